Context: an optimization exercise on an open-source flow, tuned for small area, a short achievable clock period and few clock cycles per item. The choices shown serve that exercise and are no tape-out recipe. At most, simulation tests tie the RTL to the original design; equivalence was not proved. The runs stand in the order in which they began. Some may have run side by side, so a run need not build on the results above it, and the first need not be the original design. Some runs may be left out. An edit can pass the tests and still lose a function that they never use. For runs 2 to 12, 15, 16, 18, 19 and 21 to 23, only the layout was checked, not whether the RTL still works. Power is estimated from default activity; no workload was simulated.

<file path="flow/run.sh">
#!/bin/bash
# synth_recipe.tcl (not shown) runs the flow's synth.tcl, then flattens the netlist and writes it again
# the make line also repeats each setting of config.mk as NAME=value (left out here)
make -C /OpenROAD-flow-scripts/flow DESIGN_CONFIG=/design/flow/config.mk WORK_HOME=/design/flow/orfs CLKGATE_MAP_FILE= SYNTH_SCRIPT=/design/flow/synth_recipe.tcl finish
</file>
<file path="flow/config.mk">
export PLATFORM = sky130hd
export DESIGN_NAME = keyed_ordered_member_list_top
export DESIGN_NICKNAME = keyed_ordered_member_list_top
export VERILOG_FILES = /design/flow/design.v
export SDC_FILE = /design/flow/constraint.sdc
export NUM_CORES = 4
export LEC_CHECK = 0
export CAP_MARGIN = 20
export CORE_MARGIN = 2
export CORE_UTILIZATION = 40
export SLEW_MARGIN = 20
</file>
<file path="flow/constraint.sdc">
create_clock -name core_clock -period 10.0 [get_ports {clk}]
set_input_delay 2.0000 -clock core_clock [delete_from_list [all_inputs] [get_ports {clk}]]
set_output_delay 2.0000 -clock core_clock [all_outputs]
set_load 0.01 [all_outputs]
</file>
<file path="flow/design.v">
package kom_pkg;
	localparam int CAPACITY = 16;
	localparam int SLOT_W   = $clog2(CAPACITY);
	localparam int CNT_W    = $clog2(CAPACITY + 1);
	localparam int KEY_W    = 16;
	localparam int STAT_W   = 3;
	localparam logic [1:0] MODE_INSERT = 2'd0;
	localparam logic [1:0] MODE_REMOVE = 2'd1;
	localparam logic [1:0] MODE_LEADER = 2'd2;
	localparam logic [1:0] MODE_LOOKUP = 2'd3;
	localparam logic [STAT_W-1:0] STAT_OK     = 3'd0;
	localparam logic [STAT_W-1:0] STAT_DUP    = 3'd1;
	localparam logic [STAT_W-1:0] STAT_ABSENT = 3'd2;
	localparam logic [STAT_W-1:0] STAT_EMPTY  = 3'd3;
	localparam logic [STAT_W-1:0] STAT_FULL   = 3'd4;
endpackage
module kom_ctrl (
	input  logic                      clk,
	input  logic                      arst_n,
	input  logic                      in_valid,
	output logic                      in_ready,
	input  logic [1:0]                mode,
	input  logic [kom_pkg::KEY_W-1:0] member_id,
	input  logic                      exec,
	output logic                      b_valid,
	output logic [1:0]                b_mode,
	output logic [kom_pkg::KEY_W-1:0] b_key
);
	localparam int KEY_W = kom_pkg::KEY_W;
	logic             b_v_q;
	logic [1:0]       b_mode_q;
	logic [KEY_W-1:0] b_key_q;
	logic             s_v_q;
	logic [1:0]       s_mode_q;
	logic [KEY_W-1:0] s_key_q;
	logic acc;
	logic b_take;
	assign in_ready = !s_v_q;
	assign acc      = in_valid && !s_v_q;
	assign b_take   = !b_v_q || exec;
	always_ff @(posedge clk or negedge arst_n) begin
		if (!arst_n) begin
			b_v_q <= 1'b0;
			s_v_q <= 1'b0;
		end else begin
			if (b_take) begin
				b_v_q <= s_v_q || acc;
				s_v_q <= 1'b0;
			end else if (acc) begin
				s_v_q <= 1'b1;
			end
		end
	end
	always_ff @(posedge clk) begin
		if (b_take) begin
			if (s_v_q) begin
				b_mode_q <= s_mode_q;
				b_key_q  <= s_key_q;
			end else begin
				b_mode_q <= mode;
				b_key_q  <= member_id;
			end
		end
		if (!s_v_q) begin
			s_mode_q <= mode;
			s_key_q  <= member_id;
		end
	end
	assign b_valid = b_v_q;
	assign b_mode  = b_mode_q;
	assign b_key   = b_key_q;
endmodule
module kom_dp (
	input  logic                       clk,
	input  logic                       arst_n,
	input  logic                       b_valid,
	input  logic [1:0]                 b_mode,
	input  logic [kom_pkg::KEY_W-1:0]  b_key,
	output logic                       exec,
	output logic                       out_valid,
	input  logic                       out_ready,
	output logic [kom_pkg::STAT_W-1:0] status,
	output logic                       leader_valid,
	output logic [kom_pkg::KEY_W-1:0]  leader_id,
	output logic [kom_pkg::CNT_W-1:0]  group_size
);
	localparam int CAPACITY = kom_pkg::CAPACITY;
	localparam int CNT_W = kom_pkg::CNT_W;
	localparam int KEY_W = kom_pkg::KEY_W;
	localparam int STAT_W = kom_pkg::STAT_W;
	logic [KEY_W-1:0]    key_q [CAPACITY];
	logic [CAPACITY-1:0] v_q;
	logic [CNT_W-1:0]    cnt_q;
	logic [STAT_W-1:0]   status_q;
	logic                out_valid_q;
	logic [CAPACITY-1:0] hit;
	logic [CAPACITY-1:0] at_or_above;
	logic [CAPACITY-1:0] shift;
	logic [CAPACITY-1:0] load;
	logic                found;
	logic                is_ins, is_rem, is_ldr;
	logic                grow, shrink;
	logic [STAT_W-1:0]   dec_status;
	assign exec = b_valid && (!out_valid_q || out_ready);
	always_comb begin
		for (int i = 0; i < CAPACITY; i++) begin
			hit[i] = v_q[i] && (key_q[i] == b_key);
		end
		at_or_above[0] = hit[0];
		for (int i = 1; i < CAPACITY; i++) begin
			at_or_above[i] = at_or_above[i-1] || hit[i];
		end
	end
	assign found  = |hit;
	assign is_ins = (b_mode == kom_pkg::MODE_INSERT);
	assign is_rem = (b_mode == kom_pkg::MODE_REMOVE);
	assign is_ldr = (b_mode == kom_pkg::MODE_LEADER);
	assign grow   = is_ins && !found && !v_q[CAPACITY-1];
	assign shrink = (is_rem && found) || (is_ldr && v_q[0]);
	always_comb begin
		for (int i = 0; i < CAPACITY; i++) begin
			shift[i] = exec && ((is_rem && at_or_above[i]) || is_ldr);
			load[i]  = exec && is_ins && !found && !v_q[i] && ((i == 0) || v_q[(i == 0) ? 0 : i-1]);
		end
	end
	always_comb begin
		dec_status = kom_pkg::STAT_OK;
		case (b_mode)
			kom_pkg::MODE_INSERT: begin
				if (found) dec_status = kom_pkg::STAT_DUP;
				else if (v_q[CAPACITY-1]) dec_status = kom_pkg::STAT_FULL;
			end
			kom_pkg::MODE_REMOVE: if (!found) dec_status = kom_pkg::STAT_ABSENT;
			kom_pkg::MODE_LEADER: if (!v_q[0]) dec_status = kom_pkg::STAT_EMPTY;
			default:              if (!found) dec_status = kom_pkg::STAT_ABSENT;
		endcase
	end
	always_ff @(posedge clk or negedge arst_n) begin
		if (!arst_n) begin
			key_q[0] <= '0;
		end else if (load[0]) begin
			key_q[0] <= b_key;
		end else if (shift[0]) begin
			key_q[0] <= key_q[1] & {KEY_W{v_q[1]}};
		end
	end
	for (genvar i = 1; i < CAPACITY; i++) begin : g_slot
		always_ff @(posedge clk) begin
			if (load[i]) begin
				key_q[i] <= b_key;
			end else if (shift[i]) begin
				key_q[i] <= (i == CAPACITY - 1) ? key_q[i] : key_q[(i == CAPACITY - 1) ? i : i+1];
			end
		end
	end
	always_ff @(posedge clk or negedge arst_n) begin
		if (!arst_n) begin
			v_q         <= '0;
			cnt_q       <= '0;
			out_valid_q <= 1'b0;
		end else begin
			for (int i = 0; i < CAPACITY; i++) begin
				if (load[i]) begin
					v_q[i] <= 1'b1;
				end else if (shift[i]) begin
					v_q[i] <= (i == CAPACITY - 1) ? 1'b0 : v_q[(i == CAPACITY - 1) ? i : i+1];
				end
			end
			if (exec && grow) begin
				cnt_q <= cnt_q + 1'b1;
			end else if (exec && shrink) begin
				cnt_q <= cnt_q - 1'b1;
			end
			if (exec) begin
				out_valid_q <= 1'b1;
			end else if (out_ready) begin
				out_valid_q <= 1'b0;
			end
		end
	end
	always_ff @(posedge clk) begin
		if (exec) begin
			status_q <= dec_status;
		end
	end
	assign out_valid    = out_valid_q;
	assign status       = status_q;
	assign leader_valid = v_q[0];
	assign leader_id    = key_q[0];
	assign group_size   = cnt_q;
endmodule
module keyed_ordered_member_list_top (
	input  logic                       clk,
	input  logic                       arst_n,
	input  logic                       in_valid,
	output logic                       in_ready,
	input  logic [1:0]                 mode,
	input  logic [kom_pkg::KEY_W-1:0]  member_id,
	output logic                       out_valid,
	input  logic                       out_ready,
	output logic [kom_pkg::STAT_W-1:0] status,
	output logic                       leader_valid,
	output logic [kom_pkg::KEY_W-1:0]  leader_id,
	output logic [kom_pkg::CNT_W-1:0]  group_size
);
	logic                      exec;
	logic                      b_valid;
	logic [1:0]                b_mode;
	logic [kom_pkg::KEY_W-1:0] b_key;
	kom_ctrl u_ctrl (
		.clk       (clk),
		.arst_n    (arst_n),
		.in_valid  (in_valid),
		.in_ready  (in_ready),
		.mode      (mode),
		.member_id (member_id),
		.exec      (exec),
		.b_valid   (b_valid),
		.b_mode    (b_mode),
		.b_key     (b_key)
	);
	kom_dp u_dp (
		.clk          (clk),
		.arst_n       (arst_n),
		.b_valid      (b_valid),
		.b_mode       (b_mode),
		.b_key        (b_key),
		.exec         (exec),
		.out_valid    (out_valid),
		.out_ready    (out_ready),
		.status       (status),
		.leader_valid (leader_valid),
		.leader_id    (leader_id),
		.group_size   (group_size)
	);
endmodule
</file>
==> summary.txt, run 1 <==
Run status
  • Outcome: finished clean

Worst setup path
  • CP max stage cell: nor3b_4
  • Worst Path Class, Setup: input pin to register
  • Req. time, crit path: 10.16 ns
  • Max incr delay on CP: 0.81 ns
  • Worst setup EP type: register
  • Arr. time, crit path: 4.96 ns
  • Reg2reg setup slack: 5.33 ns
  • Highest net fanout along the worst path: 18
  • Worst-path cell chain: clkdlybuf4s50_1, nand2b_1, and2_1, nand3_4, nor3b_4, nand2b_1
  • Most used cell, CP: nand2b_1
  • Worst setup SP type: input pin

Yosys
  • FF+latch count, synth: 319
  • Post-synth top flop: edfxtp_1
  • Post-synthesis mux area share: 17.1%
  • Largest family of logic cells by synthesized area: multiplexers
  • Yosys warnings: 3
  • Synth Instances: 1321
  • Mapped Avg Cell Area: 13.7 µm²
  • Synth async-reset ratio: 12.5%
  • Synth unique cells: 63
  • Post-synth EDFFs: 261
  • Compound-cell area share of the yosys netlist: 3.23%
  • Sequential area share after synthesis: 51.0%
  • Cell Area, Synth: 18100 µm²
  • Adder-Cell Fraction of Synth Area: 0.319%
  • Simple-gate share of the synthesized area: 10.6%
  • Xor and xnor fraction of the mapped netlist area: 12.7%

Global route
  • Initial antenna violation count: 0
  • Vias in the first global route: 10974
  • Total GRT Usage: 18.3%
  • Gr ovfl total: 0
  • Largest net degree at the start of global routing: 34
  • First-pass GRT wire length: 66000 µm

Detailed routing
  • Post-DRT Antenna Nets: 0
  • Pre-Repair DR Iteration Count: 5
  • Final wirelength: 43100 µm
  • DRT iter0 DRCs: 854
  • Vias per Instance: 5.52
  • Via Count: 10767
  • Wire per inst: 22.1 µm
  • Post-route DRC: 0

Floorplanning
  • I/O pins: 49
  • Site Rows: 77
  • Initial core utilization: 40.6%
  • Core Region: 44400 µm²
  • Die Span X: 216 µm
  • Die ar.: 46800 µm²
  • Die height: 216 µm

Clocking
  • Post-CTS setup buffers: 0
  • Post-cts repair resize count: 0
  • Clock Tree Buf Depth: 3
  • Cts hold-fix bufs: 0
  • Clk Latency, worst-skew pair: 0.53 ns
  • Clock Sinks: 319
  • CTS tree: done
  • Num CTS Buffers: 36
  • Clock root buffer: clkbuf_16
  • H-tree depth: 2
  • Clock transition at path regs: 0.06 ns

Finish
  • Area of the multi-input gates: 7990 µm²
  • Antenna diode instance count: 0
  • # fillers: 3985
  • Share of cells above drive strength 1: 26.9%
  • Nets: 1358
  • Layout area overhead: 9.81%
  • Storage element area: 9200 µm²
  • Final non-filler cell total: 1952

STA
  • Unrepaired setup endpoints after global routing: no
  • Fin crit share: 47.9%
  • Fmax achieved: 0.209 GHz
  • Clk_skew: 0.0244 ns
  • Setup violators final: 0
  • Setup TNS: 0 ns
  • Final Hold Fails: 0
  • Relative slew slack: 30.8%
  • Slew @ Worst Pin: 1.04 ns
  • Slew Limit Fails: 0
  • Minimum clock period: 4.79 ns

Place
  • Dpl cells: 1886
  • Buffers on Ports: 48
  • GPL Wtd Cong: 0.858
  • Post-DP HPWL: 28400 µm

Pwr
  • PwrDens: 201 nW/µm²
  • Maximum VDD drop: 0.000125 V
  • Static Leakage: 6.73 nW

Run
  • Max_cap viols: 0

Worst hold path
  • Min-Delay Path Class: register to register
==> logic make-up (layout without fill, tap and decap cells) <==
logic type                 count (synthesis)  count (layout)
buffers and inverters                    106             145
AOI/OAI and AO/OA                         78              78
DFF                                      319             319
muxes                                    251             251
xor gates and xnor gates                 261             261
and+or+nand+nor                          302             302
adders and majority gates                  4               4
==> through the flow <==
step | setup WS (ns) | power [mW] | util (%) | area (µm²) | hold slack [ns]
after global routing | 5.02 | 4.14 | 44.6 | 19800 | 0.476
after detailed placement | 4.38 | 2.68 | 41.9 | 18600 | 0.457
after global placement | 4.53 | 2.66 | 41.9 | 18600 | 0.454
after floorplan | 5.59 | 2.40 | - | 18100 | 0.428
final | 5.21 | 3.97 | 44.6 | 19800 | 0.468
after CTS | 4.94 | 4.00 | 44.6 | 19800 | 0.469
==> final timing paths <==
path                                           to               from  cells past startpoint
worst max-delay path            u_dp.key_q[1][15]          out_ready                      6
worst min-delay path                u_dp.cnt_q[4]      u_dp.cnt_q[4]                      1
worst max register to register  u_dp.key_q[1][15]  u_ctrl.b_key_q[6]                     10
worst min register to register      u_dp.cnt_q[4]      u_dp.cnt_q[4]                      1
max in group asynchronous             u_dp.v_q[6]             arst_n                      2
min in group asynchronous             u_dp.v_q[1]             arst_n                      1
==> cell usage after synthesis, types with 3 or more instances <==
library cell  number  share of area, %
a211o_1            8              0.39
a21o_1            17              0.71
a21oi_1           10              0.28
a22o_1            15              0.73
and3_1             6              0.21
buf_12            11               1.2
buf_2             13              0.36
buf_4             29               1.2
buf_6             23               1.4
buf_8              5              0.42
clkbuf_1          22              0.46
dfrtp_1           40               5.5
dfxtp_1           18               2.0
edfxtp_1         261                43
ha_1               3              0.21
mux2_2           174                11
mux2_4            72               6.0
mux2i_1            5              0.28
nand2_1           38              0.79
nand2b_1          22              0.76
nand3_1           28              0.78
nand3b_1           6              0.25
nand4_1           58               2.0
nand4b_1           6              0.29
nor2_1            18              0.37
nor2b_1            7              0.24
nor3_1            14              0.39
nor3b_1           12              0.50
nor3b_2            9              0.62
nor4_1            21              0.73
o211a_1            4              0.22
o21ai_0            9              0.25
o22ai_1            7              0.24
or2_2              9              0.31
or3_1              8              0.28
or4_1             20              0.83
or4bb_1            4              0.25
xnor2_1          177               8.6
xor2_1            84               4.1
==> worst max-delay path: cells and delay by family <==
kind / cells / cell delay (ns)
AND/OR/NAND/NOR: 5 / 2.48
buffers and inverters: 1 / 0.47
==> final cells by class <==
cell class,count,area share [%]
repair buffers,77,3.56
clock inverters,11,0.448
flip-flops and latches,319,46.4
inverters,2,0.0379
well taps,592,3.74
clock buffers,55,5.53
multi-input cells,896,40.3
==> metal layers <==
metal,track usage [%],vias up,part of all wire [%]
met1,24.3,5448,44
met3,2.74,73,5.2
met2,30.9,338,49
li1,-,4908,-
met4,5.64,0,2.4
met5,0,-,0
==> registers in the layout, summed over array words and instances (netlist names) <==
name	count
u_ctrl.b_v_q	1
u_ctrl.s_mode_q	2
u_ctrl.s_v_q	1
u_dp.v_q	16
u_dp.key_q	256
u_dp.status_q	3
u_ctrl.b_mode_q	2
u_ctrl.s_key_q	16
u_dp.cnt_q	5
u_ctrl.b_key_q	16
u_dp.out_valid_q	1
==> where the power goes <==
| part | switching (mW) | leakage, nW | total, mW | internal, mW |
|---|---|---|---|---|
| registers | 0.158 | 3.07 | 1.78 | 1.62 |
| logic | 0.461 | 3.07 | 0.879 | 0.417 |
| clock network | 0.529 | 0.587 | 1.31 | 0.784 |
==> cells in the final DEF (no fill, tap or decap), types with 28 or more instances in the layout <==
cell type	n
edfxtp_1	261
xnor2_1	177
mux2_2	174
xor2_1	84
mux2_4	72
nand4_1	58
clkdlybuf4s50_1	47
dfrtp_1	40
clkbuf_16	39
nand2_1	38
nand3_1	28
buf_4	28
Testbench counts, summed over its fixed seeds: cycles 24,016, items 24,000.
==> inputs of run 2 (changes only) <==
--- a/flow/design.v
+++ b/flow/design.v
@@ -137,2 +137,14 @@
 	end
+	logic [KEY_W-1:0] key_d [CAPACITY];
+	always_comb begin
+		for (int i = 0; i < CAPACITY; i++) begin
+			key_d[i] = ({KEY_W{!(load[i] || shift[i])}} & key_q[i]) |
+			           ({KEY_W{load[i]}} & b_key);
+			if (i == 0) begin
+				key_d[i] = key_d[i] | ({KEY_W{shift[i] && v_q[1]}} & key_q[1]);
+			end else if (i < CAPACITY - 1) begin
+				key_d[i] = key_d[i] | ({KEY_W{shift[i]}} & key_q[(i < CAPACITY - 1) ? i+1 : i]);
+			end
+		end
+	end
 	always_ff @(posedge clk or negedge arst_n) begin
@@ -140,6 +152,4 @@
 			key_q[0] <= '0;
-		end else if (load[0]) begin
-			key_q[0] <= b_key;
-		end else if (shift[0]) begin
-			key_q[0] <= key_q[1] & {KEY_W{v_q[1]}};
+		end else begin
+			key_q[0] <= key_d[0];
 		end
@@ -148,7 +158,3 @@
 		always_ff @(posedge clk) begin
-			if (load[i]) begin
-				key_q[i] <= b_key;
-			end else if (shift[i]) begin
-				key_q[i] <= (i == CAPACITY - 1) ? key_q[i] : key_q[(i == CAPACITY - 1) ? i : i+1];
-			end
+			key_q[i] <= key_d[i];
 		end
==> summary.txt, run 2 <==
Run status
  • Outcome: finished clean

STA
  • Relative slew slack: 26.3% (-4.5 points)
  • Slew @ Worst Pin: 1.10 ns (+0.0676 ns)
  • Final WS setup: 5.15 ns (-0.0560 ns)
  • Setup TNS: 0 ns (unchanged)
  • Fmax achieved: 0.206 GHz (-1.2%)
  • Setup violators final: 0 (unchanged)
  • Hold Slack: 0.468 ns (+0.000650 ns)
  • Unrepaired setup endpoints after global routing: no
  • Slew Limit Fails: 0 (unchanged)
  • Clk_skew: 0.0130 ns (-0.0114 ns)
  • Final Hold Fails: 0 (unchanged)
  • Fin crit share: 48.5% (+0.56 points)
  • Minimum clock period: 4.85 ns (+0.0560 ns)

Place
  • Cell Area, Placed: 17000 µm² (-8.5%)
  • Post-DP HPWL: 27800 µm (-1.9%)
  • Buffers on Ports: 48 (unchanged)
  • Pre-CTS setup slack: 4.60 ns (+0.216 ns)
  • GPL Wtd Cong: 0.834 (-2.8%)

Yosys
  • Largest family of logic cells by synthesized area: compound AO/OA/AOI/OAI gates
  • Post-synth EDFFs: 21 (-92%)
  • Post-synth top flop: dfxtp_1
  • Commonest cells in the netlist: 258 x dfxtp_1, 150 x a22o_1, 148 x xor2_1
  • Post-synthesis mux area share: 1.57% (-16 points)
  • Synth async-reset ratio: 12.5% (unchanged)
  • Sequential area share after synthesis: 41.5% (-9.4 points)
  • Top-count cell post-synth: dfxtp_1
  • Yosys warnings: 4 (+1)
  • Synth unique cells: 68 (+7.9%)
  • Adder-Cell Fraction of Synth Area: 0.352% (+0.033 points)
  • Synth top area share: 31.5% (-12 points)
  • Mapped Avg Cell Area: 10.8 µm² (-21%)
  • Synth Instances: 1514 (+15%)
  • Synth area leader: dfxtp_1
  • Main area contributors after synthesis: dfxtp_1 32%, a22o_1 8.0%, xor2_1 7.9%, a21o_1 6.7%, dfrtp_1 6.1%
  • Cell Area, Synth: 16400 µm² (-9.3%)
  • Simple-gate share of the synthesized area: 13.7% (+3.1 points)
  • FF+latch count, synth: 319 (unchanged)
  • Compound-cell area share of the yosys netlist: 24.0% (+21 points)
  • Xor and xnor fraction of the mapped netlist area: 13.9% (+1.2 points)

Global route
  • Largest net degree at the start of global routing: 41 (+21%)
  • Gr ovfl total: 0 (unchanged)
  • Vias in the first global route: 11776 (+7.3%)
  • First-pass GRT wire length: 66200 µm (+0.41%)
  • Total GRT Usage: 19.4% (+1.1 points)
  • Initial antenna violation count: 0 (unchanged)

Detailed routing
  • Pre-Repair DR Iteration Count: 5 (unchanged)
  • DRT iter0 DRCs: 860 (+0.70%)
  • Post-DRT Antenna Nets: 0 (unchanged)
  • Post-route DRC: 0 (unchanged)
  • Vias per Instance: 5.74 (+4.0%)
  • Wire per inst: 20.0 µm (-9.4%)
  • Final wirelength: 41700 µm (-3.4%)
  • Via Count: 11939 (+11%)

Pwr
  • PwrDens: 289 nW/µm² (+44%)
  • Static Leakage: 8.04 nW (+19%)
  • Maximum VDD drop: 0.000107 V (-14%)

Clocking
  • CTS tree: done
  • Post-CTS setup buffers: 0 (unchanged)
  • Clock transition at path regs: 0.06 ns (about the same)
  • Clock Tree Buf Depth: 3 (unchanged)
  • Cts hold-fix bufs: 0 (unchanged)
  • Clock root buffer: clkbuf_16
  • H-tree depth: 2 (unchanged)
  • Clock Sinks: 319 (unchanged)
  • Clk Latency, worst-skew pair: 0.53 ns (about the same)
  • Num CTS Buffers: 38 (+5.6%)
  • Post-cts repair resize count: 0 (unchanged)

Floorplanning
  • Core Region: 40600 µm² (-8.5%)
  • Die Span X: 206 µm (-4.7%)
  • Initial core utilization: 40.3% (-0.37 points)
  • Die ar.: 42600 µm² (-9.1%)
  • Die height: 206 µm (-4.7%)
  • Site Rows: 74 (-3.9%)
  • I/O pins: 49 (unchanged)

Finish
  • Design Area, Final: 18300 µm² (-7.7%)
  • Largest register FFs: 256 (unchanged)
  • Most common cell after layout, fill and taps aside: dfxtp_1
  • Share of cells above drive strength 1: 11.4% (-16 points)
  • Antenna diode instance count: 0 (unchanged)
  • Register bank with the most flops: u_dp.key_q
  • Nets: 1545 (+14%)
  • Storage element area: 6800 µm² (-26%)
  • Layout area overhead: 11.7%
  • Most frequent cells in the layout: 258 x dfxtp_1, 150 x a22o_1, 148 x xor2_1, 147 x a21o_1, 111 x xnor2_1
  • Final core utilization: 45.0% (+0.37 points)
  • # fillers: 3798 (-4.7%)
  • Area of the multi-input gates: 8760 µm² (+9.7%)

Worst setup path
  • Worst Path Class, Setup: input pin to register
  • Worst setup SP type: input pin
  • Worst R2R Start: u_ctrl.b_key_q[11]
  • Worst setup path start: out_ready
  • Highest net fanout along the worst path: 17 (-1)
  • Worst setup EP type: register
  • Req. time, crit path: 10.46 ns (+0.30 ns)
  • Arr. time, crit path: 5.31 ns (+0.35 ns)

Worst hold path
  • Min-Delay Path Class: register to register
  • Hold_sp: u_ctrl.s_key_q[13]

Run
  • Max_cap viols: 0 (unchanged)
==> run 2: cell count changes after synthesis, sizes merged, moves of 47 or more <==
| cell | delta |
|---|---|
| mux2 | -225 |
| xnor2 | -66 |
| a22o | +144 |
| edfxtp | -240 |
| a21o | +130 |
| a221o | +95 |
| and2 | +47 |
| dfxtp | +240 |
| xor2 | +64 |
==> run 2: cell families after synthesis <==
group,Yosys count
mux,23
compound gates,448
xor+xnor,259
fa+ha+maj,4
simple gates,325
flops,319
buf+inv,136
==> run 2: routing by layer <==
metal / wire [µm] / vias to the layer above / track usage [%]
li1: - / 5695 / -
met3: 1440 / 71 / 2.60
met2: 19300 / 195 / 31.3
met4: 931 / 0 / 5.71
met1: 20100 / 5978 / 27.1
met5: 0 / - / 0
==> run 2: per-stage QoR <==
step	total power, mW	std cells
2_1_floorplan	3.48	1514
3_3_place_gp	3.91	2010
3_5_place_dp	3.95	2010
4_1_cts	5.31	2080
5_1_grt	5.59	2081
6_report	5.29	2081
==> run 2: critical path, cell delays in order <==
cell and delay, ns:
clkdlybuf4s50_1 0.46, nand2b_1 0.12, nand2_1 0.11, or3_2 0.80, or3_1 0.61, fa_1 0.44
a21o_1 0.19, a21oi_1 0.17, mux2i_1 0.23, xor2_1 0.16
==> run 2: layout make-up <==
type	instances	area share [%]
tap	532	3.64
sequential	319	37.2
clock inverter	9	0.410
multi-input combinational	1059	47.9
timing repair buffer	92	4.47
inverter	9	0.185
clock buffer	61	6.24
==> run 2: path summary, 6_finish.rpt <==
check                                endpoint  slack (ns)  cells after the start
min in group asynchronous    u_dp.key_q[0][8]        1.34                      1
max in group asynchronous        u_dp.v_q[14]        8.19                      2
hold reg to reg            u_ctrl.s_key_q[13]        0.47                      1
setup / recovery                u_dp.cnt_q[4]        5.15                     10
setup reg to reg                u_dp.cnt_q[4]        5.56                     13
hold / removal             u_ctrl.s_key_q[13]        0.47                      1
==> run 2: where the power goes <==
part	switching (mW)	total (mW)	internal, mW
clock	0.532	1.34	0.808
sequential	0.568	2.37	1.80
combinational	0.725	1.58	0.859
total	1.82	5.29	3.47
==> inputs of run 3 (changes only) <==
--- a/flow/config.mk
+++ b/flow/config.mk
@@ -10,2 +10,3 @@
 export CORE_UTILIZATION = 40
+export SETUP_SLACK_MARGIN = 5
 export SLEW_MARGIN = 20
==> summary.txt, run 3 <==
Finish
  • Most frequent cells in the layout: 258 x dfxtp_1, 150 x a22o_1, 148 x xor2_1, 147 x a21o_1, 111 x xnor2_1
  • Nets: 1545 (unchanged)
  • Register bank with the most flops: u_dp.key_q
  • Final non-filler cell total: 2081 (unchanged)
  • Layout area overhead: 11.7% (about the same)
  • Antenna diode instance count: 0 (unchanged)
  • Most common cell after layout, fill and taps aside: dfxtp_1
  • # fillers: 3796 (-0.053%)
  • Largest register FFs: 256 (unchanged)
  • Share of cells above drive strength 1: 11.4% (unchanged)

Detailed routing
  • DRT iter0 DRCs: 830 (-3.5%)
  • Final wirelength: 41700 µm (about the same)
  • Via Count: 11938 (-0.0084%)
  • Post-route DRC: 0 (unchanged)
  • Post-DRT Antenna Nets: 0 (unchanged)
  • Pre-Repair DR Iteration Count: 5 (unchanged)
  • Vias per Instance: 5.74 (about the same)
  • Wire per inst: 20.0 µm (about the same)

Yosys
  • Mapped Avg Cell Area: 10.8 µm² (unchanged)
  • Top-count cell post-synth: dfxtp_1
  • Commonest cells in the netlist: 258 x dfxtp_1, 150 x a22o_1, 148 x xor2_1
  • Synth top area share: 31.5% (unchanged)
  • Synth unique cells: 68 (unchanged)
  • Synth area leader: dfxtp_1
  • Post-synth EDFFs: 21 (unchanged)
  • Yosys warnings: 4 (unchanged)
  • Post-synth top flop: dfxtp_1
  • FF+latch count, synth: 319 (unchanged)
  • Synth Instances: 1514 (unchanged)
  • Sequential area share after synthesis: 41.5% (unchanged)
  • Cell Area, Synth: 16400 µm² (unchanged)
  • Synth async-reset ratio: 12.5% (unchanged)
  • Main area contributors after synthesis: dfxtp_1 32%, a22o_1 8.0%, xor2_1 7.9%, a21o_1 6.7%, dfrtp_1 6.1%

Floorplanning
  • Site Rows: 74 (unchanged)
  • Core Region: 40600 µm² (unchanged)
  • Initial core utilization: 40.3% (unchanged)
  • Die height: 206 µm (unchanged)
  • I/O pins: 49 (unchanged)
  • Die ar.: 42600 µm² (unchanged)
  • Die Span X: 206 µm (unchanged)

Global route
  • Total GRT Usage: 19.4% (unchanged)
  • Vias in the first global route: 11776 (unchanged)
  • First-pass GRT wire length: 66200 µm (unchanged)
  • Largest net degree at the start of global routing: 41 (unchanged)
  • Initial antenna violation count: 0 (unchanged)
  • Gr ovfl total: 0 (unchanged)

STA
  • Unrepaired setup endpoints after global routing: no
  • Relative slew slack: 27.7% (+1.4 points)
  • Slew @ Worst Pin: 1.08 ns (-0.0211 ns)
  • Minimum clock period: 4.55 ns (-0.296 ns)
  • Final Hold Fails: 0 (unchanged)
  • Final WS setup: 5.45 ns (+0.296 ns)
  • Fmax achieved: 0.220 GHz (+6.5%)
  • Setup TNS: 0 ns (unchanged)
  • Fin crit share: 45.5% (-3.0 points)
  • Clk_skew: 0.0143 ns (+0.00133 ns)
  • Slew Limit Fails: 0 (unchanged)
  • Setup violators final: 0 (unchanged)
  • Hold Slack: 0.468 ns (+0.0000420 ns)

Clocking
  • Clk Latency, worst-skew pair: 0.53 ns (about the same)
  • Clock transition at path regs: 0.06 ns (about the same)
  • H-tree depth: 2 (unchanged)
  • Clock root buffer: clkbuf_16
  • CTS tree: done
  • Clock Sinks: 319 (unchanged)
  • Post-CTS setup buffers: 0 (unchanged)
  • Clock Tree Buf Depth: 3 (unchanged)
  • Post-cts repair resize count: 0 (unchanged)
  • Num CTS Buffers: 38 (unchanged)
  • Cts hold-fix bufs: 0 (unchanged)

Place
  • Dpl cells: 2010 (unchanged)
  • Buffers on Ports: 48 (unchanged)
  • GPL Wtd Cong: 0.834 (unchanged)
  • Post-DP HPWL: 27800 µm (unchanged)
  • Pre-CTS setup slack: 4.60 ns (unchanged)

Pwr
  • Final Total Pwr: 5.29 mW (about the same)
  • Static Leakage: 8.04 nW (about the same)
  • Maximum VDD drop: 0.000107 V (about the same)
  • PwrDens: 289 nW/µm² (about the same)

Worst setup path
  • Arr. time, crit path: 5.01 ns (-0.30 ns)
  • Worst Path Class, Setup: input pin to register
  • Worst setup SP type: input pin
  • Worst setup EP type: register
  • Req. time, crit path: 10.45 ns (about the same)
  • Highest net fanout along the worst path: 17 (unchanged)

Worst hold path
  • Min-Delay Path Class: register to register

Run status
  • Outcome: finished clean

Run
  • Max_cap viols: 0 (unchanged)
-- run 3: cell types whose count changed in the layout (fill, tap and decap cells not counted) --
cell	delta
or3_2	-1
or3_4	+1
-- run 3: where the power goes --
group | switching, mW | total, mW | internal, mW
Clock | 0.531 | 1.34 | 0.808
Sequential | 0.568 | 2.37 | 1.80
Combinational | 0.725 | 1.58 | 0.859
-- run 3: per-stage QoR --
step	util [%]	instance area [µm²]
after floorplan	-	16400
after global placement	41.9	17000
after detailed placement	41.9	17000
after CTS	44.9	18300
after global routing	45.0	18300
final	45.0	18300
-- run 3: area by class of cell --
type / count / area, µm² / area share [%]
multi-input combinational: 1059 / 8760 / 47.9
sequential: 319 / 6800 / 37.2
clock buffer: 61 / 1140 / 6.24
timing repair buffer: 92 / 818 / 4.47
tap: 532 / 666 / 3.64
clock inverter: 9 / 75.1 / 0.410
inverter: 9 / 33.8 / 0.185
-- run 3: per-layer routing --
layer  up-vias  global-route usage (%)  share of wire [%]
li1       5687                       -                  -
met1      5980                    27.1                 48
met2       194                    31.3                 46
met3        77                    2.60                3.1
met4         0                    5.71                2.3
met5         -                       0                  0
-- run 3: final timing paths --
check,end,start,slack (ns),cells after the start
hold / removal,u_ctrl.s_key_q[13],u_ctrl.s_key_q[13],0.47,1
min in group asynchronous,u_dp.key_q[0][8],arst_n,1.34,1
setup / recovery,u_dp.cnt_q[4],out_ready,5.45,10
setup reg to reg,u_dp.cnt_q[4],u_ctrl.b_key_q[11],5.55,13
max in group asynchronous,u_dp.v_q[14],arst_n,8.19,2
hold reg to reg,u_ctrl.s_key_q[13],u_ctrl.s_key_q[13],0.47,1
-- run 3: cells by family (layout without fill, tap and decap cells) --
group,Yosys count,in the layout,share of synthesized area [%]
AO/OA/AOI/OAI,448,448,24.0
XOR/XNOR,259,259,13.9
adder cells (fa/ha/maj),4,4,0.352
buffers and inverters,136,171,5.07
flip-flops,319,319,41.5
multiplexers,23,23,1.57
AND/OR/NAND/NOR,325,325,13.7
-- run 3: worst max-delay path, stage by stage --
cell	delay [ns]
clkdlybuf4s50_1	0.46
nand2b_1	0.12
nand2_1	0.11
or3_4	0.56
or3_1	0.55
fa_1	0.44
a21o_1	0.19
a21oi_1	0.17
mux2i_1	0.23
xor2_1	0.16
==> inputs of run 4 (changes only) <==
--- a/flow/config.mk
+++ b/flow/config.mk
@@ -7,2 +7,3 @@
 export LEC_CHECK = 0
+export ABC_AREA = 1
 export CAP_MARGIN = 20
@@ -10,3 +11,2 @@
 export CORE_UTILIZATION = 40
-export SETUP_SLACK_MARGIN = 5
 export SLEW_MARGIN = 20
==> summary.txt, run 4 <==
Floorplanning
  • Die ar.: 49700 µm² (+17%)
  • Initial core utilization: 40.4% (+0.077 points)
  • I/O pins: 49 (unchanged)
  • Site Rows: 80 (+8.1%)
  • Core Region: 47500 µm² (+17%)
  • Die height: 223 µm (+8.1%)
  • Die Span X: 223 µm (+8.1%)

Worst setup path
  • Worst-path cell chain: buf_4, inv_2, buf_4, nand2_1, nor3b_1, nand2_1, nor2_1, nand3_1, nand2_1, nor2_1, nand2_2, nor2_4, nand2_1, nor2_4, buf_12, nand3_1, o21ai_0
  • Most used cell, CP: nand2_1
  • CP max stage cell: nand3_1
  • Req. time, crit path: 10.46 ns (about the same)
  • Crit Reg-Reg Endpoint: u_dp.key_q[15][6]
  • Max incr delay on CP: 0.91 ns (+0.35 ns)
  • Crit path buf inv count: 4 (+3)
  • Highest net fanout along the worst path: 138 (+121)
  • Worst Path Class, Setup: register to register
  • Worst R2R Start: u_ctrl.b_key_q[9]
  • CP Capture Point: u_dp.key_q[15][6]
  • Reg2reg setup slack: 4.68 ns (-0.87 ns)
  • Worst path depth: 17 (+7)
  • CP top delay family: simple AND/OR/NAND/NOR gates
  • Worst setup path start: u_ctrl.b_key_q[9]
  • Worst setup EP type: register
  • Worst setup SP type: register
  • Reg2Reg Depth: 17 (+4)
  • Arr. time, crit path: 5.79 ns (+0.78 ns)

Detailed routing
  • Post-route DRC: 0 (unchanged)
  • Post-DRT Antenna Nets: 0 (unchanged)
  • Via Count: 20516 (+72%)
  • Vias per Instance: 5.71 (-0.38%)
  • Final wirelength: 73000 µm (+75%)
  • Wire per inst: 20.3 µm (+1.6%)
  • DRT iter0 DRCs: 2233 (+170%)
  • Pre-Repair DR Iteration Count: 8 (+3)

Clocking
  • Post-cts repair resize count: 0 (unchanged)
  • Cts hold-fix bufs: 0 (unchanged)
  • Clock Sinks: 319 (unchanged)
  • CTS tree: done
  • Clock transition at path regs: 0.06 ns (about the same)
  • Clock Tree Buf Depth: 3 (unchanged)
  • Num CTS Buffers: 38 (unchanged)
  • H-tree depth: 2 (unchanged)
  • Post-CTS setup buffers: 0 (unchanged)
  • Clock root buffer: clkbuf_16
  • Clk Latency, worst-skew pair: 0.58 ns (+0.05 ns)

Finish
  • Storage element area: 6800 µm² (unchanged)
  • # fillers: 4966 (+31%)
  • Most common cell after layout, fill and taps aside: nand2_1
  • Share of cells above drive strength 1: 5.14% (-6.2 points)
  • Register bank with the most flops: u_dp.key_q
  • Layout area overhead: 10.2%
  • Most frequent cells in the layout: 846 x nand2_1, 598 x nand3_1, 348 x nor2_1, 258 x dfxtp_1, 201 x inv_1
  • Largest register FFs: 256 (unchanged)
  • Antenna diode instance count: 0 (unchanged)
  • Nets: 2972 (+92%)
  • Area of the multi-input gates: 10700 µm² (+22%)

Pwr
  • PwrDens: 297 nW/µm² (+2.7%)
  • Maximum VDD drop: 0.000142 V (+33%)
  • Static Leakage: 9.64 nW (+20%)

STA
  • Minimum clock period: 5.32 ns (+0.769 ns)
  • Final WS setup: 4.68 ns (-0.769 ns)
  • Fmax achieved: 0.188 GHz (-14%)
  • Unrepaired setup endpoints after global routing: no
  • Hold Slack: 0.450 ns (-0.0187 ns)
  • Slew @ Worst Pin: 1.04 ns (-0.0464 ns)
  • Final Hold Fails: 0 (unchanged)
  • Fin crit share: 53.2% (+7.7 points)
  • Clk_skew: 0.0202 ns (+0.00586 ns)
  • Setup violators final: 0 (unchanged)
  • Relative slew slack: 30.7% (+3.0 points)
  • Slew Limit Fails: 0 (unchanged)
  • Setup TNS: 0 ns (unchanged)

Yosys
  • Sequential area share after synthesis: 35.4% (-6.1 points)
  • Mapped Avg Cell Area: 6.40 µm² (-41%)
  • Synth async-reset ratio: 12.5% (unchanged)
  • Yosys warnings: 4 (unchanged)
  • Synth Instances: 2996 (+98%)
  • Synth area leader: dfxtp_1
  • Top-count cell post-synth: nand2_1
  • Cell Area, Synth: 19200 µm² (+17%)
  • Post-synth EDFFs: 21 (unchanged)
  • Commonest cells in the netlist: 846 x nand2_1, 602 x nand3_1, 352 x nor2_1
  • Synth unique cells: 46 (-32%)
  • Post-synth top flop: dfxtp_1
  • Main area contributors after synthesis: dfxtp_1 27%, nand2_1 17%, nand3_1 16%, nor2_1 6.9%, dfrtp_1 5.2%
  • Synth top area share: 26.9% (-4.6 points)
  • FF+latch count, synth: 319 (unchanged)

Worst hold path
  • Min-Delay Path Class: register to register

Place
  • GPL Wtd Cong: 0.951 (+14%)
  • Buffers on Ports: 48 (unchanged)
  • Pre-CTS setup slack: 4.38 ns (-0.220 ns)
  • Post-DP HPWL: 47000 µm (+69%)

Global route
  • Total GRT Usage: 28.9% (+9.5 points)
  • Initial antenna violation count: 0 (unchanged)
  • Vias in the first global route: 19070 (+62%)
  • First-pass GRT wire length: 112000 µm (+69%)
  • Gr ovfl total: 0 (unchanged)
  • Largest net degree at the start of global routing: 139 (+240%)

Run status
  • Outcome: finished clean

Run
  • Max_cap viols: 0 (unchanged)
## run 4: cell types whose count changed after synthesis, moves of 94 or more
cell	delta
a21o_1	-146
a221o_1	-96
a22o_1	-150
inv_1	+192
nand2_1	+824
nand3_1	+588
nor2_1	+333
xnor2_1	-94
## run 4: worst min path at each step
| stage | endpoint | cells past startpoint | from | slack [ns] |
|---|---|---|---|---|
| 2_1_floorplan | u_ctrl.s_key_q[14] | 2 | u_ctrl.s_key_q[14] | 0.41 |
| 3_3_place_gp | u_ctrl.s_key_q[15] | 2 | u_ctrl.s_key_q[15] | 0.43 |
| 3_5_place_dp | u_ctrl.s_key_q[15] | 2 | u_ctrl.s_key_q[15] | 0.44 |
| 4_1_cts | u_ctrl.s_key_q[15] | 2 | u_ctrl.s_key_q[15] | 0.45 |
| 5_1_grt | u_ctrl.s_key_q[15] | 2 | u_ctrl.s_key_q[15] | 0.49 |
| 6_report | u_ctrl.s_key_q[15] | 2 | u_ctrl.s_key_q[15] | 0.45 |
## run 4: power breakdown
group	switching [mW]	internal, mW	total, mW
registers	0.670	1.80	2.47
clock network	0.594	0.875	1.47
logic	1.49	0.854	2.34
total	2.75	3.53	6.28
## run 4: metrics by stage
stage | cell area (µm²) | utilization [%] | std cells | power [mW]
floorplan | 19200 | - | 2996 | 3.93
global placement | 19800 | 41.7 | 3520 | 4.70
detailed placement | 19800 | 41.7 | 3520 | 4.74
CTS | 21100 | 44.4 | 3589 | 6.21
global route | 21100 | 44.5 | 3590 | 6.67
finish | 21100 | 44.5 | 3590 | 6.28
## run 4: metal layers
layer | wire (µm) | global-route usage, %
met2 | 32400 | 45.5
met1 | 31200 | 39.2
met3 | 6210 | 4.28
met5 | 0 | 0
met4 | 3090 | 13.0
## run 4: worst register-to-register path, cell delays in order (launching register included)
cell,delay (ns)
edfxtp_1,0.35
buf_4,0.29
inv_2,0.39
buf_4,0.43
nand2_1,0.12
nor3b_1,0.15
nand2_1,0.07
nor2_1,0.04
nand3_1,0.10
nand2_1,0.13
nor2_1,0.31
nand2_2,0.16
nor2_4,0.17
nand2_1,0.13
nor2_4,0.38
buf_12,0.49
nand3_1,1.03
o21ai_0,0.48
## run 4: layout make-up
type | count | area share [%]
repair buffers | 80 | 3.45
clock inverters | 19 | 1.12
well taps | 615 | 3.64
multi-input cells | 2284 | 50.6
inverters | 223 | 4.00
clock buffers | 50 | 5.00
flip-flops and latches | 319 | 32.2
## run 4: cell families after synthesis
logic type	count (synthesis)	synth area share [%]
flip-flops	319	35.4
buffers and inverters	393	9.04
AO/OA/AOI/OAI	173	5.20
XOR/XNOR	83	3.79
adder cells (fa/ha/maj)	4	0.300
AND/OR/NAND/NOR	2024	46.3
==> inputs of run 5 (changes only) <==
--- a/flow/config.mk
+++ b/flow/config.mk
@@ -7,3 +7,3 @@
 export LEC_CHECK = 0
-export ABC_AREA = 1
+export ABC_CLOCK_PERIOD_IN_PS = 3000
 export CAP_MARGIN = 20
==> summary.txt, run 5 <==
STA
  • Slew Limit Fails: 0 (unchanged)
  • Fin crit share: 48.5% (-4.7 points)
  • Slew @ Worst Pin: 1.10 ns (+0.0675 ns)
  • Setup violators final: 0 (unchanged)
  • Unrepaired setup endpoints after global routing: no
  • Relative slew slack: 26.3% (-4.4 points)
  • Hold Slack: 0.468 ns (+0.0187 ns)
  • Fmax achieved: 0.206 GHz (+9.8%)
  • Final Hold Fails: 0 (unchanged)
  • Setup TNS: 0 ns (unchanged)
  • Minimum clock period: 4.85 ns (-0.474 ns)
  • Clk_skew: 0.0130 ns (-0.00720 ns)

Worst setup path
  • Reg2reg setup slack: 5.56 ns (+0.88 ns)
  • Worst setup EP type: register
  • Max incr delay on CP: 0.80 ns (-0.11 ns)
  • Highest net fanout along the worst path: 17 (-88%)
  • CP max stage cell: or3_2
  • CP top delay family: simple AND/OR/NAND/NOR gates
  • Arr. time, crit path: 5.31 ns (-0.48 ns)
  • Worst Path Class, Setup: input pin to register
  • Worst-path cell chain: clkdlybuf4s50_1, nand2b_1, nand2_1, or3_2, or3_1, fa_1, a21o_1, a21oi_1, mux2i_1, xor2_1
  • Crit path buf inv count: 1 (-3)
  • Req. time, crit path: 10.46 ns (about the same)
  • Worst setup SP type: input pin

Floorplanning
  • I/O pins: 49 (unchanged)
  • Die height: 206 µm (-7.5%)
  • Initial core utilization: 40.3% (-0.077 points)
  • Die Span X: 206 µm (-7.5%)
  • Site Rows: 74 (-7.5%)
  • Core Region: 40600 µm² (-15%)
  • Die ar.: 42600 µm² (-14%)

Yosys
  • Sequential area share after synthesis: 41.5% (+6.1 points)
  • Synth async-reset ratio: 12.5% (unchanged)
  • Cell Area, Synth: 16400 µm² (-15%)
  • Mapped Avg Cell Area: 10.8 µm² (+69%)
  • Commonest cells in the netlist: 258 x dfxtp_1, 150 x a22o_1, 148 x xor2_1
  • Synth unique cells: 68 (+48%)
  • Yosys warnings: 4 (unchanged)
  • Synth Instances: 1514 (-49%)
  • Main area contributors after synthesis: dfxtp_1 32%, a22o_1 8.0%, xor2_1 7.9%, a21o_1 6.7%, dfrtp_1 6.1%
  • FF+latch count, synth: 319 (unchanged)
  • Synth area leader: dfxtp_1
  • Top-count cell post-synth: dfxtp_1
  • Synth top area share: 31.5% (+4.6 points)
  • Post-synth top flop: dfxtp_1
  • Post-synth EDFFs: 21 (unchanged)

Pwr
  • Internal: 3.47 mW (-1.7%)
  • Maximum VDD drop: 0.000107 V (-25%)
  • Switching Share: 34.5% (-9.3 points)
  • Sw power: 1.82 mW (-34%)
  • PwrDens: 289 nW/µm² (-2.6%)
  • Logic pwr share: 29.9% (-7.4 points)
  • Static Leakage: 8.04 nW (-17%)
  • Seq pwr share: 44.7% (+5.4 points)
  • Power share of the clock group: 25.3% (+1.9 points)

Clocking
  • CTS tree: done
  • Post-CTS setup buffers: 0 (unchanged)
  • Clock Tree Buf Depth: 3 (unchanged)
  • Post-cts repair resize count: 0 (unchanged)
  • Cts hold-fix bufs: 0 (unchanged)
  • Clock Sinks: 319 (unchanged)
  • Clk Latency, worst-skew pair: 0.53 ns (-0.05 ns)
  • Clock root buffer: clkbuf_16
  • Clock transition at path regs: 0.06 ns (about the same)
  • H-tree depth: 2 (unchanged)
  • Num CTS Buffers: 38 (unchanged)

Detailed routing
  • Vias per Instance: 5.74 (+0.39%)
  • Pre-Repair DR Iteration Count: 5 (-3)
  • Final wirelength: 41700 µm (-43%)
  • Post-DRT Antenna Nets: 0 (unchanged)
  • DRT iter0 DRCs: 860 (-61%)
  • Post-route DRC: 0 (unchanged)
  • Via Count: 11939 (-42%)
  • Wire per inst: 20.0 µm (-1.5%)

Finish
  • Nets: 1545 (-48%)
  • Layout area overhead: 11.7%
  • Share of cells above drive strength 1: 11.4% (+6.2 points)
  • Register bank with the most flops: u_dp.key_q
  • Most frequent cells in the layout: 258 x dfxtp_1, 150 x a22o_1, 148 x xor2_1, 147 x a21o_1, 111 x xnor2_1
  • Final non-filler cell total: 2081 (-42%)
  • Design Area, Final: 18300 µm² (-13%)
  • Largest register FFs: 256 (unchanged)
  • Antenna diode instance count: 0 (unchanged)
  • # fillers: 3798 (-24%)
  • Most common cell after layout, fill and taps aside: dfxtp_1

Run status
  • Outcome: finished clean

Worst hold path
  • Min-Delay Path Class: register to register

Place
  • Dpl cells: 2010 (-43%)
  • Cell Area, Placed: 17000 µm² (-14%)
  • Post-DP HPWL: 27800 µm (-41%)
  • Buffers on Ports: 48 (unchanged)
  • GPL Wtd Cong: 0.834 (-12%)

Global route
  • Total GRT Usage: 19.4% (-9.5 points)
  • Initial antenna violation count: 0 (unchanged)
  • Gr ovfl total: 0 (unchanged)
  • First-pass GRT wire length: 66200 µm (-41%)
  • Vias in the first global route: 11776 (-38%)
  • Largest net degree at the start of global routing: 41 (-71%)

Run
  • Max_cap viols: 0 (unchanged)
==> run 5: cell count changes after synthesis, sizes merged, moves of 96 or more <==
cell / delta
nand3: -590
inv: -212
nor2: -329
nand2: -839
a221o: +96
a21o: +146
a22o: +159
==> run 5: through the flow <==
| stage | worst slack (ns) | power (mW) | util, % |
|---|---|---|---|
| 2_1_floorplan | 5.18 | 3.48 | - |
| 3_3_place_gp | 4.63 | 3.91 | 41.9 |
| 3_5_place_dp | 4.60 | 3.95 | 41.9 |
| 4_1_cts | 5.14 | 5.31 | 44.9 |
| 5_1_grt | 4.91 | 5.59 | 45.0 |
| 6_report | 5.15 | 5.29 | 45.0 |
==> run 5: per-layer routing <==
metal	share of wire (%)	track usage [%]
met4	2.2	5.71
met3	3.4	2.60
met1	48	27.1
met2	46	31.3
met5	0	0
==> run 5: path summary, 6_finish.rpt <==
path,startpoint,endpoint,cells past startpoint
setup / recovery,out_ready,u_dp.cnt_q[4],10
hold / removal,u_ctrl.s_key_q[13],u_ctrl.s_key_q[13],1
setup reg to reg,u_ctrl.b_key_q[11],u_dp.cnt_q[4],13
hold reg to reg,u_ctrl.s_key_q[13],u_ctrl.s_key_q[13],1
max in group asynchronous,arst_n,u_dp.v_q[14],2
min in group asynchronous,arst_n,u_dp.key_q[0][8],1
==> run 5: power groups by stage <==
stage                     registers, mW  clock network [mW]  logic [mW]
after global routing               2.43                1.41        1.74
after detailed placement           2.38                   0        1.57
after floorplan                    2.21                   0        1.27
after global placement             2.37                   0        1.54
after CTS                          2.36                1.36        1.58
final                              2.37                1.34        1.58
==> run 5: area by class of cell <==
cell class              instances  area [µm²]  share of cell area [%]
clock buffers                  61        1140                    6.24
multi-input cells            1059        8760                    47.9
repair buffers                 92         818                    4.47
flip-flops and latches        319        6800                    37.2
well taps                     532         666                    3.64
inverters                       9        33.8                   0.185
clock inverters                 9        75.1                   0.410
==> run 5: cell families (layout without fill, tap and decap cells) <==
family                   Yosys count  count (layout)  synth area share, %
AO/OA/AOI/OAI                    448             448                 24.0
AND/OR/NAND/NOR                  325             325                 13.7
flip-flops                       319             319                 41.5
XOR/XNOR                         259             259                 13.9
buffers and inverters            136             171                 5.07
multiplexers                      23              23                 1.57
adder cells (fa/ha/maj)            4               4                0.352
==> run 5: worst register-to-register path: cells and delay by family (launching register included) <==
family | cells | cell delay, ns
mux | 1 | 0.23
simple gates | 6 | 2.16
buf+inv | 1 | 0.44
compound gates | 2 | 0.36
fa+ha+maj | 1 | 0.44
xor+xnor | 2 | 0.39
flops | 1 | 0.33
==> inputs of run 6 (changes only) <==
--- a/flow/design.v
+++ b/flow/design.v
@@ -125,2 +125,10 @@
 	end
+	logic [CNT_W-1:0] cnt_up, cnt_dn, cnt_d;
+	logic             do_grow, do_shrink;
+	assign cnt_up    = cnt_q + 1'b1;
+	assign cnt_dn    = cnt_q - 1'b1;
+	assign do_grow   = exec && grow;
+	assign do_shrink = exec && shrink;
+	assign cnt_d     = ({CNT_W{do_grow}} & cnt_up) | ({CNT_W{do_shrink}} & cnt_dn) |
+	                   ({CNT_W{!do_grow && !do_shrink}} & cnt_q);
 	always_comb begin
@@ -174,7 +182,3 @@
 			end
-			if (exec && grow) begin
-				cnt_q <= cnt_q + 1'b1;
-			end else if (exec && shrink) begin
-				cnt_q <= cnt_q - 1'b1;
-			end
+			cnt_q <= cnt_d;
 			if (exec) begin
--- a/flow/config.mk
+++ b/flow/config.mk
@@ -7,3 +7,2 @@
 export LEC_CHECK = 0
-export ABC_CLOCK_PERIOD_IN_PS = 3000
 export CAP_MARGIN = 20
==> summary.txt, run 6 <==
Detailed routing
  • DRT iter0 DRCs: 923 (+7.3%)
  • Pre-Repair DR Iteration Count: 5 (unchanged)
  • Post-DRT Antenna Nets: 0 (unchanged)
  • Wire per inst: 21.2 µm (+5.8%)
  • Via Count: 12777 (+7.0%)
  • Vias per Instance: 5.95 (+3.7%)
  • Final wirelength: 45500 µm (+9.2%)
  • Post-route DRC: 0 (unchanged)

Clocking
  • Clock Sinks: 319 (unchanged)
  • Clk Latency, worst-skew pair: 0.55 ns (+0.02 ns)
  • H-tree depth: 2 (unchanged)
  • Num CTS Buffers: 37 (-2.6%)
  • Post-cts repair resize count: 0 (unchanged)
  • Post-CTS setup buffers: 0 (unchanged)
  • Clock Tree Buf Depth: 3 (unchanged)
  • Cts hold-fix bufs: 0 (unchanged)
  • Clock transition at path regs: 0.06 ns (about the same)
  • CTS tree: done
  • Clock root buffer: clkbuf_16

Yosys
  • Synth area leader: dfxtp_1
  • Yosys warnings: 4 (unchanged)
  • Synth top area share: 31.0% (-0.50 points)
  • Sequential area share after synthesis: 40.9% (-0.66 points)
  • FF+latch count, synth: 319 (unchanged)
  • Commonest cells in the netlist: 258 x dfxtp_1, 207 x xor2_1, 190 x a22o_1
  • Post-synth EDFFs: 21 (unchanged)
  • Cell Area, Synth: 16600 µm² (+1.6%)
  • Mapped Avg Cell Area: 10.5 µm² (-3.1%)
  • Top-count cell post-synth: dfxtp_1
  • Synth async-reset ratio: 12.5% (unchanged)
  • Main area contributors after synthesis: dfxtp_1 31%, xor2_1 11%, a22o_1 10%, a21o_1 7.9%, dfrtp_1 6.0%
  • Synth Instances: 1588 (+4.9%)
  • Post-synth top flop: dfxtp_1
  • Synth unique cells: 70 (+2.9%)

Pwr
  • Static Leakage: 8.42 nW (+4.8%)
  • Sw power: 2.07 mW (+13%)
  • Seq pwr share: 44.1% (-0.6 points)
  • Final Total Pwr: 5.64 mW (+6.5%)
  • Logic pwr share: 31.8% (+1.9 points)
  • Maximum VDD drop: 0.000111 V (+4.0%)
  • Internal: 3.57 mW (+3.0%)
  • Power share of the clock group: 24.1% (-1.2 points)
  • PwrDens: 304 nW/µm² (+4.9%)
  • Switching Share: 36.7% (+2.2 points)

STA
  • Setup TNS: 0 ns (unchanged)
  • Setup violators final: 0 (unchanged)
  • Final Hold Fails: 0 (unchanged)
  • Slew Limit Fails: 0 (unchanged)
  • Clk_skew: 0.0208 ns (+0.00779 ns)
  • Hold Slack: 0.469 ns (+0.00118 ns)
  • Minimum clock period: 4.92 ns (+0.0696 ns)
  • Fin crit share: 49.2% (+0.70 points)
  • Relative slew slack: 25.5% (-0.76 points)
  • Final WS setup: 5.08 ns (-0.0696 ns)
  • Unrepaired setup endpoints after global routing: no
  • Slew @ Worst Pin: 1.12 ns (+0.0134 ns)
  • Fmax achieved: 0.203 GHz (-1.4%)

Worst setup path
  • Max incr delay on CP: 1.08 ns (+0.28 ns)
  • CP top delay family: simple AND/OR/NAND/NOR gates
  • Worst Path Class, Setup: register to register
  • Crit path buf inv count: 1 (unchanged)
  • Highest net fanout along the worst path: 23 (+6)
  • Worst-path cell chain: buf_4, xor2_1, nor4_1, nand4_1, o32ai_1, nor4_2, nand3_4, nor4_4, nor3_2, a221o_1
  • Worst setup EP type: register
  • Worst setup SP type: register
  • Arr. time, crit path: 5.34 ns (+0.03 ns)
  • CP max stage cell: edfxtp_1
  • Req. time, crit path: 10.42 ns (-0.04 ns)

Floorplanning
  • Core Region: 40900 µm² (+0.68%)
  • Die height: 208 µm (+0.79%)
  • Site Rows: 74 (unchanged)
  • I/O pins: 49 (unchanged)
  • Initial core utilization: 40.7% (+0.37 points)
  • Die ar.: 43200 µm² (+1.6%)
  • Die Span X: 208 µm (+0.79%)

Finish
  • Final non-filler cell total: 2147 (+3.2%)
  • Share of cells above drive strength 1: 10.5% (-0.84 points)
  • Antenna diode instance count: 0 (unchanged)
  • Largest register FFs: 256 (unchanged)
  • Most frequent cells in the layout: 258 x dfxtp_1, 207 x xor2_1, 190 x a22o_1, 175 x a21o_1, 69 x nor4_1
  • Register bank with the most flops: u_dp.key_q
  • Nets: 1610 (+4.2%)
  • Most common cell after layout, fill and taps aside: dfxtp_1
  • Layout area overhead: 11.7% (about the same)
  • # fillers: 3909 (+2.9%)

Place
  • Post-DP HPWL: 31200 µm (+12%)
  • Pre-CTS setup slack: 4.72 ns (+0.123 ns)
  • Buffers on Ports: 48 (unchanged)
  • Dpl cells: 2079 (+3.4%)
  • GPL Wtd Cong: 0.830 (-0.44%)

Run
  • Max_cap viols: 0 (unchanged)

Global route
  • Vias in the first global route: 12727 (+8.1%)
  • First-pass GRT wire length: 72600 µm (+9.7%)
  • Total GRT Usage: 20.6% (+1.2 points)
  • Initial antenna violation count: 0 (unchanged)
  • Gr ovfl total: 0 (unchanged)
  • Largest net degree at the start of global routing: 41 (unchanged)

Run status
  • Outcome: finished clean

Worst hold path
  • Min-Delay Path Class: register to register
## run 6: per-stage QoR
step	utilization [%]	instance area [µm²]
5_1_grt	45.4	18600
6_report	45.4	18600
3_3_place_gp	42.3	17300
4_1_cts	45.4	18600
3_5_place_dp	42.4	17300
2_1_floorplan	-	16600
## run 6: power groups by stage
stage                     Combinational (mW)  Clock, mW  Sequential [mW]
after floorplan                         1.40          0             2.30
after global placement                  1.72          0             2.48
after detailed placement                1.77          0             2.49
after CTS                               1.78       1.39             2.48
after global routing                    1.96       1.44             2.55
final                                   1.79       1.36             2.48
## run 6: path summary, 6_finish.rpt
kind                                     from            endpoint  slack, ns  cells after the start
max                         u_ctrl.b_key_q[7]  u_dp.key_q[12][15]       5.08                     10
min                        u_ctrl.s_key_q[15]  u_ctrl.s_key_q[15]       0.47                      1
max reg2reg                 u_ctrl.b_key_q[7]  u_dp.key_q[12][15]       5.08                     10
min reg2reg                u_ctrl.s_key_q[15]  u_ctrl.s_key_q[15]       0.47                      1
max in group asynchronous              arst_n         u_dp.v_q[6]       8.09                      1
min in group asynchronous              arst_n        u_ctrl.s_v_q       1.47                      1
## run 6: cells by family (layout without fill, tap and decap cells)
| logic type | count (synthesis) | in the layout | share of synthesized area, % |
|---|---|---|---|
| xor+xnor | 258 | 258 | 13.6 |
| fa+ha+maj | 2 | 2 | 0.150 |
| flops | 319 | 319 | 40.9 |
| compound gates | 483 | 483 | 24.6 |
| buf+inv | 146 | 173 | 4.87 |
| mux | 20 | 20 | 1.35 |
| simple gates | 360 | 360 | 14.6 |
## run 6: final cells by class
type / count / area [µm²] / share of cell area [%]
Inverter: 21 / 78.8 / 0.424
Multi-Input combinational cell: 1123 / 9040 / 48.7
Tap cell: 532 / 666 / 3.58
Clock buffer: 57 / 1130 / 6.10
Sequential cell: 319 / 6800 / 36.6
Timing Repair Buffer: 84 / 756 / 4.07
Clock inverter: 11 / 105 / 0.566
## run 6: layer usage
metal | GRT usage (%) | vias to the layer above | part of all wire, %
met4 | 5.72 | 0 | 1.9
met3 | 2.96 | 66 | 4.5
li1 | - | 5966 | -
met5 | 0 | - | 0
met2 | 33.5 | 284 | 47
met1 | 28.5 | 6461 | 47
==> inputs of run 7 (changes only) <==
--- a/flow/design.v
+++ b/flow/design.v
@@ -24,2 +24,4 @@
 	input  logic                      exec,
+	output logic                      b_take,
+	output logic [kom_pkg::KEY_W-1:0] nxt_key,
 	output logic                      b_valid,
@@ -35,4 +37,4 @@
 	logic [KEY_W-1:0] s_key_q;
-	logic acc;
-	logic b_take;
+	logic             acc;
+	logic [1:0]       nxt_mode;
 	assign in_ready = !s_v_q;
@@ -40,2 +42,4 @@
 	assign b_take   = !b_v_q || exec;
+	assign nxt_mode = s_v_q ? s_mode_q : mode;
+	assign nxt_key  = s_v_q ? s_key_q : member_id;
 	always_ff @(posedge clk or negedge arst_n) begin
@@ -55,9 +59,4 @@
 		if (b_take) begin
-			if (s_v_q) begin
-				b_mode_q <= s_mode_q;
-				b_key_q  <= s_key_q;
-			end else begin
-				b_mode_q <= mode;
-				b_key_q  <= member_id;
-			end
+			b_mode_q <= nxt_mode;
+			b_key_q  <= nxt_key;
 		end
@@ -78,2 +77,4 @@
 	input  logic [kom_pkg::KEY_W-1:0]  b_key,
+	input  logic                       b_take,
+	input  logic [kom_pkg::KEY_W-1:0]  nxt_key,
 	output logic                       exec,
@@ -104,5 +105,25 @@
 	assign exec = b_valid && (!out_valid_q || out_ready);
-	always_comb begin
-		for (int i = 0; i < CAPACITY; i++) begin
-			hit[i] = v_q[i] && (key_q[i] == b_key);
+	logic [CAPACITY-1:0] eq_q;
+	logic [CAPACITY-1:0] eq_new;
+	logic [CAPACITY-1:0] eq_d;
+	logic                same_new;
+	always_comb begin
+		for (int i = 0; i < CAPACITY; i++) begin
+			eq_new[i] = (key_q[i] == nxt_key);
+		end
+		same_new = (b_key == nxt_key);
+		for (int i = 0; i < CAPACITY; i++) begin
+			eq_d[i] = (load[i] && same_new) ||
+			          (shift[i] && (i < CAPACITY - 1) && eq_new[(i < CAPACITY - 1) ? i+1 : i]) ||
+			          (!load[i] && !shift[i] && eq_new[i]);
+		end
+	end
+	always_ff @(posedge clk) begin
+		if (b_take) begin
+			eq_q <= eq_d;
+		end
+	end
+	always_comb begin
+		for (int i = 0; i < CAPACITY; i++) begin
+			hit[i] = v_q[i] && eq_q[i];
 		end
@@ -219,2 +240,4 @@
 	logic [kom_pkg::KEY_W-1:0] b_key;
+	logic                      b_take;
+	logic [kom_pkg::KEY_W-1:0] nxt_key;
 	kom_ctrl u_ctrl (
@@ -227,2 +250,4 @@
 		.exec      (exec),
+		.b_take    (b_take),
+		.nxt_key   (nxt_key),
 		.b_valid   (b_valid),
@@ -237,2 +262,4 @@
 		.b_key        (b_key),
+		.b_take       (b_take),
+		.nxt_key      (nxt_key),
 		.exec         (exec),
==> summary.txt, run 7 <==
Run status
  • Outcome: finished clean

STA
  • Fmax achieved: 0.193 GHz (-4.9%)
  • Clk_skew: 0.0204 ns (-0.000433 ns)
  • Fin crit share: 51.7% (+2.6 points)
  • Setup TNS: 0 ns (unchanged)
  • Slew Limit Fails: 0 (unchanged)
  • Minimum clock period: 5.17 ns (+0.255 ns)
  • Final Hold Fails: 0 (unchanged)
  • Relative slew slack: 26.2% (+0.68 points)
  • Slew @ Worst Pin: 1.10 ns (-0.0137 ns)
  • Unrepaired setup endpoints after global routing: no
  • Setup violators final: 0 (unchanged)

Finish
  • Final non-filler cell total: 2378 (+11%)
  • Design Area, Final: 19000 µm² (+2.1%)
  • Largest register FFs: 256 (unchanged)
  • Antenna diode instance count: 0 (unchanged)
  • Most common cell after layout, fill and taps aside: nand2_1
  • Most frequent cells in the layout: 412 x nand2_1, 258 x xnor2_1, 258 x dfxtp_1, 211 x a22oi_1, 65 x nor4_1
  • Nets: 1842 (+14%)
  • # fillers: 3873 (-0.92%)
  • Share of cells above drive strength 1: 9.75% (-0.78 points)
  • Register bank with the most flops: u_dp.key_q
  • Storage element area: 7280 µm² (+7.1%)
  • Layout area overhead: 14.8%
  • Area of the multi-input gates: 8620 µm² (-4.7%)
  • Final core utilization: 46.5% (+1.1 points)

Yosys
  • Post-synth top flop: dfxtp_1
  • Commonest cells in the netlist: 412 x nand2_1, 258 x dfxtp_1, 258 x xnor2_1
  • Mapped Avg Cell Area: 9.09 µm² (-13%)
  • Synth unique cells: 59 (-16%)
  • Post-synth EDFFs: 37 (+76%)
  • Synth area leader: dfxtp_1
  • Sequential area share after synthesis: 44.0% (+3.2 points)
  • Top-count cell post-synth: nand2_1
  • Cell Area, Synth: 16500 µm² (-0.65%)
  • FF+latch count, synth: 335 (+5.0%)
  • Synth async-reset ratio: 11.9% (-0.60 points)
  • Main area contributors after synthesis: dfxtp_1 31%, xnor2_1 14%, a22oi_1 9.6%, nand2_1 9.4%, edfxtp_1 6.7%
  • Yosys warnings: 4 (unchanged)
  • Synth top area share: 31.2% (+0.20 points)
  • Synth Instances: 1819 (+15%)

Clocking
  • Clock Tree Buf Depth: 3 (unchanged)
  • Num CTS Buffers: 38 (+2.7%)
  • Clock Sinks: 335 (+5.0%)
  • Clock root buffer: clkbuf_16
  • H-tree depth: 2 (unchanged)
  • Post-cts repair resize count: 0 (unchanged)
  • Clk Latency, worst-skew pair: 0.53 ns (-0.02 ns)
  • CTS tree: done
  • Cts hold-fix bufs: 0 (unchanged)
  • Clock transition at path regs: 0.06 ns (about the same)
  • Post-CTS setup buffers: 0 (unchanged)

Worst hold path
  • Min-Delay Path Class: register to register
  • Hold Path Stages: 1 (unchanged)
  • Hold Path Sink: u_dp.cnt_q[4]
  • Hold_sp: u_dp.cnt_q[4]

Pwr
  • Power share of the clock group: 27.4% (+3.3 points)
  • Logic pwr share: 28.7% (-3.1 points)
  • Switching Share: 35.8% (-0.90 points)
  • Sw power: 1.88 mW (-9.0%)
  • Final Total Pwr: 5.26 mW (-6.7%)
  • Maximum VDD drop: 0.000127 V (+14%)
  • Internal: 3.38 mW (-5.4%)
  • Seq pwr share: 43.9% (-0.2 points)
  • PwrDens: 277 nW/µm² (-8.6%)
  • Static Leakage: 7.52 nW (-11%)

Worst setup path
  • Max incr delay on CP: 1.02 ns (-0.06 ns)
  • Reg2Reg Depth: 6 (-4)
  • Crit path buf inv count: 1 (unchanged)
  • Worst Path Class, Setup: input pin to register
  • Reg2reg setup slack: 5.82 ns (+0.74 ns)
  • Worst setup SP type: input pin
  • Arr. time, crit path: 5.41 ns (+0.07 ns)
  • Crit Reg-Reg Endpoint: u_dp.eq_q[0]
  • CP top delay family: simple AND/OR/NAND/NOR gates
  • Highest net fanout along the worst path: 18 (-22%)
  • CP max stage cell: nor4_4
  • Worst R2R Start: u_dp.v_q[14]
  • Worst-path cell chain: clkdlybuf4s50_1, nand2b_1, nand4_2, nor4_4, nor2_1, a2bb2oi_1, o31ai_1
  • Req. time, crit path: 10.24 ns (-0.18 ns)
  • Worst setup path start: out_ready
  • Worst setup EP type: register

Detailed routing
  • Post-route DRC: 0 (unchanged)
  • Pre-Repair DR Iteration Count: 7 (+2)
  • DRT iter0 DRCs: 1446 (+57%)
  • Via Count: 13472 (+5.4%)
  • Post-DRT Antenna Nets: 0 (unchanged)
  • Wire per inst: 21.0 µm (-0.76%)
  • Vias per Instance: 5.67 (-4.8%)
  • Final wirelength: 50000 µm (+9.9%)

Floorplanning
  • Site Rows: 74 (unchanged)
  • Die height: 207 µm (-0.32%)
  • I/O pins: 49 (unchanged)
  • Die ar.: 43000 µm² (-0.63%)
  • Core Region: 40800 µm² (-0.23%)
  • Die Span X: 207 µm (-0.32%)
  • Initial core utilization: 40.5% (-0.17 points)

Place
  • Buffers on Ports: 48 (unchanged)
  • Dpl cells: 2310 (+11%)
  • Post-DP HPWL: 32700 µm (+4.8%)
  • Cell Area, Placed: 17700 µm² (+1.9%)
  • GPL Wtd Cong: 0.819 (-1.4%)

Global route
  • Initial antenna violation count: 1 (+1)
  • Vias in the first global route: 12959 (+1.8%)
  • Largest net degree at the start of global routing: 41 (unchanged)
  • Total GRT Usage: 22.6% (+2.0 points)
  • Gr ovfl total: 0 (unchanged)
  • First-pass GRT wire length: 77300 µm (+6.5%)

Run
  • Max_cap viols: 0 (unchanged)
run 7: stage by stage:
| step | setup WS [ns] | hold WS [ns] |
|---|---|---|
| 2_1_floorplan | 6.24 | 0.446 |
| 3_3_place_gp | 4.39 | 0.458 |
| 3_5_place_dp | 4.29 | 0.463 |
| 4_1_cts | 4.87 | 0.474 |
| 5_1_grt | 4.60 | 0.484 |
| 6_report | 4.83 | 0.466 |
run 7: routing by layer:
layer / vias up / routed length [µm] / track usage (%)
met1: 6594 / 24000 / 33.9
li1: 6363 / - / -
met5: - / 0 / 0
met3: 74 / 3140 / 2.66
met2: 441 / 21700 / 34.5
met4: 0 / 1210 / 5.99
run 7: worst max-delay path by stage:
| stage | depth (start not counted) | slack, ns | end |
|---|---|---|---|
| 2_1_floorplan | 9 | 6.24 | u_dp.key_q[0][10] |
| 3_3_place_gp | 7 | 4.39 | u_dp.eq_q[0] |
| 3_5_place_dp | 7 | 4.29 | u_dp.eq_q[0] |
| 4_1_cts | 7 | 4.87 | u_dp.eq_q[0] |
| 5_1_grt | 7 | 4.60 | u_dp.key_q[0][15] |
| 6_report | 7 | 4.83 | u_dp.eq_q[0] |
run 7: cells by family after synthesis:
group,after synthesis,share of synthesized area (%)
simple gates,622,18.3
compound gates,358,16.3
flops,335,44.0
xor+xnor,276,14.6
buf+inv,204,5.23
mux,22,1.35
fa+ha+maj,2,0.151
run 7: cell type report:
class	instances	area share [%]
multi-input cells	1280	45.4
flip-flops and latches	335	38.4
clock buffers	58	6.33
repair buffers	100	4.58
well taps	532	3.51
inverters	63	1.25
clock inverters	10	0.541
run 7: power by group through the flow:
stage	logic (mW)	clock network (mW)	registers (mW)
6_report	1.51	1.44	2.31
5_1_grt	1.67	1.51	2.36
4_1_cts	1.50	1.46	2.29
3_5_place_dp	1.49	0	2.31
3_3_place_gp	1.46	0	2.31
2_1_floorplan	1.10	0	2.14
==> inputs of run 8 (changes only) <==
--- a/flow/design.v
+++ b/flow/design.v
@@ -24,4 +24,2 @@
 	input  logic                      exec,
-	output logic                      b_take,
-	output logic [kom_pkg::KEY_W-1:0] nxt_key,
 	output logic                      b_valid,
@@ -37,4 +35,4 @@
 	logic [KEY_W-1:0] s_key_q;
-	logic             acc;
-	logic [1:0]       nxt_mode;
+	logic acc;
+	logic b_take;
 	assign in_ready = !s_v_q;
@@ -42,4 +40,2 @@
 	assign b_take   = !b_v_q || exec;
-	assign nxt_mode = s_v_q ? s_mode_q : mode;
-	assign nxt_key  = s_v_q ? s_key_q : member_id;
 	always_ff @(posedge clk or negedge arst_n) begin
@@ -59,4 +55,9 @@
 		if (b_take) begin
-			b_mode_q <= nxt_mode;
-			b_key_q  <= nxt_key;
+			if (s_v_q) begin
+				b_mode_q <= s_mode_q;
+				b_key_q  <= s_key_q;
+			end else begin
+				b_mode_q <= mode;
+				b_key_q  <= member_id;
+			end
 		end
@@ -77,4 +78,2 @@
 	input  logic [kom_pkg::KEY_W-1:0]  b_key,
-	input  logic                       b_take,
-	input  logic [kom_pkg::KEY_W-1:0]  nxt_key,
 	output logic                       exec,
@@ -105,25 +104,5 @@
 	assign exec = b_valid && (!out_valid_q || out_ready);
-	logic [CAPACITY-1:0] eq_q;
-	logic [CAPACITY-1:0] eq_new;
-	logic [CAPACITY-1:0] eq_d;
-	logic                same_new;
 	always_comb begin
 		for (int i = 0; i < CAPACITY; i++) begin
-			eq_new[i] = (key_q[i] == nxt_key);
-		end
-		same_new = (b_key == nxt_key);
-		for (int i = 0; i < CAPACITY; i++) begin
-			eq_d[i] = (load[i] && same_new) ||
-			          (shift[i] && (i < CAPACITY - 1) && eq_new[(i < CAPACITY - 1) ? i+1 : i]) ||
-			          (!load[i] && !shift[i] && eq_new[i]);
-		end
-	end
-	always_ff @(posedge clk) begin
-		if (b_take) begin
-			eq_q <= eq_d;
-		end
-	end
-	always_comb begin
-		for (int i = 0; i < CAPACITY; i++) begin
-			hit[i] = v_q[i] && eq_q[i];
+			hit[i] = v_q[i] && (key_q[i] == b_key);
 		end
@@ -240,4 +219,2 @@
 	logic [kom_pkg::KEY_W-1:0] b_key;
-	logic                      b_take;
-	logic [kom_pkg::KEY_W-1:0] nxt_key;
 	kom_ctrl u_ctrl (
@@ -250,4 +227,2 @@
 		.exec      (exec),
-		.b_take    (b_take),
-		.nxt_key   (nxt_key),
 		.b_valid   (b_valid),
@@ -262,4 +237,2 @@
 		.b_key        (b_key),
-		.b_take       (b_take),
-		.nxt_key      (nxt_key),
 		.exec         (exec),
==> flow/flow/run.sh (new file) <==
#!/bin/bash
# The standard layout, with the setup repair aimed 7 ns below the clock
# period so that it keeps sizing the critical paths.
set -euo pipefail
bash standard.sh SETUP_SLACK_MARGIN=7 finish > standard_flow.log 2>&1
==> flow/standard.sh (new file) <==
#!/bin/bash
# synth_recipe.tcl (not shown) runs the flow's synth.tcl, then flattens the netlist and writes it again
# the make line also repeats each setting of config.mk as NAME=value (left out here)
make -C /OpenROAD-flow-scripts/flow DESIGN_CONFIG=/design/flow/config.mk WORK_HOME=/design/flow/orfs CLKGATE_MAP_FILE= SYNTH_SCRIPT=/design/flow/synth_recipe.tcl "${@:-finish}"
removed: flow/run.sh
==> summary.txt, run 8 <==
Run status
  • Outcome: finished clean

Floorplanning
  • Die height: 208 µm (+0.32%)
  • Die ar.: 43200 µm² (+0.64%)
  • Initial core utilization: 40.7% (+0.17 points)
  • Core Region: 40900 µm² (+0.23%)
  • Site Rows: 74 (unchanged)
  • Die Span X: 208 µm (+0.32%)
  • I/O pins: 49 (unchanged)

STA
  • Final Hold Fails: 0 (unchanged)
  • Slew @ Worst Pin: 0.609 ns (-0.494 ns)
  • Unrepaired setup endpoints after global routing: yes
  • Final WS setup: 6.67 ns (+1.84 ns)
  • Setup violators final: 0 (unchanged)
  • Hold Slack: 0.469 ns (+0.00359 ns)
  • Fmax achieved: 0.300 GHz (+55%)
  • Minimum clock period: 3.33 ns (-1.84 ns)
  • Setup TNS: 0 ns (unchanged)
  • Fin crit share: 33.3% (-18 points)
  • Slew Limit Fails: 0 (unchanged)
  • Relative slew slack: 59.4% (+33 points)
  • Clk_skew: 0.0102 ns (-0.0102 ns)

Place
  • Post-DP HPWL: 30800 µm (-5.9%)
  • Pre-CTS setup slack: 5.09 ns (+0.803 ns)
  • Buffers on Ports: 48 (unchanged)
  • GPL Wtd Cong: 0.828 (+1.1%)
  • Cell Area, Placed: 17400 µm² (-1.4%)
  • Dpl cells: 2075 (-10%)

Finish
  • Largest register FFs: 256 (unchanged)
  • Storage element area: 6800 µm² (-6.5%)
  • Most frequent cells in the layout: 258 x dfxtp_1, 190 x a22o_1, 178 x xor2_1, 175 x a21o_1, 152 x buf_4
  • Final core utilization: 55.9% (+9.5 points)
  • # fillers: 3394 (-12%)
  • Nets: 1892 (+2.7%)
  • Area of the multi-input gates: 10200 µm² (+18%)
  • Most common cell after layout, fill and taps aside: dfxtp_1
  • Layout area overhead: 37.6%
  • Final non-filler cell total: 2429 (+2.1%)
  • Share of cells above drive strength 1: 30.5% (+21 points)
  • Register bank with the most flops: u_dp.key_q
  • Antenna diode instance count: 0 (unchanged)
  • Design Area, Final: 22900 µm² (+21%)

Worst setup path
  • Worst R2R Start: u_ctrl.b_key_q[0]
  • Max incr delay on CP: 0.50 ns (-0.52 ns)
  • Crit path buf inv count: 5 (+4)
  • Worst-path cell chain: buf_6, buf_16, xor2_1, nor4_1, nand2_1, nor4b_2, nor4_4, buf_4, nand3_4, nor4_4, buf_4, buf_6, a22o_1, a21o_1
  • Req. time, crit path: 10.45 ns (+0.21 ns)
  • Arr. time, crit path: 3.78 ns (-1.63 ns)
  • Highest net fanout along the worst path: 6 (-12)
  • Reg2reg setup slack: 6.67 ns (+0.85 ns)
  • Worst setup EP type: register
  • Worst setup SP type: register
  • Worst Path Class, Setup: register to register
  • Reg2Reg Depth: 14 (+8)
  • Crit Reg-Reg Endpoint: u_dp.key_q[7][13]
  • CP top delay family: simple AND/OR/NAND/NOR gates
  • CP max stage cell: nor4b_2

Yosys
  • Post-synth EDFFs: 21 (-43%)
  • Post-synth top flop: dfxtp_1
  • Commonest cells in the netlist: 258 x dfxtp_1, 207 x xor2_1, 190 x a22o_1
  • Top-count cell post-synth: dfxtp_1
  • Synth unique cells: 70 (+19%)
  • Mapped Avg Cell Area: 10.5 µm² (+15%)
  • Synth area leader: dfxtp_1
  • Cell Area, Synth: 16600 µm² (+0.65%)
  • FF+latch count, synth: 319 (-4.8%)
  • Sequential area share after synthesis: 40.9% (-3.2 points)
  • Synth async-reset ratio: 12.5% (+0.60 points)
  • Yosys warnings: 4 (unchanged)
  • Synth Instances: 1588 (-13%)
  • Main area contributors after synthesis: dfxtp_1 31%, xor2_1 11%, a22o_1 10%, a21o_1 7.9%, dfrtp_1 6.0%
  • Synth top area share: 31.0% (-0.20 points)

Detailed routing
  • Wire per inst: 24.8 µm (+18%)
  • Via Count: 14831 (+10%)
  • Final wirelength: 60200 µm (+20%)
  • DRT iter0 DRCs: 1460 (+0.97%)
  • Pre-Repair DR Iteration Count: 5 (-2)
  • Post-route DRC: 0 (unchanged)
  • Post-DRT Antenna Nets: 0 (unchanged)
  • Vias per Instance: 6.11 (+7.8%)

Global route
  • Vias in the first global route: 14877 (+15%)
  • Total GRT Usage: 26.5% (+3.9 points)
  • Gr ovfl total: 0 (unchanged)
  • Initial antenna violation count: 0 (-1)
  • First-pass GRT wire length: 90100 µm (+16%)
  • Largest net degree at the start of global routing: 41 (unchanged)

Worst hold path
  • Hold_sp: u_ctrl.s_key_q[12]
  • Hold Path Stages: 1 (unchanged)
  • Hold Path Sink: u_ctrl.s_key_q[12]
  • Min-Delay Path Class: register to register

Pwr
  • Static Leakage: 10.5 nW (+40%)
  • Final Total Pwr: 6.36 mW (+21%)
  • PwrDens: 278 nW/µm² (+0.16%)
  • Maximum VDD drop: 0.000123 V (-3.0%)

Clocking
  • H-tree depth: 2 (unchanged)
  • Cts hold-fix bufs: 0 (unchanged)
  • Clock Sinks: 319 (-4.8%)
  • CTS tree: done
  • Num CTS Buffers: 38 (unchanged)
  • Clock root buffer: clkbuf_16
  • Clock Tree Buf Depth: 3 (unchanged)
  • Clk Latency, worst-skew pair: 0.56 ns (+0.03 ns)
  • Clock transition at path regs: 0.06 ns (about the same)

Run
  • Max_cap viols: 0 (unchanged)
run 8: routing by layer:
layer / GRT usage, % / part of all wire (%) / up-vias
li1: - / - / 6554
met1: 34.2 / 42 / 7517
met2: 44.1 / 48 / 599
met3: 4.85 / 6.7 / 161
met4: 9.98 / 4.2 / 0
met5: 0 / 0 / -
run 8: timing repair:
item,in CTS,in global routing
setup buffers,201,34
endpoints found under the setup margin,327,307
resized for setup,366,61
cloned,44,5
pin swaps,178,112
run 8: worst max-delay path by stage:
stage,startpoint,to,slack (ns),cells after the start
3_3_place_gp,out_ready,u_dp.key_q[0][5],5.09,7
5_1_grt,u_ctrl.b_key_q[15],u_dp.key_q[14][6],6.62,14
6_report,u_ctrl.b_key_q[0],u_dp.key_q[7][13],6.67,14
4_1_cts,out_ready,u_dp.key_q[9][15],6.75,11
2_1_floorplan,out_ready,u_dp.key_q[3][10],6.22,8
3_5_place_dp,out_ready,u_dp.key_q[0][6],5.09,7
run 8: final cells by class:
type / instances / share of cell area [%]
Multi-Input combinational cell: 1140 / 44.4
Sequential cell: 319 / 29.7
Timing Repair Buffer: 348 / 16.8
Clock buffer: 58 / 5.20
Tap cell: 532 / 2.91
Clock inverter: 11 / 0.580
Inverter: 21 / 0.366
run 8: power by group:
group	internal, mW	switching [mW]
clock network	0.897	0.571
logic	1.21	1.19
registers	1.86	0.633
run 8: cell families after synthesis:
| group | synth area share [%] |
|---|---|
| buffers and inverters | 4.87 |
| AO/OA/AOI/OAI | 24.6 |
| multiplexers | 1.35 |
| XOR/XNOR | 13.6 |
| AND/OR/NAND/NOR | 14.6 |
| adder cells (fa/ha/maj) | 0.150 |
| flip-flops | 40.9 |
==> inputs of run 9 (changes only) <==
--- a/flow/design.v
+++ b/flow/design.v
@@ -24,2 +24,4 @@
 	input  logic                      exec,
+	output logic                      b_take,
+	output logic [kom_pkg::KEY_W-1:0] nxt_key,
 	output logic                      b_valid,
@@ -35,4 +37,4 @@
 	logic [KEY_W-1:0] s_key_q;
-	logic acc;
-	logic b_take;
+	logic             acc;
+	logic [1:0]       nxt_mode;
 	assign in_ready = !s_v_q;
@@ -40,2 +42,4 @@
 	assign b_take   = !b_v_q || exec;
+	assign nxt_mode = s_v_q ? s_mode_q : mode;
+	assign nxt_key  = s_v_q ? s_key_q : member_id;
 	always_ff @(posedge clk or negedge arst_n) begin
@@ -55,9 +59,4 @@
 		if (b_take) begin
-			if (s_v_q) begin
-				b_mode_q <= s_mode_q;
-				b_key_q  <= s_key_q;
-			end else begin
-				b_mode_q <= mode;
-				b_key_q  <= member_id;
-			end
+			b_mode_q <= nxt_mode;
+			b_key_q  <= nxt_key;
 		end
@@ -78,2 +77,4 @@
 	input  logic [kom_pkg::KEY_W-1:0]  b_key,
+	input  logic                       b_take,
+	input  logic [kom_pkg::KEY_W-1:0]  nxt_key,
 	output logic                       exec,
@@ -104,5 +105,25 @@
 	assign exec = b_valid && (!out_valid_q || out_ready);
-	always_comb begin
-		for (int i = 0; i < CAPACITY; i++) begin
-			hit[i] = v_q[i] && (key_q[i] == b_key);
+	logic [CAPACITY-1:0] eq_q;
+	logic [CAPACITY-1:0] eq_new;
+	logic [CAPACITY-1:0] eq_d;
+	logic                same_new;
+	always_comb begin
+		for (int i = 0; i < CAPACITY; i++) begin
+			eq_new[i] = (key_q[i] == nxt_key);
+		end
+		same_new = (b_key == nxt_key);
+		for (int i = 0; i < CAPACITY; i++) begin
+			eq_d[i] = (load[i] && same_new) ||
+			          (shift[i] && (i < CAPACITY - 1) && eq_new[(i < CAPACITY - 1) ? i+1 : i]) ||
+			          (!load[i] && !shift[i] && eq_new[i]);
+		end
+	end
+	always_ff @(posedge clk) begin
+		if (b_take) begin
+			eq_q <= eq_d;
+		end
+	end
+	always_comb begin
+		for (int i = 0; i < CAPACITY; i++) begin
+			hit[i] = v_q[i] && eq_q[i];
 		end
@@ -219,2 +240,4 @@
 	logic [kom_pkg::KEY_W-1:0] b_key;
+	logic                      b_take;
+	logic [kom_pkg::KEY_W-1:0] nxt_key;
 	kom_ctrl u_ctrl (
@@ -227,2 +250,4 @@
 		.exec      (exec),
+		.b_take    (b_take),
+		.nxt_key   (nxt_key),
 		.b_valid   (b_valid),
@@ -237,2 +262,4 @@
 		.b_key        (b_key),
+		.b_take       (b_take),
+		.nxt_key      (nxt_key),
 		.exec         (exec),
==> summary.txt, run 9 <==
Run status
  • Outcome: finished clean

Finish
  • Largest register FFs: 256 (unchanged)
  • Share of cells above drive strength 1: 37.5% (+7.0 points)
  • Nets: 2161 (+14%)
  • Most frequent cells in the layout: 297 x nand2_1, 258 x dfxtp_1, 209 x xnor2_1, 188 x a22oi_1, 187 x buf_4
  • Register bank with the most flops: u_dp.key_q
  • Most common cell after layout, fill and taps aside: nand2_1
  • Antenna diode instance count: 0 (unchanged)
  • # fillers: 3136 (-7.6%)
  • Storage element area: 7290 µm² (+7.2%)
  • Area of the multi-input gates: 10300 µm² (+1.3%)
  • Layout area overhead: 49.7%

Clocking
  • Cts hold-fix bufs: 0 (unchanged)
  • Clock transition at path regs: 0.07 ns (about the same)
  • CTS tree: done
  • Clk Latency, worst-skew pair: 0.54 ns (-0.02 ns)
  • Clock Tree Buf Depth: 3 (unchanged)
  • Clock Sinks: 335 (+5.0%)
  • Num CTS Buffers: 37 (-2.6%)
  • Clock root buffer: clkbuf_16
  • H-tree depth: 2 (unchanged)

Floorplanning
  • I/O pins: 49 (unchanged)
  • Core Region: 40800 µm² (-0.23%)
  • Die Span X: 207 µm (-0.32%)
  • Die height: 207 µm (-0.32%)
  • Initial core utilization: 40.5% (-0.17 points)
  • Site Rows: 74 (unchanged)
  • Die ar.: 43000 µm² (-0.63%)

Yosys
  • Synth top area share: 31.2% (+0.20 points)
  • Main area contributors after synthesis: dfxtp_1 31%, xnor2_1 14%, a22oi_1 9.6%, nand2_1 9.4%, edfxtp_1 6.7%
  • FF+latch count, synth: 335 (+5.0%)
  • Sequential area share after synthesis: 44.0% (+3.2 points)
  • Commonest cells in the netlist: 412 x nand2_1, 258 x dfxtp_1, 258 x xnor2_1
  • Largest family of logic cells by synthesized area: simple AND/OR/NAND/NOR gates
  • Cell Area, Synth: 16500 µm² (-0.65%)
  • Synth Instances: 1819 (+15%)
  • Mapped Avg Cell Area: 9.09 µm² (-13%)
  • Post-synth EDFFs: 37 (+76%)
  • Yosys warnings: 4 (unchanged)
  • Top-count cell post-synth: nand2_1
  • Synth async-reset ratio: 11.9% (-0.60 points)
  • Adder-Cell Fraction of Synth Area: 0.151% (+0.00098 points)
  • Synth area leader: dfxtp_1
  • Post-synth top flop: dfxtp_1
  • Post-synthesis mux area share: 1.35% (about the same)
  • Simple-gate share of the synthesized area: 18.3% (+3.7 points)
  • Compound-cell area share of the yosys netlist: 16.3% (-8.3 points)
  • Synth unique cells: 59 (-16%)
  • Xor and xnor fraction of the mapped netlist area: 14.6% (+1.0 points)

Place
  • GPL Wtd Cong: 0.862 (+4.2%)
  • Buffers on Ports: 48 (unchanged)
  • Post-DP HPWL: 34500 µm (+12%)
  • Pre-CTS setup slack: 5.05 ns (-0.0476 ns)

Global route
  • Total GRT Usage: 28.7% (+2.2 points)
  • Initial antenna violation count: 0 (unchanged)
  • Busiest layer in global routing: met2
  • First-pass GRT wire length: 95300 µm (+5.8%)
  • Vias in the first global route: 15184 (+2.1%)
  • Largest net degree at the start of global routing: 41 (unchanged)
  • Gr ovfl total: 0 (unchanged)
  • Grt met2 use: 42.9% (-1.3 points)
  • GR met1 Demand/Resource: 38.6% (+4.3 points)
  • Grt met3 use: 7.03% (+2.2 points)

STA
  • Fin crit share: 35.0% (+1.6 points)
  • Slew Limit Fails: 0 (unchanged)
  • Slew @ Worst Pin: 1.14 ns (+0.531 ns)
  • Fmax achieved: 0.286 GHz (-4.7%)
  • Relative slew slack: 23.8% (-36 points)
  • Minimum clock period: 3.50 ns (+0.165 ns)
  • Setup TNS: 0 ns (unchanged)
  • Unrepaired setup endpoints after global routing: yes
  • Final WS setup: 6.50 ns (-0.165 ns)
  • Clk_skew: 0.0137 ns (+0.00356 ns)
  • Final Hold Fails: 0 (unchanged)
  • Setup violators final: 0 (unchanged)

Detailed routing
  • DRT iter0 DRCs: 2234 (+53%)
  • Final wirelength: 68700 µm (+14%)
  • Wire per inst: 25.5 µm (+2.8%)
  • Post-DRT Antenna Nets: 0 (unchanged)
  • Pre-Repair DR Iteration Count: 7 (+2)
  • Post-route DRC: 0 (unchanged)
  • Vias per Instance: 6.08 (-0.40%)
  • Via Count: 16401 (+11%)

Worst setup path
  • Req. time, crit path: 10.38 ns (-0.07 ns)
  • Reg2Reg Depth: 11 (-3)
  • Crit Reg-Reg Endpoint: u_dp.eq_q[3]
  • Worst R2R Start: u_ctrl.s_v_q
  • Arr. time, crit path: 3.87 ns (+0.09 ns)
  • Reg2reg setup slack: 6.84 ns (+0.17 ns)
  • Highest net fanout along the worst path: 6 (unchanged)
  • Worst setup EP type: register
  • CP Capture Point: u_dp.eq_q[3]
  • Worst setup path start: member_id[9]
  • Worst Path Class, Setup: input pin to register
  • Worst setup SP type: input pin

Pwr
  • Maximum VDD drop: 0.000161 V (+31%)
  • PwrDens: 244 nW/µm² (-12%)
  • Static Leakage: 10.2 nW (-2.7%)

Run
  • Max_cap viols: 0 (unchanged)

Worst hold path
  • Min-Delay Path Class: register to register
[run 9: changes by cell type after synthesis, sizes merged, moves of 19 or more]
cell	before	now
nand2	32	413
a22oi	2	211
xnor2	51	258
xor2	207	18
a21o	175	16
a22o	190	33
a221o	64	0
and2	48	7
inv	21	62
clkbuf	40	68
nor3	26	5
a222oi	0	20
o21ai	9	29
mux2i	1	20
[run 9: repair_timing]
item                                    CTS  global route
pin swaps                               103           144
resized for setup                       450           265
setup buffers                           209            63
cloned                                   26            16
endpoints found under the setup margin  319           306
[run 9: per-layer routing]
| layer | routed length (µm) | vias to the layer above | part of all wire [%] |
|---|---|---|---|
| met4 | 4540 | 0 | 6.6 |
| met3 | 7780 | 305 | 11 |
| met2 | 29700 | 1157 | 43 |
| met1 | 26700 | 7906 | 39 |
| li1 | - | 7033 | - |
| met5 | 0 | - | 0 |
[run 9: power breakdown]
group	internal, mW	switching [mW]	leakage [nW]
combinational	1.12	1.18	6.65
sequential	1.78	0.540	2.99
clock	0.820	0.586	0.601
[run 9: worst min path at each step]
stage	startpoint	end	slack, ns	cells after the start
after global routing	u_dp.key_q[12][6]	u_dp.key_q[12][6]	0.49	2
after global placement	u_ctrl.s_mode_q[1]	u_ctrl.s_mode_q[1]	0.45	1
final	u_dp.key_q[5][12]	u_dp.key_q[5][12]	0.47	2
after CTS	u_dp.key_q[5][13]	u_dp.key_q[5][13]	0.47	2
after floorplan	u_ctrl.s_mode_q[0]	u_ctrl.s_mode_q[0]	0.45	1
after detailed placement	u_dp.key_q[5][13]	u_dp.key_q[5][13]	0.46	2
[run 9: through the flow]
step | total power [mW] | instance area [µm²] | instances | hold slack, ns | util [%]
5_1_grt | 6.24 | 24700 | 2697 | 0.491 | 60.6
3_3_place_gp | 3.76 | 17800 | 2316 | 0.455 | 43.6
4_1_cts | 5.65 | 22700 | 2618 | 0.470 | 55.7
2_1_floorplan | 3.31 | 17000 | 1819 | 0.446 | -
3_5_place_dp | 3.79 | 17800 | 2316 | 0.461 | 43.6
6_report | 6.03 | 24700 | 2697 | 0.473 | 60.6
[run 9: cell families (layout without fill, tap and decap cells)]
kind of cell,Yosys count,after routing
simple gates,622,626
compound gates,358,358
flops,335,335
xor+xnor,276,276
buf+inv,204,546
mux,22,22
fa+ha+maj,2,2
[run 9: worst max-delay path: stages]
cell      delay (ns)
buf_2           0.12
mux2i_4         0.17
buf_12          0.18
buf_4           0.12
buf_6           0.08
xnor2_1         0.05
nor4_1          0.36
nand4_1         0.31
or3_1           0.41
o221ai_2        0.07
[run 9: layout make-up]
class                           instances  share of cell area (%)
Multi-Input combinational cell       1284                    41.6
Sequential cell                       335                    29.5
Timing Repair Buffer                  416                    20.3
Clock buffer                           54                    4.46
Tap cell                              532                    2.69
Inverter                               63                   0.986
Clock inverter                         13                   0.490
==> inputs of run 10 (changes only) <==
--- a/flow/design.v
+++ b/flow/design.v
@@ -24,4 +24,2 @@
 	input  logic                      exec,
-	output logic                      b_take,
-	output logic [kom_pkg::KEY_W-1:0] nxt_key,
 	output logic                      b_valid,
@@ -37,4 +35,4 @@
 	logic [KEY_W-1:0] s_key_q;
-	logic             acc;
-	logic [1:0]       nxt_mode;
+	logic acc;
+	logic b_take;
 	assign in_ready = !s_v_q;
@@ -42,4 +40,2 @@
 	assign b_take   = !b_v_q || exec;
-	assign nxt_mode = s_v_q ? s_mode_q : mode;
-	assign nxt_key  = s_v_q ? s_key_q : member_id;
 	always_ff @(posedge clk or negedge arst_n) begin
@@ -59,4 +55,9 @@
 		if (b_take) begin
-			b_mode_q <= nxt_mode;
-			b_key_q  <= nxt_key;
+			if (s_v_q) begin
+				b_mode_q <= s_mode_q;
+				b_key_q  <= s_key_q;
+			end else begin
+				b_mode_q <= mode;
+				b_key_q  <= member_id;
+			end
 		end
@@ -77,4 +78,2 @@
 	input  logic [kom_pkg::KEY_W-1:0]  b_key,
-	input  logic                       b_take,
-	input  logic [kom_pkg::KEY_W-1:0]  nxt_key,
 	output logic                       exec,
@@ -105,25 +104,5 @@
 	assign exec = b_valid && (!out_valid_q || out_ready);
-	logic [CAPACITY-1:0] eq_q;
-	logic [CAPACITY-1:0] eq_new;
-	logic [CAPACITY-1:0] eq_d;
-	logic                same_new;
 	always_comb begin
 		for (int i = 0; i < CAPACITY; i++) begin
-			eq_new[i] = (key_q[i] == nxt_key);
-		end
-		same_new = (b_key == nxt_key);
-		for (int i = 0; i < CAPACITY; i++) begin
-			eq_d[i] = (load[i] && same_new) ||
-			          (shift[i] && (i < CAPACITY - 1) && eq_new[(i < CAPACITY - 1) ? i+1 : i]) ||
-			          (!load[i] && !shift[i] && eq_new[i]);
-		end
-	end
-	always_ff @(posedge clk) begin
-		if (b_take) begin
-			eq_q <= eq_d;
-		end
-	end
-	always_comb begin
-		for (int i = 0; i < CAPACITY; i++) begin
-			hit[i] = v_q[i] && eq_q[i];
+			hit[i] = v_q[i] && (key_q[i] == b_key);
 		end
@@ -240,4 +219,2 @@
 	logic [kom_pkg::KEY_W-1:0] b_key;
-	logic                      b_take;
-	logic [kom_pkg::KEY_W-1:0] nxt_key;
 	kom_ctrl u_ctrl (
@@ -250,4 +227,2 @@
 		.exec      (exec),
-		.b_take    (b_take),
-		.nxt_key   (nxt_key),
 		.b_valid   (b_valid),
@@ -262,4 +237,2 @@
 		.b_key        (b_key),
-		.b_take       (b_take),
-		.nxt_key      (nxt_key),
 		.exec         (exec),
==> flow/flow/run.sh (replaced) <==
#!/bin/bash
# The standard layout, with the setup repair aimed 7 ns below the clock
# period and only at the worst path, so that it keeps sizing the critical
# path without spending area on endpoints that do not set the period.
set -euo pipefail
bash standard.sh SETUP_SLACK_MARGIN=7 TNS_END_PERCENT=0 finish > standard_flow.log 2>&1
==> summary.txt, run 10 <==
Detailed routing
  • Final wirelength: 51200 µm (-26%)
  • Post-route DRC: 0 (unchanged)
  • Post-DRT Antenna Nets: 0 (unchanged)
  • Wire per inst: 22.4 µm (-12%)
  • Vias per Instance: 5.95 (-2.1%)
  • Pre-Repair DR Iteration Count: 5 (-2)
  • Via Count: 13599 (-17%)
  • DRT iter0 DRCs: 965 (-57%)

Global route
  • Largest net degree at the start of global routing: 41 (unchanged)
  • Initial antenna violation count: 0 (unchanged)
  • Gr ovfl total: 0 (unchanged)
  • First-pass GRT wire length: 80400 µm (-16%)
  • Vias in the first global route: 13701 (-9.8%)
  • Total GRT Usage: 23.3% (-5.5 points)

Finish
  • Most frequent cells in the layout: 258 x dfxtp_1, 193 x xor2_1, 190 x a22o_1, 175 x a21o_1, 99 x buf_4
  • Nets: 1752 (-19%)
  • Layout area overhead: 25.9%
  • Antenna diode instance count: 0 (unchanged)
  • Largest register FFs: 256 (unchanged)
  • Share of cells above drive strength 1: 20.3% (-17 points)
  • Most common cell after layout, fill and taps aside: dfxtp_1
  • Register bank with the most flops: u_dp.key_q
  • # fillers: 3705 (+18%)
  • Final non-filler cell total: 2285 (-15%)

Worst setup path
  • Max incr delay on CP: 0.38 ns (-0.03 ns)
  • Reg2reg setup slack: 6.62 ns (-0.22 ns)
  • Worst Path Class, Setup: input pin to register
  • CP max stage cell: or3_4
  • Req. time, crit path: 10.41 ns (+0.03 ns)
  • Reg2Reg Depth: 12 (+1)
  • Worst setup SP type: input pin
  • Worst setup EP type: register
  • Crit Reg-Reg Endpoint: u_dp.key_q[6][0]
  • Highest net fanout along the worst path: 8 (+2)
  • Worst R2R Start: u_ctrl.b_key_q[10]
  • Worst-path cell chain: buf_6, nand2b_4, nand2_8, or3_4, buf_6, nor4_4, nor3_4, buf_6, buf_12, a221o_1
  • Most used cell, CP: buf_6
  • Arr. time, crit path: 3.81 ns (-0.06 ns)
  • Worst setup path start: out_ready

STA
  • Relative slew slack: 49.8% (+26 points)
  • Setup TNS: 0 ns (unchanged)
  • Fin crit share: 34.0% (-1.0 points)
  • Unrepaired setup endpoints after global routing: yes
  • Slew @ Worst Pin: 0.745 ns (-0.395 ns)
  • Slew Limit Fails: 0 (unchanged)
  • Setup violators final: 0 (unchanged)
  • Clk_skew: 0.0287 ns (+0.0149 ns)
  • Minimum clock period: 3.40 ns (-0.100 ns)
  • Final Hold Fails: 0 (unchanged)
  • Fmax achieved: 0.295 GHz (+3.0%)

Place
  • GPL Wtd Cong: 0.806 (-6.6%)
  • Buffers on Ports: 48 (unchanged)
  • Post-DP HPWL: 29900 µm (-13%)
  • Dpl cells: 2077 (-10%)

Pwr
  • Maximum VDD drop: 0.000136 V (-16%)
  • PwrDens: 284 nW/µm² (+16%)
  • Static Leakage: 9.60 nW (-6.3%)

Floorplanning
  • I/O pins: 49 (unchanged)
  • Site Rows: 74 (unchanged)
  • Initial core utilization: 40.7% (+0.17 points)
  • Core Region: 40900 µm² (+0.23%)
  • Die ar.: 43200 µm² (+0.64%)
  • Die height: 208 µm (+0.32%)
  • Die Span X: 208 µm (+0.32%)

Worst hold path
  • Hold_sp: u_ctrl.s_key_q[12]
  • Hold Path Sink: u_ctrl.s_key_q[12]
  • Min-Delay Path Class: register to register
  • Hold Path Stages: 1 (-1)

Yosys
  • Commonest cells in the netlist: 258 x dfxtp_1, 207 x xor2_1, 190 x a22o_1
  • Synth Instances: 1588 (-13%)
  • Top-count cell post-synth: dfxtp_1
  • Synth async-reset ratio: 12.5% (+0.60 points)
  • Sequential area share after synthesis: 40.9% (-3.2 points)
  • Synth top area share: 31.0% (-0.20 points)
  • Post-synth EDFFs: 21 (-43%)
  • Main area contributors after synthesis: dfxtp_1 31%, xor2_1 11%, a22o_1 10%, a21o_1 7.9%, dfrtp_1 6.0%
  • Synth unique cells: 70 (+19%)
  • Synth area leader: dfxtp_1
  • Yosys warnings: 4 (unchanged)
  • FF+latch count, synth: 319 (-4.8%)
  • Post-synth top flop: dfxtp_1
  • Mapped Avg Cell Area: 10.5 µm² (+15%)
  • Cell Area, Synth: 16600 µm² (+0.65%)

Clocking
  • Clock Tree Buf Depth: 3 (unchanged)
  • Clock transition at path regs: 0.06 ns (about the same)
  • Clk Latency, worst-skew pair: 0.55 ns (about the same)
  • H-tree depth: 2 (unchanged)
  • Cts hold-fix bufs: 0 (unchanged)
  • CTS tree: done
  • Clock root buffer: clkbuf_16
  • Clock Sinks: 319 (-4.8%)
  • Num CTS Buffers: 37 (unchanged)

Run
  • Max_cap viols: 0 (unchanged)

Run status
  • Outcome: finished clean
run 10: kinds of logic (layout without fill, tap and decap cells):
| kind of cell | count (synthesis) | count (layout) | synth area share [%] |
|---|---|---|---|
| adders and majority gates | 2 | 2 | 0.150 |
| DFF | 319 | 319 | 40.9 |
| and+or+nand+nor | 360 | 368 | 14.6 |
| AOI/OAI and AO/OA | 483 | 483 | 24.6 |
| buffers and inverters | 146 | 303 | 4.87 |
| xor gates and xnor gates | 258 | 258 | 13.6 |
| muxes | 20 | 20 | 1.35 |
run 10: critical path: cells and delay by family:
kind / cells / cell delay, ns
AOI/OAI and AO/OA: 1 / 0.29
buffers and inverters: 4 / 0.47
and+or+nand+nor: 5 / 1.04
run 10: what timing repair did:
action                     4_1_cts  5_1_grt
gates cloned                    16        3
pin swaps                       37       31
setup buffers                   94       30
gates resized for setup        157       34
setup endpoints to repair      327      307
run 10: cell type report:
cell class / instances / area, µm² / area share [%]
clock buffers: 53 / 1070 / 5.09
well taps: 532 / 666 / 3.18
flip-flops and latches: 319 / 6800 / 32.5
clock inverters: 11 / 160 / 0.765
repair buffers: 218 / 2500 / 11.9
inverters: 21 / 83.8 / 0.400
multi-input cells: 1131 / 9660 / 46.1
run 10: how the worst max path moves through the flow:
stage	endpoint	slack (ns)	depth (start not counted)
after floorplan	u_dp.key_q[5][11]	6.22	8
after global placement	u_dp.key_q[4][13]	5.05	8
after detailed placement	u_dp.key_q[7][10]	4.96	8
after CTS	u_dp.key_q[12][0]	6.70	10
after global routing	u_dp.key_q[10][13]	6.55	16
final	u_dp.key_q[12][0]	6.60	10
run 10: power by group:
part,internal [mW],leakage (nW),switching (mW),total [mW]
Combinational,1.05,6.16,1.02,2.07
Sequential,1.86,2.84,0.621,2.48
Clock,0.843,0.602,0.547,1.39
Total,3.75,9.60,2.18,5.94
run 10: layer usage:
layer / wire [µm] / track usage [%]
met1: 23000 / 31.5
met4: 1240 / 8.61
met5: 0 / 0
met3: 2610 / 3.25
met2: 24300 / 37.8
run 10: stage by stage:
step | worst slack, ns | instance area, µm² | hold WS (ns) | util, % | total power [mW]
2_1_floorplan | 6.22 | 16700 | 0.446 | - | 3.71
3_3_place_gp | 5.05 | 17400 | 0.453 | 42.4 | 4.20
6_report | 6.60 | 20900 | 0.468 | 51.2 | 5.94
4_1_cts | 6.70 | 20400 | 0.472 | 49.8 | 5.84
5_1_grt | 6.55 | 20900 | 0.487 | 51.2 | 6.26
3_5_place_dp | 4.96 | 17400 | 0.458 | 42.4 | 4.25
==> inputs of run 11 (changes only) <==
==> flow/flow/run.sh (replaced) <==
#!/bin/bash
# The standard layout, with two changes to how it is optimised:
# - the setup repair aims 7 ns below the clock period, at the worst path only
#   (TNS_END_PERCENT 0), so it keeps sizing the path that sets the period;
# - the port buffers are buf_4 rather than the delay-cell buffers that
#   buffer_ports picks on its own.
set -euo pipefail
bash standard.sh SETUP_SLACK_MARGIN=7 TNS_END_PERCENT=0 \
	'BUFFER_PORTS_ARGS=-buffer_cell sky130_fd_sc_hd__buf_4' finish > standard_flow.log 2>&1
--- a/flow/config.mk
+++ b/flow/config.mk
@@ -10,2 +10,3 @@
 export CORE_UTILIZATION = 40
+export CTS_BUF_LIST = sky130_fd_sc_hd__clkbuf_8
 export SLEW_MARGIN = 20
==> summary.txt, run 11 <==
Finish
  • Most common cell after layout, fill and taps aside: dfxtp_1
  • Layout area overhead: 23.1%
  • Most frequent cells in the layout: 258 x dfxtp_1, 200 x xor2_1, 190 x a22o_1, 175 x a21o_1, 129 x buf_4
  • Share of cells above drive strength 1: 22.9% (+2.6 points)
  • Largest register FFs: 256 (unchanged)
  • Register bank with the most flops: u_dp.key_q
  • Antenna diode instance count: 0 (unchanged)
  • Design Area, Final: 20500 µm² (-2.2%)
  • Final core utilization: 50.0% (-1.1 points)
  • Nets: 1753 (+0.057%)

Yosys
  • FF+latch count, synth: 319 (unchanged)
  • Post-synth EDFFs: 21 (unchanged)
  • Cell Area, Synth: 16600 µm² (unchanged)
  • Sequential area share after synthesis: 40.9% (unchanged)
  • Top-count cell post-synth: dfxtp_1
  • Synth unique cells: 70 (unchanged)
  • Commonest cells in the netlist: 258 x dfxtp_1, 207 x xor2_1, 190 x a22o_1
  • Main area contributors after synthesis: dfxtp_1 31%, xor2_1 11%, a22o_1 10%, a21o_1 7.9%, dfrtp_1 6.0%
  • Synth area leader: dfxtp_1
  • Yosys warnings: 4 (unchanged)
  • Synth top area share: 31.0% (unchanged)
  • Mapped Avg Cell Area: 10.5 µm² (unchanged)
  • Synth Instances: 1588 (unchanged)
  • Post-synth top flop: dfxtp_1
  • Synth async-reset ratio: 12.5% (unchanged)

Detailed routing
  • Post-DRT Antenna Nets: 0 (unchanged)
  • Pre-Repair DR Iteration Count: 5 (unchanged)
  • Post-route DRC: 0 (unchanged)
  • Wire per inst: 22.7 µm (+1.5%)
  • Vias per Instance: 5.97 (+0.36%)
  • DRT iter0 DRCs: 1064 (+10%)
  • Final wirelength: 52300 µm (+2.3%)
  • Via Count: 13756 (+1.2%)

Clocking
  • Cts hold-fix bufs: 0 (unchanged)
  • Num CTS Buffers: 55 (+49%)
  • Clock root buffer: clkbuf_8
  • Clk Latency, worst-skew pair: 0.66 ns (+0.11 ns)
  • H-tree depth: 2 (unchanged)
  • Clock transition at path regs: 0.06 ns (about the same)
  • Clock Tree Buf Depth: 3 (unchanged)
  • Clock Sinks: 319 (unchanged)
  • CTS tree: done

Pwr
  • Sw power: 2.20 mW (+0.64%)
  • Internal: 3.55 mW (-5.4%)
  • Maximum VDD drop: 0.000109 V (-20%)
  • Switching Share: 38.2% (+1.5 points)
  • Logic pwr share: 35.4% (+0.6 points)
  • Power share of the clock group: 21.4% (-2.0 points)
  • PwrDens: 281 nW/µm² (-1.0%)
  • Seq pwr share: 43.2% (+1.4 points)
  • Static Leakage: 9.53 nW (-0.78%)
  • Final Total Pwr: 5.75 mW (-3.2%)

STA
  • Setup TNS: 0 ns (unchanged)
  • Unrepaired setup endpoints after global routing: yes
  • Final Hold Fails: 0 (unchanged)
  • Final WS setup: 6.64 ns (+0.0361 ns)
  • Setup violators final: 0 (unchanged)
  • Relative slew slack: 60.1% (+10 points)
  • Clk_skew: 0.0375 ns (+0.00886 ns)
  • Fmax achieved: 0.298 GHz (+1.1%)
  • Slew Limit Fails: 0 (unchanged)
  • Minimum clock period: 3.36 ns (-0.0361 ns)
  • Slew @ Worst Pin: 0.599 ns (-0.147 ns)
  • Fin crit share: 33.6% (-0.36 points)

Worst setup path
  • Worst setup EP type: register
  • Worst setup SP type: input pin
  • Reg2Reg Depth: 14 (+2)
  • Worst Path Class, Setup: input pin to register
  • Arr. time, crit path: 3.89 ns (+0.08 ns)
  • Req. time, crit path: 10.53 ns (+0.12 ns)
  • Highest net fanout along the worst path: 16 (+8)

Global route
  • Total GRT Usage: 22.6% (-0.69 points)
  • Vias in the first global route: 13387 (-2.3%)
  • First-pass GRT wire length: 78300 µm (-2.5%)
  • Largest net degree at the start of global routing: 41 (unchanged)
  • Gr ovfl total: 0 (unchanged)
  • Initial antenna violation count: 0 (unchanged)

Worst hold path
  • Min-Delay Path Class: register to register
  • Hold Path Stages: 1 (unchanged)

Floorplanning
  • Initial core utilization: 40.7% (unchanged)
  • Die height: 208 µm (unchanged)
  • I/O pins: 49 (unchanged)
  • Core Region: 40900 µm² (unchanged)
  • Site Rows: 74 (unchanged)
  • Die Span X: 208 µm (unchanged)
  • Die ar.: 43200 µm² (unchanged)

Place
  • Pre-CTS setup slack: 5.20 ns (+0.248 ns)
  • GPL Wtd Cong: 0.841 (+4.4%)
  • Buffers on Ports: 48 (unchanged)
  • Cell Area, Placed: 17200 µm² (-0.71%)
  • Post-DP HPWL: 29900 µm (about the same)

Run status
  • Outcome: finished clean

Run
  • Max_cap viols: 0 (unchanged)
run 11: layer usage:
layer | up-vias | part of all wire (%) | global-route usage, %
met5 | - | 0 | 0
li1 | 6278 | - | -
met3 | 104 | 6.0 | 4.42
met4 | 0 | 2.8 | 7.26
met1 | 6931 | 45 | 30.6
met2 | 443 | 46 | 36.1
run 11: final timing paths:
check / start / endpoint / slack (ns)
worst max-delay path: out_ready / u_dp.key_q[10][10] / 6.64
worst min-delay path: u_ctrl.s_key_q[12] / u_ctrl.s_key_q[12] / 0.47
worst max register to register: u_ctrl.b_key_q[0] / u_dp.key_q[5][11] / 6.69
worst min register to register: u_ctrl.s_key_q[12] / u_ctrl.s_key_q[12] / 0.47
max in group asynchronous: arst_n / u_ctrl.s_v_q / 8.21
min in group asynchronous: arst_n / u_ctrl.b_v_q / 1.34
run 11: worst max-delay path, stage by stage:
cell and delay [ns]:
buf_4 0.08, nand2b_4 0.12, nand2_4 0.08, or3_4 0.50
buf_4 0.20, nor4_4 0.32, buf_6 0.19, nor2_4 0.05
buf_12 0.14, a21o_1 0.18
run 11: cell families (layout without fill, tap and decap cells):
family | after synthesis | in the layout | share of synthesized area (%)
fa+ha+maj | 2 | 2 | 0.150
simple gates | 360 | 367 | 14.6
buf+inv | 146 | 322 | 4.87
mux | 20 | 20 | 1.35
compound gates | 483 | 483 | 24.6
flops | 319 | 319 | 40.9
xor+xnor | 258 | 258 | 13.6
run 11: power by group through the flow:
stage               sequential, mW  clock [mW]  combinational (mW)
finish                        2.49        1.23                2.03
global route                  2.55        1.30                2.20
CTS                           2.46        1.25                1.92
detailed placement            2.47           0                1.76
global placement              2.46           0                1.72
floorplan                     2.30           0                1.41
run 11: cell type report:
class,instances,area (µm²)
clock inverters,28,156
well taps,532,666
clock buffers,71,977
inverters,21,78.8
repair buffers,202,2300
flip-flops and latches,319,6800
fillers,3707,20400
multi-input cells,1130,9500
run 11: metrics by stage:
stage | hold WS, ns | std cells
floorplan | 0.446 | 1588
global placement | 0.452 | 2076
detailed placement | 0.461 | 2076
CTS | 0.475 | 2259
global route | 0.485 | 2303
finish | 0.471 | 2303
run 11: what timing repair did:
item                                    4_1_cts  5_1_grt
gates resized for setup                      89       42
cloned                                        9        8
pin swaps                                    30       22
setup buffers                                75       35
endpoints found under the setup margin      307      307
==> inputs of run 12 (changes only) <==
--- a/flow/config.mk
+++ b/flow/config.mk
@@ -10,3 +10,2 @@
 export CORE_UTILIZATION = 40
-export CTS_BUF_LIST = sky130_fd_sc_hd__clkbuf_8
 export SLEW_MARGIN = 20
==> summary.txt, run 12 <==
Yosys
  • Synth async-reset ratio: 12.5% (unchanged)
  • Yosys warnings: 4 (unchanged)
  • Synth unique cells: 70 (unchanged)
  • Synth top area share: 31.0% (unchanged)
  • Cell Area, Synth: 16600 µm² (unchanged)
  • Top-count cell post-synth: dfxtp_1
  • Main area contributors after synthesis: dfxtp_1 31%, xor2_1 11%, a22o_1 10%, a21o_1 7.9%, dfrtp_1 6.0%
  • FF+latch count, synth: 319 (unchanged)
  • Post-synth EDFFs: 21 (unchanged)
  • Sequential area share after synthesis: 40.9% (unchanged)
  • Synth area leader: dfxtp_1
  • Mapped Avg Cell Area: 10.5 µm² (unchanged)
  • Commonest cells in the netlist: 258 x dfxtp_1, 207 x xor2_1, 190 x a22o_1
  • Synth Instances: 1588 (unchanged)
  • Post-synth top flop: dfxtp_1

Global route
  • Largest net degree at the start of global routing: 41 (unchanged)
  • Vias in the first global route: 13613 (+1.7%)
  • Grt met2 use: 38.0% (+1.9 points)
  • Grt met3 use: 3.56% (-0.86 points)
  • Busiest layer in global routing: met2
  • GR met1 Demand/Resource: 30.6% (about the same)
  • First-pass GRT wire length: 79200 µm (+1.1%)
  • Gr ovfl total: 0 (unchanged)
  • Total GRT Usage: 22.8% (+0.21 points)
  • Initial antenna violation count: 0 (unchanged)

STA
  • Minimum clock period: 3.38 ns (+0.0226 ns)
  • Setup violators final: 0 (unchanged)
  • Slew Limit Fails: 0 (unchanged)
  • Fin crit share: 33.8% (+0.23 points)
  • Setup TNS: 0 ns (unchanged)
  • Unrepaired setup endpoints after global routing: yes
  • Final Hold Fails: 0 (unchanged)
  • Slew @ Worst Pin: 0.613 ns (+0.0142 ns)
  • Relative slew slack: 59.1% (-0.95 points)
  • Hold Slack: 0.473 ns (+0.00212 ns)
  • Clk_skew: 0.0195 ns (-0.0180 ns)
  • Fmax achieved: 0.296 GHz (-0.67%)

Detailed routing
  • Post-route DRC: 0 (unchanged)
  • Pre-Repair DR Iteration Count: 5 (unchanged)
  • Via Count: 13477 (-2.0%)
  • Post-DRT Antenna Nets: 0 (unchanged)
  • DRT iter0 DRCs: 892 (-16%)
  • Final wirelength: 50200 µm (-4.0%)
  • Vias per Instance: 5.94 (-0.60%)
  • Wire per inst: 22.1 µm (-2.6%)

Pwr
  • PwrDens: 286 nW/µm² (+1.8%)
  • Seq pwr share: 42.6% (-0.6 points)
  • Sw power: 2.15 mW (-2.1%)
  • Internal: 3.68 mW (+3.7%)
  • Switching Share: 36.9% (-1.3 points)
  • Maximum VDD drop: 0.000134 V (+24%)
  • Power share of the clock group: 23.2% (+1.8 points)
  • Logic pwr share: 34.2% (-1.2 points)
  • Static Leakage: 9.42 nW (-1.1%)
  • Final Total Pwr: 5.83 mW (+1.5%)

Finish
  • Most common cell after layout, fill and taps aside: dfxtp_1
  • Area of the multi-input gates: 9470 µm² (-0.34%)
  • Design Area, Final: 20400 µm² (-0.25%)
  • Register bank with the most flops: u_dp.key_q
  • # fillers: 3717 (+0.27%)
  • Final core utilization: 49.9% (-0.13 points)
  • Most frequent cells in the layout: 258 x dfxtp_1, 202 x xor2_1, 190 x a22o_1, 175 x a21o_1, 131 x buf_4
  • Largest register FFs: 256 (unchanged)
  • Storage element area: 6800 µm² (about the same)
  • Layout area overhead: 22.8%
  • Share of cells above drive strength 1: 21.5% (-1.4 points)
  • Nets: 1736 (-0.97%)
  • Antenna diode instance count: 0 (unchanged)

Place
  • GPL Wtd Cong: 0.841 (unchanged)
  • Buffers on Ports: 48 (unchanged)
  • Post-DP HPWL: 29900 µm (unchanged)
  • Cell Area, Placed: 17200 µm² (unchanged)

Floorplanning
  • Site Rows: 74 (unchanged)
  • Die height: 208 µm (unchanged)
  • I/O pins: 49 (unchanged)
  • Die Span X: 208 µm (unchanged)
  • Die ar.: 43200 µm² (unchanged)
  • Core Region: 40900 µm² (unchanged)
  • Initial core utilization: 40.7% (unchanged)

Clocking
  • H-tree depth: 2 (unchanged)
  • Clock transition at path regs: 0.06 ns (about the same)
  • CTS tree: done
  • Clock Sinks: 319 (unchanged)
  • Num CTS Buffers: 38 (-31%)
  • Cts hold-fix bufs: 0 (unchanged)
  • Clock Tree Buf Depth: 3 (unchanged)
  • Clock root buffer: clkbuf_16
  • Clk Latency, worst-skew pair: 0.54 ns (-0.12 ns)

Worst setup path
  • Arr. time, crit path: 3.80 ns (-0.09 ns)
  • Worst setup path start: out_ready
  • Req. time, crit path: 10.42 ns (-0.11 ns)
  • Worst Path Class, Setup: input pin to register
  • Highest net fanout along the worst path: 16 (unchanged)
  • Worst R2R Start: u_ctrl.b_key_q[8]
  • Worst setup EP type: register
  • Worst setup SP type: input pin

Worst hold path
  • Min-Delay Path Class: register to register
  • Hold_sp: u_ctrl.s_key_q[9]

Run status
  • Outcome: finished clean

Run
  • Max_cap viols: 0 (unchanged)
-- run 12: cell counts after synthesis --
No cell type changed its count.
-- run 12: stage by stage --
stage | std cells | setup slack, ns
after floorplan | 1588 | 6.22
after global placement | 2076 | 5.34
after detailed placement | 2076 | 5.20
after CTS | 2252 | 6.68
after global routing | 2270 | 6.57
final | 2270 | 6.62
-- run 12: kinds of logic (layout without fill, tap and decap cells) --
logic type | after synthesis | after routing | synth area share [%]
mux | 20 | 20 | 1.35
buf+inv | 146 | 289 | 4.87
fa+ha+maj | 2 | 2 | 0.150
xor+xnor | 258 | 258 | 13.6
compound gates | 483 | 483 | 24.6
flops | 319 | 319 | 40.9
simple gates | 360 | 367 | 14.6
-- run 12: power groups by stage --
stage | clock (mW) | combinational (mW) | sequential, mW
after CTS | 1.38 | 1.94 | 2.47
after detailed placement | 0 | 1.76 | 2.47
final | 1.35 | 1.99 | 2.49
after global placement | 0 | 1.72 | 2.46
after global routing | 1.43 | 2.17 | 2.55
after floorplan | 0 | 1.41 | 2.30
-- run 12: final timing paths --
path	to	slack, ns	cells after the start
max	u_dp.key_q[12][1]	6.62	8
min	u_ctrl.s_key_q[9]	0.47	1
max reg2reg	u_dp.key_q[6][12]	6.68	12
min reg2reg	u_ctrl.s_key_q[9]	0.47	1
max in group asynchronous	u_ctrl.s_v_q	8.10	1
min in group asynchronous	u_ctrl.s_v_q	1.47	1
-- run 12: critical path, stage by stage --
cell,delay [ns]
buf_6,0.07
nand2b_4,0.14
nand2_8,0.07
or3_4,0.54
nor4_4,0.41
nor3_4,0.09
buf_12,0.16
a221o_1,0.30
-- run 12: final cells by class --
class	instances	area share, %
Multi-Input combinational cell	1130	46.4
Sequential cell	319	33.3
Timing Repair Buffer	202	10.7
Clock buffer	55	5.52
Tap cell	532	3.26
Clock inverter	11	0.459
Inverter	21	0.386
-- run 12: metal layers --
layer / share of wire, % / wire length, µm
met3: 4.6 / 2340
met4: 2.4 / 1210
met1: 45 / 22800
met5: 0 / 0
met2: 48 / 23900
-- run 12: timing repair --
| item | 4_1_cts | 5_1_grt |
|---|---|---|
| pin swaps | 40 | 16 |
| endpoints found under the setup margin | 307 | 307 |
| cloned | 16 | 0 |
| setup buffers | 94 | 17 |
| gates resized for setup | 102 | 27 |
==> inputs of run 13 (changes only) <==
--- a/flow/design.v
+++ b/flow/design.v
@@ -92,2 +92,3 @@
 	logic [CAPACITY-1:0] v_q;
+	logic                lv_q;
 	logic [CNT_W-1:0]    cnt_q;
@@ -106,2 +107,7 @@
 		for (int i = 0; i < CAPACITY; i++) begin
+			v_q[i] = (cnt_q > CNT_W'(i));
+		end
+	end
+	always_comb begin
+		for (int i = 0; i < CAPACITY; i++) begin
 			hit[i] = v_q[i] && (key_q[i] == b_key);
@@ -171,3 +177,3 @@
 		if (!arst_n) begin
-			v_q         <= '0;
+			lv_q        <= 1'b0;
 			cnt_q       <= '0;
@@ -175,9 +181,3 @@
 		end else begin
-			for (int i = 0; i < CAPACITY; i++) begin
-				if (load[i]) begin
-					v_q[i] <= 1'b1;
-				end else if (shift[i]) begin
-					v_q[i] <= (i == CAPACITY - 1) ? 1'b0 : v_q[(i == CAPACITY - 1) ? i : i+1];
-				end
-			end
+			lv_q <= cnt_d != '0;
 			cnt_q <= cnt_d;
@@ -197,3 +197,3 @@
 	assign status       = status_q;
-	assign leader_valid = v_q[0];
+	assign leader_valid = lv_q;
 	assign leader_id    = key_q[0];
--- a/flow/config.mk
+++ b/flow/config.mk
@@ -10,2 +10,4 @@
 export CORE_UTILIZATION = 40
+export CTS_CLUSTER_DIAMETER = 150
+export CTS_CLUSTER_SIZE = 30
 export SLEW_MARGIN = 20
==> summary.txt, run 13 <==
Worst setup path
  • Crit path buf inv count: 8 (+6)
  • CP top delay family: buffers and inverters
  • CP max stage cell: a221o_1
  • Worst setup SP type: input pin
  • Highest net fanout along the worst path: 17 (+1)
  • Worst setup EP type: register
  • Max incr delay on CP: 0.31 ns (-0.23 ns)
  • Arr. time, crit path: 3.97 ns (+0.17 ns)
  • Worst Path Class, Setup: input pin to register
  • Most used cell, CP: buf_4
  • Worst-path cell chain: buf_6, nand2b_4, nand2_4, inv_4, nand3b_1, buf_12, buf_4, buf_4, buf_4, o21ai_1, buf_6, nor2_4, buf_12, a221o_1
  • Req. time, crit path: 10.40 ns (-0.02 ns)

Yosys
  • Synth area leader: dfxtp_1
  • Cell Area, Synth: 15400 µm² (-7.3%)
  • Post-synth top flop: dfxtp_1
  • Yosys warnings: 4 (unchanged)
  • Main area contributors after synthesis: dfxtp_1 34%, xnor2_1 9.0%, a22o_1 8.2%, a21o_1 6.3%, xor2_1 5.9%
  • Synth top area share: 33.5% (+2.5 points)
  • Synth Instances: 1534 (-3.4%)
  • Mapped Avg Cell Area: 10.0 µm² (-4.1%)
  • Commonest cells in the netlist: 258 x dfxtp_1, 158 x xnor2_1, 144 x a22o_1
  • Top-count cell post-synth: dfxtp_1
  • Sequential area share after synthesis: 41.7% (+0.80 points)
  • Synth unique cells: 70 (unchanged)
  • FF+latch count, synth: 304 (-4.7%)
  • Post-synth EDFFs: 21 (unchanged)
  • Synth async-reset ratio: 8.22% (-4.3 points)

Finish
  • Largest registers: u_dp.key_q: 256 flops, u_ctrl.b_key_q: 16 flops, u_ctrl.s_key_q: 16 flops
  • Nets: 1575 (-9.3%)
  • Final core utilization: 45.9% (-4.0 points)
  • Share of cells above drive strength 1: 16.1% (-5.4 points)
  • Area of the multi-input gates: 8480 µm² (-10%)
  • Layout area overhead: 12.7%
  • Most common cell after layout, fill and taps aside: dfxtp_1
  • Register bank with the most flops: u_dp.key_q
  • Antenna diode instance count: 0 (unchanged)
  • Storage element area: 6430 µm² (-5.4%)
  • Most frequent cells in the layout: 258 x dfxtp_1, 158 x xnor2_1, 144 x a22o_1, 129 x a21o_1, 103 x xor2_1
  • # fillers: 3632 (-2.3%)
  • Final non-filler cell total: 2063 (-9.1%)
  • Largest register FFs: 256 (unchanged)
  • Design Area, Final: 17400 µm² (-15%)

STA
  • Hold Slack: 0.484 ns (+0.0117 ns)
  • Setup violators final: 0 (unchanged)
  • Clk_skew: 0.0473 ns (+0.0278 ns)
  • Final Hold Fails: 0 (unchanged)
  • Minimum clock period: 3.57 ns (+0.192 ns)
  • Relative slew slack: 55.5% (-3.6 points)
  • Fmax achieved: 0.280 GHz (-5.4%)
  • Slew @ Worst Pin: 0.666 ns (+0.0528 ns)
  • Slew Limit Fails: 0 (unchanged)
  • Setup TNS: 0 ns (unchanged)
  • Unrepaired setup endpoints after global routing: yes
  • Fin crit share: 35.7% (+1.9 points)

Clocking
  • Num CTS Buffers: 14 (-63%)
  • CTS tree: done
  • Clock Tree Buf Depth: 3 (unchanged)
  • Clk Latency, worst-skew pair: 0.52 ns (-0.02 ns)
  • H-tree depth: 1 (-1)
  • Clock root buffer: clkbuf_16
  • Clock Sinks: 304 (-4.7%)
  • Clock transition at path regs: 0.11 ns (+0.05 ns)

Floorplanning
  • Core Region: 37800 µm² (-7.5%)
  • I/O pins: 49 (unchanged)
  • Site Rows: 71 (-4.1%)
  • Die Span X: 200 µm (-3.7%)
  • Initial core utilization: 40.7% (+0.085 points)
  • Die ar.: 40100 µm² (-7.2%)
  • Die height: 200 µm (-3.7%)

Detailed routing
  • Via Count: 11936 (-11%)
  • Pre-Repair DR Iteration Count: 5 (unchanged)
  • DRT iter0 DRCs: 920 (+3.1%)
  • Wire per inst: 20.3 µm (-8.3%)
  • Post-DRT Antenna Nets: 0 (unchanged)
  • Final wirelength: 41900 µm (-17%)
  • Vias per Instance: 5.79 (-2.5%)
  • Post-route DRC: 0 (unchanged)

Place
  • Dpl cells: 1993 (-4.0%)
  • Post-DP HPWL: 26700 µm (-11%)
  • Buffers on Ports: 48 (unchanged)
  • GPL Wtd Cong: 0.817 (-2.9%)
  • Cell Area, Placed: 15900 µm² (-7.6%)

Global route
  • Largest net degree at the start of global routing: 33 (-20%)
  • First-pass GRT wire length: 65900 µm (-17%)
  • Initial antenna violation count: 0 (unchanged)
  • Gr ovfl total: 0 (unchanged)
  • Total GRT Usage: 20.1% (-2.7 points)
  • Vias in the first global route: 11521 (-15%)

Pwr
  • Static Leakage: 7.54 nW (-20%)
  • PwrDens: 254 nW/µm² (-11%)
  • Maximum VDD drop: 0.000132 V (-1.8%)

Run status
  • Outcome: finished clean

Worst hold path
  • Min-Delay Path Class: register to register

Run
  • Max_cap viols: 0 (unchanged)
## run 13: cell types whose count changed in the layout (fill, tap and decap cells not counted), moves of 19 or more
cell / before / now
o21ai_0: 4 / 39
buf_12: 30 / 5
a21o_1: 175 / 129
and2_1: 48 / 0
xor2_1: 202 / 103
clkbuf_16: 40 / 16
a22o_1: 190 / 144
xnor2_1: 51 / 158
dfrtp_1: 39 / 20
buf_4: 131 / 101
inv_1: 20 / 53
a22oi_1: 2 / 32
nor4_1: 63 / 21
## run 13: final cells by class
type / instances / area share [%]
clock inverters: 1 / 0.173
multi-input cells: 1041 / 48.8
inverters: 56 / 1.24
well taps: 511 / 3.68
clock buffers: 20 / 2.27
repair buffers: 130 / 6.80
flip-flops and latches: 304 / 37.0
## run 13: repair_timing
item | in CTS | in global routing
gates resized for setup | 82 | 55
hold buffers | 0 | 0
pin swaps | 10 | 24
setup buffers | 26 | 18
endpoints found under the setup margin | 292 | 292
gates cloned | 2 | 2
## run 13: through the flow
stage,power [mW],setup slack (ns)
after floorplan,3.19,6.00
after global placement,3.53,4.65
after detailed placement,3.57,4.52
after CTS,4.33,6.37
after global routing,4.66,6.35
final,4.40,6.43
## run 13: power breakdown
group	total, mW	switching, mW	internal (mW)	leakage [nW]
Combinational	1.54	0.735	0.809	4.68
Clock	0.694	0.409	0.286	0.202
Sequential	2.17	0.488	1.68	2.66
## run 13: cell families (layout without fill, tap and decap cells)
logic type / after synthesis / count (layout) / synth area share (%)
flip-flops: 304 / 304 / 41.7
AO/OA/AOI/OAI: 479 / 479 / 24.9
AND/OR/NAND/NOR: 271 / 273 / 10.2
buffers and inverters: 191 / 207 / 6.36
multiplexers: 22 / 22 / 1.59
adder cells (fa/ha/maj): 6 / 6 / 0.487
XOR/XNOR: 261 / 261 / 14.8
## run 13: routing by layer
metal	vias to the layer above	GRT usage, %	share of wire, %	wire length [µm]
li1	5632	-	-	-
met1	5966	28.0	47	19600
met2	293	33.3	47	19600
met3	45	2.36	4.5	1880
met4	0	4.55	1.9	795
met5	-	0	0	0
## run 13: path summary, 6_finish.rpt
check	endpoint	start	slack, ns	depth (start not counted)
hold / removal	u_ctrl.s_key_q[11]	u_ctrl.s_key_q[11]	0.48	1
setup reg to reg	u_dp.key_q[11][9]	u_dp.cnt_q[1]	6.48	12
setup / recovery	u_dp.key_q[11][9]	out_ready	6.43	14
max in group asynchronous	u_dp.cnt_q[2]	arst_n	8.31	1
hold reg to reg	u_ctrl.s_key_q[11]	u_ctrl.s_key_q[11]	0.48	1
min in group asynchronous	u_dp.key_q[0][6]	arst_n	1.37	1
Testbench counts for the RTL of run 13, summed over its fixed seeds: cycles 24,016, items 24,000.
==> inputs of run 14 (changes only) <==
--- a/flow/config.mk
+++ b/flow/config.mk
@@ -10,4 +10,2 @@
 export CORE_UTILIZATION = 40
-export CTS_CLUSTER_DIAMETER = 150
-export CTS_CLUSTER_SIZE = 30
 export SLEW_MARGIN = 20
==> summary.txt, run 14 <==
Detailed routing
  • Wire per inst: 20.2 µm (-0.75%)
  • Post-DRT Antenna Nets: 0 (unchanged)
  • Post-route DRC: 0 (unchanged)
  • Pre-Repair DR Iteration Count: 8 (+3)
  • Via Count: 12051 (+0.96%)
  • Final wirelength: 42200 µm (+0.84%)
  • Vias per Instance: 5.75 (-0.63%)
  • DRT iter0 DRCs: 979 (+6.4%)

Yosys
  • Yosys warnings: 4 (unchanged)
  • Synth unique cells: 70 (unchanged)
  • Cell Area, Synth: 15400 µm² (unchanged)
  • Commonest cells in the netlist: 258 x dfxtp_1, 158 x xnor2_1, 144 x a22o_1
  • Synth area leader: dfxtp_1
  • Top-count cell post-synth: dfxtp_1
  • FF+latch count, synth: 304 (unchanged)
  • Mapped Avg Cell Area: 10.0 µm² (unchanged)
  • Sequential area share after synthesis: 41.7% (unchanged)
  • Main area contributors after synthesis: dfxtp_1 34%, xnor2_1 9.0%, a22o_1 8.2%, a21o_1 6.3%, xor2_1 5.9%
  • Post-synth EDFFs: 21 (unchanged)
  • Synth Instances: 1534 (unchanged)
  • Synth top area share: 33.5% (unchanged)
  • Post-synth top flop: dfxtp_1
  • Synth async-reset ratio: 8.22% (unchanged)

Finish
  • Layout area overhead: 16.4%
  • Most common cell after layout, fill and taps aside: dfxtp_1
  • Register bank with the most flops: u_dp.key_q
  • Design Area, Final: 17900 µm² (+3.3%)
  • Antenna diode instance count: 0 (unchanged)
  • Most frequent cells in the layout: 258 x dfxtp_1, 158 x xnor2_1, 144 x a22o_1, 130 x a21o_1, 103 x xor2_1
  • Nets: 1590 (+0.95%)
  • Largest registers: u_dp.key_q: 256 flops, u_ctrl.b_key_q: 16 flops, u_ctrl.s_key_q: 16 flops
  • Share of cells above drive strength 1: 17.7% (+1.6 points)
  • Largest register FFs: 256 (unchanged)

STA
  • Final Hold Fails: 0 (unchanged)
  • Slew Limit Fails: 0 (unchanged)
  • Clk_skew: 0.0152 ns (-0.0321 ns)
  • Relative slew slack: 54.6% (-0.90 points)
  • Slew @ Worst Pin: 0.679 ns (+0.0134 ns)
  • Unrepaired setup endpoints after global routing: yes
  • Setup violators final: 0 (unchanged)
  • Minimum clock period: 3.56 ns (-0.0181 ns)
  • Fin crit share: 35.6% (-0.18 points)
  • Setup TNS: 0 ns (unchanged)
  • Fmax achieved: 0.281 GHz (+0.51%)

Worst setup path
  • Crit path buf inv count: 5 (-3)
  • Worst-path cell chain: buf_4, nand2b_4, nand2_4, inv_4, nand3b_1, buf_12, o21a_1, inv_2, o21ai_4, buf_6, o22ai_4, a2bb2oi_2, or4_1
  • Worst setup SP type: input pin
  • Worst Path Class, Setup: input pin to register
  • Max incr delay on CP: 0.54 ns (+0.23 ns)
  • Worst setup EP type: register
  • CP max stage cell: or4_1
  • Req. time, crit path: 10.38 ns (-0.02 ns)
  • CP top delay family: simple AND/OR/NAND/NOR gates
  • Arr. time, crit path: 3.94 ns (-0.03 ns)
  • Highest net fanout along the worst path: 8 (-9)

Clocking
  • Clock transition at path regs: 0.06 ns (-0.05 ns)
  • Clock root buffer: clkbuf_16
  • H-tree depth: 2 (+1)
  • Clk Latency, worst-skew pair: 0.52 ns (about the same)
  • Num CTS Buffers: 35 (+21)
  • Clock Tree Buf Depth: 3 (unchanged)
  • Clock Sinks: 304 (unchanged)
  • CTS tree: done

Worst hold path
  • Min-Delay Path Class: register to register

Place
  • Cell Area, Placed: 15900 µm² (unchanged)
  • Post-DP HPWL: 26700 µm (unchanged)
  • Buffers on Ports: 48 (unchanged)
  • GPL Wtd Cong: 0.817 (unchanged)

Floorplanning
  • Die ar.: 40100 µm² (unchanged)
  • Die Span X: 200 µm (unchanged)
  • Initial core utilization: 40.7% (unchanged)
  • Core Region: 37800 µm² (unchanged)
  • Die height: 200 µm (unchanged)
  • I/O pins: 49 (unchanged)
  • Site Rows: 71 (unchanged)

Global route
  • Gr ovfl total: 0 (unchanged)
  • Largest net degree at the start of global routing: 33 (unchanged)
  • First-pass GRT wire length: 66800 µm (+1.4%)
  • Vias in the first global route: 11734 (+1.8%)
  • Total GRT Usage: 20.5% (+0.44 points)
  • Initial antenna violation count: 0 (unchanged)

Pwr
  • PwrDens: 274 nW/µm² (+8.1%)
  • Static Leakage: 7.84 nW (+4.0%)
  • Maximum VDD drop: 0.000154 V (+17%)

Run status
  • Outcome: finished clean

Run
  • Max_cap viols: 0 (unchanged)
[run 14: cell types whose count changed in the layout (fill, tap and decap cells not counted), sizes merged]
cell	change
buf	-5
clkinv	+9
clkbuf	+29
[run 14: metal layers]
metal | GRT usage [%] | share of wire [%]
met1 | 28.2 | 46
met2 | 33.5 | 47
met3 | 2.75 | 4.8
met4 | 6.27 | 2.1
met5 | 0 | 0
[run 14: worst paths after layout]
path	startpoint	end	slack, ns	depth (start not counted)
worst max-delay path	out_ready	u_dp.lv_q	6.44	13
worst min-delay path	u_ctrl.s_key_q[11]	u_ctrl.s_key_q[11]	0.47	1
worst max register to register	u_dp.cnt_q[1]	u_dp.key_q[13][14]	6.48	12
worst min register to register	u_ctrl.s_key_q[11]	u_ctrl.s_key_q[11]	0.47	1
max in group asynchronous	arst_n	u_dp.cnt_q[2]	8.31	1
min in group asynchronous	arst_n	u_dp.key_q[0][13]	1.39	1
[run 14: cells by family after synthesis]
family | count (synthesis) | share of synthesized area [%]
compound gates | 479 | 24.9
xor+xnor | 261 | 14.8
fa+ha+maj | 6 | 0.487
buf+inv | 191 | 6.36
flops | 304 | 41.7
mux | 22 | 1.59
simple gates | 271 | 10.2
[run 14: area by class of cell]
type                    count  area (µm²)
repair buffers            124        1120
well taps                 511         639
multi-input cells        1041        8450
clock buffers              50        1030
flip-flops and latches    304        6430
inverters                  56         215
fillers                  3574       19900
clock inverters            10        61.3
[run 14: power breakdown]
part	internal (mW)	switching [mW]	total (mW)
Clock	0.720	0.508	1.23
Combinational	0.796	0.717	1.51
Sequential	1.68	0.496	2.18
[run 14: worst register-to-register path: cells and delay by family (launching register included)]
family	cells	cell delay [ns]
flops	1	0.44
buf+inv	2	0.33
simple gates	7	1.91
compound gates	3	0.71
[run 14: timing repair]
| item | 4_1_cts | 5_1_grt |
|---|---|---|
| endpoints found under the hold margin | 0 | 0 |
| cloned | 2 | 1 |
| pin swaps | 11 | 21 |
| setup endpoints to repair | 292 | 292 |
| setup buffers | 24 | 15 |
| gates resized for setup | 86 | 43 |
| hold buffers | 0 | 0 |
[run 14: through the flow]
| step | util (%) | setup WS, ns | instances | power, mW | hold WS, ns |
|---|---|---|---|---|---|
| 6_report | 47.4 | 6.44 | 2096 | 4.92 | 0.471 |
| 5_1_grt | 47.4 | 6.36 | 2096 | 5.20 | 0.488 |
| 4_1_cts | 46.5 | 6.43 | 2079 | 4.86 | 0.472 |
| 3_5_place_dp | 42.1 | 4.52 | 1993 | 3.57 | 0.458 |
| 3_3_place_gp | 42.1 | 4.65 | 1993 | 3.53 | 0.452 |
| 2_1_floorplan | - | 6.00 | 1534 | 3.19 | 0.446 |
==> inputs of run 15 (changes only) <==
--- a/flow/design.v
+++ b/flow/design.v
@@ -96,2 +96,3 @@
 	logic                out_valid_q;
+	logic [CAPACITY-1:0] eq;
 	logic [CAPACITY-1:0] hit;
@@ -112,7 +113,8 @@
 		for (int i = 0; i < CAPACITY; i++) begin
-			hit[i] = v_q[i] && (key_q[i] == b_key);
-		end
-		at_or_above[0] = hit[0];
+			eq[i]  = (key_q[i] == b_key);
+			hit[i] = v_q[i] && eq[i];
+		end
+		at_or_above[0] = eq[0];
 		for (int i = 1; i < CAPACITY; i++) begin
-			at_or_above[i] = at_or_above[i-1] || hit[i];
+			at_or_above[i] = at_or_above[i-1] || eq[i];
 		end
@@ -181,3 +183,3 @@
 		end else begin
-			lv_q <= cnt_d != '0;
+			lv_q <= do_grow || (lv_q && !(do_shrink && cnt_q == CNT_W'(1)));
 			cnt_q <= cnt_d;
--- a/flow/config.mk
+++ b/flow/config.mk
@@ -10,2 +10,4 @@
 export CORE_UTILIZATION = 40
+export CTS_CLUSTER_DIAMETER = 120
+export CTS_CLUSTER_SIZE = 24
 export SLEW_MARGIN = 20
==> summary.txt, run 15 <==
Finish
  • # fillers: 3669 (+2.7%)
  • Final non-filler cell total: 2139 (+2.1%)
  • Most frequent cells in the layout: 258 x dfxtp_1, 225 x xnor2_1, 202 x a221o_1, 100 x buf_4, 82 x nand2_1
  • Register bank with the most flops: u_dp.key_q
  • Share of cells above drive strength 1: 16.2% (-1.5 points)
  • Largest register FFs: 256 (unchanged)
  • Largest registers: u_dp.key_q: 256 flops, u_ctrl.b_key_q: 16 flops, u_ctrl.s_key_q: 16 flops
  • Nets: 1642 (+3.3%)
  • Antenna diode instance count: 0 (unchanged)
  • Most common cell after layout, fill and taps aside: dfxtp_1
  • Layout area overhead: 15.5%

Detailed routing
  • Vias per Instance: 6.10 (+6.0%)
  • Post-DRT Antenna Nets: 0 (unchanged)
  • DRT iter0 DRCs: 1242 (+27%)
  • Wire per inst: 23.0 µm (+14%)
  • Final wirelength: 49100 µm (+16%)
  • Via Count: 13038 (+8.2%)
  • Pre-Repair DR Iteration Count: 5 (-3)
  • Post-route DRC: 0 (unchanged)

Clocking
  • Clock Sinks: 304 (unchanged)
  • Clock transition at path regs: 0.10 ns (+0.04 ns)
  • CTS tree: done
  • Clock Tree Buf Depth: 3 (unchanged)
  • Clk Latency, worst-skew pair: 0.53 ns (about the same)
  • Clock root buffer: clkbuf_16
  • H-tree depth: 1 (-1)
  • Cts hold-fix bufs: 0 (unchanged)
  • Num CTS Buffers: 16 (-54%)

Pwr
  • Maximum VDD drop: 0.000102 V (-34%)
  • Static Leakage: 6.35 nW (-19%)
  • PwrDens: 262 nW/µm² (-4.4%)

STA
  • Fmax achieved: 0.289 GHz (+2.7%)
  • Hold Slack: 0.478 ns (+0.00682 ns)
  • Slew Limit Fails: 0 (unchanged)
  • Setup TNS: 0 ns (unchanged)
  • Relative slew slack: 45.9% (-8.8 points)
  • Final WS setup: 6.54 ns (+0.0947 ns)
  • Fin crit share: 34.6% (-0.95 points)
  • Unrepaired setup endpoints after global routing: yes
  • Setup violators final: 0 (unchanged)
  • Final Hold Fails: 0 (unchanged)
  • Clk_skew: 0.0211 ns (+0.00590 ns)
  • Minimum clock period: 3.46 ns (-0.0947 ns)
  • Slew @ Worst Pin: 0.812 ns (+0.133 ns)

Global route
  • Initial antenna violation count: 0 (unchanged)
  • Largest net degree at the start of global routing: 42 (+27%)
  • First-pass GRT wire length: 75700 µm (+13%)
  • Gr ovfl total: 0 (unchanged)
  • Total GRT Usage: 23.3% (+2.8 points)
  • Vias in the first global route: 12694 (+8.2%)

Worst setup path
  • CP max stage cell: or4b_4
  • Worst Path Class, Setup: input pin to register
  • Reg2reg setup slack: 6.61 ns (+0.13 ns)
  • Req. time, crit path: 10.42 ns (+0.04 ns)
  • Reg2Reg Depth: 11 (-1)
  • CP Capture Point: u_dp.key_q[3][13]
  • Worst setup path start: out_ready
  • Highest net fanout along the worst path: 8 (unchanged)
  • Max incr delay on CP: 0.55 ns (about the same)
  • Worst R2R Start: u_dp.cnt_q[1]
  • Crit Reg-Reg Endpoint: u_dp.key_q[3][13]
  • Worst setup SP type: input pin
  • Worst setup EP type: register
  • Worst-path cell chain: buf_4, nand2b_4, nand2_4, nor3_4, or4b_4, buf_12, o31a_4, a221o_1
  • Arr. time, crit path: 3.88 ns (-0.06 ns)

Worst hold path
  • Min-Delay Path Class: register to register

Floorplanning
  • Die height: 201 µm (+0.46%)
  • Die Span X: 201 µm (+0.46%)
  • Die ar.: 40500 µm² (+0.93%)
  • Core Region: 38600 µm² (+1.9%)
  • Initial core utilization: 40.4% (-0.38 points)
  • I/O pins: 49 (unchanged)
  • Site Rows: 72 (+1.4%)

Yosys
  • Post-synth top flop: dfxtp_1
  • Post-synth EDFFs: 21 (unchanged)
  • Synth unique cells: 71 (+1.4%)
  • Synth async-reset ratio: 8.22% (unchanged)
  • Synth area leader: dfxtp_1
  • Cell Area, Synth: 15600 µm² (+0.94%)
  • Mapped Avg Cell Area: 9.82 µm² (-2.3%)
  • Sequential area share after synthesis: 41.3% (-0.39 points)
  • Commonest cells in the netlist: 258 x dfxtp_1, 225 x xnor2_1, 202 x a221o_1
  • Synth Instances: 1585 (+3.3%)
  • Yosys warnings: 4 (unchanged)
  • Main area contributors after synthesis: dfxtp_1 33%, a221o_1 13%, xnor2_1 13%, edfxtp_1 4.1%, dfrtp_1 4.0%
  • Top-count cell post-synth: dfxtp_1
  • FF+latch count, synth: 304 (unchanged)
  • Synth top area share: 33.2% (-0.31 points)

Place
  • Dpl cells: 2054 (+3.1%)
  • Buffers on Ports: 48 (unchanged)
  • Pre-CTS setup slack: 5.18 ns (+0.661 ns)
  • GPL Wtd Cong: 0.899 (+10%)
  • Post-DP HPWL: 30600 µm (+15%)

Run status
  • Outcome: finished clean

Run
  • Max_cap viols: 0 (unchanged)
==> run 15: metal layers <==
layer | GRT usage [%] | routed length, µm
met2 | 38.6 | 23100
met4 | 7.22 | 1430
met1 | 31.4 | 21600
met5 | 0 | 0
met3 | 3.39 | 3020
==> run 15: per-stage QoR <==
step | utilization, % | instance area [µm²] | power [mW]
6_report | 46.6 | 18000 | 4.71
4_1_cts | 45.8 | 17600 | 4.62
2_1_floorplan | - | 15600 | 3.32
3_3_place_gp | 42.1 | 16200 | 3.77
3_5_place_dp | 42.2 | 16300 | 3.80
5_1_grt | 46.6 | 18000 | 4.97
==> run 15: worst min-delay path by stage <==
stage                  startpoint                  to  slack (ns)  cells after the start
4_1_cts        u_ctrl.s_key_q[11]  u_ctrl.s_key_q[11]        0.48                      1
2_1_floorplan   u_ctrl.s_key_q[0]   u_ctrl.s_key_q[0]        0.45                      1
3_5_place_dp   u_ctrl.s_key_q[13]  u_ctrl.s_key_q[13]        0.46                      1
3_3_place_gp    u_ctrl.s_key_q[2]   u_ctrl.s_key_q[2]        0.45                      1
5_1_grt         u_ctrl.s_key_q[2]   u_ctrl.s_key_q[2]        0.49                      1
6_report       u_ctrl.s_key_q[14]  u_ctrl.s_key_q[14]        0.48                      1
==> run 15: cell type report <==
cell class	instances	area (µm²)	share of cell area [%]
clock inverters	1	8.76	0.0487
inverters	59	221	1.23
clock buffers	23	448	2.49
repair buffers	140	1350	7.53
well taps	518	648	3.61
flip-flops and latches	304	6430	35.8
multi-input cells	1094	8860	49.3
==> run 15: cells by family (layout without fill, tap and decap cells) <==
kind of cell | count (synthesis) | after routing | synth area share [%]
fa+ha+maj | 5 | 5 | 0.402
mux | 19 | 19 | 1.37
compound gates | 357 | 360 | 20.3
buf+inv | 193 | 223 | 5.69
flops | 304 | 304 | 41.3
simple gates | 449 | 452 | 16.5
xor+xnor | 258 | 258 | 14.5
==> run 15: repair_timing <==
item / in CTS / in global routing
pin swaps: 21 / 8
endpoints found under the setup margin: 292 / 292
gates cloned: 5 / 2
gates resized for setup: 87 / 25
setup buffers: 33 / 21
==> run 15: power by group <==
group | total [mW] | switching (mW) | leakage (nW) | internal (mW)
combinational | 1.78 | 0.863 | 3.47 | 0.916
clock | 0.727 | 0.410 | 0.221 | 0.317
sequential | 2.20 | 0.526 | 2.65 | 1.68
==> run 15: worst max-delay path: cells and delay by family <==
family	cells	cell delay (ns)
AOI/OAI and AO/OA	2	0.69
buffers and inverters	2	0.25
and+or+nand+nor	4	0.94
==> inputs of run 16 (changes only) <==
--- a/flow/config.mk
+++ b/flow/config.mk
@@ -9,5 +9,6 @@
 export CORE_MARGIN = 2
-export CORE_UTILIZATION = 40
+export CORE_UTILIZATION = 55
 export CTS_CLUSTER_DIAMETER = 120
 export CTS_CLUSTER_SIZE = 24
+export PLACE_DENSITY = 0.75
 export SLEW_MARGIN = 20
==> summary.txt, run 16 <==
STA
  • Setup violators final: 0 (unchanged)
  • Minimum clock period: 3.57 ns (+0.104 ns)
  • Slew Limit Fails: 0 (unchanged)
  • Final Hold Fails: 0 (unchanged)
  • Slew @ Worst Pin: 0.858 ns (+0.0461 ns)
  • Relative slew slack: 42.3% (-3.6 points)
  • Setup TNS: 0 ns (unchanged)
  • Clk_skew: 0.0310 ns (+0.00986 ns)
  • Unrepaired setup endpoints after global routing: yes
  • Fin crit share: 35.7% (+1.0 points)
  • Fmax achieved: 0.280 GHz (-2.9%)

Floorplanning
  • Site Rows: 61 (-15%)
  • Core Region: 27900 µm² (-28%)
  • Die ar.: 29700 µm² (-27%)
  • Initial core utilization: 55.9% (+16 points)
  • Die Span X: 172 µm (-14%)
  • Die height: 172 µm (-14%)
  • I/O pins: 49 (unchanged)

Detailed routing
  • Via Count: 13748 (+5.4%)
  • DRT iter0 DRCs: 2096 (+69%)
  • Vias per Instance: 6.83 (+12%)
  • Post-route DRC: 0 (unchanged)
  • Final wirelength: 48200 µm (-1.9%)
  • Pre-Repair DR Iteration Count: 9 (+4)
  • Post-DRT Antenna Nets: 0 (unchanged)
  • Wire per inst: 23.9 µm (+4.2%)

Clocking
  • Clock Sinks: 304 (unchanged)
  • Clock root buffer: clkbuf_16
  • Clock transition at path regs: 0.10 ns (about the same)
  • Clk Latency, worst-skew pair: 0.53 ns (about the same)
  • Clock Tree Buf Depth: 3 (unchanged)
  • Num CTS Buffers: 16 (unchanged)
  • CTS tree: done
  • H-tree depth: 1 (unchanged)
  • Cts hold-fix bufs: 0 (unchanged)

Pwr
  • Power share of the clock group: 15.2% (-0.2 points)
  • Internal: 2.92 mW (+0.45%)
  • Logic pwr share: 38.5% (+0.7 points)
  • PwrDens: 264 nW/µm² (+0.64%)
  • Seq pwr share: 46.3% (-0.5 points)
  • Sw power: 1.82 mW (+1.5%)
  • Static Leakage: 6.44 nW (+1.4%)
  • Maximum VDD drop: 0.000136 V (+34%)
  • Switching Share: 38.4% (+0.24 points)

Global route
  • Largest net degree at the start of global routing: 42 (unchanged)
  • Vias in the first global route: 12632 (-0.49%)
  • First-pass GRT wire length: 72000 µm (-4.8%)
  • Gr ovfl total: 0 (unchanged)
  • Initial antenna violation count: 0 (unchanged)
  • Total GRT Usage: 30.7% (+7.5 points)

Yosys
  • Post-synth top flop: dfxtp_1
  • Commonest cells in the netlist: 258 x dfxtp_1, 225 x xnor2_1, 202 x a221o_1
  • Yosys warnings: 4 (unchanged)
  • Top-count cell post-synth: dfxtp_1
  • Main area contributors after synthesis: dfxtp_1 33%, a221o_1 13%, xnor2_1 13%, edfxtp_1 4.1%, dfrtp_1 4.0%
  • Synth unique cells: 71 (unchanged)
  • Cell Area, Synth: 15600 µm² (unchanged)
  • Synth Instances: 1585 (unchanged)
  • Mapped Avg Cell Area: 9.82 µm² (unchanged)
  • Synth top area share: 33.2% (unchanged)
  • Sequential area share after synthesis: 41.3% (unchanged)
  • Synth async-reset ratio: 8.22% (unchanged)
  • FF+latch count, synth: 304 (unchanged)
  • Post-synth EDFFs: 21 (unchanged)
  • Synth area leader: dfxtp_1

Finish
  • Storage element area: 6440 µm² (about the same)
  • Final core utilization: 64.6% (+18 points)
  • Layout area overhead: 15.7%
  • Antenna diode instance count: 0 (unchanged)
  • Most common cell after layout, fill and taps aside: dfxtp_1
  • Largest register FFs: 256 (unchanged)
  • Most frequent cells in the layout: 258 x dfxtp_1, 225 x xnor2_1, 202 x a221o_1, 108 x buf_4, 82 x nand2_1
  • Register bank with the most flops: u_dp.key_q
  • # fillers: 2103 (-43%)
  • Area of the multi-input gates: 8960 µm² (+1.1%)
  • Nets: 1657 (+0.91%)
  • Design Area, Final: 18000 µm² (+0.19%)
  • Share of cells above drive strength 1: 17.0% (+0.84 points)
  • Largest registers: u_dp.key_q: 256 flops, u_ctrl.b_key_q: 16 flops, u_ctrl.s_key_q: 16 flops

Worst hold path
  • Min-Delay Path Class: register to register

Worst setup path
  • Arr. time, crit path: 3.98 ns (+0.10 ns)
  • Worst Path Class, Setup: input pin to register
  • Req. time, crit path: 10.41 ns (about the same)
  • Highest net fanout along the worst path: 8 (unchanged)
  • Worst setup SP type: input pin
  • Worst setup EP type: register

Place
  • Buffers on Ports: 48 (unchanged)
  • Cell Area, Placed: 16100 µm² (-1.3%)
  • GPL Wtd Cong: 0.946 (+5.2%)
  • Post-DP HPWL: 28500 µm (-6.8%)

Run status
  • Outcome: finished clean

Run
  • Max_cap viols: 0 (unchanged)
## run 16: per-stage QoR
stage               total power [mW]  hold WS [ns]  instances  setup WS, ns
finish                          4.75         0.481       2013          6.43
global route                    4.95         0.495       2013          6.43
CTS                             4.56         0.482       1975          6.48
detailed placement              3.77         0.460       1911          5.10
global placement                3.72         0.451       1910          4.94
floorplan                       3.32         0.446       1585          6.06
## run 16: logic make-up after synthesis
group / after synthesis / share of synthesized area (%)
buffers and inverters: 193 / 5.69
adder cells (fa/ha/maj): 5 / 0.402
AO/OA/AOI/OAI: 357 / 20.3
XOR/XNOR: 258 / 14.5
multiplexers: 19 / 1.37
flip-flops: 304 / 41.3
AND/OR/NAND/NOR: 449 / 16.5
## run 16: critical path, cell delays in order
cell	delay (ns)
buf_6	0.07
nand2b_4	0.12
nand2_4	0.07
nor3_4	0.20
or4b_4	0.52
buf_12	0.16
buf_4	0.14
o31a_4	0.38
a221o_1	0.31
## run 16: worst paths after layout
kind	endpoint	depth (start not counted)	slack [ns]	from
worst min-delay path	u_ctrl.s_key_q[1]	1	0.48	u_ctrl.s_key_q[1]
worst max register to register	u_dp.key_q[3][1]	12	6.45	u_dp.cnt_q[0]
worst max-delay path	u_dp.key_q[3][1]	9	6.43	out_ready
min in group asynchronous	u_dp.cnt_q[3]	1	1.36	arst_n
worst min register to register	u_ctrl.s_key_q[1]	1	0.48	u_ctrl.s_key_q[1]
max in group asynchronous	u_ctrl.s_v_q	1	8.34	arst_n
## run 16: timing repair
action	CTS	global route
cloned	6	5
setup endpoints to repair	292	292
gates resized for setup	74	57
pin swaps	18	19
setup buffers	35	33
## run 16: cell type report
class	instances	share of cell area, %
multi-input combinational	1099	49.7
clock buffer	22	2.47
timing repair buffer	150	8.12
inverter	59	1.23
sequential	304	35.8
tap	378	2.63
clock inverter	1	0.0487
## run 16: per-layer routing
layer / global-route usage (%) / share of wire, % / vias to the layer above
li1: - / - / 6006
met1: 41.9 / 40 / 6645
met2: 49.0 / 45 / 870
met3: 5.70 / 10 / 227
met4: 10.6 / 4.5 / 0
met5: 0 / 0 / -
## run 16: power groups by stage
stage          sequential, mW  clock (mW)  combinational [mW]
6_report                 2.20       0.720                1.83
3_3_place_gp             2.19           0                1.53
4_1_cts                  2.17       0.721                1.67
2_1_floorplan            2.02           0                1.29
3_5_place_dp             2.19           0                1.58
5_1_grt                  2.24       0.762                1.95
==> inputs of run 17 (changes only) <==
--- a/flow/design.v
+++ b/flow/design.v
@@ -127,8 +127,19 @@
 	assign shrink = (is_rem && found) || (is_ldr && v_q[0]);
+	logic [CAPACITY-1:0] shift_pre;
+	logic [CAPACITY-1:0] load_pre;
+	logic [CAPACITY-1:0] sel_hold;
 	always_comb begin
 		for (int i = 0; i < CAPACITY; i++) begin
-			shift[i] = exec && ((is_rem && at_or_above[i]) || is_ldr);
-			load[i]  = exec && is_ins && !found && !v_q[i] && ((i == 0) || v_q[(i == 0) ? 0 : i-1]);
-		end
-	end
+			shift_pre[i] = (is_rem && at_or_above[i]) || is_ldr;
+			load_pre[i]  = is_ins && !found && !v_q[i] && ((i == 0) || v_q[(i == 0) ? 0 : i-1]);
+		end
+	end
+	kom_gate u_gate (
+		.exec      (exec),
+		.shift_pre (shift_pre),
+		.load_pre  (load_pre),
+		.sel_hold  (sel_hold),
+		.sel_shift (shift),
+		.sel_load  (load)
+	);
 	logic [CNT_W-1:0] cnt_up, cnt_dn, cnt_d;
@@ -153,25 +164,25 @@
 	end
-	logic [KEY_W-1:0] key_d [CAPACITY];
+	logic [KEY_W-1:0] up [CAPACITY];
 	always_comb begin
 		for (int i = 0; i < CAPACITY; i++) begin
-			key_d[i] = ({KEY_W{!(load[i] || shift[i])}} & key_q[i]) |
-			           ({KEY_W{load[i]}} & b_key);
 			if (i == 0) begin
-				key_d[i] = key_d[i] | ({KEY_W{shift[i] && v_q[1]}} & key_q[1]);
+				up[i] = key_q[1] & {KEY_W{v_q[1]}};
 			end else if (i < CAPACITY - 1) begin
-				key_d[i] = key_d[i] | ({KEY_W{shift[i]}} & key_q[(i < CAPACITY - 1) ? i+1 : i]);
-			end
-		end
-	end
-	always_ff @(posedge clk or negedge arst_n) begin
-		if (!arst_n) begin
-			key_q[0] <= '0;
-		end else begin
-			key_q[0] <= key_d[0];
-		end
-	end
-	for (genvar i = 1; i < CAPACITY; i++) begin : g_slot
-		always_ff @(posedge clk) begin
-			key_q[i] <= key_d[i];
-		end
+				up[i] = key_q[(i < CAPACITY - 1) ? i+1 : i];
+			end else begin
+				up[i] = '0;
+			end
+		end
+	end
+	for (genvar i = 0; i < CAPACITY; i++) begin : g_slot
+		kom_slot #(.RESET(i == 0)) u_slot (
+			.clk       (clk),
+			.arst_n    (arst_n),
+			.sel_hold  (sel_hold[i]),
+			.sel_shift (shift[i]),
+			.sel_load  (load[i]),
+			.up        (up[i]),
+			.key       (b_key),
+			.q         (key_q[i])
+		);
 	end
@@ -202,2 +213,46 @@
 	assign group_size   = cnt_q;
+endmodule
+module kom_gate (
+	input  logic                          exec,
+	input  logic [kom_pkg::CAPACITY-1:0]  shift_pre,
+	input  logic [kom_pkg::CAPACITY-1:0]  load_pre,
+	output logic [kom_pkg::CAPACITY-1:0]  sel_hold,
+	output logic [kom_pkg::CAPACITY-1:0]  sel_shift,
+	output logic [kom_pkg::CAPACITY-1:0]  sel_load
+);
+	assign sel_shift = {kom_pkg::CAPACITY{exec}} & shift_pre;
+	assign sel_load  = {kom_pkg::CAPACITY{exec}} & load_pre;
+	assign sel_hold  = ~({kom_pkg::CAPACITY{exec}} & (shift_pre | load_pre));
+endmodule
+module kom_slot #(
+	parameter bit RESET = 1'b0
+) (
+	input  logic                      clk,
+	input  logic                      arst_n,
+	input  logic                      sel_hold,
+	input  logic                      sel_shift,
+	input  logic                      sel_load,
+	input  logic [kom_pkg::KEY_W-1:0] up,
+	input  logic [kom_pkg::KEY_W-1:0] key,
+	output logic [kom_pkg::KEY_W-1:0] q
+);
+	localparam int KEY_W = kom_pkg::KEY_W;
+	logic [KEY_W-1:0] key_q;
+	logic [KEY_W-1:0] key_d;
+	assign key_d = ({KEY_W{sel_hold}} & key_q) | ({KEY_W{sel_shift}} & up) |
+	               ({KEY_W{sel_load}} & key);
+	if (RESET) begin : g_rst
+		always_ff @(posedge clk or negedge arst_n) begin
+			if (!arst_n) begin
+				key_q <= '0;
+			end else begin
+				key_q <= key_d;
+			end
+		end
+	end else begin : g_nrst
+		always_ff @(posedge clk) begin
+			key_q <= key_d;
+		end
+	end
+	assign q = key_q;
 endmodule
==> flow/flow/run.sh (replaced) <==
#!/bin/bash
# The standard layout, with two changes to how it is optimised:
# - the setup repair aims 7 ns below the clock period, at the worst path only
#   (TNS_END_PERCENT 10), so it keeps sizing the paths that set the period;
# - the port buffers are buf_4 rather than the delay-cell buffers that
#   buffer_ports picks on its own.
set -euo pipefail
bash standard.sh SETUP_SLACK_MARGIN=7 TNS_END_PERCENT=10 \
	'BUFFER_PORTS_ARGS=-buffer_cell sky130_fd_sc_hd__buf_4' finish > standard_flow.log 2>&1
--- a/flow/config.mk
+++ b/flow/config.mk
@@ -9,6 +9,6 @@
 export CORE_MARGIN = 2
-export CORE_UTILIZATION = 55
+export CORE_UTILIZATION = 40
 export CTS_CLUSTER_DIAMETER = 120
 export CTS_CLUSTER_SIZE = 24
-export PLACE_DENSITY = 0.75
 export SLEW_MARGIN = 20
+export SYNTH_HIERARCHICAL = 1
==> summary.txt, run 17 <==
Run status
  • Outcome: finished clean

STA
  • Hold Slack: 0.475 ns (-0.00548 ns)
  • Clk_skew: 0.0222 ns (-0.00880 ns)
  • Slew Limit Fails: 0 (unchanged)
  • Minimum clock period: 3.52 ns (-0.0477 ns)
  • Slew @ Worst Pin: 0.990 ns (+0.131 ns)
  • Unrepaired setup endpoints after global routing: yes
  • Relative slew slack: 34.0% (-8.2 points)
  • Fin crit share: 35.2% (-0.48 points)
  • Final Hold Fails: 0 (unchanged)
  • Fmax achieved: 0.284 GHz (+1.4%)
  • Setup violators final: 0 (unchanged)
  • Setup TNS: 0 ns (unchanged)

Global route
  • Total GRT Usage: 21.2% (-9.6 points)
  • First-pass GRT wire length: 69700 µm (-3.3%)
  • Grt met2 use: 34.9% (-14 points)
  • Gr ovfl total: 0 (unchanged)
  • Vias in the first global route: 12103 (-4.2%)
  • Initial antenna violation count: 0 (unchanged)
  • Largest net degree at the start of global routing: 64 (+52%)
  • Grt met3 use: 2.52% (-3.2 points)
  • GR met1 Demand/Resource: 29.8% (-12 points)
  • Busiest layer in global routing: met2

Yosys
  • Synth unique cells: 61 (-14%)
  • Synth Instances: 1528 (-3.6%)
  • Synth async-reset ratio: 8.22% (unchanged)
  • Commonest cells in the netlist: 266 x inv_1, 258 x dfxtp_1, 256 x a222oi_1
  • Synth top area share: 33.5% (+0.35 points)
  • Post-synth EDFFs: 21 (unchanged)
  • Synth area leader: dfxtp_1
  • Mapped Avg Cell Area: 10.1 µm² (+2.6%)
  • Yosys warnings: 13 (+9)
  • FF+latch count, synth: 304 (unchanged)
  • Top-count cell post-synth: inv_1
  • Cell Area, Synth: 15400 µm² (-1.1%)
  • Post-synth top flop: dfxtp_1
  • Main area contributors after synthesis: dfxtp_1 34%, a222oi_1 17%, xnor2_1 10%, inv_1 6.5%, xor2_1 4.6%
  • Sequential area share after synthesis: 41.7% (+0.44 points)

Finish
  • Most common cell after layout, fill and taps aside: inv_1
  • Share of cells above drive strength 1: 18.9% (+1.9 points)
  • Layout area overhead: 17.1%
  • # fillers: 3510 (+67%)
  • Antenna diode instance count: 0 (unchanged)
  • Largest registers: u_dp.g_slot.u_slot.key_q: 256 flops, u_ctrl.b_key_q: 16 flops, u_ctrl.s_key_q: 16 flops
  • Largest register FFs: 256 (unchanged)
  • Register bank with the most flops: u_dp.g_slot.u_slot.key_q
  • Nets: 1637 (-1.2%)
  • Most frequent cells in the layout: 262 x inv_1, 258 x dfxtp_1, 256 x a222oi_1, 176 x xnor2_1, 104 x buf_4

Clocking
  • Clock Tree Buf Depth: 3 (unchanged)
  • Num CTS Buffers: 16 (unchanged)
  • Clk Latency, worst-skew pair: 0.52 ns (about the same)
  • CTS tree: done
  • Clock transition at path regs: 0.10 ns (about the same)
  • Clock root buffer: clkbuf_16
  • H-tree depth: 1 (unchanged)
  • Clock Sinks: 304 (unchanged)

Pwr
  • Static Leakage: 8.11 nW (+26%)
  • Maximum VDD drop: 0.000181 V (+34%)
  • Final Total Pwr: 5.12 mW (+7.7%)
  • PwrDens: 284 nW/µm² (+7.6%)

Floorplanning
  • Die Span X: 200 µm (+16%)
  • Die height: 200 µm (+16%)
  • Initial core utilization: 40.8% (-15 points)
  • Core Region: 37800 µm² (+36%)
  • I/O pins: 49 (unchanged)
  • Die ar.: 40100 µm² (+35%)
  • Site Rows: 71 (+16%)

Detailed routing
  • Vias per Instance: 6.02 (-12%)
  • DRT iter0 DRCs: 2274 (+8.5%)
  • Via Count: 12783 (-7.0%)
  • Final wirelength: 46600 µm (-3.2%)
  • Post-route DRC: 0 (unchanged)
  • Pre-Repair DR Iteration Count: 11 (+2)
  • Wire per inst: 22.0 µm (-8.2%)
  • Post-DRT Antenna Nets: 0 (unchanged)

Worst hold path
  • Min-Delay Path Class: register to register
  • Hold_sp: u_ctrl.s_key_q[9]

Worst setup path
  • Arr. time, crit path: 3.93 ns (-0.05 ns)
  • Worst Path Class, Setup: register to register
  • Req. time, crit path: 10.41 ns (about the same)
  • Highest net fanout along the worst path: 10 (+2)
  • Worst R2R Start: u_ctrl.b_key_q[15]
  • Worst setup EP type: register
  • Worst setup path start: u_ctrl.b_key_q[15]
  • Worst setup SP type: register

Place
  • GPL Wtd Cong: 0.906 (-4.3%)
  • Buffers on Ports: 48 (unchanged)
  • Post-DP HPWL: 28300 µm (-0.63%)

Run
  • Max_cap viols: 0 (unchanged)
run 17: what timing repair did:
item                       CTS  global route
pin swaps                   18            22
hold buffers                 0             0
setup endpoints to repair  312           312
setup buffers               43            27
resized for setup          160            56
cloned                       4             8
run 17: per-module statistics from Yosys (local to each module, per instance), a selection:
module    flip-flops and latches  times used
kom_dp                        10           1
kom_ctrl                      38           1
kom_gate                       0           1
run 17: per-layer routing:
layer,part of all wire [%],vias up
met1,44,6410
met4,2.1,0
li1,-,5816
met5,0,-
met2,47,500
met3,7.0,57
run 17: final cells by class:
class | count | area (µm²) | area share, %
clock buffer | 20 | 437 | 2.42
clock inverter | 1 | 8.76 | 0.0486
inverter | 267 | 1030 | 5.70
multi-input combinational | 876 | 7960 | 44.2
sequential | 304 | 6430 | 35.7
tap | 511 | 639 | 3.55
timing repair buffer | 145 | 1520 | 8.45
run 17: final timing paths:
path | end | slack [ns] | depth (start not counted)
worst max register to register | u_dp.g_slot[12].u_slot.key_q[10] | 6.48 | 14
max in group asynchronous | u_dp.cnt_q[1] | 8.35 | 1
worst min register to register | u_ctrl.s_key_q[9] | 0.48 | 1
worst min-delay path | u_ctrl.s_key_q[9] | 0.48 | 1
min in group asynchronous | u_ctrl.b_v_q | 1.37 | 1
worst max-delay path | u_dp.g_slot[12].u_slot.key_q[10] | 6.48 | 14
run 17: where the power goes:
group | total, mW | switching (mW) | leakage [nW] | internal [mW]
Clock | 0.717 | 0.405 | 0.218 | 0.312
Sequential | 2.18 | 0.496 | 2.65 | 1.68
Combinational | 2.22 | 1.13 | 5.25 | 1.10
Total | 5.12 | 2.03 | 8.11 | 3.09
run 17: worst max-delay path, stage by stage, from the launching register on:
cell       delay (ns)
edfxtp_1         0.53
buf_12           0.22
xor2_1           0.15
nor4_1           0.08
nand4_2          0.18
o2bb2ai_1        0.10
or4_4            0.56
nor3_4           0.33
nand4_1          0.15
buf_6            0.19
buf_4            0.14
nor2_4           0.17
o21ai_2          0.17
a222oi_1         0.39
inv_1            0.07
run 17: per-stage QoR:
stage          cells  worst slack, ns  instance area, µm²  utilization [%]
5_1_grt         2124             6.33               18000             47.7
2_1_floorplan   1543             6.62               15600                -
3_5_place_dp    2021             5.31               15700             41.7
3_3_place_gp    2021             5.40               15700             41.7
4_1_cts         2089             6.55               17400             46.0
6_report        2124             6.48               18000             47.7
run 17: logic make-up (layout without fill, tap and decap cells):
kind of cell    count (synthesis)  in the layout  synth area share, %
flops                         304            304                 41.7
buf+inv                       367            433                 12.6
simple gates                  244            244                 9.06
other cells                     1             16               0.0244
mux                            19             19                 1.82
xor+xnor                      257            257                 14.6
fa+ha+maj                       5              5                0.406
compound gates                331            335                 19.7
Testbench counts for the RTL of run 17, summed over its fixed seeds: cycles 24,016, items 24,000.
==> inputs of run 18 (changes only) <==
--- a/flow/design.v
+++ b/flow/design.v
@@ -113,3 +113,2 @@
 		for (int i = 0; i < CAPACITY; i++) begin
-			eq[i]  = (key_q[i] == b_key);
 			hit[i] = v_q[i] && eq[i];
@@ -133,3 +132,3 @@
 			shift_pre[i] = (is_rem && at_or_above[i]) || is_ldr;
-			load_pre[i]  = is_ins && !found && !v_q[i] && ((i == 0) || v_q[(i == 0) ? 0 : i-1]);
+			load_pre[i]  = is_ins && !v_q[i] && ((i == 0) || v_q[(i == 0) ? 0 : i-1]);
 		end
@@ -172,3 +171,3 @@
 			end else begin
-				up[i] = '0;
+				up[i] = key_q[i];
 			end
@@ -185,3 +184,4 @@
 			.key       (b_key),
-			.q         (key_q[i])
+			.q         (key_q[i]),
+			.eq        (eq[i])
 		);
@@ -236,3 +236,4 @@
 	input  logic [kom_pkg::KEY_W-1:0] key,
-	output logic [kom_pkg::KEY_W-1:0] q
+	output logic [kom_pkg::KEY_W-1:0] q,
+	output logic                      eq
 );
@@ -256,3 +257,4 @@
 	end
-	assign q = key_q;
+	assign q  = key_q;
+	assign eq = (key_q == key);
 endmodule
==> flow/flow/run.sh (replaced) <==
#!/bin/bash
# The standard layout, with two changes to how it is optimised:
# - the setup repair aims 7 ns below the clock period and works on the worst
#   path only (TNS_END_PERCENT 0), so it keeps sizing the path that sets the
#   period without spending area on endpoints that do not;
# - the port buffers are buf_2 rather than the delay-cell buffers that
#   buffer_ports picks on its own.
# ORFS's output goes to standard_flow.log here; its per-step logs stay under
# orfs/logs/.
set -euo pipefail
bash standard.sh SETUP_SLACK_MARGIN=7 TNS_END_PERCENT=0 \
	'BUFFER_PORTS_ARGS=-buffer_cell sky130_fd_sc_hd__buf_2' finish > standard_flow.log 2>&1
==> summary.txt, run 18 <==
Run status
  • Outcome: finished clean

Worst setup path
  • Arr. time, crit path: 3.98 ns (+0.05 ns)
  • Worst setup EP type: register
  • CP max stage cell: a222oi_1
  • CP top delay family: simple AND/OR/NAND/NOR gates
  • Req. time, crit path: 10.40 ns (about the same)
  • Reg2reg setup slack: 6.42 ns (-0.06 ns)
  • Max incr delay on CP: 0.47 ns (-0.09 ns)
  • Worst R2R Start: u_ctrl.b_key_q[5]
  • Highest net fanout along the worst path: 16 (+6)
  • Worst Path Class, Setup: input pin to register
  • Crit Reg-Reg Endpoint: u_dp.g_slot[8].u_slot.key_q[13]
  • Worst setup SP type: input pin
  • Worst-path cell chain: buf_2, nand2b_1, nand2_1, clkinvlp_4, buf_4, and2_1, a222oi_1, inv_1
  • Reg2Reg Depth: 13 (-1)
  • Crit path buf inv count: 4 (unchanged)

Finish
  • Most common cell after layout, fill and taps aside: inv_1
  • Largest register FFs: 256 (unchanged)
  • Layout area overhead: 15.8%
  • Final core utilization: 47.2% (-0.57 points)
  • Most frequent cells in the layout: 269 x inv_1, 258 x dfxtp_1, 257 x xnor2_1, 256 x a222oi_1, 75 x buf_4
  • Largest registers: u_dp.g_slot.u_slot.key_q: 256 flops, u_ctrl.b_key_q: 16 flops, u_ctrl.s_key_q: 16 flops
  • Register bank with the most flops: u_dp.g_slot.u_slot.key_q
  • Antenna diode instance count: 0 (unchanged)
  • Nets: 1613 (-1.5%)
  • Share of cells above drive strength 1: 15.2% (-3.7 points)
  • Final non-filler cell total: 2057 (-3.2%)

Pwr
  • Power share of the clock group: 15.0% (+1.0 points)
  • Maximum VDD drop: 0.000121 V (-33%)
  • Switching Share: 38.2% (-1.4 points)
  • Seq pwr share: 44.1% (+1.6 points)
  • Internal: 2.98 mW (-3.4%)
  • Static Leakage: 7.83 nW (-3.5%)
  • Sw power: 1.84 mW (-9.1%)
  • Logic pwr share: 40.9% (-2.6 points)
  • PwrDens: 279 nW/µm² (-1.8%)

Global route
  • Vias in the first global route: 12299 (+1.6%)
  • Largest net degree at the start of global routing: 33 (-48%)
  • Gr ovfl total: 0 (unchanged)
  • Initial antenna violation count: 0 (unchanged)
  • First-pass GRT wire length: 73800 µm (+5.9%)
  • Total GRT Usage: 24.3% (+3.2 points)

Floorplanning
  • Die ar.: 38900 µm² (-2.9%)
  • I/O pins: 49 (unchanged)
  • Die Span X: 197 µm (-1.4%)
  • Initial core utilization: 40.7% (-0.052 points)
  • Die height: 197 µm (-1.4%)
  • Site Rows: 70 (-1.4%)
  • Core Region: 36700 µm² (-2.8%)

Place
  • Post-DP HPWL: 26500 µm (-6.3%)
  • Pre-CTS setup slack: 5.38 ns (+0.0609 ns)
  • GPL Wtd Cong: 0.862 (-4.8%)
  • Dpl cells: 1954 (-3.3%)
  • Buffers on Ports: 48 (unchanged)

Yosys
  • Commonest cells in the netlist: 270 x inv_1, 258 x dfxtp_1, 257 x xnor2_1
  • Main area contributors after synthesis: dfxtp_1 35%, a222oi_1 17%, xnor2_1 15%, inv_1 6.8%, edfxtp_1 4.2%
  • Post-synth top flop: dfxtp_1
  • Post-synth EDFFs: 21 (unchanged)
  • Sequential area share after synthesis: 43.0% (+1.3 points)
  • Synth Instances: 1472 (-3.7%)
  • Adder-Cell Fraction of Synth Area: 0.502% (+0.096 points)
  • Synth unique cells: 57 (-6.6%)
  • Simple-gate share of the synthesized area: 8.64% (-0.42 points)
  • Compound-cell area share of the yosys netlist: 20.2% (+0.50 points)
  • Top-count cell post-synth: inv_1
  • Post-synthesis mux area share: 1.94% (+0.12 points)
  • Yosys warnings: 13 (unchanged)
  • Synth area leader: dfxtp_1
  • Synth top area share: 34.6% (+1.0 points)
  • Largest family of logic cells by synthesized area: compound AO/OA/AOI/OAI gates
  • Synth async-reset ratio: 8.22% (unchanged)
  • Xor and xnor fraction of the mapped netlist area: 15.1% (+0.50 points)
  • Mapped Avg Cell Area: 10.2 µm² (+0.77%)
  • FF+latch count, synth: 304 (unchanged)
  • Cell Area, Synth: 14900 µm² (-2.9%)

Clocking
  • Clock Tree Buf Depth: 3 (unchanged)
  • H-tree depth: 1 (unchanged)
  • Clk Latency, worst-skew pair: 0.53 ns (about the same)
  • Clock Sinks: 304 (unchanged)
  • Clock root buffer: clkbuf_16
  • Clock transition at path regs: 0.09 ns (about the same)
  • Num CTS Buffers: 16 (unchanged)
  • CTS tree: done

STA
  • Final WS setup: 6.41 ns (-0.0703 ns)
  • Fin crit share: 35.9% (+0.70 points)
  • Fmax achieved: 0.279 GHz (-2.0%)
  • Final Hold Fails: 0 (unchanged)
  • Slew Limit Fails: 0 (unchanged)
  • Slew @ Worst Pin: 0.802 ns (-0.187 ns)
  • Relative slew slack: 46.0% (+12 points)
  • Minimum clock period: 3.59 ns (+0.0703 ns)
  • Setup violators final: 0 (unchanged)
  • Hold Slack: 0.478 ns (+0.00246 ns)
  • Setup TNS: 0 ns (unchanged)
  • Clk_skew: 0.0232 ns (+0.00102 ns)
  • Unrepaired setup endpoints after global routing: yes

Detailed routing
  • Vias per Instance: 6.25 (+3.8%)
  • Post-DRT Antenna Nets: 0 (unchanged)
  • Wire per inst: 23.5 µm (+7.2%)
  • DRT iter0 DRCs: 2505 (+10%)
  • Pre-Repair DR Iteration Count: 11 (unchanged)
  • Final wirelength: 48400 µm (+3.8%)
  • Post-route DRC: 0 (unchanged)
  • Via Count: 12854 (+0.56%)

Worst hold path
  • Hold Path Stages: 1 (unchanged)
  • Min-Delay Path Class: register to register
  • Hold_sp: u_ctrl.s_key_q[13]
  • Hold Path Sink: u_ctrl.s_key_q[13]

Run
  • Max_cap viols: 0 (unchanged)
-- run 18: power by group through the flow --
| stage | clock, mW | combinational, mW | sequential (mW) |
|---|---|---|---|
| floorplan | 0 | 1.29 | 2.08 |
| global placement | 0 | 1.62 | 2.13 |
| detailed placement | 0 | 1.65 | 2.14 |
| CTS | 0.741 | 1.92 | 2.11 |
| global route | 0.778 | 2.14 | 2.17 |
| finish | 0.723 | 1.97 | 2.13 |
-- run 18: layout make-up --
cell class	count	area, µm²
Fill cell	3384	19400
Timing Repair inverter	3	22.5
Sequential cell	304	6420
Timing Repair Buffer	155	1590
Multi-Input combinational cell	834	7220
Tap cell	468	586
Inverter	271	1020
Clock buffer	21	440
Clock inverter	1	8.76
-- run 18: worst max-delay path by stage --
stage                            startpoint                               end  cells after the start
after detailed placement          out_ready   u_dp.g_slot[15].u_slot.key_q[2]                      7
after global routing      u_ctrl.b_key_q[8]    u_dp.g_slot[7].u_slot.key_q[3]                     18
after floorplan           u_ctrl.b_key_q[7]  u_dp.g_slot[15].u_slot.key_q[10]                     14
after global placement            out_ready   u_dp.g_slot[15].u_slot.key_q[1]                      7
after CTS                 u_ctrl.b_key_q[2]   u_dp.g_slot[15].u_slot.key_q[2]                     15
final                             out_ready   u_dp.g_slot[8].u_slot.key_q[13]                      8
-- run 18: stage by stage --
step | cell area (µm²) | total power [mW]
final | 17300 | 4.83
after global routing | 17300 | 5.09
after CTS | 17100 | 4.77
after detailed placement | 15500 | 3.80
after global placement | 15500 | 3.75
after floorplan | 15000 | 3.37
-- run 18: cells by family after synthesis --
family / count (synthesis)
buffers and inverters: 338
adders and majority gates: 6
AOI/OAI and AO/OA: 327
DFF: 304
xor gates and xnor gates: 258
and+or+nand+nor: 219
muxes: 20
-- run 18: routing by layer --
layer | global-route usage, % | wire length (µm)
met4 | 9.33 | 1830
met2 | 40.3 | 22800
met1 | 32.8 | 20100
met5 | 0 | 0
met3 | 2.58 | 3730
-- run 18: Yosys stat by module (local to each module, per instance), excerpt --
| module | cells inside | times used | cell area [µm²] |
|---|---|---|---|
| kom_dp | 204 | 1 | 1450 |
| kom_ctrl | 63 | 1 | 1260 |
| kom_gate | 53 | 1 | 324 |
-- run 18: worst register-to-register path, cell delays in order (launching register included) --
cell,delay (ns)
edfxtp_1,0.55
buf_4,0.21
xnor2_1,0.12
nand4_1,0.16
nor4_4,0.08
nor4_4,0.31
nand2b_1,0.12
or4b_4,0.56
buf_4,0.16
inv_1,0.04
o21ai_0,0.12
and2_1,0.44
a222oi_1,0.47
inv_1,0.10
-- run 18: repair_timing --
item / CTS / global route
resized for setup: 78 / 24
pin swaps: 11 / 16
setup endpoints to repair: 315 / 315
gates cloned: 17 / 2
hold buffers: 0 / 0
setup buffers: 55 / 7
==> inputs of run 19 (changes only) <==
--- a/flow/design.v
+++ b/flow/design.v
@@ -132,3 +132,3 @@
 			shift_pre[i] = (is_rem && at_or_above[i]) || is_ldr;
-			load_pre[i]  = is_ins && !v_q[i] && ((i == 0) || v_q[(i == 0) ? 0 : i-1]);
+			load_pre[i]  = is_ins && !found && !v_q[i] && ((i == 0) || v_q[(i == 0) ? 0 : i-1]);
 		end
==> summary.txt, run 19 <==
Finish
  • Largest registers: u_dp.g_slot.u_slot.key_q: 256 flops, u_ctrl.b_key_q: 16 flops, u_ctrl.s_key_q: 16 flops
  • Final non-filler cell total: 2011 (-2.2%)
  • Antenna diode instance count: 0 (unchanged)
  • Design Area, Final: 17000 µm² (-1.5%)
  • Final core utilization: 46.6% (-0.62 points)
  • Register bank with the most flops: u_dp.g_slot.u_slot.key_q
  • # fillers: 3403 (+0.56%)
  • Largest register FFs: 256 (unchanged)
  • Layout area overhead: 14.4%
  • Most common cell after layout, fill and taps aside: inv_1
  • Nets: 1567 (-2.9%)
  • Area of the multi-input gates: 7440 µm² (+3.0%)
  • Most frequent cells in the layout: 266 x inv_1, 258 x xnor2_1, 258 x dfxtp_1, 257 x a222oi_1, 64 x nand4_1
  • Storage element area: 6430 µm² (about the same)
  • Share of cells above drive strength 1: 16.4% (+1.2 points)

Yosys
  • Synth async-reset ratio: 8.22% (unchanged)
  • Synth unique cells: 52 (-8.8%)
  • Top-count cell post-synth: inv_1
  • Post-synth EDFFs: 21 (unchanged)
  • Cell Area, Synth: 14900 µm² (-0.31%)
  • Commonest cells in the netlist: 267 x inv_1, 259 x xnor2_1, 258 x dfxtp_1
  • Sequential area share after synthesis: 43.1% (+0.13 points)
  • Synth top area share: 34.7% (+0.11 points)
  • Yosys warnings: 13 (unchanged)
  • FF+latch count, synth: 304 (unchanged)
  • Synth Instances: 1465 (-0.48%)
  • Main area contributors after synthesis: dfxtp_1 35%, a222oi_1 17%, xnor2_1 15%, inv_1 6.7%, edfxtp_1 4.2%
  • Post-synth top flop: dfxtp_1
  • Mapped Avg Cell Area: 10.2 µm² (+0.17%)
  • Synth area leader: dfxtp_1

STA
  • Unrepaired setup endpoints after global routing: yes
  • Fmax achieved: 0.258 GHz (-7.3%)
  • Setup violators final: 0 (unchanged)
  • Fin crit share: 38.7% (+2.8 points)
  • Slew Limit Fails: 0 (unchanged)
  • Relative slew slack: 30.3% (-16 points)
  • Slew @ Worst Pin: 1.04 ns (+0.234 ns)
  • Minimum clock period: 3.87 ns (+0.282 ns)
  • Clk_skew: 0.0260 ns (+0.00278 ns)
  • Final Hold Fails: 0 (unchanged)
  • Setup TNS: 0 ns (unchanged)

Detailed routing
  • DRT iter0 DRCs: 2124 (-15%)
  • Post-route DRC: 0 (unchanged)
  • Vias per Instance: 6.12 (-2.1%)
  • Wl on met1: 18700 µm (-7.0%)
  • Wire per inst: 22.0 µm (-6.5%)
  • Top sig layer: met4
  • Final wirelength: 44200 µm (-8.6%)
  • Post-DRT Antenna Nets: 0 (unchanged)
  • Met2 Routed Length: 21400 µm (-6.0%)
  • Pre-Repair DR Iteration Count: 11 (unchanged)
  • Routed met3 length: 3030 µm (-19%)
  • Via Count: 12303 (-4.3%)

Global route
  • Gr ovfl total: 0 (unchanged)
  • Total GRT Usage: 22.3% (-2.1 points)
  • Largest net degree at the start of global routing: 35 (+6.1%)
  • Vias in the first global route: 11753 (-4.4%)
  • First-pass GRT wire length: 68500 µm (-7.2%)
  • Initial antenna violation count: 0 (unchanged)

Worst setup path
  • Worst Path Class, Setup: register to register
  • Req. time, crit path: 10.40 ns (about the same)
  • Max incr delay on CP: 0.50 ns (+0.03 ns)
  • Highest net fanout along the worst path: 8 (-8)
  • CP max stage cell: or4_4
  • Crit Reg-Reg Endpoint: u_dp.g_slot[14].u_slot.key_q[12]
  • Arr. time, crit path: 4.27 ns (+0.29 ns)
  • Worst setup EP type: register
  • Worst-path cell chain: buf_12, buf_6, xnor2_2, nand4_1, nor4_2, buf_4, or4_4, nor3_4, nand3b_1, or4_4, or2_4, nor3_4, o21ai_4, and2_4, a222oi_1, inv_1
  • Worst setup SP type: register
  • Reg2Reg Depth: 16 (+3)
  • Reg2reg setup slack: 6.13 ns (-0.29 ns)
  • Worst R2R Start: u_ctrl.b_key_q[9]

Worst hold path
  • Min-Delay Path Class: register to register
  • Hold_sp: u_ctrl.s_key_q[2]
  • Hold Path Sink: u_ctrl.s_key_q[2]
  • Hold Path Stages: 1 (unchanged)

Pwr
  • Logic pwr share: 41.5% (+0.6 points)
  • PwrDens: 298 nW/µm² (+6.8%)
  • Seq pwr share: 44.4% (+0.3 points)
  • Static Leakage: 7.52 nW (-3.9%)
  • Sw power: 1.96 mW (+6.6%)
  • Switching Share: 38.7% (+0.52 points)
  • Final Total Pwr: 5.07 mW (+5.2%)
  • Power share of the clock group: 14.1% (-0.9 points)
  • Internal: 3.11 mW (+4.3%)
  • Maximum VDD drop: 0.000134 V (+11%)

Floorplanning
  • Die Span X: 197 µm (-0.15%)
  • Site Rows: 70 (unchanged)
  • Die ar.: 38800 µm² (-0.30%)
  • Die height: 197 µm (-0.15%)
  • Core Region: 36600 µm² (-0.24%)
  • I/O pins: 49 (unchanged)
  • Initial core utilization: 40.7% (about the same)

Clocking
  • Clock Tree Buf Depth: 3 (unchanged)
  • Num CTS Buffers: 16 (unchanged)
  • H-tree depth: 1 (unchanged)
  • CTS tree: done
  • Clk Latency, worst-skew pair: 0.53 ns (about the same)
  • Clock transition at path regs: 0.09 ns (about the same)
  • Clock root buffer: clkbuf_16
  • Clock Sinks: 304 (unchanged)

Run status
  • Outcome: finished clean

Place
  • Cell Area, Placed: 15400 µm² (-0.40%)
  • Post-DP HPWL: 25800 µm (-2.8%)
  • Dpl cells: 1937 (-0.87%)
  • GPL Wtd Cong: 0.851 (-1.3%)
  • Buffers on Ports: 48 (unchanged)

Run
  • Max_cap viols: 0 (unchanged)
==> run 19: cell count changes after synthesis, moves of 4 or more <==
cell      change
nand2_1      +13
o21ai_0       -6
o31ai_1       +4
nor3_1        -6
nand3_1       -4
nand2b_1      -4
==> run 19: worst max-delay path by stage <==
stage | endpoint | cells after the start | from | slack [ns]
after global placement | u_dp.g_slot[14].u_slot.key_q[10] | 14 | u_ctrl.b_key_q[10] | 4.69
after global routing | u_dp.g_slot[7].u_slot.key_q[13] | 16 | u_ctrl.b_key_q[8] | 5.96
after detailed placement | u_dp.g_slot[14].u_slot.key_q[7] | 14 | u_ctrl.b_key_q[10] | 4.59
final | u_dp.g_slot[14].u_slot.key_q[12] | 16 | u_ctrl.b_key_q[9] | 6.13
after floorplan | u_dp.g_slot[15].u_slot.key_q[10] | 14 | u_ctrl.b_key_q[7] | 6.04
after CTS | u_dp.g_slot[15].u_slot.key_q[9] | 15 | u_ctrl.b_key_q[9] | 6.20
==> run 19: final cells by class <==
cell class | instances | area share, %
clock buffer | 21 | 2.58
sequential | 304 | 37.7
tap | 468 | 3.44
inverter | 267 | 5.90
clock inverter | 1 | 0.0514
timing repair buffer | 119 | 6.67
multi-input combinational | 831 | 43.7
==> run 19: power groups by stage <==
stage,sequential (mW),combinational [mW],clock (mW)
5_1_grt,2.31,2.30,0.773
4_1_cts,2.24,2.07,0.729
3_5_place_dp,2.26,1.86,0
6_report,2.25,2.11,0.717
3_3_place_gp,2.26,1.82,0
2_1_floorplan,2.19,1.46,0
==> run 19: routing by layer <==
metal | vias to the layer above | track usage, %
met1 | 6104 | 29.5
met4 | 0 | 6.24
met3 | 71 | 2.84
li1 | 5646 | -
met5 | - | 0
met2 | 482 | 38.2
==> run 19: worst max-delay path, delay by kind of cell (launching register included) <==
family | cells | cell delay [ns]
compound gates | 2 | 0.41
simple gates | 9 | 2.21
flops | 1 | 0.47
xor+xnor | 1 | 0.12
buf+inv | 4 | 0.52
==> run 19: kinds of logic (layout without fill, tap and decap cells) <==
group,after synthesis,in the layout,share of synthesized area [%]
AOI/OAI and AO/OA,314,314,19.8
xor gates and xnor gates,260,260,15.3
adders and majority gates,6,6,0.504
buffers and inverters,334,408,10.6
DFF,304,304,43.1
muxes,20,20,1.95
and+or+nand+nor,227,231,8.82
==> run 19: repair_timing <==
action | 4_1_cts | 5_1_grt
setup buffers | 38 | 2
hold endpoints to repair | 0 | 0
pin swaps | 57 | 8
resized for setup | 120 | 26
hold buffers | 0 | 0
gates cloned | 11 | 1
endpoints found under the setup margin | 312 | 313
==> run 19: stage by stage <==
stage	setup WS (ns)	hold slack (ns)
detailed placement	4.59	0.455
global route	5.96	0.491
CTS	6.20	0.479
global placement	4.69	0.453
floorplan	6.04	0.444
finish	6.13	0.477
==> run 19: per-module statistics from Yosys (local to each module, per instance), excerpt <==
module | flip-flops and latches | copies in the design | cells inside | cell area [µm²]
kom_dp | 10 | 1 | 197 | 1400
kom_gate | 0 | 1 | 53 | 324
kom_ctrl | 38 | 1 | 63 | 1260
==> inputs of run 20 (changes only) <==
--- a/flow/design.v
+++ b/flow/design.v
@@ -113,2 +113,3 @@
 		for (int i = 0; i < CAPACITY; i++) begin
+			eq[i]  = (key_q[i] == b_key);
 			hit[i] = v_q[i] && eq[i];
@@ -171,3 +172,3 @@
 			end else begin
-				up[i] = key_q[i];
+				up[i] = '0;
 			end
@@ -184,4 +185,3 @@
 			.key       (b_key),
-			.q         (key_q[i]),
-			.eq        (eq[i])
+			.q         (key_q[i])
 		);
@@ -236,4 +236,3 @@
 	input  logic [kom_pkg::KEY_W-1:0] key,
-	output logic [kom_pkg::KEY_W-1:0] q,
-	output logic                      eq
+	output logic [kom_pkg::KEY_W-1:0] q
 );
@@ -257,4 +256,3 @@
 	end
-	assign q  = key_q;
-	assign eq = (key_q == key);
+	assign q = key_q;
 endmodule
==> flow/flow/run.sh (replaced) <==
#!/bin/bash
# The standard layout, with two changes to how it is optimised:
# - the setup repair aims 7 ns below the clock period, at the worst path only
#   (TNS_END_PERCENT 0), so it keeps sizing the path that sets the period;
# - the port buffers are buf_4 rather than the delay-cell buffers that
#   buffer_ports picks on its own.
set -euo pipefail
bash standard.sh SETUP_SLACK_MARGIN=7 TNS_END_PERCENT=0 \
	'BUFFER_PORTS_ARGS=-buffer_cell sky130_fd_sc_hd__buf_4' finish > standard_flow.log 2>&1
==> summary.txt, run 20 <==
Yosys
  • Synth Instances: 1528 (+4.3%)
  • Synth async-reset ratio: 8.22% (unchanged)
  • Post-synth top flop: dfxtp_1
  • Yosys warnings: 13 (unchanged)
  • Sequential area share after synthesis: 41.7% (-1.4 points)
  • Cell Area, Synth: 15400 µm² (+3.3%)
  • Synth area leader: dfxtp_1
  • FF+latch count, synth: 304 (unchanged)
  • Top-count cell post-synth: inv_1
  • Mapped Avg Cell Area: 10.1 µm² (-0.93%)
  • Main area contributors after synthesis: dfxtp_1 34%, a222oi_1 17%, xnor2_1 10%, inv_1 6.5%, xor2_1 4.6%
  • Synth unique cells: 61 (+17%)
  • Post-synth EDFFs: 21 (unchanged)
  • Synth top area share: 33.5% (-1.1 points)
  • Commonest cells in the netlist: 266 x inv_1, 258 x dfxtp_1, 256 x a222oi_1

Global route
  • Gr ovfl total: 0 (unchanged)
  • Initial antenna violation count: 0 (unchanged)
  • Largest net degree at the start of global routing: 63 (+80%)
  • Total GRT Usage: 20.8% (-1.5 points)
  • Vias in the first global route: 11910 (+1.3%)
  • First-pass GRT wire length: 68100 µm (-0.57%)

Detailed routing
  • Wire per inst: 20.7 µm (-5.8%)
  • Vias per Instance: 5.96 (-2.6%)
  • DRT iter0 DRCs: 1992 (-6.2%)
  • Post-route DRC: 0 (unchanged)
  • Final wirelength: 43200 µm (-2.3%)
  • Pre-Repair DR Iteration Count: 12 (+1)
  • Post-DRT Antenna Nets: 0 (unchanged)
  • Via Count: 12434 (+1.1%)

Clocking
  • Clock transition at path regs: 0.10 ns (about the same)
  • Clock Tree Buf Depth: 3 (unchanged)
  • H-tree depth: 1 (unchanged)
  • Clk Latency, worst-skew pair: 0.52 ns (about the same)
  • Clock root buffer: clkbuf_16
  • Cts hold-fix bufs: 0 (unchanged)
  • Num CTS Buffers: 16 (unchanged)
  • CTS tree: done
  • Clock Sinks: 304 (unchanged)

STA
  • Unrepaired setup endpoints after global routing: yes
  • Relative slew slack: 33.6% (+3.3 points)
  • Minimum clock period: 3.51 ns (-0.356 ns)
  • Final WS setup: 6.49 ns (+0.356 ns)
  • Fin crit share: 35.1% (-3.6 points)
  • Clk_skew: 0.0189 ns (-0.00705 ns)
  • Slew @ Worst Pin: 0.994 ns (-0.0424 ns)
  • Slew Limit Fails: 0 (unchanged)
  • Setup violators final: 0 (unchanged)
  • Setup TNS: 0 ns (unchanged)
  • Final Hold Fails: 0 (unchanged)
  • Fmax achieved: 0.285 GHz (+10%)

Pwr
  • Static Leakage: 7.79 nW (+3.5%)
  • PwrDens: 287 nW/µm² (-3.7%)
  • Maximum VDD drop: 0.000247 V (+84%)
  • Final Total Pwr: 4.96 mW (-2.2%)

Worst setup path
  • Worst R2R Start: u_ctrl.b_key_q[7]
  • Reg2Reg Depth: 15 (-1)
  • Arr. time, crit path: 3.97 ns (-0.30 ns)
  • Worst setup SP type: register
  • Highest net fanout along the worst path: 16 (+8)
  • Reg2reg setup slack: 6.49 ns (+0.36 ns)
  • Crit Reg-Reg Endpoint: u_dp.g_slot[0].u_slot.key_q[13]
  • Worst Path Class, Setup: register to register
  • Worst setup EP type: register
  • Req. time, crit path: 10.46 ns (+0.06 ns)

Finish
  • Largest register FFs: 256 (unchanged)
  • Nets: 1598 (+2.0%)
  • Largest registers: u_dp.g_slot.u_slot.key_q: 256 flops, u_ctrl.b_key_q: 16 flops, u_ctrl.s_key_q: 16 flops
  • Most common cell after layout, fill and taps aside: inv_1
  • Most frequent cells in the layout: 263 x inv_1, 258 x dfxtp_1, 256 x a222oi_1, 177 x xnor2_1, 84 x buf_4
  • Layout area overhead: 12.4%
  • Register bank with the most flops: u_dp.g_slot.u_slot.key_q
  • Share of cells above drive strength 1: 16.0% (-0.40 points)
  • Antenna diode instance count: 0 (unchanged)
  • Design Area, Final: 17300 µm² (+1.5%)
  • Final core utilization: 45.8% (-0.73 points)

Place
  • Pre-CTS setup slack: 5.41 ns (+0.820 ns)
  • Buffers on Ports: 48 (unchanged)
  • GPL Wtd Cong: 0.878 (+3.2%)
  • Cell Area, Placed: 15700 µm² (+1.9%)
  • Post-DP HPWL: 28200 µm (+9.2%)

Run
  • Max_cap viols: 0 (unchanged)

Worst hold path
  • Min-Delay Path Class: register to register
  • Hold Path Sink: u_ctrl.s_key_q[8]
  • Hold_sp: u_ctrl.s_key_q[8]
  • Hold Path Stages: 1 (unchanged)

Run status
  • Outcome: finished clean

Floorplanning
  • Die ar.: 40100 µm² (+3.3%)
  • Die height: 200 µm (+1.6%)
  • Die Span X: 200 µm (+1.6%)
  • Site Rows: 71 (+1.4%)
  • I/O pins: 49 (unchanged)
  • Core Region: 37800 µm² (+3.1%)
  • Initial core utilization: 40.8% (+0.081 points)
## run 20: changes by cell type in the layout (fill, tap and decap cells not counted), sizes merged, moves of 6 or more
cell / change
a21oi: +8
bufbuf: -6
conb: +16
nand2: +10
nand4: -15
nor4: +14
xnor2: -82
xor2: +79
## run 20: worst max-delay path: stages, from the launching register on
cell	delay, ns
edfxtp_1	0.46
buf_6	0.17
buf_4	0.15
xnor2_1	0.16
nand4_1	0.19
nor4_4	0.50
nor3_1	0.11
o211ai_1	0.20
buf_4	0.16
nor3_4	0.05
buf_4	0.15
nand2_4	0.15
nor2_1	0.09
o21ai_2	0.59
a222oi_1	0.23
inv_1	0.10
## run 20: modules after synthesis, one instance, submodules excluded, excerpt
module | cells inside | copies in the design
kom_dp | 596 | 1
kom_gate | 53 | 1
kom_ctrl | 63 | 1
## run 20: power by group
part | internal (mW) | switching (mW)
Sequential | 1.68 | 0.476
Combinational | 1.02 | 1.07
Clock | 0.313 | 0.403
## run 20: area by class of cell
type | instances | area [µm²]
fillers | 3542 | 20500
multi-input cells | 874 | 7770
repair buffers | 108 | 978
inverters | 267 | 1030
flip-flops and latches | 304 | 6430
well taps | 511 | 639
clock inverters | 1 | 8.76
clock buffers | 21 | 440
## run 20: worst max path at each step
stage                                                  end               start  cells after the start
after detailed placement  u_dp.g_slot[10].u_slot.key_q[13]       u_dp.cnt_q[0]                     13
after global routing        u_dp.g_slot[6].u_slot.key_q[5]   u_ctrl.b_key_q[7]                     15
after floorplan           u_dp.g_slot[10].u_slot.key_q[10]       u_dp.cnt_q[0]                     14
after CTS                 u_dp.g_slot[10].u_slot.key_q[13]  u_ctrl.b_key_q[11]                     14
final                      u_dp.g_slot[0].u_slot.key_q[13]   u_ctrl.b_key_q[7]                     15
after global placement     u_dp.g_slot[2].u_slot.key_q[14]       u_dp.cnt_q[0]                     13
## run 20: logic make-up (layout without fill, tap and decap cells)
logic type                 count (synthesis)  after routing  share of synthesized area [%]
muxes                                     19             19                           1.82
other                                      1             16                         0.0244
and+or+nand+nor                          244            244                           9.06
adders and majority gates                  5              5                          0.406
DFF                                      304            304                           41.7
buffers and inverters                    367            397                           12.6
AOI/OAI and AO/OA                        331            333                           19.7
xor gates and xnor gates                 257            257                           14.6
## run 20: routing by layer
metal | vias up | global-route usage [%] | share of wire (%)
met1 | 6174 | 29.1 | 44
met2 | 458 | 34.5 | 48
met5 | - | 0 | 0
li1 | 5750 | - | -
met3 | 52 | 2.20 | 6.1
met4 | 0 | 4.80 | 2.0
## run 20: through the flow
stage	hold slack, ns	instances
finish	0.473	2086
global route	0.491	2086
CTS	0.475	2082
detailed placement	0.453	2021
global placement	0.451	2020
floorplan	0.444	1543
## run 20: what timing repair did
item,4_1_cts,5_1_grt
endpoints found under the setup margin,312,310
cloned,1,1
setup buffers,38,3
gates resized for setup,162,8
pin swaps,17,6
Testbench counts for the RTL of run 20, summed over its fixed seeds: cycles 24,016, items 24,000.
==> inputs of run 21 (changes only) <==
--- a/flow/design.v
+++ b/flow/design.v
@@ -94,2 +94,5 @@
 	logic [CNT_W-1:0]    cnt_q;
+	logic [CNT_W-1:0]    cnt_n_q;
+	logic [CNT_W-1:0]    size_q;
+	assign cnt_q = ~cnt_n_q;
 	logic [STAT_W-1:0]   status_q;
@@ -133,3 +136,3 @@
 			shift_pre[i] = (is_rem && at_or_above[i]) || is_ldr;
-			load_pre[i]  = is_ins && !found && !v_q[i] && ((i == 0) || v_q[(i == 0) ? 0 : i-1]);
+			load_pre[i]  = is_ins && !v_q[i] && ((i == 0) || v_q[(i == 0) ? 0 : i-1]);
 		end
@@ -172,3 +175,3 @@
 			end else begin
-				up[i] = '0;
+				up[i] = key_q[i];
 			end
@@ -191,3 +194,4 @@
 			lv_q        <= 1'b0;
-			cnt_q       <= '0;
+			cnt_n_q     <= '1;
+			size_q      <= '0;
 			out_valid_q <= 1'b0;
@@ -195,3 +199,4 @@
 			lv_q <= do_grow || (lv_q && !(do_shrink && cnt_q == CNT_W'(1)));
-			cnt_q <= cnt_d;
+			cnt_n_q <= ~cnt_d;
+			size_q  <= cnt_d;
 			if (exec) begin
@@ -212,3 +217,3 @@
 	assign leader_id    = key_q[0];
-	assign group_size   = cnt_q;
+	assign group_size   = size_q;
 endmodule
==> summary.txt, run 21 <==
Finish
  • Largest registers: u_dp.g_slot.u_slot.key_q: 256 flops, u_ctrl.b_key_q: 16 flops, u_ctrl.s_key_q: 16 flops
  • Nets: 1595 (-0.19%)
  • Antenna diode instance count: 0 (unchanged)
  • # fillers: 3654 (+3.2%)
  • Layout area overhead: 14.0%
  • Largest register FFs: 256 (unchanged)
  • Most frequent cells in the layout: 262 x inv_1, 258 x dfxtp_1, 256 x a222oi_1, 240 x xnor2_1, 101 x buf_4
  • Most common cell after layout, fill and taps aside: inv_1
  • Share of cells above drive strength 1: 16.2% (+0.16 points)
  • Register bank with the most flops: u_dp.g_slot.u_slot.key_q

Worst setup path
  • Worst-path cell chain: buf_6, xnor2_1, nand4_1, nor4_2, nor4_4, nand2b_1, buf_4, nand2b_1, nor3_1, o21ai_0, o21ai_2, a222oi_1, inv_1
  • CP top delay family: simple AND/OR/NAND/NOR gates
  • Crit Reg-Reg Endpoint: u_dp.g_slot[7].u_slot.key_q[2]
  • Worst setup path start: u_ctrl.b_key_q[5]
  • Highest net fanout along the worst path: 16 (unchanged)
  • Most used cell, CP: nand2b_1
  • Worst setup EP type: register
  • Worst setup SP type: register
  • Reg2Reg Depth: 13 (-2)
  • Worst Path Class, Setup: register to register
  • Reg2reg setup slack: 6.53 ns (+0.04 ns)
  • Worst R2R Start: u_ctrl.b_key_q[5]
  • Crit path buf inv count: 3 (-2)
  • Req. time, crit path: 10.39 ns (-0.07 ns)
  • CP max stage cell: nor4_2
  • Arr. time, crit path: 3.86 ns (-0.11 ns)
  • Max incr delay on CP: 0.64 ns (+0.05 ns)

Yosys
  • Synth top area share: 33.2% (-0.38 points)
  • Synth area leader: dfxtp_1
  • Mapped Avg Cell Area: 10.4 µm² (+2.9%)
  • Synth async-reset ratio: 9.71% (+1.5 points)
  • Main area contributors after synthesis: dfxtp_1 33%, a222oi_1 16%, xnor2_1 14%, inv_1 6.3%, buf_6 4.7%
  • Synth Instances: 1502 (-1.7%)
  • Commonest cells in the netlist: 262 x inv_1, 258 x dfxtp_1, 256 x a222oi_1
  • Post-synth top flop: dfxtp_1
  • Top-count cell post-synth: inv_1
  • Post-synth EDFFs: 21 (unchanged)
  • Cell Area, Synth: 15600 µm² (+1.1%)
  • Yosys warnings: 13 (unchanged)
  • FF+latch count, synth: 309 (+1.6%)
  • Synth unique cells: 67 (+9.8%)
  • Sequential area share after synthesis: 42.1% (+0.37 points)

Place
  • Post-DP HPWL: 27100 µm (-3.8%)
  • Buffers on Ports: 48 (unchanged)
  • GPL Wtd Cong: 0.829 (-5.6%)

STA
  • Setup violators final: 0 (unchanged)
  • Clk_skew: 0.0350 ns (+0.0160 ns)
  • Fin crit share: 34.7% (-0.44 points)
  • Fmax achieved: 0.288 GHz (+1.3%)
  • Relative slew slack: 29.9% (-3.7 points)
  • Slew @ Worst Pin: 1.05 ns (+0.0533 ns)
  • Final Hold Fails: 0 (unchanged)
  • Unrepaired setup endpoints after global routing: yes
  • Minimum clock period: 3.47 ns (-0.0443 ns)
  • Setup TNS: 0 ns (unchanged)
  • Slew Limit Fails: 0 (unchanged)
  • Hold Slack: 0.475 ns (+0.00231 ns)

Detailed routing
  • DRT iter0 DRCs: 2591 (+30%)
  • Pre-Repair DR Iteration Count: 15 (+3)
  • Wire per inst: 24.0 µm (+16%)
  • Vias per Instance: 6.08 (+2.1%)
  • Post-DRT Antenna Nets: 0 (unchanged)
  • Final wirelength: 50100 µm (+16%)
  • Post-route DRC: 0 (unchanged)
  • Via Count: 12714 (+2.3%)

Floorplanning
  • Core Region: 38600 µm² (+2.1%)
  • Initial core utilization: 40.4% (-0.39 points)
  • Site Rows: 72 (+1.4%)
  • Die Span X: 201 µm (+0.56%)
  • Die height: 201 µm (+0.56%)
  • Die ar.: 40500 µm² (+1.1%)
  • I/O pins: 49 (unchanged)

Worst hold path
  • Hold_sp: u_ctrl.s_key_q[7]
  • Min-Delay Path Class: register to register
  • Hold Path Sink: u_ctrl.s_key_q[7]
  • Hold Path Stages: 1 (unchanged)

Pwr
  • Static Leakage: 7.96 nW (+2.2%)
  • PwrDens: 299 nW/µm² (+4.4%)
  • Internal: 3.26 mW (+8.2%)
  • Switching Share: 38.7% (-0.54 points)
  • Power share of the clock group: 13.6% (-0.8 points)
  • Maximum VDD drop: 0.000123 V (-50%)
  • Seq pwr share: 42.7% (-0.7 points)
  • Sw power: 2.06 mW (+5.7%)
  • Logic pwr share: 43.6% (+1.5 points)

Clocking
  • CTS tree: done
  • Num CTS Buffers: 16 (unchanged)
  • Clock root buffer: clkbuf_16
  • Cts hold-fix bufs: 0 (unchanged)
  • Clock transition at path regs: 0.10 ns (about the same)
  • H-tree depth: 1 (unchanged)
  • Clk Latency, worst-skew pair: 0.53 ns (about the same)
  • Clock Sinks: 309 (+1.6%)
  • Clock Tree Buf Depth: 3 (unchanged)

Global route
  • Largest net degree at the start of global routing: 58 (-7.9%)
  • Total GRT Usage: 23.9% (+3.1 points)
  • Initial antenna violation count: 0 (unchanged)
  • First-pass GRT wire length: 75600 µm (+11%)
  • Gr ovfl total: 0 (unchanged)
  • Vias in the first global route: 12289 (+3.2%)

Run
  • Max_cap viols: 0 (unchanged)

Run status
  • Outcome: finished clean
## run 21: power groups by stage
stage                     logic, mW  registers (mW)  clock network, mW
after floorplan                1.63            2.15                  0
after global placement         1.91            2.27                  0
after detailed placement       1.95            2.28                  0
after CTS                      2.26            2.26              0.738
after global routing           2.51            2.33              0.783
final                          2.32            2.27              0.725
## run 21: worst max-delay path by stage
stage / to / slack, ns / cells after the start
2_1_floorplan: u_dp.g_slot[13].u_slot.key_q[10] / 6.72 / 8
3_3_place_gp: u_ctrl.b_key_q[10] / 6.02 / 4
3_5_place_dp: u_ctrl.b_key_q[7] / 6.02 / 4
4_1_cts: u_dp.g_slot[15].u_slot.key_q[4] / 6.62 / 13
5_1_grt: u_dp.g_slot[14].u_slot.key_q[4] / 6.37 / 13
6_report: u_dp.g_slot[7].u_slot.key_q[2] / 6.53 / 13
## run 21: stage by stage
| stage | power [mW] | utilization (%) | instances | setup WS (ns) | cell area [µm²] |
|---|---|---|---|---|---|
| floorplan | 3.77 | - | 1502 | 6.72 | 15700 |
| global placement | 4.18 | 41.2 | 1988 | 6.02 | 15900 |
| detailed placement | 4.23 | 41.2 | 1988 | 6.02 | 15900 |
| CTS | 5.25 | 45.5 | 2076 | 6.62 | 17600 |
| global route | 5.62 | 46.1 | 2090 | 6.37 | 17800 |
| finish | 5.32 | 46.1 | 2090 | 6.53 | 17800 |
## run 21: layer usage
metal | up-vias | wire length [µm] | GRT usage (%)
li1 | 5710 | - | -
met1 | 6254 | 20100 | 30.8
met2 | 635 | 23100 | 38.5
met3 | 115 | 4720 | 4.91
met4 | 0 | 2260 | 10.9
met5 | - | 0 | 0
## run 21: kinds of logic after synthesis
logic type | count (synthesis) | share of synthesized area (%)
flops | 309 | 42.1
mux | 21 | 1.96
fa+ha+maj | 5 | 0.402
compound gates | 324 | 19.6
buf+inv | 360 | 12.1
xor+xnor | 261 | 14.8
simple gates | 222 | 9.01
## run 21: final cells by class
class                   count  area (µm²)  area share, %
flip-flops and latches    309        6550           36.9
well taps                 518         648           3.65
clock buffers              21         440           2.48
clock inverters             1        5.00         0.0282
inverters                 262         983           5.54
repair buffers            144        1760           9.93
multi-input cells         835        7370           41.5
## run 21: timing repair
item | in CTS | in global routing
hold endpoints to repair | 0 | 0
pin swaps | 11 | 17
endpoints found under the setup margin | 317 | 315
cloned | 17 | 1
setup buffers | 49 | 13
gates resized for setup | 65 | 14
## run 21: modules after synthesis (local to each module, per instance), a selection
| module | area, µm² | times used | cells | flip-flops and latches |
|---|---|---|---|---|
| kom_dp | 4820 | 1 | 570 | 15 |
| kom_gate | 324 | 1 | 53 | 0 |
| kom_ctrl | 1260 | 1 | 63 | 38 |
==> inputs of run 22 (changes only) <==
==> flow/flow/run.sh (replaced) <==
#!/bin/bash
# The standard layout, run in two parts with different repair settings:
# - up to clock tree synthesis, the setup repair aims 7 ns below the clock
#   period and works on the worst path only (TNS_END_PERCENT 0);
# - from global routing on, it also works on the worst 20% of the endpoints,
#   since the routed parasitics move the near-critical paths.
# The port buffers are buf_4 rather than the delay-cell buffers that
# buffer_ports picks on its own. ORFS's output goes to the two logs here; its
# per-step logs stay under orfs/logs/.
set -euo pipefail
ports='BUFFER_PORTS_ARGS=-buffer_cell sky130_fd_sc_hd__buf_4'
bash standard.sh SETUP_SLACK_MARGIN=7 TNS_END_PERCENT=0 "$ports" cts > standard_flow_cts.log 2>&1
bash standard.sh SETUP_SLACK_MARGIN=7 TNS_END_PERCENT=20 "$ports" finish > standard_flow_finish.log 2>&1
==> summary.txt, run 22 <==
Clocking
  • Cts hold-fix bufs: 0 (unchanged)
  • Num CTS Buffers: 16 (unchanged)
  • Clock transition at path regs: 0.10 ns (about the same)
  • H-tree depth: 1 (unchanged)
  • Clock Sinks: 309 (unchanged)
  • Clock Tree Buf Depth: 3 (unchanged)
  • CTS tree: done
  • Clock root buffer: clkbuf_16
  • Clk Latency, worst-skew pair: 0.53 ns (about the same)

Floorplanning
  • I/O pins: 49 (unchanged)
  • Core Region: 38600 µm² (unchanged)
  • Die height: 201 µm (unchanged)
  • Initial core utilization: 40.4% (unchanged)
  • Die ar.: 40500 µm² (unchanged)
  • Die Span X: 201 µm (unchanged)
  • Site Rows: 72 (unchanged)

STA
  • Clk_skew: 0.0336 ns (-0.00135 ns)
  • Setup TNS: 0 ns (unchanged)
  • Minimum clock period: 3.46 ns (-0.0129 ns)
  • Final Hold Fails: 0 (unchanged)
  • Hold Slack: 0.475 ns (+0.000144 ns)
  • Slew @ Worst Pin: 1.03 ns (-0.0139 ns)
  • Relative slew slack: 30.9% (+0.93 points)
  • Slew Limit Fails: 0 (unchanged)
  • Unrepaired setup endpoints after global routing: yes
  • Fmax achieved: 0.289 GHz (+0.37%)
  • Fin crit share: 34.6% (-0.13 points)
  • Setup violators final: 0 (unchanged)

Yosys
  • Mapped Avg Cell Area: 10.4 µm² (unchanged)
  • Sequential area share after synthesis: 42.1% (unchanged)
  • Post-synth EDFFs: 21 (unchanged)
  • Commonest cells in the netlist: 262 x inv_1, 258 x dfxtp_1, 256 x a222oi_1
  • Post-synth top flop: dfxtp_1
  • Top-count cell post-synth: inv_1
  • Synth Instances: 1502 (unchanged)
  • FF+latch count, synth: 309 (unchanged)
  • Yosys warnings: 13 (unchanged)
  • Synth async-reset ratio: 9.71% (unchanged)
  • Synth area leader: dfxtp_1
  • Main area contributors after synthesis: dfxtp_1 33%, a222oi_1 16%, xnor2_1 14%, inv_1 6.3%, buf_6 4.7%
  • Cell Area, Synth: 15600 µm² (unchanged)
  • Synth top area share: 33.2% (unchanged)
  • Synth unique cells: 67 (unchanged)

Finish
  • Largest register FFs: 256 (unchanged)
  • Largest registers: u_dp.g_slot.u_slot.key_q: 256 flops, u_ctrl.b_key_q: 16 flops, u_ctrl.s_key_q: 16 flops
  • Layout area overhead: 14.3%
  • Nets: 1597 (+0.13%)
  • Most common cell after layout, fill and taps aside: inv_1
  • Most frequent cells in the layout: 262 x inv_1, 258 x dfxtp_1, 256 x a222oi_1, 240 x xnor2_1, 101 x buf_4
  • Share of cells above drive strength 1: 16.3% (+0.11 points)
  • Register bank with the most flops: u_dp.g_slot.u_slot.key_q
  • Antenna diode instance count: 0 (unchanged)

Worst setup path
  • Worst Path Class, Setup: register to register
  • Req. time, crit path: 10.40 ns (about the same)
  • Arr. time, crit path: 3.85 ns (about the same)
  • Worst R2R Start: u_ctrl.b_key_q[5]
  • Reg2reg setup slack: 6.54 ns (about the same)
  • Reg2Reg Depth: 13 (unchanged)
  • Crit Reg-Reg Endpoint: u_dp.g_slot[7].u_slot.key_q[2]
  • Highest net fanout along the worst path: 16 (unchanged)
  • Worst setup SP type: register
  • Worst setup EP type: register

Pwr
  • Maximum VDD drop: 0.000123 V (+0.23%)
  • Static Leakage: 7.98 nW (+0.29%)
  • PwrDens: 299 nW/µm² (-0.17%)

Detailed routing
  • Post-route DRC: 0 (unchanged)
  • DRT iter0 DRCs: 2387 (-7.9%)
  • Via Count: 12702 (-0.094%)
  • Vias per Instance: 6.07 (-0.19%)
  • Post-DRT Antenna Nets: 0 (unchanged)
  • Final wirelength: 49900 µm (-0.43%)
  • Wire per inst: 23.9 µm (-0.53%)
  • Pre-Repair DR Iteration Count: 14 (-1)

Worst hold path
  • Hold_sp: u_ctrl.s_key_q[7]
  • Hold Path Sink: u_ctrl.s_key_q[7]
  • Min-Delay Path Class: register to register
  • Hold Path Stages: 1 (unchanged)

Global route
  • First-pass GRT wire length: 75600 µm (unchanged)
  • Largest net degree at the start of global routing: 58 (unchanged)
  • Initial antenna violation count: 0 (unchanged)
  • Gr ovfl total: 0 (unchanged)
  • Vias in the first global route: 12289 (unchanged)
  • Total GRT Usage: 23.9% (unchanged)

Run
  • Max_cap viols: 0 (unchanged)

Run status
  • Outcome: finished clean

Place
  • Buffers on Ports: 48 (unchanged)
  • GPL Wtd Cong: 0.829 (unchanged)
  • Post-DP HPWL: 27100 µm (unchanged)
==> run 22: layout make-up <==
class                           instances  area [µm²]
Timing Repair Buffer                  146        1800
Clock buffer                           21         440
Sequential cell                       309        6550
Clock inverter                          1        5.00
Fill cell                            3648       20700
Tap cell                              518         648
Multi-Input combinational cell        835        7380
Inverter                              262         983
==> run 22: per-module statistics from Yosys, one instance, submodules excluded, a selection <==
module	copies in the design	cells	cell area, µm²
kom_gate	1	53	324
kom_dp	1	570	4820
kom_ctrl	1	63	1260
==> run 22: kinds of logic after synthesis <==
kind of cell,after synthesis,share of synthesized area [%]
buf+inv,360,12.1
compound gates,324,19.6
flops,309,42.1
xor+xnor,261,14.8
simple gates,222,9.01
mux,21,1.96
fa+ha+maj,5,0.402
==> run 22: worst max-delay path, cell delays in order, from the launching register on <==
cell and delay (ns):
edfxtp_1 0.50, buf_6 0.20, xnor2_1 0.18, nand4_1 0.13
nor4_2 0.64, nor4_4 0.12, nand2b_1 0.16, buf_4 0.13
nand2b_1 0.14, nor3_1 0.05, o21ai_0 0.27, o21ai_2 0.26
a222oi_1 0.43, inv_1 0.10
==> run 22: what timing repair did <==
action                                  in CTS  in global routing
resized for setup                           65                 17
endpoints found under the setup margin     317                315
pin swaps                                   11                 28
setup buffers                               49                 15
gates cloned                                17                  1
hold endpoints to repair                     0                  0
==> run 22: routing by layer <==
layer	track usage (%)	routed length (µm)
met1	30.8	20300
met4	10.9	2250
met3	4.91	4390
met2	38.5	23000
met5	0	0
==> run 22: power breakdown <==
| part | switching [mW] | total (mW) | leakage, nW | internal (mW) |
|---|---|---|---|---|
| combinational | 1.11 | 2.33 | 5.06 | 1.22 |
| clock | 0.413 | 0.726 | 0.218 | 0.313 |
| sequential | 0.534 | 2.27 | 2.71 | 1.74 |
==> run 22: worst max-delay path by stage <==
stage                            start                                to  slack, ns  cells past startpoint
floorplan                    out_ready  u_dp.g_slot[13].u_slot.key_q[10]       6.72                      8
global route         u_ctrl.b_key_q[9]   u_dp.g_slot[14].u_slot.key_q[8]       6.37                     13
global placement             out_ready                u_ctrl.b_key_q[10]       6.02                      4
CTS                 u_ctrl.b_key_q[11]   u_dp.g_slot[15].u_slot.key_q[4]       6.62                     13
finish               u_ctrl.b_key_q[5]    u_dp.g_slot[7].u_slot.key_q[2]       6.54                     13
detailed placement           out_ready                 u_ctrl.b_key_q[7]       6.02                      4
==> run 22: stage by stage <==
stage / std cells / setup WS, ns / area (µm²) / utilization, % / power [mW]
final: 2092 / 6.54 / 17800 / 46.2 / 5.32
after global routing: 2092 / 6.37 / 17800 / 46.2 / 5.63
after CTS: 2076 / 6.62 / 17600 / 45.5 / 5.25
after detailed placement: 1988 / 6.02 / 15900 / 41.2 / 4.23
after global placement: 1988 / 6.02 / 15900 / 41.2 / 4.18
after floorplan: 1502 / 6.72 / 15700 / - / 3.77
==> inputs of run 23 (changes only) <==
--- a/flow/design.v
+++ b/flow/design.v
@@ -26,3 +26,4 @@
 	output logic [1:0]                b_mode,
-	output logic [kom_pkg::KEY_W-1:0] b_key
+	output logic [kom_pkg::KEY_W-1:0] b_key,
+	output logic [kom_pkg::KEY_W-1:0] b_data
 );
@@ -32,2 +33,3 @@
 	logic [KEY_W-1:0] b_key_q;
+	logic [KEY_W-1:0] b_dat_n_q;
 	logic             s_v_q;
@@ -58,2 +60,3 @@
 				b_key_q  <= s_key_q;
+				b_dat_n_q <= ~s_key_q;
 			end else begin
@@ -61,2 +64,3 @@
 				b_key_q  <= member_id;
+				b_dat_n_q <= ~member_id;
 			end
@@ -71,2 +75,3 @@
 	assign b_key   = b_key_q;
+	assign b_data  = ~b_dat_n_q;
 endmodule
@@ -78,2 +83,3 @@
 	input  logic [kom_pkg::KEY_W-1:0]  b_key,
+	input  logic [kom_pkg::KEY_W-1:0]  b_data,
 	output logic                       exec,
@@ -94,5 +100,2 @@
 	logic [CNT_W-1:0]    cnt_q;
-	logic [CNT_W-1:0]    cnt_n_q;
-	logic [CNT_W-1:0]    size_q;
-	assign cnt_q = ~cnt_n_q;
 	logic [STAT_W-1:0]   status_q;
@@ -136,3 +139,3 @@
 			shift_pre[i] = (is_rem && at_or_above[i]) || is_ldr;
-			load_pre[i]  = is_ins && !v_q[i] && ((i == 0) || v_q[(i == 0) ? 0 : i-1]);
+			load_pre[i]  = is_ins && !found && !v_q[i] && ((i == 0) || v_q[(i == 0) ? 0 : i-1]);
 		end
@@ -175,3 +178,3 @@
 			end else begin
-				up[i] = key_q[i];
+				up[i] = '0;
 			end
@@ -187,3 +190,3 @@
 			.up        (up[i]),
-			.key       (b_key),
+			.key       (b_data),
 			.q         (key_q[i])
@@ -194,4 +197,3 @@
 			lv_q        <= 1'b0;
-			cnt_n_q     <= '1;
-			size_q      <= '0;
+			cnt_q       <= '0;
 			out_valid_q <= 1'b0;
@@ -199,4 +201,3 @@
 			lv_q <= do_grow || (lv_q && !(do_shrink && cnt_q == CNT_W'(1)));
-			cnt_n_q <= ~cnt_d;
-			size_q  <= cnt_d;
+			cnt_q <= cnt_d;
 			if (exec) begin
@@ -217,3 +218,3 @@
 	assign leader_id    = key_q[0];
-	assign group_size   = size_q;
+	assign group_size   = cnt_q;
 endmodule
@@ -281,2 +282,3 @@
 	logic [kom_pkg::KEY_W-1:0] b_key;
+	logic [kom_pkg::KEY_W-1:0] b_data;
 	kom_ctrl u_ctrl (
@@ -291,3 +293,4 @@
 		.b_mode    (b_mode),
-		.b_key     (b_key)
+		.b_key     (b_key),
+		.b_data    (b_data)
 	);
@@ -299,2 +302,3 @@
 		.b_key        (b_key),
+		.b_data       (b_data),
 		.exec         (exec),
==> flow/flow/run.sh (replaced) <==
#!/bin/bash
# The standard layout, with two changes to how it is optimised:
# - the setup repair aims 7 ns below the clock period, at the worst path only
#   (TNS_END_PERCENT 0), so it keeps sizing the path that sets the period;
# - the port buffers are buf_4 rather than the delay-cell buffers that
#   buffer_ports picks on its own.
set -euo pipefail
bash standard.sh SETUP_SLACK_MARGIN=7 TNS_END_PERCENT=0 \
	'BUFFER_PORTS_ARGS=-buffer_cell sky130_fd_sc_hd__buf_4' finish > standard_flow.log 2>&1
==> summary.txt, run 23 <==
Detailed routing
  • Vias per Instance: 6.15 (+1.2%)
  • Post-route DRC: 0 (unchanged)
  • Final wirelength: 53100 µm (+6.4%)
  • Post-DRT Antenna Nets: 0 (unchanged)
  • Wire per inst: 24.1 µm (+1.0%)
  • DRT iter0 DRCs: 2851 (+19%)
  • Via Count: 13542 (+6.6%)
  • Pre-Repair DR Iteration Count: 13 (-1)

STA
  • Fmax achieved: 0.279 GHz (-3.7%)
  • Setup TNS: 0 ns (unchanged)
  • Minimum clock period: 3.59 ns (+0.132 ns)
  • Fin crit share: 35.9% (+1.3 points)
  • Clk_skew: 0.0263 ns (-0.00731 ns)
  • Relative slew slack: 25.5% (-5.4 points)
  • Unrepaired setup endpoints after global routing: yes
  • Hold Slack: 0.476 ns (+0.000343 ns)
  • Slew Limit Fails: 0 (unchanged)
  • Slew @ Worst Pin: 1.12 ns (+0.0835 ns)
  • Final Hold Fails: 0 (unchanged)
  • Setup violators final: 0 (unchanged)

Finish
  • Antenna diode instance count: 0 (unchanged)
  • Most common cell after layout, fill and taps aside: inv_1
  • Most frequent cells in the layout: 288 x inv_1, 258 x dfxtp_1, 256 x a222oi_1, 177 x xnor2_1, 123 x buf_4
  • Final core utilization: 47.1% (+0.94 points)
  • Largest register FFs: 256 (unchanged)
  • Layout area overhead: 17.1%
  • Design Area, Final: 18600 µm² (+4.7%)
  • Register bank with the most flops: u_dp.g_slot.u_slot.key_q
  • Nets: 1698 (+6.3%)
  • Share of cells above drive strength 1: 18.9% (+2.6 points)

Yosys
  • Synth async-reset ratio: 7.81% (-1.9 points)
  • Synth top area share: 32.4% (-0.72 points)
  • Sequential area share after synthesis: 43.4% (+1.3 points)
  • Top-count cell post-synth: inv_1
  • Commonest cells in the netlist: 292 x inv_1, 258 x dfxtp_1, 256 x a222oi_1
  • Post-synth EDFFs: 37 (+76%)
  • Synth Instances: 1576 (+4.9%)
  • Yosys warnings: 13 (unchanged)
  • Cell Area, Synth: 15900 µm² (+2.2%)
  • Post-synth top flop: dfxtp_1
  • Synth area leader: dfxtp_1
  • Synth unique cells: 63 (-6.0%)
  • Main area contributors after synthesis: dfxtp_1 32%, a222oi_1 16%, xnor2_1 9.7%, edfxtp_1 7.0%, inv_1 6.9%
  • FF+latch count, synth: 320 (+3.6%)
  • Mapped Avg Cell Area: 10.1 µm² (-2.6%)

Floorplanning
  • Core Region: 39500 µm² (+2.6%)
  • Site Rows: 73 (+1.4%)
  • I/O pins: 49 (unchanged)
  • Die Span X: 204 µm (+1.1%)
  • Die height: 204 µm (+1.1%)
  • Die ar.: 41400 µm² (+2.2%)
  • Initial core utilization: 40.3% (-0.14 points)

Worst setup path
  • Highest net fanout along the worst path: 16 (unchanged)
  • Worst setup SP type: register
  • Worst setup EP type: register
  • Max incr delay on CP: 0.52 ns (-0.12 ns)
  • Worst R2R Start: u_ctrl.b_key_q[5]
  • Req. time, crit path: 10.41 ns (about the same)
  • CP max stage cell: edfxtp_1
  • Arr. time, crit path: 3.99 ns (+0.14 ns)
  • Reg2reg setup slack: 6.41 ns (-0.13 ns)
  • Crit path buf inv count: 5 (+2)
  • CP top delay family: simple AND/OR/NAND/NOR gates
  • Worst-path cell chain: buf_12, buf_4, xnor2_1, nand4_1, nor4_4, nor3_1, o211ai_1, nor3_4, buf_6, nand3_4, nor4_4, buf_6, and2_2, a222oi_1, inv_1
  • Crit Reg-Reg Endpoint: u_dp.g_slot[6].u_slot.key_q[14]
  • Reg2Reg Depth: 15 (+2)
  • Worst Path Class, Setup: register to register

Clocking
  • Cts hold-fix bufs: 0 (unchanged)
  • CTS tree: done
  • Clk Latency, worst-skew pair: 0.53 ns (about the same)
  • Num CTS Buffers: 17 (+1)
  • H-tree depth: 1 (unchanged)
  • Clock root buffer: clkbuf_16
  • Clock transition at path regs: 0.10 ns (about the same)
  • Clock Sinks: 320 (+3.6%)
  • Clock Tree Buf Depth: 3 (unchanged)

Pwr
  • Maximum VDD drop: 0.000109 V (-11%)
  • Static Leakage: 8.46 nW (+5.9%)
  • PwrDens: 289 nW/µm² (-3.3%)
  • Final Total Pwr: 5.39 mW (+1.2%)

Global route
  • Total GRT Usage: 24.3% (+0.47 points)
  • Vias in the first global route: 13011 (+5.9%)
  • Initial antenna violation count: 0 (unchanged)
  • Largest net degree at the start of global routing: 63 (+8.6%)
  • First-pass GRT wire length: 78400 µm (+3.7%)
  • Gr ovfl total: 0 (unchanged)

Place
  • GPL Wtd Cong: 0.947 (+14%)
  • Buffers on Ports: 48 (unchanged)
  • Cell Area, Placed: 16400 µm² (+3.2%)
  • Post-DP HPWL: 32600 µm (+20%)

Worst hold path
  • Hold_sp: u_ctrl.s_mode_q[1]
  • Hold Path Stages: 1 (unchanged)
  • Hold Path Sink: u_ctrl.s_mode_q[1]
  • Min-Delay Path Class: register to register

Run
  • Max_cap viols: 0 (unchanged)

Run status
  • Outcome: finished clean
-- run 23: changes by cell type after synthesis, moves of 16 or more --
cell      previous run  this run
nor4_1               9        38
buf_6               65        48
inv_1              262       292
edfxtp_1            21        37
xnor2_1            241       177
mux2_4              19         2
xor2_1              17        80
-- run 23: metrics by stage --
| stage | setup WS (ns) | cells |
|---|---|---|
| 3_5_place_dp | 5.58 | 2080 |
| 2_1_floorplan | 6.72 | 1591 |
| 6_report | 6.41 | 2203 |
| 4_1_cts | 6.49 | 2165 |
| 3_3_place_gp | 5.61 | 2080 |
| 5_1_grt | 6.31 | 2203 |
-- run 23: per-module statistics from Yosys (local to each module, per instance), excerpt --
module / times used / flip-flops and latches / cells inside / area, µm²
kom_dp: 1 / 10 / 596 / 4640
kom_ctrl: 1 / 54 / 111 / 1790
kom_gate: 1 / 0 / 53 / 324
-- run 23: cells by family after synthesis --
logic type / Yosys count / share of synthesized area (%)
compound gates: 331 / 19.1
xor+xnor: 257 / 14.1
fa+ha+maj: 5 / 0.393
buf+inv: 399 / 13.0
flops: 320 / 43.4
mux: 19 / 1.27
other cells: 1 / 0.0236
simple gates: 244 / 8.76
-- run 23: how the worst max path moves through the flow --
| stage | start | to | slack (ns) | depth (start not counted) |
|---|---|---|---|---|
| after floorplan | out_ready | u_dp.g_slot[11].u_slot.key_q[10] | 6.72 | 9 |
| after global placement | u_dp.cnt_q[2] | u_dp.g_slot[6].u_slot.key_q[14] | 5.61 | 12 |
| after detailed placement | u_dp.cnt_q[2] | u_dp.g_slot[6].u_slot.key_q[14] | 5.58 | 12 |
| after CTS | u_ctrl.b_key_q[12] | u_dp.g_slot[9].u_slot.key_q[10] | 6.49 | 14 |
| after global routing | u_ctrl.b_key_q[5] | u_dp.g_slot[9].u_slot.key_q[14] | 6.31 | 15 |
| final | u_ctrl.b_key_q[5] | u_dp.g_slot[6].u_slot.key_q[14] | 6.41 | 15 |
-- run 23: final cells by class --
cell class	instances	area, µm²
Tap cell	525	657
Clock inverter	2	25.0
Inverter	299	1150
Multi-Input combinational cell	875	7890
Fill cell	3611	20900
Sequential cell	320	6920
Clock buffer	24	452
Timing Repair Buffer	158	1550
-- run 23: where the power goes --
part / leakage [nW] / switching (mW) / total (mW) / internal [mW]
Combinational: 5.42 / 1.23 / 2.34 / 1.11
Sequential: 2.81 / 0.509 / 2.28 / 1.77
Clock: 0.230 / 0.439 / 0.762 / 0.324
-- run 23: timing repair --
item	CTS	global route
setup buffers	58	34
resized for setup	111	57
gates cloned	1	4
pin swaps	12	40
endpoints found under the setup margin	328	326
-- run 23: routing by layer --
metal / part of all wire (%) / vias up / GRT usage, %
met2: 46 / 827 / 40.7
met5: 0 / - / 0
met3: 9.3 / 155 / 3.13
met1: 40 / 6586 / 31.9
li1: - / 5974 / -
met4: 4.5 / 0 / 9.57
==> inputs of run 24 (changes only) <==
--- a/flow/design.v
+++ b/flow/design.v
@@ -26,4 +26,3 @@
 	output logic [1:0]                b_mode,
-	output logic [kom_pkg::KEY_W-1:0] b_key,
-	output logic [kom_pkg::KEY_W-1:0] b_data
+	output logic [kom_pkg::KEY_W-1:0] b_key
 );
@@ -33,3 +32,2 @@
 	logic [KEY_W-1:0] b_key_q;
-	logic [KEY_W-1:0] b_dat_n_q;
 	logic             s_v_q;
@@ -60,3 +58,2 @@
 				b_key_q  <= s_key_q;
-				b_dat_n_q <= ~s_key_q;
 			end else begin
@@ -64,3 +61,2 @@
 				b_key_q  <= member_id;
-				b_dat_n_q <= ~member_id;
 			end
@@ -75,3 +71,2 @@
 	assign b_key   = b_key_q;
-	assign b_data  = ~b_dat_n_q;
 endmodule
@@ -83,3 +78,2 @@
 	input  logic [kom_pkg::KEY_W-1:0]  b_key,
-	input  logic [kom_pkg::KEY_W-1:0]  b_data,
 	output logic                       exec,
@@ -190,3 +184,3 @@
 			.up        (up[i]),
-			.key       (b_data),
+			.key       (b_key),
 			.q         (key_q[i])
@@ -282,3 +276,2 @@
 	logic [kom_pkg::KEY_W-1:0] b_key;
-	logic [kom_pkg::KEY_W-1:0] b_data;
 	kom_ctrl u_ctrl (
@@ -293,4 +286,3 @@
 		.b_mode    (b_mode),
-		.b_key     (b_key),
-		.b_data    (b_data)
+		.b_key     (b_key)
 	);
@@ -302,3 +294,2 @@
 		.b_key        (b_key),
-		.b_data       (b_data),
 		.exec         (exec),
==> flow/flow/run.sh (replaced) <==
#!/bin/bash
# The standard layout, with two changes to how it is optimised:
# - the setup repair aims 7 ns below the clock period, at the worst path only
#   (TNS_END_PERCENT 0), so it keeps sizing the path that sets the period;
# - the port buffers are buf_2 rather than the delay-cell buffers that
#   buffer_ports picks on its own.
set -euo pipefail
bash standard.sh SETUP_SLACK_MARGIN=7 TNS_END_PERCENT=0 \
	'BUFFER_PORTS_ARGS=-buffer_cell sky130_fd_sc_hd__buf_2' finish > standard_flow.log 2>&1
==> summary.txt, run 24 <==
Run status
  • Outcome: finished clean

Finish
  • Most common cell after layout, fill and taps aside: inv_1
  • Most frequent cells in the layout: 262 x inv_1, 258 x dfxtp_1, 256 x a222oi_1, 177 x xnor2_1, 79 x xor2_1
  • Register bank with the most flops: u_dp.g_slot.u_slot.key_q
  • Largest registers: u_dp.g_slot.u_slot.key_q: 256 flops, u_ctrl.b_key_q: 16 flops, u_ctrl.s_key_q: 16 flops
  • Nets: 1604 (-5.5%)
  • Share of cells above drive strength 1: 15.9% (-3.0 points)
  • Layout area overhead: 12.1%
  • Antenna diode instance count: 0 (unchanged)
  • # fillers: 3543 (-1.9%)
  • Largest register FFs: 256 (unchanged)

Detailed routing
  • Met2 Routed Length: 20900 µm (-15%)
  • Wire per inst: 21.0 µm (-13%)
  • Vias per Instance: 5.91 (-3.8%)
  • DRT iter0 DRCs: 2136 (-25%)
  • Final wirelength: 44000 µm (-17%)
  • Wl on met1: 19400 µm (-8.3%)
  • Routed met3 length: 2980 µm (-40%)
  • Post-DRT Antenna Nets: 0 (unchanged)
  • Post-route DRC: 0 (unchanged)
  • Pre-Repair DR Iteration Count: 11 (-2)
  • Top sig layer: met4
  • Via Count: 12372 (-8.6%)

Yosys
  • Cell Area, Synth: 15400 µm² (-3.3%)
  • Main area contributors after synthesis: dfxtp_1 34%, a222oi_1 17%, xnor2_1 10%, inv_1 6.5%, xor2_1 4.6%
  • Synth unique cells: 61 (-3.2%)
  • Synth top area share: 33.5% (+1.1 points)
  • FF+latch count, synth: 304 (-5.0%)
  • Yosys warnings: 13 (unchanged)
  • Synth area leader: dfxtp_1
  • Post-synth top flop: dfxtp_1
  • Mapped Avg Cell Area: 10.1 µm² (-0.25%)
  • Top-count cell post-synth: inv_1
  • Commonest cells in the netlist: 266 x inv_1, 258 x dfxtp_1, 256 x a222oi_1
  • Synth async-reset ratio: 8.22% (+0.41 points)
  • Synth Instances: 1528 (-3.0%)
  • Sequential area share after synthesis: 41.7% (-1.6 points)
  • Post-synth EDFFs: 21 (-43%)

Global route
  • Vias in the first global route: 11963 (-8.1%)
  • Initial antenna violation count: 0 (unchanged)
  • Largest net degree at the start of global routing: 64 (+1.6%)
  • Gr ovfl total: 0 (unchanged)
  • First-pass GRT wire length: 70000 µm (-11%)
  • Total GRT Usage: 21.3% (-3.0 points)

Pwr
  • Internal: 3.01 mW (-6.1%)
  • Power share of the clock group: 14.4% (+0.3 points)
  • Static Leakage: 7.82 nW (-7.6%)
  • Seq pwr share: 43.4% (+1.0 points)
  • Logic pwr share: 42.2% (-1.3 points)
  • Switching Share: 39.3% (-1.1 points)
  • Final Total Pwr: 4.96 mW (-7.9%)
  • Maximum VDD drop: 0.000194 V (+77%)
  • Sw power: 1.95 mW (-10%)
  • PwrDens: 288 nW/µm² (-0.55%)

STA
  • Hold Slack: 0.475 ns (-0.00102 ns)
  • Slew @ Worst Pin: 0.889 ns (-0.227 ns)
  • Minimum clock period: 3.50 ns (-0.0928 ns)
  • Setup TNS: 0 ns (unchanged)
  • Setup violators final: 0 (unchanged)
  • Fin crit share: 35.0% (-0.93 points)
  • Clk_skew: 0.0230 ns (-0.00328 ns)
  • Fmax achieved: 0.286 GHz (+2.7%)
  • Relative slew slack: 40.2% (+15 points)
  • Unrepaired setup endpoints after global routing: yes
  • Slew Limit Fails: 0 (unchanged)
  • Final Hold Fails: 0 (unchanged)

Clocking
  • Clock Sinks: 304 (-5.0%)
  • Cts hold-fix bufs: 0 (unchanged)
  • Num CTS Buffers: 16 (-1)
  • Clock Tree Buf Depth: 3 (unchanged)
  • Clk Latency, worst-skew pair: 0.51 ns (-0.02 ns)
  • H-tree depth: 1 (unchanged)
  • CTS tree: done
  • Clock transition at path regs: 0.10 ns (about the same)
  • Clock root buffer: clkbuf_16

Floorplanning
  • Die ar.: 40100 µm² (-3.2%)
  • Die Span X: 200 µm (-1.6%)
  • Site Rows: 71 (-2.7%)
  • I/O pins: 49 (unchanged)
  • Core Region: 37800 µm² (-4.5%)
  • Die height: 200 µm (-1.6%)
  • Initial core utilization: 40.8% (+0.53 points)

Worst setup path
  • Worst setup SP type: register
  • Worst setup EP type: register
  • Highest net fanout along the worst path: 8 (-8)
  • Req. time, crit path: 10.40 ns (about the same)
  • Worst Path Class, Setup: register to register
  • Arr. time, crit path: 3.89 ns (-0.10 ns)

Place
  • Buffers on Ports: 48 (unchanged)
  • Post-DP HPWL: 28300 µm (-13%)
  • GPL Wtd Cong: 0.884 (-6.6%)

Worst hold path
  • Min-Delay Path Class: register to register

Run
  • Max_cap viols: 0 (unchanged)
==> run 24: critical path, stage by stage (launching register included) <==
cell,delay [ns]
edfxtp_1,0.40
buf_6,0.17
buf_4,0.16
xnor2_1,0.16
nand4_1,0.14
nor4_4,0.09
o2bb2ai_1,0.15
or4_4,0.54
nor3_4,0.23
buf_12,0.15
nand3_4,0.12
nor4_4,0.31
buf_4,0.20
o21ai_4,0.11
a222oi_1,0.36
inv_1,0.07
==> run 24: final timing paths <==
path / from / to / slack [ns] / cells past startpoint
min reg2reg: u_ctrl.s_key_q[8] / u_ctrl.s_key_q[8] / 0.47 / 1
min in group asynchronous: arst_n / u_dp.g_slot[0].u_slot.key_q[4] / 1.50 / 1
max reg2reg: u_ctrl.b_key_q[7] / u_dp.g_slot[6].u_slot.key_q[13] / 6.50 / 15
max in group asynchronous: arst_n / u_dp.cnt_q[2] / 8.03 / 1
min: u_ctrl.s_key_q[8] / u_ctrl.s_key_q[8] / 0.47 / 1
max: u_ctrl.b_key_q[7] / u_dp.g_slot[6].u_slot.key_q[13] / 6.50 / 15
==> run 24: kinds of logic after synthesis <==
kind of cell    Yosys count  share of synthesized area (%)
other cells               1                         0.0244
mux                      19                           1.82
flops                   304                           41.7
buf+inv                 367                           12.6
fa+ha+maj                 5                          0.406
xor+xnor                257                           14.6
simple gates            244                           9.06
compound gates          331                           19.7
==> run 24: stage by stage <==
stage          util [%]  cells  worst slack, ns  cell area [µm²]
2_1_floorplan         -   1543             6.60            15500
3_3_place_gp       41.2   2020             5.35            15600
3_5_place_dp       41.3   2020             5.32            15600
4_1_cts            45.6   2093             6.61            17200
5_1_grt            45.7   2093             6.29            17300
6_report           45.7   2093             6.50            17300
==> run 24: layer usage <==
layer	vias to the layer above	global-route usage (%)
met5	-	0
met1	6109	29.9
met4	0	4.40
li1	5741	-
met3	48	2.83
met2	474	35.0
==> run 24: layout make-up <==
cell class / instances / area, µm² / area share [%]
tap: 511 / 639 / 3.70
clock inverter: 1 / 8.76 / 0.0507
timing repair buffer: 114 / 992 / 5.75
multi-input combinational: 874 / 7720 / 44.7
sequential: 304 / 6430 / 37.2
clock buffer: 22 / 444 / 2.57
inverter: 267 / 1030 / 5.94
==> run 24: modules after synthesis, one instance, submodules excluded, a selection <==
module,flip-flops and latches,cells inside
kom_gate,0,53
kom_dp,10,596
kom_ctrl,38,63
==> run 24: what timing repair did <==
item	CTS	global route
endpoints found under the setup margin	312	310
pin swaps	26	1
setup buffers	47	0
resized for setup	159	5
gates cloned	3	0
==> run 24: power groups by stage <==
| stage | registers (mW) | clock network [mW] | logic, mW |
|---|---|---|---|
| after global placement | 2.21 | 0 | 1.71 |
| final | 2.15 | 0.716 | 2.09 |
| after detailed placement | 2.21 | 0 | 1.74 |
| after CTS | 2.14 | 0.736 | 2.07 |
| after global routing | 2.21 | 0.778 | 2.29 |
| after floorplan | 2.05 | 0 | 1.49 |
Testbench counts for the RTL of run 24, summed over its fixed seeds: cycles 24,016, items 24,000.
==> inputs of run 25 (changes only) <==
--- a/flow/config.mk
+++ b/flow/config.mk
@@ -12,2 +12,3 @@
 export CTS_CLUSTER_SIZE = 24
+export GPL_ROUTABILITY_DRIVEN = 0
 export SLEW_MARGIN = 20
==> summary.txt, run 25 <==
Finish
  • Antenna diode instance count: 0 (unchanged)
  • Register bank with the most flops: u_dp.g_slot.u_slot.key_q
  • Area of the multi-input gates: 7680 µm² (-0.60%)
  • Largest register FFs: 256 (unchanged)
  • Largest registers: u_dp.g_slot.u_slot.key_q: 256 flops, u_ctrl.b_key_q: 16 flops, u_ctrl.s_key_q: 16 flops
  • Most frequent cells in the layout: 263 x inv_1, 258 x dfxtp_1, 256 x a222oi_1, 177 x xnor2_1, 80 x xor2_1
  • Layout area overhead: 11.1%
  • Nets: 1589 (-0.94%)
  • Most common cell after layout, fill and taps aside: inv_1
  • # fillers: 3575 (+0.90%)
  • Share of cells above drive strength 1: 14.9% (-1.1 points)
  • Storage element area: 6430 µm² (about the same)

Yosys
  • Adder-Cell Fraction of Synth Area: 0.406% (unchanged)
  • Yosys warnings: 13 (unchanged)
  • Sequential area share after synthesis: 41.7% (unchanged)
  • FF+latch count, synth: 304 (unchanged)
  • Compound-cell area share of the yosys netlist: 19.7% (unchanged)
  • Synth unique cells: 61 (unchanged)
  • Cell Area, Synth: 15400 µm² (unchanged)
  • Largest family of logic cells by synthesized area: compound AO/OA/AOI/OAI gates
  • Post-synthesis mux area share: 1.82% (unchanged)
  • Xor and xnor fraction of the mapped netlist area: 14.6% (unchanged)
  • Main area contributors after synthesis: dfxtp_1 34%, a222oi_1 17%, xnor2_1 10%, inv_1 6.5%, xor2_1 4.6%
  • Top-count cell post-synth: inv_1
  • Synth top area share: 33.5% (unchanged)
  • Synth async-reset ratio: 8.22% (unchanged)
  • Post-synth top flop: dfxtp_1
  • Commonest cells in the netlist: 266 x inv_1, 258 x dfxtp_1, 256 x a222oi_1
  • Simple-gate share of the synthesized area: 9.06% (unchanged)
  • Synth Instances: 1528 (unchanged)
  • Mapped Avg Cell Area: 10.1 µm² (unchanged)
  • Synth area leader: dfxtp_1
  • Post-synth EDFFs: 21 (unchanged)

Pwr
  • Static Leakage: 7.71 nW (-1.4%)
  • PwrDens: 288 nW/µm² (+0.11%)
  • Maximum VDD drop: 0.000183 V (-5.6%)

Worst setup path
  • Arr. time, crit path: 3.97 ns (+0.08 ns)
  • CP top delay family: simple AND/OR/NAND/NOR gates
  • Most used cell, CP: nor3_4
  • Worst-path cell chain: buf_4, nor3_4, o21ai_0, o2bb2ai_1, or4_4, nor3_4, nand3_4, nor2_1, and2_1, a222oi_1, inv_1
  • Max incr delay on CP: 0.56 ns (+0.02 ns)
  • Worst setup EP type: register
  • Crit path buf inv count: 2 (-3)
  • CP max stage cell: and2_1
  • Worst Path Class, Setup: register to register
  • Req. time, crit path: 10.49 ns (+0.09 ns)
  • Worst setup SP type: register
  • Highest net fanout along the worst path: 16 (+8)

Floorplanning
  • Die height: 200 µm (unchanged)
  • Die Span X: 200 µm (unchanged)
  • Initial core utilization: 40.8% (unchanged)
  • I/O pins: 49 (unchanged)
  • Core Region: 37800 µm² (unchanged)
  • Die ar.: 40100 µm² (unchanged)
  • Site Rows: 71 (unchanged)

STA
  • Slew Limit Fails: 0 (unchanged)
  • Minimum clock period: 3.49 ns (-0.0101 ns)
  • Final Hold Fails: 0 (unchanged)
  • Fmax achieved: 0.287 GHz (+0.29%)
  • Final WS setup: 6.51 ns (+0.0101 ns)
  • Slew @ Worst Pin: 1.03 ns (+0.145 ns)
  • Setup TNS: 0 ns (unchanged)
  • Unrepaired setup endpoints after global routing: yes
  • Fin crit share: 34.9% (-0.10 points)
  • Relative slew slack: 30.9% (-9.3 points)
  • Clk_skew: 0.0376 ns (+0.0145 ns)
  • Setup violators final: 0 (unchanged)

Run status
  • Outcome: finished clean

Global route
  • Total GRT Usage: 20.9% (-0.39 points)
  • Largest net degree at the start of global routing: 63 (-1.6%)
  • GR met1 Demand/Resource: 29.3% (-0.56 points)
  • Vias in the first global route: 11897 (-0.55%)
  • Grt met3 use: 2.62% (-0.21 points)
  • Busiest layer in global routing: met2
  • First-pass GRT wire length: 68700 µm (-1.9%)
  • Initial antenna violation count: 0 (unchanged)
  • Gr ovfl total: 0 (unchanged)
  • Grt met2 use: 34.3% (-0.74 points)

Detailed routing
  • Final wirelength: 43300 µm (-1.5%)
  • Via Count: 12503 (+1.1%)
  • DRT iter0 DRCs: 2034 (-4.8%)
  • Pre-Repair DR Iteration Count: 13 (+2)
  • Wire per inst: 20.9 µm (-0.77%)
  • Vias per Instance: 6.02 (+1.8%)
  • Post-route DRC: 0 (unchanged)
  • Post-DRT Antenna Nets: 0 (unchanged)

Clocking
  • Clock Sinks: 304 (unchanged)
  • Cts hold-fix bufs: 0 (unchanged)
  • CTS tree: done
  • Clk Latency, worst-skew pair: 0.54 ns (+0.03 ns)
  • Clock transition at path regs: 0.10 ns (about the same)
  • H-tree depth: 1 (unchanged)
  • Clock Tree Buf Depth: 3 (unchanged)
  • Clock root buffer: clkbuf_16
  • Num CTS Buffers: 16 (unchanged)

Place
  • Pre-CTS setup slack: 5.35 ns (+0.0236 ns)
  • Post-DP HPWL: 28200 µm (-0.63%)
  • Buffers on Ports: 48 (unchanged)

Run
  • Max_cap viols: 0 (unchanged)

Worst hold path
  • Min-Delay Path Class: register to register
## run 25: cell types whose count changed in the layout (fill, tap and decap cells not counted), moves of 2 or more
cell and change:
buf_4 -16, and2_4 -2, buf_6 +3, buf_2 -2, nor4_4 -3, buf_12 -5, buf_8 +4, clkinvlp_4 -2
nor4_2 +3
## run 25: logic make-up (layout without fill, tap and decap cells)
logic type,Yosys count,in the layout
buffers and inverters,367,389
AO/OA/AOI/OAI,331,332
flip-flops,304,304
XOR/XNOR,257,257
AND/OR/NAND/NOR,244,244
multiplexers,19,19
adder cells (fa/ha/maj),5,5
other,1,16
## run 25: modules after synthesis (local to each module, per instance), a selection
module	cells	times used	area, µm²	flip-flops and latches
kom_dp	596	1	4640	10
kom_ctrl	63	1	1260	38
kom_gate	53	1	324	0
## run 25: power breakdown
| part | switching, mW | internal [mW] |
|---|---|---|
| sequential | 0.476 | 1.68 |
| combinational | 1.06 | 1.00 |
| clock | 0.403 | 0.300 |
## run 25: worst reg2reg max path: cells and delay by family (launching register included)
family	cells	cell delay [ns]
DFF	1	0.42
AOI/OAI and AO/OA	3	0.59
and+or+nand+nor	6	2.20
buffers and inverters	2	0.24
## run 25: metrics by stage
step	total power, mW	hold slack, ns	cells	util (%)	cell area (µm²)
2_1_floorplan	3.54	0.444	1543	-	15500
3_3_place_gp	3.91	0.452	2019	41.2	15600
3_5_place_dp	3.95	0.456	2019	41.2	15600
4_1_cts	4.90	0.476	2077	45.2	17100
5_1_grt	5.22	0.488	2077	45.3	17100
6_report	4.92	0.474	2077	45.3	17100
## run 25: worst paths after layout
kind                                    from  depth (start not counted)                               to  slack [ns]
setup / recovery               u_dp.cnt_q[2]                         11  u_dp.g_slot[4].u_slot.key_q[14]        6.51
hold / removal             u_ctrl.s_key_q[8]                          1                u_ctrl.s_key_q[8]        0.47
hold reg to reg            u_ctrl.s_key_q[8]                          1                u_ctrl.s_key_q[8]        0.47
max in group asynchronous             arst_n                          1                    u_dp.cnt_q[2]        8.09
min in group asynchronous             arst_n                          1  u_dp.g_slot[0].u_slot.key_q[14]        1.47
setup reg to reg               u_dp.cnt_q[2]                         11  u_dp.g_slot[4].u_slot.key_q[14]        6.51
## run 25: what timing repair did
| item | in CTS | in global routing |
|---|---|---|
| pin swaps | 18 | 0 |
| cloned | 3 | 0 |
| setup buffers | 33 | 0 |
| endpoints found under the setup margin | 312 | 311 |
| gates resized for setup | 156 | 3 |
## run 25: area by class of cell
| class | instances | area share (%) |
|---|---|---|
| multi-input combinational | 873 | 44.9 |
| sequential | 304 | 37.6 |
| inverter | 267 | 5.96 |
| timing repair buffer | 100 | 5.25 |
| tap | 511 | 3.74 |
| clock buffer | 20 | 2.43 |
| clock inverter | 2 | 0.146 |
## run 25: layer usage
metal / up-vias / share of wire [%]
met3: 63 / 7.1
li1: 5726 / -
met4: 0 / 2.1
met2: 530 / 47
met5: - / 0
met1: 6184 / 44
==> inputs of run 26 (changes only) <==
==> flow/flow/run.sh (replaced) <==
#!/bin/bash
# The standard layout, with two changes to how it is optimised:
# - the setup repair aims 7.5 ns below the clock period, at the worst path only
#   (TNS_END_PERCENT 0), so it keeps sizing the path that sets the period;
# - the port buffers are buf_2 rather than the delay-cell buffers that
#   buffer_ports picks on its own.
set -euo pipefail
bash standard.sh SETUP_SLACK_MARGIN=7.5 TNS_END_PERCENT=0 \
	'BUFFER_PORTS_ARGS=-buffer_cell sky130_fd_sc_hd__buf_2' finish > standard_flow.log 2>&1
==> summary.txt, run 26 <==
STA
  • Slew Limit Fails: 0 (unchanged)
  • Relative slew slack: 30.9% (unchanged)
  • Unrepaired setup endpoints after global routing: yes
  • Fmax achieved: 0.287 GHz (unchanged)
  • Minimum clock period: 3.49 ns (unchanged)
  • Slew @ Worst Pin: 1.03 ns (unchanged)
  • Setup violators final: 0 (unchanged)
  • Final WS setup: 6.51 ns (unchanged)
  • Setup TNS: 0 ns (unchanged)
  • Hold Slack: 0.474 ns (unchanged)
  • Final Hold Fails: 0 (unchanged)
  • Fin crit share: 34.9% (unchanged)
  • Clk_skew: 0.0376 ns (unchanged)

Detailed routing
  • Pre-Repair DR Iteration Count: 13 (unchanged)
  • Via Count: 12503 (unchanged)
  • Post-route DRC: 0 (unchanged)
  • Vias per Instance: 6.02 (unchanged)
  • DRT iter0 DRCs: 2034 (unchanged)
  • Post-DRT Antenna Nets: 0 (unchanged)
  • Final wirelength: 43300 µm (unchanged)
  • Wire per inst: 20.9 µm (unchanged)

Worst hold path
  • Min-Delay Path Class: register to register
  • Hold Path Stages: 1 (unchanged)
  • Hold_sp: u_ctrl.s_key_q[8]
  • Hold Path Sink: u_ctrl.s_key_q[8]

Pwr
  • Final Total Pwr: 4.92 mW (unchanged)
  • Maximum VDD drop: 0.000183 V (unchanged)
  • PwrDens: 288 nW/µm² (unchanged)
  • Static Leakage: 7.71 nW (unchanged)

Worst setup path
  • Arr. time, crit path: 3.97 ns (about the same)
  • Worst Path Class, Setup: register to register
  • Reg2reg setup slack: 6.51 ns (about the same)
  • Worst setup EP type: register
  • CP max stage cell: and2_1
  • Req. time, crit path: 10.49 ns (about the same)
  • Worst-path cell chain: buf_4, nor3_4, o21ai_0, o2bb2ai_1, or4_4, nor3_4, nand3_4, nor2_1, and2_1, a222oi_1, inv_1
  • Worst setup SP type: register
  • Worst R2R Start: u_dp.cnt_q[2]
  • CP top delay family: simple AND/OR/NAND/NOR gates
  • Reg2Reg Depth: 11 (unchanged)
  • Crit path buf inv count: 2 (unchanged)
  • Highest net fanout along the worst path: 16 (unchanged)
  • Worst setup path start: u_dp.cnt_q[2]
  • Max incr delay on CP: 0.56 ns (about the same)
  • Most used cell, CP: nor3_4
  • Crit Reg-Reg Endpoint: u_dp.g_slot[4].u_slot.key_q[14]

Global route
  • Largest net degree at the start of global routing: 63 (unchanged)
  • Total GRT Usage: 20.9% (unchanged)
  • Initial antenna violation count: 0 (unchanged)
  • Gr ovfl total: 0 (unchanged)
  • First-pass GRT wire length: 68700 µm (unchanged)
  • Vias in the first global route: 11897 (unchanged)

Yosys
  • Sequential area share after synthesis: 41.7% (unchanged)
  • FF+latch count, synth: 304 (unchanged)
  • Mapped Avg Cell Area: 10.1 µm² (unchanged)
  • Post-synth top flop: dfxtp_1
  • Synth unique cells: 61 (unchanged)
  • Yosys warnings: 13 (unchanged)
  • Main area contributors after synthesis: dfxtp_1 34%, a222oi_1 17%, xnor2_1 10%, inv_1 6.5%, xor2_1 4.6%
  • Top-count cell post-synth: inv_1
  • Cell Area, Synth: 15400 µm² (unchanged)
  • Synth top area share: 33.5% (unchanged)
  • Synth Instances: 1528 (unchanged)
  • Synth async-reset ratio: 8.22% (unchanged)
  • Post-synth EDFFs: 21 (unchanged)
  • Commonest cells in the netlist: 266 x inv_1, 258 x dfxtp_1, 256 x a222oi_1
  • Synth area leader: dfxtp_1

Clocking
  • Num CTS Buffers: 16 (unchanged)
  • Clock transition at path regs: 0.10 ns (about the same)
  • Cts hold-fix bufs: 0 (unchanged)
  • Clk Latency, worst-skew pair: 0.54 ns (about the same)
  • Clock Tree Buf Depth: 3 (unchanged)
  • Clock root buffer: clkbuf_16
  • Clock Sinks: 304 (unchanged)
  • CTS tree: done
  • H-tree depth: 1 (unchanged)

Finish
  • Antenna diode instance count: 0 (unchanged)
  • Final core utilization: 45.3% (unchanged)
  • Share of cells above drive strength 1: 14.9% (unchanged)
  • Largest register FFs: 256 (unchanged)
  • Layout area overhead: 11.1% (unchanged)
  • Most common cell after layout, fill and taps aside: inv_1
  • Largest registers: u_dp.g_slot.u_slot.key_q: 256 flops, u_ctrl.b_key_q: 16 flops, u_ctrl.s_key_q: 16 flops
  • Design Area, Final: 17100 µm² (unchanged)
  • Most frequent cells in the layout: 263 x inv_1, 258 x dfxtp_1, 256 x a222oi_1, 177 x xnor2_1, 80 x xor2_1
  • Nets: 1589 (unchanged)
  • Final non-filler cell total: 2077 (unchanged)
  • Register bank with the most flops: u_dp.g_slot.u_slot.key_q

Floorplanning
  • Site Rows: 71 (unchanged)
  • Die Span X: 200 µm (unchanged)
  • Core Region: 37800 µm² (unchanged)
  • Initial core utilization: 40.8% (unchanged)
  • Die ar.: 40100 µm² (unchanged)
  • Die height: 200 µm (unchanged)
  • I/O pins: 49 (unchanged)

Place
  • Buffers on Ports: 48 (unchanged)
  • Post-DP HPWL: 28200 µm (unchanged)
  • Pre-CTS setup slack: 5.35 ns (unchanged)
  • Cell Area, Placed: 15600 µm² (unchanged)
  • Dpl cells: 2019 (unchanged)

Run
  • Max_cap viols: 0 (unchanged)

Run status
  • Outcome: finished clean
## run 26: cell counts after synthesis
No cell type changed its count.
## run 26: repair_timing
item                                    CTS  global route
pin swaps                                18             0
setup buffers                            33             0
gates cloned                              3             0
endpoints found under the setup margin  315           315
gates resized for setup                 156             3
## run 26: area by class of cell
cell class              count  area (µm²)
repair buffers            100         897
flip-flops and latches    304        6430
multi-input cells         873        7680
inverters                 267        1020
fillers                  3575       20700
clock inverters             2        25.0
clock buffers              20         415
well taps                 511         639
## run 26: Yosys stat by module (local to each module, per instance), excerpt
| module | cells inside | cell area, µm² | flops+latches |
|---|---|---|---|
| kom_dp | 596 | 4640 | 10 |
| kom_ctrl | 63 | 1260 | 38 |
| kom_gate | 53 | 324 | 0 |
## run 26: cell families after synthesis
logic type / count (synthesis) / synth area share, %
adder cells (fa/ha/maj): 5 / 0.406
buffers and inverters: 367 / 12.6
AO/OA/AOI/OAI: 331 / 19.7
AND/OR/NAND/NOR: 244 / 9.06
flip-flops: 304 / 41.7
XOR/XNOR: 257 / 14.6
other: 1 / 0.0244
multiplexers: 19 / 1.82
## run 26: worst reg2reg max path, cell delays in order, from the launching register on
cell	delay [ns]
dfrtp_2	0.42
buf_4	0.16
nor3_4	0.33
o21ai_0	0.19
o2bb2ai_1	0.18
or4_4	0.55
nor3_4	0.28
nand3_4	0.19
nor2_1	0.29
and2_1	0.56
a222oi_1	0.22
inv_1	0.08
## run 26: power by group
group          total, mW  internal, mW  switching [mW]
Clock              0.703         0.300           0.403
Combinational       2.06          1.00            1.06
Sequential          2.15          1.68           0.476
Total               4.92          2.98            1.94
## run 26: how the worst max path moves through the flow
stage	cells after the start	slack, ns	end
after global placement	12	5.37	u_dp.g_slot[2].u_slot.key_q[14]
after global routing	14	6.29	u_dp.g_slot[11].u_slot.key_q[2]
after detailed placement	12	5.35	u_dp.g_slot[2].u_slot.key_q[14]
after floorplan	14	6.60	u_dp.g_slot[10].u_slot.key_q[10]
after CTS	15	6.58	u_dp.g_slot[2].u_slot.key_q[2]
final	11	6.51	u_dp.g_slot[4].u_slot.key_q[14]
## run 26: metal layers
layer | GRT usage [%] | vias up | part of all wire [%] | routed length (µm)
met5 | 0 | - | 0 | 0
met4 | 4.82 | 0 | 2.1 | 892
met2 | 34.3 | 530 | 47 | 20400
met1 | 29.3 | 6184 | 44 | 19000
li1 | - | 5726 | - | -
met3 | 2.62 | 63 | 7.1 | 3070

## separate check: timing with driven ports
Ports are ideal in the flow. The routed layouts listed here were re-timed in OpenROAD.
Step 1 sets driving cells, clkbuf_16 on the clock port and buf_2 on the other inputs (assumed; they add their load-dependent delay and slew).
Step 2 also shifts input and output timing later by t, the mid clock arrival at the registers, as if the neighbouring blocks saw the same clock.
Three values: no drivers, after step 1, after step 2; two values: the first two.
| run | t (ns) | setup WS [ns] | hold WS [ns] | worst setup path at the end |
|---|---|---|---|---|
| run 1 | 0.575 | 5.206 / 5.237 / 4.662 | 0.468 / 0.468 / 0.468 | input to register |
| run 2 | 0.577 | 5.150 / 5.182 / 4.605 | 0.468 / 0.468 / 0.468 | input to register |
| run 3 | 0.578 | 5.446 / 5.478 / 4.900 | 0.468 / 0.468 / 0.468 | input to register |
| run 4 | 0.623 | 4.677 / 4.677 / 4.624 | 0.450 / 0.450 / 0.450 | input to register |
| run 5 | 0.577 | 5.150 / 5.182 / 4.605 | 0.468 / 0.468 / 0.468 | input to register |
| run 6 | 0.593 | 5.081 / 5.081 / 4.685 | 0.469 / 0.469 / 0.469 | input to register |
| run 7 | 0.570 | 4.825 / 4.842 / 4.272 | 0.466 / 0.466 / 0.466 | input to register |
| run 8 | 0.609 | 6.669 / 6.669 / 6.126 | 0.469 / 0.469 / 0.469 | input to register |
| run 9 | 0.583 | 6.504 / 6.534 / 5.951 | 0.473 / 0.473 / 0.473 | input to register |
| run 10 | 0.596 | 6.604 / 6.616 / 6.020 | 0.468 / 0.468 / 0.468 | input to register |
| run 11 | 0.695 | 6.641 / 6.660 / 5.971 | 0.471 / 0.471 / 0.471 | input to register |
| run 12 | 0.581 | 6.618 / 6.633 / 6.053 | 0.473 / 0.473 / 0.473 | input to register |
| run 13 | 0.548 | 6.426 / 6.441 / 5.893 | 0.484 / 0.484 / 0.484 | input to register |
| run 14 | 0.567 | 6.444 / 6.471 / 5.904 | 0.471 / 0.471 / 0.471 | input to register |
| run 15 | 0.573 | 6.538 / 6.561 / 5.987 | 0.478 / 0.478 / 0.478 | input to register |
| run 16 | 0.565 | 6.435 / 6.446 / 5.881 | 0.481 / 0.481 / 0.481 | input to register |
| run 17 | 0.562 | 6.482 / 6.460 / 6.127 | 0.475 / 0.475 / 0.475 | input to register |
| run 18 | 0.579 | 6.412 / 6.382 / 5.872 | 0.478 / 0.478 / 0.478 | input to register |
| run 19 | 0.570 | 6.131 / 6.131 / 5.658 | 0.477 / 0.477 / 0.477 | input to register |
| run 20 | 0.569 | 6.486 / 6.486 / 6.108 | 0.473 / 0.473 / 0.473 | input to register |
| run 21 | 0.574 | 6.530 / 6.530 / 6.077 | 0.475 / 0.475 / 0.475 | input to register |
| run 22 | 0.575 | 6.543 / 6.543 / 6.055 | 0.475 / 0.475 / 0.475 | input to register |
| run 23 | 0.580 | 6.412 / 6.412 / 6.152 | 0.476 / 0.476 / 0.476 | input to register |
| run 24 | 0.550 | 6.504 / 6.504 / 6.097 | 0.475 / 0.475 / 0.475 | input to register |
| run 25 | 0.571 | 6.515 / 6.515 / 6.087 | 0.474 / 0.474 / 0.474 | input to register |
| run 26 | 0.571 | 6.515 / 6.515 / 6.087 | 0.474 / 0.474 / 0.474 | input to register |
After both steps setup and hold are still met in every run listed. For run 11, which loses most, drivers alone change the setup slack by +0.019 ns; drivers and shift together by -0.670 ns.
